From an optimization exercise on the open Yosys and OpenROAD flow, aimed at small area and few clock cycles per item; shortcuts taken in it are not production practice.
Only simulation tests tie the RTL to the original design; equivalence was not proved.
The runs stand in the order in which they began. Some may have run side by side, so a run need not build on the results above it, and the first need not be the original design.
Some runs may be left out. An edit can pass the tests and still lose a function that they never use.
The clock port is modelled as an ideal driver; clocking choices that lean on that would not hold on a real chip.

**config.mk**
```make
export PLATFORM = sky130hd
export DESIGN_NAME = controller_report_formatter_unit
export DESIGN_NICKNAME = controller_report_formatter_unit
export VERILOG_FILES = /design/flow/design.v
export SDC_FILE = /design/flow/constraint.sdc
export NUM_CORES = 4
export LEC_CHECK = 0
export CAP_MARGIN = 20
export CORE_MARGIN = 2
export CORE_UTILIZATION = 40
export SLEW_MARGIN = 20
```
**constraint.sdc**
```tcl
create_clock -name core_clock -period 8.0 [get_ports {i_clk}]
set_input_delay 1.6000 -clock core_clock [delete_from_list [all_inputs] [get_ports {i_clk}]]
set_output_delay 1.6000 -clock core_clock [all_outputs]
set_load 0.01 [all_outputs]
```
**run.sh**
```bash
#!/bin/bash
# synth_recipe.tcl (not shown) runs the flow's synth.tcl, then flattens the netlist and writes it again
# the make line also repeats each setting of config.mk as NAME=value (left out here)
make -C /OpenROAD-flow-scripts/flow DESIGN_CONFIG=/design/flow/config.mk WORK_HOME=/design/flow/orfs CLKGATE_MAP_FILE= SYNTH_SCRIPT=/design/flow/synth_recipe.tcl finish
```
**design.v**
```verilog
package crf_pkg;
    localparam int CHAN_W  = 2;
    localparam int BTN_W   = 9;
    localparam int DPAD_W  = 4;
    localparam int AXIS_W  = 10;
    localparam int LEVEL_W = 10;
    localparam int MODE_W  = 8;
    localparam int RPT_W   = 13;
    localparam int VAL_W   = 8;
    localparam int BTN_A     = 0;
    localparam int BTN_B     = 1;
    localparam int BTN_X     = 2;
    localparam int BTN_Y     = 3;
    localparam int BTN_SHR   = 4;
    localparam int BTN_TL    = 5;
    localparam int BTN_TR    = 6;
    localparam int BTN_START = 7;
    localparam int BTN_SYS   = 8;
    localparam int PAD_UP = 0;
    localparam int PAD_DN = 1;
    localparam int PAD_RT = 2;
    localparam int PAD_LT = 3;
    localparam int STICK_GAIN   = 55;
    localparam int STICK_OFFSET = 127 * 256;
    localparam int STICK_NUM_W  = 18;
    localparam int TRIG_SHIFT  = 20;
    localparam int TRIG_RECIP  = 523240;
    localparam int TRIG_PROD_W = LEVEL_W + TRIG_SHIFT;
    localparam logic [VAL_W-1:0] VAL_MAX     = 8'd255;
    localparam logic [VAL_W-1:0] TRIG_KNEE   = 8'd245;
    localparam logic [MODE_W-1:0] MODE_TRIG_NIB  = 8'd0;
    localparam logic [MODE_W-1:0] MODE_STICK_NIB = 8'd1;
    localparam logic [MODE_W-1:0] MODE_BOTH_NIB  = 8'd2;
    localparam logic [MODE_W-1:0] MODE_AB_ZERO   = 8'd4;
    typedef struct packed {
        logic [CHAN_W-1:0]         channel;
        logic [BTN_W-1:0]          button_bits;
        logic [DPAD_W-1:0]         dpad_bits;
        logic signed [AXIS_W-1:0]  axis_left_x;
        logic signed [AXIS_W-1:0]  axis_left_y;
        logic signed [AXIS_W-1:0]  axis_right_x;
        logic signed [AXIS_W-1:0]  axis_right_y;
        logic [LEVEL_W-1:0]        brake_level;
        logic [LEVEL_W-1:0]        throttle_level;
        logic [MODE_W-1:0]         analog_mode;
    } t_upd_item;
    typedef struct packed {
        logic [CHAN_W-1:0] out_channel;
        logic [RPT_W-1:0]  report_buttons;
        logic [VAL_W-1:0]  stick_lx;
        logic [VAL_W-1:0]  stick_ly;
        logic [VAL_W-1:0]  stick_rx;
        logic [VAL_W-1:0]  stick_ry;
        logic [VAL_W-1:0]  trig_left;
        logic [VAL_W-1:0]  trig_right;
    } t_rpt_item;
    typedef struct packed {
        logic [VAL_W-1:0] level;
        logic             btn;
    } t_trig;
endpackage
module crf_stick_scale (
    input  logic signed [crf_pkg::AXIS_W:0] i_axis,    
    output logic [crf_pkg::VAL_W-1:0]       o_value
);
    logic signed [crf_pkg::STICK_NUM_W-1:0] w_num;
    assign w_num = crf_pkg::STICK_NUM_W'(i_axis) * crf_pkg::STICK_NUM_W'(signed'(crf_pkg::STICK_GAIN))
                 + crf_pkg::STICK_NUM_W'(signed'(crf_pkg::STICK_OFFSET));
    always_comb begin
        if (w_num[crf_pkg::STICK_NUM_W-1]) begin
            o_value = '0;
        end else if (|w_num[crf_pkg::STICK_NUM_W-2:crf_pkg::VAL_W+8]) begin
            o_value = crf_pkg::VAL_MAX;
        end else begin
            o_value = w_num[crf_pkg::VAL_W+7:8];
        end
    end
endmodule
module crf_trig_scale (
    input  logic [crf_pkg::LEVEL_W-1:0] i_level,
    input  logic                        i_btn,
    output crf_pkg::t_trig              o_trig
);
    logic [crf_pkg::TRIG_PROD_W-1:0] w_prod;
    logic [crf_pkg::LEVEL_W-1:0]     w_scaled;
    logic [crf_pkg::VAL_W-1:0]       w_sat;
    assign w_prod   = crf_pkg::TRIG_PROD_W'(i_level) * crf_pkg::TRIG_PROD_W'(crf_pkg::TRIG_RECIP);
    assign w_scaled = w_prod[crf_pkg::TRIG_PROD_W-1:crf_pkg::TRIG_SHIFT];
    assign w_sat    = (w_scaled > crf_pkg::LEVEL_W'(crf_pkg::VAL_MAX)) ? crf_pkg::VAL_MAX : w_scaled[crf_pkg::VAL_W-1:0];
    always_comb begin
        if (w_sat > crf_pkg::TRIG_KNEE) begin
            o_trig.level = i_btn ? crf_pkg::VAL_MAX : w_sat;
            o_trig.btn   = 1'b1;
        end else if (w_sat != '0) begin
            o_trig.level = w_sat;
            o_trig.btn   = 1'b0;
        end else begin
            o_trig.level = i_btn ? crf_pkg::VAL_MAX : '0;
            o_trig.btn   = i_btn;
        end
    end
endmodule
module crf_report_build (
    input  logic [crf_pkg::CHAN_W-1:0] i_channel,
    input  logic [crf_pkg::BTN_W-1:0]  i_buttons,
    input  logic [crf_pkg::DPAD_W-1:0] i_dpad,
    input  logic [crf_pkg::MODE_W-1:0] i_mode,
    input  logic [crf_pkg::VAL_W-1:0]  i_lx,
    input  logic [crf_pkg::VAL_W-1:0]  i_ly,
    input  logic [crf_pkg::VAL_W-1:0]  i_rx,
    input  logic [crf_pkg::VAL_W-1:0]  i_ry,
    input  crf_pkg::t_trig             i_tl,
    input  crf_pkg::t_trig             i_tr,
    output crf_pkg::t_rpt_item         o_rpt
);
    always_comb begin
        o_rpt.out_channel    = i_channel;
        o_rpt.report_buttons = {1'b1,
                                i_dpad[crf_pkg::PAD_RT], i_dpad[crf_pkg::PAD_LT],
                                i_dpad[crf_pkg::PAD_DN], i_dpad[crf_pkg::PAD_UP],
                                i_tr.btn, i_tl.btn, i_buttons[crf_pkg::BTN_SHR],
                                i_buttons[crf_pkg::BTN_START] | i_buttons[crf_pkg::BTN_SYS],
                                i_buttons[crf_pkg::BTN_Y], i_buttons[crf_pkg::BTN_X],
                                i_buttons[crf_pkg::BTN_B], i_buttons[crf_pkg::BTN_A]};
        o_rpt.stick_lx   = i_lx;
        o_rpt.stick_ly   = i_ly;
        o_rpt.stick_rx   = i_rx;
        o_rpt.stick_ry   = i_ry;
        o_rpt.trig_left  = i_tl.level;
        o_rpt.trig_right = i_tr.level;
        case (i_mode)
            crf_pkg::MODE_TRIG_NIB: begin
                o_rpt.trig_left  = i_tl.level >> 4;
                o_rpt.trig_right = i_tr.level >> 4;
            end
            crf_pkg::MODE_STICK_NIB: begin
                o_rpt.stick_rx = i_rx >> 4;
                o_rpt.stick_ry = i_ry >> 4;
            end
            crf_pkg::MODE_BOTH_NIB: begin
                o_rpt.trig_left  = i_tl.level >> 4;
                o_rpt.trig_right = i_tr.level >> 4;
                o_rpt.stick_rx   = i_rx >> 4;
                o_rpt.stick_ry   = i_ry >> 4;
            end
            crf_pkg::MODE_AB_ZERO: begin
                o_rpt.trig_left  = '0;
                o_rpt.trig_right = '0;
            end
            default: begin
            end
        endcase
    end
endmodule
module controller_report_formatter_unit (
    input  logic                              i_clk,
    input  logic                              i_rst_n,
    input  logic                              i_upd_valid,
    output logic                              o_upd_ready,
    input  logic [crf_pkg::CHAN_W-1:0]        i_upd_channel,
    input  logic [crf_pkg::BTN_W-1:0]         i_upd_button_bits,
    input  logic [crf_pkg::DPAD_W-1:0]        i_upd_dpad_bits,
    input  logic signed [crf_pkg::AXIS_W-1:0] i_upd_axis_left_x,
    input  logic signed [crf_pkg::AXIS_W-1:0] i_upd_axis_left_y,
    input  logic signed [crf_pkg::AXIS_W-1:0] i_upd_axis_right_x,
    input  logic signed [crf_pkg::AXIS_W-1:0] i_upd_axis_right_y,
    input  logic [crf_pkg::LEVEL_W-1:0]       i_upd_brake_level,
    input  logic [crf_pkg::LEVEL_W-1:0]       i_upd_throttle_level,
    input  logic [crf_pkg::MODE_W-1:0]        i_upd_analog_mode,
    output logic                              o_rpt_valid,
    input  logic                              i_rpt_ready,
    output logic [crf_pkg::CHAN_W-1:0]        o_rpt_out_channel,
    output logic [crf_pkg::RPT_W-1:0]         o_rpt_report_buttons,
    output logic [crf_pkg::VAL_W-1:0]         o_rpt_stick_lx,
    output logic [crf_pkg::VAL_W-1:0]         o_rpt_stick_ly,
    output logic [crf_pkg::VAL_W-1:0]         o_rpt_stick_rx,
    output logic [crf_pkg::VAL_W-1:0]         o_rpt_stick_ry,
    output logic [crf_pkg::VAL_W-1:0]         o_rpt_trig_left,
    output logic [crf_pkg::VAL_W-1:0]         o_rpt_trig_right
);
    logic       r_s1_valid;
    crf_pkg::t_upd_item  r_s1_item;
    logic       r_s2_valid;
    crf_pkg::t_rpt_item  r_s2_item;
    logic       w_s1_ready;
    logic       w_s2_ready;
    crf_pkg::t_upd_item  w_upd;
    crf_pkg::t_rpt_item  n_s2_item;
    logic signed [crf_pkg::AXIS_W:0] w_lx;
    logic signed [crf_pkg::AXIS_W:0] w_ly;
    logic signed [crf_pkg::AXIS_W:0] w_rx;
    logic signed [crf_pkg::AXIS_W:0] w_ry;
    logic [crf_pkg::VAL_W-1:0]       w_lx_val;
    logic [crf_pkg::VAL_W-1:0]       w_ly_val;
    logic [crf_pkg::VAL_W-1:0]       w_rx_val;
    logic [crf_pkg::VAL_W-1:0]       w_ry_val;
    crf_pkg::t_trig                  w_tl;
    crf_pkg::t_trig                  w_tr;
    assign w_s2_ready  = !r_s2_valid || i_rpt_ready;
    assign w_s1_ready  = !r_s1_valid || w_s2_ready;
    assign o_upd_ready = w_s1_ready;
    assign w_upd.channel        = i_upd_channel;
    assign w_upd.button_bits    = i_upd_button_bits;
    assign w_upd.dpad_bits      = i_upd_dpad_bits;
    assign w_upd.axis_left_x    = i_upd_axis_left_x;
    assign w_upd.axis_left_y    = i_upd_axis_left_y;
    assign w_upd.axis_right_x   = i_upd_axis_right_x;
    assign w_upd.axis_right_y   = i_upd_axis_right_y;
    assign w_upd.brake_level    = i_upd_brake_level;
    assign w_upd.throttle_level = i_upd_throttle_level;
    assign w_upd.analog_mode    = i_upd_analog_mode;
    always_ff @(posedge i_clk) begin
        if (!i_rst_n) begin
            r_s1_valid <= 1'b0;
        end else if (w_s1_ready) begin
            r_s1_valid <= i_upd_valid;
        end
    end
    always_ff @(posedge i_clk) begin
        if (w_s1_ready && i_upd_valid) begin
            r_s1_item <= w_upd;
        end
    end
    assign w_lx = (crf_pkg::AXIS_W+1)'(r_s1_item.axis_left_x);
    assign w_ly = -((crf_pkg::AXIS_W+1)'(r_s1_item.axis_left_y));
    assign w_rx = (crf_pkg::AXIS_W+1)'(r_s1_item.axis_right_x);
    assign w_ry = -((crf_pkg::AXIS_W+1)'(r_s1_item.axis_right_y));
    crf_stick_scale u_lx (.i_axis(w_lx), .o_value(w_lx_val));
    crf_stick_scale u_ly (.i_axis(w_ly), .o_value(w_ly_val));
    crf_stick_scale u_rx (.i_axis(w_rx), .o_value(w_rx_val));
    crf_stick_scale u_ry (.i_axis(w_ry), .o_value(w_ry_val));
    crf_trig_scale u_tl (
        .i_level (r_s1_item.brake_level),
        .i_btn   (r_s1_item.button_bits[crf_pkg::BTN_TL]),
        .o_trig  (w_tl)
    );
    crf_trig_scale u_tr (
        .i_level (r_s1_item.throttle_level),
        .i_btn   (r_s1_item.button_bits[crf_pkg::BTN_TR]),
        .o_trig  (w_tr)
    );
    crf_report_build u_build (
        .i_channel (r_s1_item.channel),
        .i_buttons (r_s1_item.button_bits),
        .i_dpad    (r_s1_item.dpad_bits),
        .i_mode    (r_s1_item.analog_mode),
        .i_lx      (w_lx_val),
        .i_ly      (w_ly_val),
        .i_rx      (w_rx_val),
        .i_ry      (w_ry_val),
        .i_tl      (w_tl),
        .i_tr      (w_tr),
        .o_rpt     (n_s2_item)
    );
    always_ff @(posedge i_clk) begin
        if (!i_rst_n) begin
            r_s2_valid <= 1'b0;
        end else if (w_s2_ready) begin
            r_s2_valid <= r_s1_valid;
        end
    end
    always_ff @(posedge i_clk) begin
        if (w_s2_ready && r_s1_valid) begin
            r_s2_item <= n_s2_item;
        end
    end
    assign o_rpt_valid          = r_s2_valid;
    assign o_rpt_out_channel    = r_s2_item.out_channel;
    assign o_rpt_report_buttons = r_s2_item.report_buttons;
    assign o_rpt_stick_lx       = r_s2_item.stick_lx;
    assign o_rpt_stick_ly       = r_s2_item.stick_ly;
    assign o_rpt_stick_rx       = r_s2_item.stick_rx;
    assign o_rpt_stick_ry       = r_s2_item.stick_ry;
    assign o_rpt_trig_left      = r_s2_item.trig_left;
    assign o_rpt_trig_right     = r_s2_item.trig_right;
endmodule
```
==> flow_metrics.py, run 1 <==
metrics = {
    "sta": {
        "maxSlewHeadroom_pct": 40.6,
        "fin_crit_sh_pct": 83.9,
        "setup-violations-final": 0,
        "rsz0062_at_grt": "no",
        "finalHoldViolCount": 0,
        "tns_ns": 0,
        "fin_skew_ns": 0.0148,
        "hold_slack_ns": 0.422,
        "min_period_ns": 6.71,
        "drv_slew": 0,
        "worstMarginPinSlew_ns": 0.888,
        "clock.fmax_mhz": 149,
    },
    "run_status": {
        "status": "finished clean",
    },
    "synth": {
        "synth_edf_count": 145,
        "yosys.area_share.xor_xnor_pct": 4.62,
        "synth_top_area_share_pct": 26.0,
        "synthFlopType": "edfxtp_1",
        "postSynthCellCount": 1668,
        "syn_nets": 2263,
        "synth_area_sq_mm": 0.0180,
        "yosys.area.top_type": "fa_1",
        "synth.mux.area_fraction_pct": 0.764,
        "synth-compound-area-share_pct": 9.76,
        "synth_cell_type_count": 82,
        "syn_avg_cell_area_sq_um": 10.8,
        "yosysWarningCount": 4,
        "synth_comb_area_leader": "adder cells",
        "synth-simple-area-share_pct": 6.97,
        "synth_fa_ha_area_share_pct": 45.0,
        "synth-seq-cells": 147,
        "seq_area_frac_synth_pct": 24.4,
        "synth_area_leaders": "fa_1 26%, edfxtp_1 24%, ha_1 19%, inv_1 8.1%, xnor2_1 2.7%",
        "synth-async-reset-ratio_pct": 0,
    },
    "die": {
        "num_rows": 77,
        "coreArea_sq_mm": 0.0443,
        "die_h_um": 216,
        "die_w_um": 216,
        "start_util_pct": 40.7,
        "ios": 152,
        "dieArea_sq_mm": 0.0468,
    },
    "routing": {
        "ant_nets": 0,
        "firstDrtPassIters": 5,
        "wl_per_cell_um": 15.5,
        "avgViaCountPerCell": 4.94,
        "drt_iter0_markers": 494,
        "drt_wl_total_um": 37700,
        "drc": 0,
        "vias": 12000,
    },
    "critical_path": {
        "path_depth": 20,
        "cp_max_fo": 8,
        "endpoint_kind": "register",
        "path_class": "reg2reg",
        "crit_slowest_cell": "fa_1",
        "ff2ff_path_depth": 20,
        "start_kind": "register",
        "crit_top_cell": "fa_1",
        "arrival_ns": 7.06,
        "path_buf_inv": 4,
        "crit_family": "adder cells",
        "cp.required_ns": 8.34,
        "slowest_delay_ns": 0.71,
        "crit_chain": "fa_1 -> fa_1 -> inv_1 -> fa_1 -> inv_1 -> fa_1 -> inv_1 -> fa_1 -> inv_1 -> ha_1 -> a21oi_1 -> a21boi_1 -> a211oi_2 -> o21ai_1 -> o41ai_1 -> xor2_1 -> or4_4 -> o32a_4 -> and2_4 -> a21oi_1",
    },
    "final_layout": {
        "drive_gt1_share_pct": 4.30,
        "postLayoutCoreUtil_pct": 47.1,
        "mostFrequentLayoutCell": "inv_1",
        "layout_common_cells": "390 x inv_1, 274 x ha_1, 234 x fa_1",
        "fillers": 4088,
        "nets": 2420,
        "area_growth_pct": 15.9,
        "antenna_cells": 0,
        "stdcell_area_sq_mm": 0.0209,
    },
    "cts": {
        "cts_buffers": 17,
        "h-tree-depth": 4,
        "cts_tree": "done",
        "cts_resized": 0,
        "clk_path_buf_depth": 2,
        "cts_hold_buffers": 0,
        "post_cts_buffers": 0,
        "path_clk_slew_ns": 0.08,
        "root_buffer": "clkbuf_16",
        "clkSinkCount": 147,
        "clkLatencyLatePin_ns": 0.50,
    },
    "global_routing": {
        "grt_max_degree": 49,
        "grt_pass1_wl_um": 64500,
        "antenna_found_initial": 0,
        "grt_usage_pct": 17.5,
        "overflow": 0,
        "first_global_vias": 13000,
    },
    "flow_run": {
        "maxCapViolCount": 0,
    },
    "place": {
        "placed_area_sq_mm": 0.0202,
        "dp_hpwl_um": 31700,
        "gp_congestion": 0.861,
        "io_buffer_count": 150,
    },
    "min_path": {
        "min_path_type": "reg2reg",
        "whs_path_depth": 0,
    },
}
registers in the layout, summed over array words and instances (netlist names):
signal / cells
r_s1_item: 83
r_s2_valid: 1
r_s1_valid: 1
r_s2_item: 62
cell type report:
class                      instances  area [sq um]  area share, %
multi-input combinational       1116         12100           58.1
sequential                       147          4390           21.0
timing repair buffer             153          1520           7.30
inverter                         390          1460           7.01
tap                              592           741           3.55
clock buffer                      17           425           2.04
clock inverter                    15           201          0.965
path summary, 6_finish.rpt:
kind	start	to	slack, ns
setup / recovery	r_s1_item[25]	r_s2_item[14]	1.29
hold / removal	r_s1_item[68]	r_s2_item[56]	0.42
setup reg to reg	r_s1_item[25]	r_s2_item[14]	1.29
hold reg to reg	r_s1_item[68]	r_s2_item[56]	0.42
metal layers:
metal	up-vias	GRT usage, %	wire, um
li1	5902	-	-
met1	5871	22.4	17400
met2	193	29.4	18100
met3	42	4.39	1580
met4	0	5.11	634
met5	-	0	0
cells by family after synthesis:
kind of cell,count (synthesis)
multiplexers,13
AO/OA/AOI/OAI,254
adder cells (fa/ha/maj),508
XOR/XNOR,95
other,1
buffers and inverters,405
flip-flops,147
AND/OR/NAND/NOR,245
cell usage after synthesis (3+ instances only):
cell / n
a2111oi_0: 3
a211o_1: 3
a211oi_1: 14
a21o_1: 24
a21oi_1: 68
a221oi_1: 3
a31oi_1: 22
a41oi_1: 4
and2_1: 6
and3_1: 7
and4_1: 4
clkbuf_1: 13
edfxtp_1: 145
fa_1: 234
ha_1: 274
inv_1: 390
mux2_2: 6
mux2i_1: 7
nand2_1: 49
nand2b_1: 11
nand3_1: 18
nand3b_1: 3
nand4_1: 6
nor2_1: 63
nor2b_1: 10
nor3_1: 30
nor4_1: 6
o211a_1: 3
o211ai_1: 7
o21a_1: 13
o21ai_0: 29
o21ai_1: 9
o21bai_1: 4
o221ai_1: 5
o22ai_1: 3
o31a_1: 3
o31ai_1: 4
o41ai_1: 3
or2_2: 6
or3_1: 10
xnor2_1: 55
xor2_1: 40
through the flow:
stage	std cells	setup slack, ns
after floorplan	1668	1.89
after global placement	2398	1.49
after detailed placement	2398	1.37
after CTS	2430	1.30
after global routing	2430	0.925
final	2430	1.29
Testbench counts, summed over its fixed seeds: cycles 16,016, items 16,000.
Power of run 1 is not shown: the default activity estimate is doubtful for this run.
==> run 2, diff against run 1 <==
==> design.v (replaced) <==
package crf_pkg;
    localparam int CHAN_W  = 2;
    localparam int BTN_W   = 9;
    localparam int DPAD_W  = 4;
    localparam int AXIS_W  = 10;
    localparam int LEVEL_W = 10;
    localparam int MODE_W  = 8;
    localparam int RPT_W   = 13;
    localparam int VAL_W   = 8;
endpackage
module crf_stick_scale #(
    parameter bit NEG = 1'b0
) (
    input  logic [crf_pkg::AXIS_W-1:0] i_axis,
    output logic [crf_pkg::VAL_W-1:0]  o_value
);
    logic [9:0] x;
    assign x = i_axis;
    generate
        if (NEG) begin : g_neg
            logic t1;
            logic t2;
            logic t3;
            logic t4;
            logic t5;
            logic t6;
            logic t7;
            logic t8;
            logic t9;
            logic t10;
            logic t11;
            logic t12;
            logic t13;
            logic t14;
            logic t15;
            logic t16;
            logic t17;
            logic t18;
            logic t19;
            logic t20;
            logic t21;
            logic t22;
            logic t23;
            logic t24;
            logic t25;
            logic t26;
            logic t27;
            logic t28;
            logic t29;
            logic t30;
            logic t31;
            logic t32;
            logic t33;
            logic t34;
            logic t35;
            logic t36;
            logic t37;
            logic t38;
            logic t39;
            logic t40;
            logic t41;
            logic t42;
            logic t43;
            logic t44;
            logic t45;
            assign t1 = x[0] & x[3];
            assign t2 = (x[1] & x[4]) | (x[1] & t1) | (x[4] & t1);
            assign t3 = (x[2] & x[5]) | (x[2] & t2) | (x[5] & t2);
            assign t4 = (x[3] & x[6]) | (x[3] & t3) | (x[6] & t3);
            assign t5 = x[3] ^ x[6] ^ t3;
            assign t6 = ~x[0] | t5;
            assign t7 = (x[4] & x[7]) | (x[4] & t4) | (x[7] & t4);
            assign t8 = x[4] ^ x[7] ^ t4;
            assign t9 = ~x[1];
            assign t10 = (t9 & t6) | (t9 & t8) | (t6 & t8);
            assign t11 = (x[5] & x[8]) | (x[5] & t7) | (x[8] & t7);
            assign t12 = x[5] ^ x[8] ^ t7;
            assign t13 = ~x[2];
            assign t14 = (t13 & t10) | (t13 & t12) | (t10 & t12);
            assign t15 = t13 ^ t10 ^ t12;
            assign t16 = (x[6] & t11) | (x[6] & t14) | (t11 & t14);
            assign t17 = x[6] ^ t11 ^ t14;
            assign t18 = ~t15;
            assign t19 = (x[3] & x[9]) | (x[3] & t18) | (x[9] & t18);
            assign t20 = x[3] ^ x[9] ^ t18;
            assign t21 = t17 ^ t20;
            assign t22 = t17 & ~t20;
            assign t23 = (x[7] & t16) | (x[7] & t22) | (t16 & t22);
            assign t24 = x[7] ^ t16 ^ t22;
            assign t25 = ~t24;
            assign t26 = (x[4] & t19) | (x[4] & t25) | (t19 & t25);
            assign t27 = x[4] ^ t19 ^ t25;
            assign t28 = (x[5] & t26) | (x[5] & t27) | (t26 & t27);
            assign t29 = x[5] ^ t26 ^ t27;
            assign t30 = ~t29;
            assign t31 = (x[8] & t23) | (x[8] & t30) | (t23 & t30);
            assign t32 = x[8] ^ t23 ^ t30;
            assign t33 = (x[6] & x[9]) | (x[6] & t28) | (x[9] & t28);
            assign t34 = x[6] ^ x[9] ^ t28;
            assign t35 = ~t34;
            assign t36 = (t31 & t32) | (t31 & t35) | (t32 & t35);
            assign t37 = t31 ^ t32 ^ t35;
            assign t38 = ~t36;
            assign t39 = (x[7] & t33) | (x[7] & t38) | (t33 & t38);
            assign t40 = x[7] ^ t33 ^ t38;
            assign t41 = (x[8] & t39) | (x[8] & t40) | (t39 & t40);
            assign t42 = x[8] ^ t39 ^ t40;
            assign t43 = ~x[9];
            assign t44 = (t43 & t41) | (t43 & t42) | (t41 & t42);
            assign t45 = t43 ^ t41 ^ t42;
            assign o_value = {t45, t42, t40, t37, ~t32, t27, ~t21, ~t15};
        end else begin : g_pos
            logic t1;
            logic t2;
            logic t3;
            logic t4;
            logic t5;
            logic t6;
            logic t7;
            logic t8;
            logic t9;
            logic t10;
            logic t11;
            logic t12;
            logic t13;
            logic t14;
            logic t15;
            logic t16;
            logic t17;
            logic t18;
            logic t19;
            logic t20;
            logic t21;
            logic t22;
            logic t23;
            logic t24;
            logic t25;
            logic t26;
            logic t27;
            logic t28;
            logic t29;
            logic t30;
            logic t31;
            logic t32;
            logic t33;
            logic t34;
            logic t35;
            logic t36;
            logic t37;
            logic t38;
            logic t39;
            logic t40;
            logic t41;
            logic t42;
            logic t43;
            logic t44;
            logic t45;
            logic t46;
            logic t47;
            logic t48;
            logic t49;
            logic t50;
            logic t51;
            logic t52;
            logic t53;
            assign t1 = ~x[1] & ~x[0];
            assign t2 = ~x[2] & t1;
            assign t3 = ~t2;
            assign t4 = (x[0] & x[3]) | (x[0] & t3) | (x[3] & t3);
            assign t5 = x[0] ^ x[3] ^ t3;
            assign t6 = (x[1] & x[4]) | (x[1] & t4) | (x[4] & t4);
            assign t7 = x[1] ^ x[4] ^ t4;
            assign t8 = ~t5 & ~t7;
            assign t9 = (x[2] & x[5]) | (x[2] & t6) | (x[5] & t6);
            assign t10 = x[2] ^ x[5] ^ t6;
            assign t11 = t8 & ~t10;
            assign t12 = (x[3] & x[6]) | (x[3] & t9) | (x[6] & t9);
            assign t13 = x[3] ^ x[6] ^ t9;
            assign t14 = ~t13;
            assign t15 = (x[0] & t11) | (x[0] & t14) | (t11 & t14);
            assign t16 = (x[4] & x[7]) | (x[4] & t12) | (x[7] & t12);
            assign t17 = x[4] ^ x[7] ^ t12;
            assign t18 = ~t17;
            assign t19 = (x[1] & t15) | (x[1] & t18) | (t15 & t18);
            assign t20 = (x[5] & x[8]) | (x[5] & t16) | (x[8] & t16);
            assign t21 = x[5] ^ x[8] ^ t16;
            assign t22 = ~t21;
            assign t23 = (x[2] & t19) | (x[2] & t22) | (t19 & t22);
            assign t24 = x[2] ^ t19 ^ t22;
            assign t25 = (x[3] & x[9]) | (x[3] & t23) | (x[9] & t23);
            assign t26 = x[3] ^ x[9] ^ t23;
            assign t27 = ~t24;
            assign t28 = (x[6] & t20) | (x[6] & t27) | (t20 & t27);
            assign t29 = x[6] ^ t20 ^ t27;
            assign t30 = t26 ^ t29;
            assign t31 = t26 & ~t29;
            assign t32 = (x[4] & t25) | (x[4] & t31) | (t25 & t31);
            assign t33 = x[4] ^ t25 ^ t31;
            assign t34 = ~t33;
            assign t35 = (x[7] & t28) | (x[7] & t34) | (t28 & t34);
            assign t36 = x[7] ^ t28 ^ t34;
            assign t37 = (x[8] & t35) | (x[8] & t36) | (t35 & t36);
            assign t38 = x[8] ^ t35 ^ t36;
            assign t39 = ~t38;
            assign t40 = (x[5] & t32) | (x[5] & t39) | (t32 & t39);
            assign t41 = x[5] ^ t32 ^ t39;
            assign t42 = (x[6] & x[9]) | (x[6] & t40) | (x[9] & t40);
            assign t43 = x[6] ^ x[9] ^ t40;
            assign t44 = ~t37;
            assign t45 = (t44 & t41) | (t44 & t43) | (t41 & t43);
            assign t46 = t44 ^ t41 ^ t43;
            assign t47 = (x[7] & t42) | (x[7] & t45) | (t42 & t45);
            assign t48 = x[7] ^ t42 ^ t45;
            assign t49 = (x[8] & t47) | (x[8] & t48) | (t47 & t48);
            assign t50 = x[8] ^ t47 ^ t48;
            assign t51 = ~x[9];
            assign t52 = (t51 & t49) | (t51 & t50) | (t49 & t50);
            assign t53 = t51 ^ t49 ^ t50;
            assign o_value = {~t53, ~t50, ~t48, t46, ~t41, t36, ~t30, ~t24};
        end
    endgenerate
endmodule
module crf_trig_scale (
    input  logic [crf_pkg::LEVEL_W-1:0] i_level,
    input  logic                        i_btn,
    output logic [crf_pkg::VAL_W-1:0]   o_level,
    output logic                        o_btn
);
    logic       w_dec;
    logic [7:0] w_s;
    logic       w_hi;
    logic       w_zero;
    assign w_dec  = i_level[0] ? (i_level[8:0] >= 9'd501) : (i_level[8:1] != 8'd0);
    assign w_s    = i_level[9] ? 8'hFF : (i_level[8:1] - 8'(w_dec));
    assign w_hi   = i_level >= 10'd493;
    assign w_zero = i_level < 10'd3;
    assign o_level = (i_btn && (w_hi || w_zero)) ? 8'hFF : w_s;
    assign o_btn   = w_hi || (w_zero && i_btn);
endmodule
module crf_report_build (
    input  logic [crf_pkg::BTN_W-1:0]  i_buttons,
    input  logic [crf_pkg::DPAD_W-1:0] i_dpad,
    input  logic [crf_pkg::MODE_W-1:0] i_mode,
    input  logic [crf_pkg::VAL_W-1:0]  i_rx,
    input  logic [crf_pkg::VAL_W-1:0]  i_ry,
    input  logic [crf_pkg::VAL_W-1:0]  i_tl,
    input  logic [crf_pkg::VAL_W-1:0]  i_tr,
    input  logic                       i_tl_btn,
    input  logic                       i_tr_btn,
    output logic [crf_pkg::RPT_W-2:0]  o_buttons,    
    output logic [crf_pkg::VAL_W-1:0]  o_rx,
    output logic [crf_pkg::VAL_W-1:0]  o_ry,
    output logic [crf_pkg::VAL_W-1:0]  o_tl,
    output logic [crf_pkg::VAL_W-1:0]  o_tr
);
    logic w_low;        
    logic w_snib;       
    logic w_tnib;       
    logic w_tzero;      
    assign w_low   = (i_mode[7:2] == 6'd0);
    assign w_snib  = w_low && (i_mode[1] ^ i_mode[0]);
    assign w_tnib  = w_low && !i_mode[0];
    assign w_tzero = (i_mode == 8'd4);
    assign o_buttons = {i_dpad[2], i_dpad[3], i_dpad[1], i_dpad[0],
                        i_tr_btn, i_tl_btn, i_buttons[4], i_buttons[7] | i_buttons[8],
                        i_buttons[3:0]};
    assign o_rx = w_snib ? {4'd0, i_rx[7:4]} : i_rx;
    assign o_ry = w_snib ? {4'd0, i_ry[7:4]} : i_ry;
    assign o_tl = w_tzero ? 8'd0 : w_tnib ? {4'd0, i_tl[7:4]} : i_tl;
    assign o_tr = w_tzero ? 8'd0 : w_tnib ? {4'd0, i_tr[7:4]} : i_tr;
endmodule
module controller_report_formatter_unit (
    input  logic                              i_clk,
    input  logic                              i_rst_n,
    input  logic                              i_upd_valid,
    output logic                              o_upd_ready,
    input  logic [crf_pkg::CHAN_W-1:0]        i_upd_channel,
    input  logic [crf_pkg::BTN_W-1:0]         i_upd_button_bits,
    input  logic [crf_pkg::DPAD_W-1:0]        i_upd_dpad_bits,
    input  logic signed [crf_pkg::AXIS_W-1:0] i_upd_axis_left_x,
    input  logic signed [crf_pkg::AXIS_W-1:0] i_upd_axis_left_y,
    input  logic signed [crf_pkg::AXIS_W-1:0] i_upd_axis_right_x,
    input  logic signed [crf_pkg::AXIS_W-1:0] i_upd_axis_right_y,
    input  logic [crf_pkg::LEVEL_W-1:0]       i_upd_brake_level,
    input  logic [crf_pkg::LEVEL_W-1:0]       i_upd_throttle_level,
    input  logic [crf_pkg::MODE_W-1:0]        i_upd_analog_mode,
    output logic                              o_rpt_valid,
    input  logic                              i_rpt_ready,
    output logic [crf_pkg::CHAN_W-1:0]        o_rpt_out_channel,
    output logic [crf_pkg::RPT_W-1:0]         o_rpt_report_buttons,
    output logic [crf_pkg::VAL_W-1:0]         o_rpt_stick_lx,
    output logic [crf_pkg::VAL_W-1:0]         o_rpt_stick_ly,
    output logic [crf_pkg::VAL_W-1:0]         o_rpt_stick_rx,
    output logic [crf_pkg::VAL_W-1:0]         o_rpt_stick_ry,
    output logic [crf_pkg::VAL_W-1:0]         o_rpt_trig_left,
    output logic [crf_pkg::VAL_W-1:0]         o_rpt_trig_right
);
    logic                      r_valid;
    logic                      w_take;
    logic [crf_pkg::VAL_W-1:0] w_lx, w_ly, w_rx, w_ry, w_tl, w_tr;
    logic                      w_tl_btn, w_tr_btn;
    logic [crf_pkg::RPT_W-2:0] n_buttons;
    logic [crf_pkg::VAL_W-1:0] n_rx, n_ry, n_tl, n_tr;
    logic [crf_pkg::CHAN_W-1:0] r_channel;
    logic [crf_pkg::RPT_W-2:0]  r_buttons;
    logic [crf_pkg::VAL_W-1:0]  r_lx, r_ly, r_rx, r_ry, r_tl, r_tr;
    assign o_upd_ready = !r_valid || i_rpt_ready;
    assign w_take      = o_upd_ready && i_upd_valid;
    crf_stick_scale #(.NEG(1'b0)) u_lx (.i_axis(i_upd_axis_left_x),  .o_value(w_lx));
    crf_stick_scale #(.NEG(1'b1)) u_ly (.i_axis(i_upd_axis_left_y),  .o_value(w_ly));
    crf_stick_scale #(.NEG(1'b0)) u_rx (.i_axis(i_upd_axis_right_x), .o_value(w_rx));
    crf_stick_scale #(.NEG(1'b1)) u_ry (.i_axis(i_upd_axis_right_y), .o_value(w_ry));
    crf_trig_scale u_tl (
        .i_level (i_upd_brake_level),
        .i_btn   (i_upd_button_bits[5]),
        .o_level (w_tl),
        .o_btn   (w_tl_btn)
    );
    crf_trig_scale u_tr (
        .i_level (i_upd_throttle_level),
        .i_btn   (i_upd_button_bits[6]),
        .o_level (w_tr),
        .o_btn   (w_tr_btn)
    );
    crf_report_build u_build (
        .i_buttons (i_upd_button_bits),
        .i_dpad    (i_upd_dpad_bits),
        .i_mode    (i_upd_analog_mode),
        .i_rx      (w_rx),
        .i_ry      (w_ry),
        .i_tl      (w_tl),
        .i_tr      (w_tr),
        .i_tl_btn  (w_tl_btn),
        .i_tr_btn  (w_tr_btn),
        .o_buttons (n_buttons),
        .o_rx      (n_rx),
        .o_ry      (n_ry),
        .o_tl      (n_tl),
        .o_tr      (n_tr)
    );
    always_ff @(posedge i_clk) begin
        if (!i_rst_n) begin
            r_valid <= 1'b0;
        end else if (o_upd_ready) begin
            r_valid <= i_upd_valid;
        end
    end
    always_ff @(posedge i_clk) begin
        if (w_take) begin
            r_channel <= i_upd_channel;
            r_buttons <= n_buttons;
            r_lx      <= w_lx;
            r_ly      <= w_ly;
            r_rx      <= n_rx;
            r_ry      <= n_ry;
            r_tl      <= n_tl;
            r_tr      <= n_tr;
        end
    end
    assign o_rpt_valid          = r_valid;
    assign o_rpt_out_channel    = r_channel;
    assign o_rpt_report_buttons = {1'b1, r_buttons};
    assign o_rpt_stick_lx       = r_lx;
    assign o_rpt_stick_ly       = r_ly;
    assign o_rpt_stick_rx       = r_rx;
    assign o_rpt_stick_ry       = r_ry;
    assign o_rpt_trig_left      = r_tl;
    assign o_rpt_trig_right     = r_tr;
endmodule
==> run 2 against run 1 <==
The layout now fails its checks (negative setup slack); utilization rose by 18 points; wire length fell by 68%; final cell count fell by 67%; non-clock buffer count rose by 90; die area fell by 73%; flip-flop and latch count fell by 84; via count fell by 69%; clock-buffer cell count fell by 4; clock skew fell by 0.0088 ns; global-route usage rose by 3.1 points.
==> flow_metrics.py, run 2 <==
metrics = {
    "routing": {
        "ant_nets": 0,
        "drt_wl_total_um": 11900,
        "firstDrtPassIters": 4,
        "vias": 3772,
        "avgViaCountPerCell": 4.76,
        "wl_per_cell_um": 15.1,
        "drc": 0,
        "drt_iter0_markers": 136,
    },
    "sta": {
        "clock.fmax_mhz": 105,
        "finalHoldViolCount": 0,
        "setup-violations-final": 19,
        "worstMarginPinSlew_ns": 0.787,
        "fin_skew_ns": 0.00607,
        "fin_ws_ns": -1.48,
        "maxSlewHeadroom_pct": 47.5,
        "drv_slew": 0,
        "rsz0062_at_grt": "yes",
        "fin_crit_sh_pct": 119,
        "tns_ns": -13.62,
        "min_period_ns": 9.48,
    },
    "critical_path": {
        "ff2ff_path_depth": 3,
        "startpoint": "i_upd_axis_right_x[0]",
        "reg2reg_to": "r_ry[4]",
        "cp.required_ns": 8.08,
        "rrSetupSlack_ns": 6.42,
        "path_class": "in2reg",
        "cp_max_fo": 2,
        "arrival_ns": 9.56,
        "endpoint_kind": "register",
        "endpoint": "r_rx[3]",
        "reg2reg_from": "r_valid",
        "start_kind": "primary input",
    },
    "cts": {
        "path_clk_slew_ns": 0.05,
        "cts_tree": "done",
        "clkLatencyLatePin_ns": 0.33,
        "clkSinkCount": 63,
        "root_buffer": "clkbuf_16",
        "h-tree-depth": 3,
        "clk_path_buf_depth": 2,
        "cts_buffers": 9,
    },
    "synth": {
        "synth-compound-area-share_pct": 8.08,
        "synth_fa_ha_area_share_pct": 30.3,
        "synth_top_area_share_pct": 39.7,
        "yosysWarningCount": 1,
        "synth-simple-area-share_pct": 9.01,
        "synth_commonest_cells": "95 x inv_1, 62 x edfxtp_1, 62 x fa_1, 19 x nor2_1, 11 x nor3_1",
        "synthFlopType": "edfxtp_1",
        "yosys.area.top_type": "edfxtp_1",
        "yosys.area_share.xor_xnor_pct": 2.61,
        "synth_area_leaders": "edfxtp_1 40%, fa_1 26%, inv_1 7.6%, ha_1 2.4%, nor2_1 1.5%",
        "synth_comb_area_leader": "adder cells",
        "synth_cell_type_count": 50,
        "syn_avg_cell_area_sq_um": 11.8,
        "synth.mux.area_fraction_pct": 1.31,
        "synth-seq-cells": 63,
        "postSynthCellCount": 399,
        "synth_edf_count": 62,
        "synth-async-reset-ratio_pct": 0,
        "syn_nets": 557,
        "yosys.cell_count.top_type": "inv_1",
        "seq_area_frac_synth_pct": 40.1,
        "synth_area_sq_mm": 0.00469,
    },
    "final_layout": {
        "fillers": 909,
        "mostFrequentLayoutCell": "clkdlybuf4s50_1",
        "postLayoutCoreUtil_pct": 65.5,
        "antenna_cells": 0,
        "regMostFlops": "r_buttons",
        "multi_input_area_sq_mm": 0.00257,
        "nets": 802,
        "largest_reg_flops": 12,
        "regArea_sq_mm": 0.00188,
        "layout_common_cells": "129 x clkdlybuf4s50_1, 85 x buf_4, 72 x inv_1",
        "area_growth_pct": 59.5,
        "drive_gt1_share_pct": 29.9,
    },
    "min_path": {
        "min_path_type": "reg2reg",
    },
    "die": {
        "dieArea_sq_mm": 0.0126,
        "ios": 152,
        "die_w_um": 112,
        "die_h_um": 112,
        "num_rows": 39,
        "start_util_pct": 41.1,
        "coreArea_sq_mm": 0.0114,
    },
    "global_routing": {
        "antenna_found_initial": 0,
        "first_global_vias": 4199,
        "grt_usage_pct": 20.7,
        "grt_max_degree": 63,
        "overflow": 0,
        "grt_pass1_wl_um": 20400,
    },
    "place": {
        "gp_congestion": 0.806,
        "io_buffer_count": 150,
        "dp_hpwl_um": 8820,
    },
    "run_status": {
        "status": "finished with violations",
        "violations": "negative setup slack",
    },
    "flow_run": {
        "maxCapViolCount": 0,
    },
}
-- run 2: cell types whose count changed in the layout (fill, tap and decap cells not counted), moves of 50 or more --
cell and change:
ha_1 -269, edfxtp_1 -83, fa_1 -194, inv_1 -318, buf_4 +82, xnor2_1 -50, a21oi_1 -61
-- run 2: layout make-up --
cell class	instances	share of cell area [%]
clock buffer	13	3.21
clock inverter	3	0.585
inverter	95	4.77
multi-input combinational	232	34.3
sequential	63	25.2
tap	143	2.39
timing repair buffer	243	29.6
-- run 2: cell families after synthesis --
group           after synthesis
simple gates                 77
flops                        63
buf+inv                     104
fa+ha+maj                    78
compound gates               56
xor+xnor                     14
other cells                   1
mux                           6
-- run 2: worst min path at each step --
stage	to	startpoint	slack, ns	cells past startpoint
floorplan	r_valid	r_valid	0.61	2
global placement	r_valid	r_valid	0.51	2
detailed placement	r_valid	r_valid	0.56	2
CTS	r_valid	r_valid	0.57	2
global route	r_valid	r_valid	0.58	2
finish	r_valid	r_valid	0.56	2
-- run 2: metrics by stage --
step | hold slack, ns | std cells | cell area (sq um) | setup WS (ns)
6_report | 0.558 | 792 | 7480 | -1.48
3_5_place_dp | 0.559 | 730 | 6770 | -2.21
3_3_place_gp | 0.508 | 730 | 6770 | -2.05
2_1_floorplan | 0.610 | 399 | 4770 | -1.57
4_1_cts | 0.565 | 793 | 7440 | -1.47
5_1_grt | 0.577 | 792 | 7480 | -1.67
-- run 2: repair_timing --
action                                  4_1_cts  5_1_grt
pin swaps                                    31       20
gates resized for setup                     100       13
hold buffers                                  0        0
setup buffers                                49        6
endpoints found under the setup margin       20       21
-- run 2: worst max-delay path, stage by stage --
cell and delay [ns]:
buf_6 0.09, or3_4 0.37, fa_2 0.34, fa_2 0.35, fa_2 0.34, fa_2 0.35, fa_2 0.53, inv_2 0.03
maj3_2 0.30, fa_1 0.52, inv_1 0.05, fa_1 0.43, inv_1 0.07, ha_2 0.17, inv_2 0.03, fa_1 0.45
fa_1 0.51, inv_2 0.05, fa_1 0.45, fa_2 0.35, inv_2 0.06, fa_1 0.42, fa_2 0.36, inv_2 0.07
fa_1 0.42, fa_2 0.60, xnor2_2 0.14, mux2i_1 0.09
-- run 2: routing by layer --
layer	up-vias	track usage [%]	share of wire (%)
met2	113	35.3	51
met4	0	8.46	2.0
met1	1814	25.4	41
li1	1827	-	-
met3	18	4.75	5.7
met5	-	0	0
Testbench counts for the RTL of run 2, summed over its fixed seeds: cycles 16,008, items 16,000.
Power of run 2 is not shown: the default activity estimate is doubtful for this run.
==> run 3, diff against run 2 <==
--- a/design.v
+++ b/design.v
@@ -63,52 +63,88 @@
             logic t43;
             logic t44;
             logic t45;
-            assign t1 = x[0] & x[3];
-            assign t2 = (x[1] & x[4]) | (x[1] & t1) | (x[4] & t1);
-            assign t3 = (x[2] & x[5]) | (x[2] & t2) | (x[5] & t2);
-            assign t4 = (x[3] & x[6]) | (x[3] & t3) | (x[6] & t3);
-            assign t5 = x[3] ^ x[6] ^ t3;
-            assign t6 = ~x[0] | t5;
-            assign t7 = (x[4] & x[7]) | (x[4] & t4) | (x[7] & t4);
-            assign t8 = x[4] ^ x[7] ^ t4;
-            assign t9 = ~x[1];
-            assign t10 = (t9 & t6) | (t9 & t8) | (t6 & t8);
-            assign t11 = (x[5] & x[8]) | (x[5] & t7) | (x[8] & t7);
-            assign t12 = x[5] ^ x[8] ^ t7;
-            assign t13 = ~x[2];
-            assign t14 = (t13 & t10) | (t13 & t12) | (t10 & t12);
-            assign t15 = t13 ^ t10 ^ t12;
-            assign t16 = (x[6] & t11) | (x[6] & t14) | (t11 & t14);
-            assign t17 = x[6] ^ t11 ^ t14;
-            assign t18 = ~t15;
-            assign t19 = (x[3] & x[9]) | (x[3] & t18) | (x[9] & t18);
-            assign t20 = x[3] ^ x[9] ^ t18;
-            assign t21 = t17 ^ t20;
-            assign t22 = t17 & ~t20;
-            assign t23 = (x[7] & t16) | (x[7] & t22) | (t16 & t22);
-            assign t24 = x[7] ^ t16 ^ t22;
-            assign t25 = ~t24;
-            assign t26 = (x[4] & t19) | (x[4] & t25) | (t19 & t25);
-            assign t27 = x[4] ^ t19 ^ t25;
-            assign t28 = (x[5] & t26) | (x[5] & t27) | (t26 & t27);
-            assign t29 = x[5] ^ t26 ^ t27;
-            assign t30 = ~t29;
-            assign t31 = (x[8] & t23) | (x[8] & t30) | (t23 & t30);
-            assign t32 = x[8] ^ t23 ^ t30;
-            assign t33 = (x[6] & x[9]) | (x[6] & t28) | (x[9] & t28);
-            assign t34 = x[6] ^ x[9] ^ t28;
-            assign t35 = ~t34;
-            assign t36 = (t31 & t32) | (t31 & t35) | (t32 & t35);
-            assign t37 = t31 ^ t32 ^ t35;
-            assign t38 = ~t36;
-            assign t39 = (x[7] & t33) | (x[7] & t38) | (t33 & t38);
-            assign t40 = x[7] ^ t33 ^ t38;
-            assign t41 = (x[8] & t39) | (x[8] & t40) | (t39 & t40);
-            assign t42 = x[8] ^ t39 ^ t40;
-            assign t43 = ~x[9];
-            assign t44 = (t43 & t41) | (t43 & t42) | (t41 & t42);
-            assign t45 = t43 ^ t41 ^ t42;
-            assign o_value = {t45, t42, t40, t37, ~t32, t27, ~t21, ~t15};
+            logic t46;
+            logic t47;
+            logic t48;
+            logic t49;
+            logic t50;
+            logic t51;
+            logic t52;
+            logic t53;
+            logic t54;
+            logic t55;
+            logic t56;
+            logic t57;
+            logic t58;
+            logic t59;
+            logic t60;
+            logic t61;
+            logic t62;
+            logic t63;
+            assign t1 = ~x[0];
+            assign t2 = (t1 & x[3]) | (t1 & x[6]) | (x[3] & x[6]);
+            assign t3 = t1 ^ x[3] ^ x[6];
+            assign t4 = ~x[1];
+            assign t5 = (t4 & x[4]) | (t4 & x[7]) | (x[4] & x[7]);
+            assign t6 = t4 ^ x[4] ^ x[7];
+            assign t7 = ~x[2];
+            assign t8 = (t7 & x[5]) | (t7 & x[8]) | (x[5] & x[8]);
+            assign t9 = t7 ^ x[5] ^ x[8];
+            assign t10 = ~x[6];
+            assign t11 = (x[3] & t10) | (x[3] & x[9]) | (t10 & x[9]);
+            assign t12 = x[3] ^ t10 ^ x[9];
+            assign t13 = ~x[4] | x[7];
+            assign t14 = x[4] ^ x[7];
+            assign t15 = ~x[5] | x[8];
+            assign t16 = x[5] ^ x[8];
+            assign t17 = t5 | t9;
+            assign t18 = t5 ^ t9;
+            assign t19 = ~t15;
+            assign t20 = (x[6] & x[9]) | (x[6] & t19) | (x[9] & t19);
+            assign t21 = x[6] ^ x[9] ^ t19;
+            assign t22 = ~t12;
+            assign t23 = (t8 & t22) | (t8 & t17) | (t22 & t17);
+            assign t24 = t8 ^ t22 ^ t17;
+            assign t25 = ~x[7] | ~t20;
+            assign t26 = x[7] ^ t20;
+            assign t27 = ~t11;
+            assign t28 = (t14 & t27) | (t14 & t23) | (t27 & t23);
+            assign t29 = t14 ^ t27 ^ t23;
+            assign t30 = ~x[8] | t25;
+            assign t31 = x[8] ^ t25;
+            assign t32 = (t13 & t16) | (t13 & t28) | (t16 & t28);
+            assign t33 = t13 ^ t16 ^ t28;
+            assign t34 = x[9] | t30;
+            assign t35 = x[9] ^ t30;
+            assign t36 = x[0] & x[3];
+            assign t37 = x[1] & x[4];
+            assign t38 = x[1] | x[4];
+            assign t39 = t37 | (t38 & t36);
+            assign t40 = x[2] & x[5];
+            assign t41 = x[2] | x[5];
+            assign t42 = t40 | (t41 & t39);
+            assign t43 = t3 | t42;
+            assign t44 = t2 & t6;
+            assign t45 = t2 | t6;
+            assign t46 = t44 | (t45 & t43);
+            assign t47 = ~t18 & t46;
+            assign t48 = t18 ^ t46;
+            assign t49 = t24 & t47;
+            assign t50 = t24 ^ t47;
+            assign t51 = t29 & t49;
+            assign t52 = t29 ^ t49;
+            assign t53 = t33 & t51;
+            assign t54 = t33 ^ t51;
+            assign t55 = ~t21;
+            assign t56 = (t55 & t32) | (t55 & t53) | (t32 & t53);
+            assign t57 = t55 ^ t32 ^ t53;
+            assign t58 = ~t26 & t56;
+            assign t59 = t26 ^ t56;
+            assign t60 = t31 & t58;
+            assign t61 = t31 ^ t58;
+            assign t62 = ~t35 & t60;
+            assign t63 = t35 ^ t60;
+            assign o_value = {~t63, t61, ~t59, t57, t54, t52, t50, ~t48};
         end else begin : g_pos
             logic t1;
             logic t2;
@@ -163,60 +199,88 @@
             logic t51;
             logic t52;
             logic t53;
-            assign t1 = ~x[1] & ~x[0];
-            assign t2 = ~x[2] & t1;
-            assign t3 = ~t2;
-            assign t4 = (x[0] & x[3]) | (x[0] & t3) | (x[3] & t3);
-            assign t5 = x[0] ^ x[3] ^ t3;
-            assign t6 = (x[1] & x[4]) | (x[1] & t4) | (x[4] & t4);
-            assign t7 = x[1] ^ x[4] ^ t4;
-            assign t8 = ~t5 & ~t7;
-            assign t9 = (x[2] & x[5]) | (x[2] & t6) | (x[5] & t6);
-            assign t10 = x[2] ^ x[5] ^ t6;
-            assign t11 = t8 & ~t10;
-            assign t12 = (x[3] & x[6]) | (x[3] & t9) | (x[6] & t9);
-            assign t13 = x[3] ^ x[6] ^ t9;
-            assign t14 = ~t13;
-            assign t15 = (x[0] & t11) | (x[0] & t14) | (t11 & t14);
-            assign t16 = (x[4] & x[7]) | (x[4] & t12) | (x[7] & t12);
-            assign t17 = x[4] ^ x[7] ^ t12;
-            assign t18 = ~t17;
-            assign t19 = (x[1] & t15) | (x[1] & t18) | (t15 & t18);
-            assign t20 = (x[5] & x[8]) | (x[5] & t16) | (x[8] & t16);
-            assign t21 = x[5] ^ x[8] ^ t16;
-            assign t22 = ~t21;
-            assign t23 = (x[2] & t19) | (x[2] & t22) | (t19 & t22);
-            assign t24 = x[2] ^ t19 ^ t22;
-            assign t25 = (x[3] & x[9]) | (x[3] & t23) | (x[9] & t23);
-            assign t26 = x[3] ^ x[9] ^ t23;
-            assign t27 = ~t24;
-            assign t28 = (x[6] & t20) | (x[6] & t27) | (t20 & t27);
-            assign t29 = x[6] ^ t20 ^ t27;
-            assign t30 = t26 ^ t29;
-            assign t31 = t26 & ~t29;
-            assign t32 = (x[4] & t25) | (x[4] & t31) | (t25 & t31);
-            assign t33 = x[4] ^ t25 ^ t31;
-            assign t34 = ~t33;
-            assign t35 = (x[7] & t28) | (x[7] & t34) | (t28 & t34);
-            assign t36 = x[7] ^ t28 ^ t34;
-            assign t37 = (x[8] & t35) | (x[8] & t36) | (t35 & t36);
-            assign t38 = x[8] ^ t35 ^ t36;
-            assign t39 = ~t38;
-            assign t40 = (x[5] & t32) | (x[5] & t39) | (t32 & t39);
-            assign t41 = x[5] ^ t32 ^ t39;
-            assign t42 = (x[6] & x[9]) | (x[6] & t40) | (x[9] & t40);
-            assign t43 = x[6] ^ x[9] ^ t40;
-            assign t44 = ~t37;
-            assign t45 = (t44 & t41) | (t44 & t43) | (t41 & t43);
-            assign t46 = t44 ^ t41 ^ t43;
-            assign t47 = (x[7] & t42) | (x[7] & t45) | (t42 & t45);
-            assign t48 = x[7] ^ t42 ^ t45;
-            assign t49 = (x[8] & t47) | (x[8] & t48) | (t47 & t48);
-            assign t50 = x[8] ^ t47 ^ t48;
-            assign t51 = ~x[9];
-            assign t52 = (t51 & t49) | (t51 & t50) | (t49 & t50);
-            assign t53 = t51 ^ t49 ^ t50;
-            assign o_value = {~t53, ~t50, ~t48, t46, ~t41, t36, ~t30, ~t24};
+            logic t54;
+            logic t55;
+            logic t56;
+            logic t57;
+            logic t58;
+            logic t59;
+            logic t60;
+            logic t61;
+            logic t62;
+            logic t63;
+            logic t64;
+            logic t65;
+            logic t66;
+            logic t67;
+            assign t1 = ~x[0] | ~x[3];
+            assign t2 = x[0] ^ x[3];
+            assign t3 = ~x[0];
+            assign t4 = (t3 & x[3]) | (t3 & x[6]) | (x[3] & x[6]);
+            assign t5 = t3 ^ x[3] ^ x[6];
+            assign t6 = ~x[1];
+            assign t7 = (t6 & x[4]) | (t6 & x[7]) | (x[4] & x[7]);
+            assign t8 = t6 ^ x[4] ^ x[7];
+            assign t9 = ~x[2];
+            assign t10 = (t9 & x[5]) | (t9 & x[8]) | (x[5] & x[8]);
+            assign t11 = t9 ^ x[5] ^ x[8];
+            assign t12 = ~x[6];
+            assign t13 = (x[3] & t12) | (x[3] & x[9]) | (t12 & x[9]);
+            assign t14 = x[3] ^ t12 ^ x[9];
+            assign t15 = x[4] | ~x[7];
+            assign t16 = x[4] ^ x[7];
+            assign t17 = x[5] | ~x[8];
+            assign t18 = x[5] ^ x[8];
+            assign t19 = ~t1;
+            assign t20 = (x[1] & x[4]) | (x[1] & t19) | (x[4] & t19);
+            assign t21 = x[1] ^ x[4] ^ t19;
+            assign t22 = ~t7 | ~t11;
+            assign t23 = t7 ^ t11;
+            assign t24 = (x[6] & x[9]) | (x[6] & t17) | (x[9] & t17);
+            assign t25 = x[6] ^ x[9] ^ t17;
+            assign t26 = (x[2] & x[5]) | (x[2] & t20) | (x[5] & t20);
+            assign t27 = x[2] ^ x[5] ^ t20;
+            assign t28 = ~t10;
+            assign t29 = (t28 & t14) | (t28 & t22) | (t14 & t22);
+            assign t30 = t28 ^ t14 ^ t22;
+            assign t31 = x[7] | t24;
+            assign t32 = x[7] ^ t24;
+            assign t33 = (t16 & t13) | (t16 & t29) | (t13 & t29);
+            assign t34 = t16 ^ t13 ^ t29;
+            assign t35 = x[8] | t31;
+            assign t36 = x[8] ^ t31;
+            assign t37 = (t15 & t18) | (t15 & t33) | (t18 & t33);
+            assign t38 = t15 ^ t18 ^ t33;
+            assign t39 = ~x[9] | t35;
+            assign t40 = x[9] ^ t35;
+            assign t41 = ~x[1] & ~x[0];
+            assign t42 = ~x[2] & t41;
+            assign t43 = ~t2 & t42;
+            assign t44 = ~t21 & t43;
+            assign t45 = ~t27 & t44;
+            assign t46 = ~t5 & ~t26;
+            assign t47 = ~t5 | ~t26;
+            assign t48 = t46 | (t47 & t45);
+            assign t49 = ~t4 & ~t8;
+            assign t50 = ~t4 | ~t8;
+            assign t51 = t49 | (t50 & t48);
+            assign t52 = ~t23 & t51;
+            assign t53 = t23 ^ t51;
+            assign t54 = t30 & t52;
+            assign t55 = t30 ^ t52;
+            assign t56 = t34 & t54;
+            assign t57 = t34 ^ t54;
+            assign t58 = t38 & t56;
+            assign t59 = t38 ^ t56;
+            assign t60 = (t25 & t37) | (t25 & t58) | (t37 & t58);
+            assign t61 = t25 ^ t37 ^ t58;
+            assign t62 = ~t32 & t60;
+            assign t63 = t32 ^ t60;
+            assign t64 = ~t36 & t62;
+            assign t65 = t36 ^ t62;
+            assign t66 = t40 & t64;
+            assign t67 = t40 ^ t64;
+            assign o_value = {t67, ~t65, ~t63, t61, t59, t57, t55, ~t53};
         end
     endgenerate
 endmodule
==> run 3 against run 2 <==
Now clean on timing, DRC and antenna; register-to-register slack lost 0.36 ns; clock skew down 0.0033 ns; flip-flop and latch count unchanged; utilization shrank 7.6 points; area after synthesis is 5.3% higher; setup slack better by 4.0 ns; global-route usage decreased by 3.7 points; die area is 5.1% higher; fmax grew 72%; critical endpoint unchanged; highest routed layer unchanged.
==> flow_metrics.py, run 3 <==
metrics = {
    "synth": {
        "syn_nets": 625,
        "synth_cell_type_count": 49,
        "synth_area_sq_mm": 0.00494,
        "synth_edf_count": 62,
        "postSynthCellCount": 435,
        "yosys.cell_count.top_type": "inv_1",
        "synth_commonest_cells": "109 x inv_1, 63 x ha_1, 62 x edfxtp_1, 40 x fa_1, 19 x nor2_1",
        "synth_area_leaders": "edfxtp_1 38%, fa_1 16%, ha_1 16%, inv_1 8.3%, xnor2_1 1.8%",
        "syn_avg_cell_area_sq_um": 11.4,
        "synth-seq-cells": 63,
        "synthFlopType": "edfxtp_1",
        "yosysWarningCount": 1,
        "yosys.area.top_type": "edfxtp_1",
        "synth-async-reset-ratio_pct": 0,
        "synth_top_area_share_pct": 37.7,
        "seq_area_frac_synth_pct": 38.1,
    },
    "global_routing": {
        "grt_usage_pct": 16.9,
        "first_global_vias": 3656,
        "grt_pass1_wl_um": 17200,
        "grt_max_degree": 37,
        "overflow": 0,
        "antenna_found_initial": 0,
    },
    "cts": {
        "cts_buffers": 9,
        "path_clk_slew_ns": 0.05,
        "post_cts_buffers": 0,
        "cts_tree": "done",
        "clkLatencyLatePin_ns": 0.34,
        "h-tree-depth": 3,
        "clk_path_buf_depth": 2,
        "cts_resized": 0,
        "cts_hold_buffers": 0,
        "root_buffer": "clkbuf_16",
        "clkSinkCount": 63,
    },
    "critical_path": {
        "arrival_ns": 5.59,
        "cp_max_fo": 4,
        "endpoint_kind": "register",
        "start_kind": "primary input",
        "path_class": "in2reg",
        "cp.required_ns": 8.08,
    },
    "sta": {
        "fin_crit_sh_pct": 68.8,
        "tns_ns": 0,
        "rsz0062_at_grt": "no",
        "drv_slew": 0,
        "clock.fmax_mhz": 182,
        "finalHoldViolCount": 0,
        "setup-violations-final": 0,
        "min_period_ns": 5.51,
        "hold_slack_ns": 0.552,
        "worstMarginPinSlew_ns": 1.01,
        "fin_skew_ns": 0.00280,
        "maxSlewHeadroom_pct": 31.9,
    },
    "die": {
        "ios": 152,
        "die_w_um": 115,
        "coreArea_sq_mm": 0.0120,
        "num_rows": 40,
        "start_util_pct": 41.1,
        "die_h_um": 115,
        "dieArea_sq_mm": 0.0133,
    },
    "routing": {
        "vias": 3570,
        "drt_iter0_markers": 116,
        "drc": 0,
        "ant_nets": 0,
        "wl_per_cell_um": 14.1,
        "firstDrtPassIters": 4,
        "drt_wl_total_um": 10500,
        "avgViaCountPerCell": 4.78,
    },
    "final_layout": {
        "layout_common_cells": "150 x clkdlybuf4s50_1, 109 x inv_1, 63 x ha_1",
        "drive_gt1_share_pct": 5.51,
        "nets": 784,
        "regMostFlops": "r_buttons",
        "mostFrequentLayoutCell": "clkdlybuf4s50_1",
        "fin_cells": 747,
        "largest_reg_flops": 12,
        "area_growth_pct": 40.9,
    },
    "flow_run": {
        "maxCapViolCount": 0,
    },
    "place": {
        "dp_hpwl_um": 8780,
        "dp.cells": 730,
        "gp_congestion": 0.855,
        "io_buffer_count": 150,
    },
    "min_path": {
        "min_path_type": "reg2reg",
    },
    "run_status": {
        "status": "finished clean",
    },
}
[run 3: cell count changes after synthesis, sizes merged, moves of 3 or more]
cell,previous run,this run
a21oi,8,13
clkbuf,5,1
fa,62,40
ha,9,63
inv,95,109
maj3,7,4
mux2,1,5
mux2i,5,1
nand2,8,3
o21ai,6,13
[run 3: final timing paths]
| path | from | endpoint | slack (ns) | cells past startpoint |
|---|---|---|---|---|
| setup / recovery | i_upd_axis_right_x[0] | r_rx[3] | 2.49 | 20 |
| hold / removal | r_valid | r_valid | 0.55 | 2 |
| setup reg to reg | r_valid | r_lx[7] | 6.06 | 3 |
| hold reg to reg | r_valid | r_valid | 0.55 | 2 |
[run 3: logic make-up (layout without fill, tap and decap cells)]
| logic type | Yosys count | count (layout) | synth area share, % |
|---|---|---|---|
| buffers and inverters | 114 | 278 | 8.99 |
| adders and majority gates | 107 | 107 | 33.0 |
| muxes | 6 | 6 | 1.34 |
| xor gates and xnor gates | 14 | 14 | 2.48 |
| other | 1 | 2 | 0.0759 |
| AOI/OAI and AO/OA | 60 | 60 | 7.67 |
| and+or+nand+nor | 70 | 70 | 8.36 |
| DFF | 63 | 63 | 38.1 |
[run 3: metrics by stage]
step                utilization [%]  worst slack [ns]  cell area, sq um
finish                         58.0              2.49              6960
global placement               55.1              2.24              6610
floorplan                         -              2.87              4940
CTS                            57.9              2.47              6960
detailed placement             55.1              2.10              6610
global route                   57.9              2.19              6960
[run 3: layer usage]
metal | track usage [%] | part of all wire, %
met1 | 21.4 | 44
met2 | 27.6 | 47
met3 | 5.01 | 6.4
met4 | 6.35 | 1.6
met5 | 0 | 0
[run 3: final cells by class]
cell class,instances,area [sq um]
fillers,1049,5050
multi-input cells,258,2620
flip-flops and latches,63,1880
repair buffers,153,1520
inverters,109,409
clock buffers,9,225
well taps,147,184
clock inverters,7,120
diodes,1,2.50
[run 3: worst max-delay path: stages]
cell             delay (ns)
clkdlybuf4s50_1        0.50
ha_1                   0.26
fa_1                   0.38
fa_1                   0.49
nor2_1                 0.05
a21oi_1                0.11
o21ai_0                0.09
maj3_1                 0.36
ha_1                   0.19
ha_1                   0.18
ha_1                   0.18
ha_1                   0.17
inv_1                  0.06
fa_1                   0.15
inv_1                  0.04
ha_1                   0.17
ha_1                   0.19
xnor2_1                0.17
xnor2_1                0.17
a21oi_1                0.09
Testbench counts for the RTL of run 3, summed over its fixed seeds: cycles 16,008, items 16,000.
Power of run 3 is not shown: the default activity estimate is doubtful for this run.
==> run 4, diff against run 3 <==
--- a/config.mk
+++ b/config.mk
@@ -8,4 +8,5 @@
 export CAP_MARGIN = 20
 export CORE_MARGIN = 2
 export CORE_UTILIZATION = 40
+export CTS_BUF_LIST = sky130_fd_sc_hd__clkbuf_4
 export SLEW_MARGIN = 20
==> run 4 against run 3 <==
Critical endpoint unchanged; wire length decreased by 0.28%; largest cell class unchanged; area after synthesis is the same; clock skew grew 0.0060 ns; critical path depth unchanged.
==> flow_metrics.py, run 4 <==
metrics = {
    "run_status": {
        "status": "finished clean",
    },
    "cts": {
        "cts_buffers": 9,
        "cts_tree": "done",
        "post_cts_buffers": 0,
        "path_clk_slew_ns": 0.11,
        "cts_hold_buffers": 0,
        "clkSinkCount": 63,
        "cts_resized": 0,
        "clkLatencyLatePin_ns": 0.43,
        "h-tree-depth": 3,
        "clk_path_buf_depth": 2,
        "root_buffer": "clkbuf_4",
    },
    "synth": {
        "yosys.area.top_type": "edfxtp_1",
        "synth_area_sq_mm": 0.00494,
        "yosysWarningCount": 1,
        "syn_avg_cell_area_sq_um": 11.4,
        "synth_cell_type_count": 49,
        "postSynthCellCount": 435,
        "synth_area_leaders": "edfxtp_1 38%, fa_1 16%, ha_1 16%, inv_1 8.3%, xnor2_1 1.8%",
        "seq_area_frac_synth_pct": 38.1,
        "synth-seq-cells": 63,
        "synth_edf_count": 62,
        "synth_commonest_cells": "109 x inv_1, 63 x ha_1, 62 x edfxtp_1, 40 x fa_1, 19 x nor2_1",
        "synthFlopType": "edfxtp_1",
        "syn_nets": 625,
        "yosys.cell_count.top_type": "inv_1",
        "synth_top_area_share_pct": 37.7,
        "synth-async-reset-ratio_pct": 0,
    },
    "global_routing": {
        "first_global_vias": 3657,
        "overflow": 0,
        "grt_pass1_wl_um": 17100,
        "globalRouteMet3Util_pct": 5.01,
        "met1_usage_pct": 21.3,
        "grt_most_used_layer": "met2",
        "grt_usage_pct": 16.9,
        "use_met2_pct": 27.6,
        "antenna_found_initial": 0,
        "grt_max_degree": 37,
    },
    "routing": {
        "vias": 3543,
        "avgViaCountPerCell": 4.74,
        "drt_wl_total_um": 10500,
        "wl_per_cell_um": 14.1,
        "drc": 0,
        "firstDrtPassIters": 4,
        "drt_iter0_markers": 120,
        "ant_nets": 0,
    },
    "die": {
        "start_util_pct": 41.1,
        "ios": 152,
        "num_rows": 40,
        "dieArea_sq_mm": 0.0133,
        "die_h_um": 115,
        "coreArea_sq_mm": 0.0120,
        "die_w_um": 115,
    },
    "sta": {
        "fin_crit_sh_pct": 67.6,
        "worstMarginPinSlew_ns": 1.01,
        "clock.fmax_mhz": 185,
        "rsz0062_at_grt": "no",
        "setup-violations-final": 0,
        "drv_slew": 0,
        "maxSlewHeadroom_pct": 32.2,
        "fin_skew_ns": 0.00882,
        "finalHoldViolCount": 0,
        "tns_ns": 0,
        "min_period_ns": 5.41,
    },
    "critical_path": {
        "arrival_ns": 5.59,
        "start_kind": "primary input",
        "cp.required_ns": 8.18,
        "cp_max_fo": 4,
        "endpoint_kind": "register",
        "ff2ff_path_depth": 3,
        "reg2reg_to": "r_lx[7]",
        "endpoint": "r_rx[3]",
        "reg2reg_from": "r_valid",
        "startpoint": "i_upd_axis_right_x[0]",
        "rrSetupSlack_ns": 6.07,
        "path_class": "in2reg",
    },
    "place": {
        "dp_hpwl_um": 8780,
        "gp_congestion": 0.855,
        "io_buffer_count": 150,
    },
    "min_path": {
        "whs_path_depth": 2,
        "min_path_type": "reg2reg",
    },
    "final_layout": {
        "area_growth_pct": 37.7,
        "regMostFlops": "r_buttons",
        "drive_gt1_share_pct": 5.51,
        "nets": 784,
        "mostFrequentLayoutCell": "clkdlybuf4s50_1",
        "layout_common_cells": "150 x clkdlybuf4s50_1, 109 x inv_1, 63 x ha_1",
        "fillers": 1075,
        "largest_reg_flops": 12,
    },
    "flow_run": {
        "maxCapViolCount": 0,
    },
}
run 4: metrics by stage:
step                area (sq um)  hold slack (ns)  cells  setup WS, ns  utilization [%]
global placement            6610            0.516    730          2.24             55.1
CTS                         6800            0.561    746          2.60             56.6
detailed placement          6610            0.545    730          2.10             55.1
finish                      6800            0.560    747          2.59             56.6
global route                6800            0.579    746          2.33             56.6
floorplan                   4940            0.610    435          2.87                -
run 4: cell families after synthesis:
group | after synthesis | synth area share, %
XOR/XNOR | 14 | 2.48
buffers and inverters | 114 | 8.99
adder cells (fa/ha/maj) | 107 | 33.0
AND/OR/NAND/NOR | 70 | 8.36
multiplexers | 6 | 1.34
other | 1 | 0.0759
flip-flops | 63 | 38.1
AO/OA/AOI/OAI | 60 | 7.67
run 4: final cells by class:
type	instances	area, sq um	share of cell area (%)
inverters	109	409	6.01
clock buffers	9	67.6	0.993
multi-input cells	258	2620	38.4
diodes	1	2.50	0.0368
repair buffers	153	1520	22.4
clock inverters	7	120	1.77
flip-flops and latches	63	1880	27.7
well taps	147	184	2.70
run 4: how the worst min path moves through the flow:
stage	startpoint	endpoint	slack [ns]
after floorplan	r_valid	r_valid	0.61
after CTS	r_valid	r_valid	0.56
after global routing	r_valid	r_valid	0.58
after detailed placement	r_valid	r_valid	0.55
final	r_valid	r_valid	0.56
after global placement	r_valid	r_valid	0.52
run 4: critical path, cell delays in order:
cell             delay, ns
clkdlybuf4s50_1       0.50
ha_1                  0.26
fa_1                  0.38
fa_1                  0.49
nor2_1                0.05
a21oi_1               0.11
o21ai_0               0.09
maj3_1                0.36
ha_1                  0.19
ha_1                  0.18
ha_1                  0.18
ha_1                  0.17
inv_1                 0.06
fa_1                  0.15
inv_1                 0.04
ha_1                  0.17
ha_1                  0.19
xnor2_1               0.16
xnor2_1               0.16
a21oi_1               0.09
run 4: metal layers:
metal	vias up	part of all wire, %
li1	1781	-
met1	1654	45
met2	96	47
met3	12	6.4
met4	0	1.6
met5	-	0
Power of run 4 is not shown: the default activity estimate is doubtful for this run.
==> run 5, diff against run 4 <==
--- a/config.mk
+++ b/config.mk
@@ -8,5 +8,5 @@
 export CAP_MARGIN = 20
 export CORE_MARGIN = 2
 export CORE_UTILIZATION = 40
-export CTS_BUF_LIST = sky130_fd_sc_hd__clkbuf_4
+export CTS_BUF_LIST = sky130_fd_sc_hd__clkbuf_8
 export SLEW_MARGIN = 20
==> run 5 against run 4 <==
Area after synthesis unchanged; clock-buffer cell count did not move; still clean on timing, DRC and antenna; worst hold slack got worse by 0.0057 ns; clock skew shrank 0.0040 ns; fmax decreased by 1.4%; synthesized cell count unchanged; die area unchanged; utilization up 0.45 points; global-route usage rose by 0.10 points; first-iteration DRC count down 6.7%.
==> flow_metrics.py, run 5 <==
metrics = {
    "critical_path": {
        "crit_slowest_cell": "clkdlybuf4s50_1",
        "ff2ff_path_depth": 3,
        "endpoint_kind": "register",
        "arrival_ns": 5.59,
        "start_kind": "primary input",
        "path_class": "in2reg",
        "crit_family": "adder cells",
        "reg2reg_from": "r_valid",
        "crit_chain": "clkdlybuf4s50_1 -> ha_1 -> fa_1 -> fa_1 -> nor2_1 -> a21oi_1 -> o21ai_0 -> maj3_1 -> ha_1 -> ha_1 -> ha_1 -> ha_1 -> inv_1 -> fa_1 -> inv_1 -> ha_1 -> ha_1 -> xnor2_1 -> xnor2_1 -> a21oi_1",
        "cp_max_fo": 4,
        "cp.required_ns": 8.10,
        "crit_top_cell": "ha_1",
        "slowest_delay_ns": 0.50,
        "path_buf_inv": 3,
        "rrSetupSlack_ns": 6.07,
        "reg2reg_to": "r_lx[7]",
    },
    "final_layout": {
        "antenna_cells": 0,
        "multi_input_area_sq_mm": 0.00262,
        "drive_gt1_share_pct": 5.51,
        "largest_reg_flops": 12,
        "mostFrequentLayoutCell": "clkdlybuf4s50_1",
        "layout_common_cells": "150 x clkdlybuf4s50_1, 109 x inv_1, 63 x ha_1",
        "area_growth_pct": 38.8,
        "regMostFlops": "r_buttons",
        "nets": 784,
        "regArea_sq_mm": 0.00188,
        "fillers": 1064,
    },
    "min_path": {
        "hp-start": "r_valid",
        "min_to": "r_valid",
        "min_path_type": "reg2reg",
        "whs_path_depth": 2,
    },
    "synth": {
        "yosys.cell_count.top_type": "inv_1",
        "synth_edf_count": 62,
        "synth_area_sq_mm": 0.00494,
        "yosysWarningCount": 1,
        "synth_cell_type_count": 49,
        "postSynthCellCount": 435,
        "synth-async-reset-ratio_pct": 0,
        "syn_nets": 625,
        "synth_commonest_cells": "109 x inv_1, 63 x ha_1, 62 x edfxtp_1, 40 x fa_1, 19 x nor2_1",
        "seq_area_frac_synth_pct": 38.1,
        "synth-seq-cells": 63,
        "syn_avg_cell_area_sq_um": 11.4,
        "synth_area_leaders": "edfxtp_1 38%, fa_1 16%, ha_1 16%, inv_1 8.3%, xnor2_1 1.8%",
        "yosys.area.top_type": "edfxtp_1",
        "synth_top_area_share_pct": 37.7,
        "synthFlopType": "edfxtp_1",
    },
    "cts": {
        "path_clk_slew_ns": 0.07,
        "cts_resized": 0,
        "clkSinkCount": 63,
        "cts_hold_buffers": 0,
        "root_buffer": "clkbuf_8",
        "cts_buffers": 9,
        "clkLatencyLatePin_ns": 0.36,
        "post_cts_buffers": 0,
        "clk_path_buf_depth": 2,
        "cts_tree": "done",
        "h-tree-depth": 3,
    },
    "flow_run": {
        "maxCapViolCount": 0,
    },
    "global_routing": {
        "overflow": 0,
        "grt_max_degree": 37,
        "grt_pass1_wl_um": 17200,
        "grt_usage_pct": 17.0,
        "antenna_found_initial": 0,
        "first_global_vias": 3662,
    },
    "sta": {
        "maxSlewHeadroom_pct": 32.0,
        "min_period_ns": 5.48,
        "fin_crit_sh_pct": 68.5,
        "setup-violations-final": 0,
        "clock.fmax_mhz": 182,
        "fin_skew_ns": 0.00477,
        "worstMarginPinSlew_ns": 1.01,
        "tns_ns": 0,
        "drv_slew": 0,
        "finalHoldViolCount": 0,
        "rsz0062_at_grt": "no",
    },
    "die": {
        "ios": 152,
        "num_rows": 40,
        "die_h_um": 115,
        "start_util_pct": 41.1,
        "coreArea_sq_mm": 0.0120,
        "die_w_um": 115,
        "dieArea_sq_mm": 0.0133,
    },
    "routing": {
        "ant_nets": 0,
        "drt_wl_total_um": 10500,
        "drt_iter0_markers": 112,
        "wl_per_cell_um": 14.1,
        "avgViaCountPerCell": 4.77,
        "vias": 3561,
        "firstDrtPassIters": 4,
        "drc": 0,
    },
    "place": {
        "io_buffer_count": 150,
        "dp_hpwl_um": 8780,
        "gp_congestion": 0.855,
    },
    "run_status": {
        "status": "finished clean",
    },
}
run 5: cell count changes in the layout (fill, tap and decap cells not counted):
cell,previous run,this run
clkbuf_8,0,9
clkbuf_4,9,0
diode_2,1,0
run 5: layer usage:
layer	up-vias	GRT usage [%]	share of wire [%]
met5	-	0	0
met4	0	7.55	2.1
met3	16	4.53	6.3
met2	102	27.6	47
met1	1664	21.4	45
li1	1779	-	-
run 5: worst max-delay path by stage:
stage,cells after the start,start,end,slack (ns)
detailed placement,20,i_upd_axis_right_x[0],r_rx[3],2.10
global placement,20,i_upd_axis_right_x[0],r_rx[3],2.24
CTS,20,i_upd_axis_right_x[0],r_rx[3],2.50
finish,20,i_upd_axis_right_x[0],r_rx[3],2.52
global route,20,i_upd_axis_right_x[0],r_rx[3],2.23
floorplan,19,i_upd_axis_right_x[0],r_rx[3],2.87
run 5: layout make-up:
class / instances / area share [%]
clock buffers: 9 / 1.81
clock inverters: 7 / 1.75
inverters: 109 / 5.97
multi-input cells: 258 / 38.1
flip-flops and latches: 63 / 27.4
well taps: 147 / 2.68
repair buffers: 153 / 22.2
run 5: worst register-to-register path, cell delays in order, from the launching register on:
cell and delay (ns):
dfxtp_1 0.31, nand2b_1 0.11, and2_2 0.60, buf_4 0.54
run 5: cells by family (layout without fill, tap and decap cells):
family,count (synthesis),count (layout),synth area share [%]
fa+ha+maj,107,107,33.0
flops,63,63,38.1
compound gates,60,60,7.67
xor+xnor,14,14,2.48
buf+inv,114,278,8.99
simple gates,70,70,8.36
other cells,1,1,0.0759
mux,6,6,1.34
run 5: through the flow:
stage	setup WS (ns)	hold WS [ns]	instances	area (sq um)	util (%)
final	2.52	0.555	746	6860	57.1
after global routing	2.23	0.573	746	6860	57.1
after CTS	2.50	0.555	746	6860	57.1
after detailed placement	2.10	0.545	730	6610	55.1
after global placement	2.24	0.516	730	6610	55.1
after floorplan	2.87	0.610	435	4940	-
Power of run 5 is not shown: the default activity estimate is doubtful for this run.
==> run 6, diff against run 5 <==
==> flow/run.sh (new file) <==
#!/bin/bash
# Own layout flow: the standard flow with three changes.
#  1. Synthesis is the standard synthesis script (synth_recipe.tcl and ORFS's synth.tcl) except
#     that Yosys's "abc -fast" pre-mapping in synth's fine step is skipped and extract_fa looks
#     for full adders only, so the hand-built adder structure of the RTL reaches the adder
#     mapping as written. Registers, their names and cell types are those of the standard
#     synthesis (only the combinational mapping differs).
#  2. Ports are buffered with sky130_fd_sc_hd__buf_1 (every input and output still gets its
#     own buffer, as in the standard flow).
#  3. Everything after synthesis is standard.sh (the standard flow's own layout) unchanged.
# Each tool's output goes to a log file in this folder.
set -euo pipefail
W=$PWD
S=$FLOW_HOME/scripts/synth.tcl
sed -e 's/synth -top \$::env(DESIGN_NAME) -run fine: {\*}\$synth_full_args/synth -top $::env(DESIGN_NAME) -run fine: -noabc {*}$synth_full_args/' \
    -e 's/extract_fa {\*}\[dont_use_extract_fa_args\]/extract_fa -fa/' "$S" > "$W/own_synth.tcl"
grep -q -- '-run fine: -noabc' "$W/own_synth.tcl"
grep -q -- 'extract_fa -fa$' "$W/own_synth.tcl"
sed -e "s#\$::env(SCRIPTS_DIR)/synth.tcl#$W/own_synth.tcl#" "$W/synth_recipe.tcl" > "$W/own_synth_recipe.tcl"
grep -q "$W/own_synth.tcl" "$W/own_synth_recipe.tcl"
KNOBS=$(sed -n 's/^make .* SYNTH_SCRIPT=[^ ]* \(.*\) "\${@:-finish}"$/\1/p' "$W/standard.sh")
eval "make -C $FLOW_HOME DESIGN_CONFIG=$W/config.mk WORK_HOME=$W/orfs CLKGATE_MAP_FILE= SYNTH_SCRIPT=$W/own_synth_recipe.tcl $KNOBS synth" > "$W/synth.log" 2>&1
export BUFFER_PORTS_ARGS="-buffer_cell sky130_fd_sc_hd__buf_1"
bash "$W/standard.sh" > "$W/layout.log" 2>&1
==> standard.sh (new file) <==
#!/bin/bash
# synth_recipe.tcl (not shown) runs the flow's synth.tcl, then flattens the netlist and writes it again
# the make line also repeats each setting of config.mk as NAME=value (left out here)
make -C /OpenROAD-flow-scripts/flow DESIGN_CONFIG=/design/flow/config.mk WORK_HOME=/design/flow/orfs CLKGATE_MAP_FILE= SYNTH_SCRIPT=/design/flow/synth_recipe.tcl "${@:-finish}"
removed: run.sh
==> run 6 against run 5 <==
Final area down 19%; final cell count down 2.5%; global-route usage up 0.23 points; non-clock buffer count down 1; clock-buffer cell count unchanged; worst hold slack better by 0.018 ns; die area down 4.3%; utilization down 8.6 points; via count up 6.0%; area after synthesis down 4.5%; fmax up 6.1%; first-iteration DRC count up 120%.
==> flow_metrics.py, run 6 <==
metrics = {
    "place": {
        "io_buffer_count": 150,
        "placed_area_sq_mm": 0.00541,
        "dp_hpwl_um": 8420,
        "gp_congestion": 0.887,
    },
    "critical_path": {
        "arrival_ns": 5.24,
        "cp.required_ns": 8.07,
        "start_kind": "primary input",
        "cp_max_fo": 7,
        "endpoint_kind": "register",
        "path_class": "in2reg",
    },
    "routing": {
        "vias": 3775,
        "drc": 0,
        "firstDrtPassIters": 5,
        "drt_iter0_markers": 243,
        "ant_nets": 0,
        "wl_per_cell_um": 14.5,
        "drt_wl_total_um": 10500,
        "avgViaCountPerCell": 5.19,
    },
    "sta": {
        "worstMarginPinSlew_ns": 0.800,
        "min_period_ns": 5.17,
        "maxSlewHeadroom_pct": 46.7,
        "tns_ns": 0,
        "setup-violations-final": 0,
        "rsz0062_at_grt": "no",
        "fin_skew_ns": 0.00450,
        "clock.fmax_mhz": 193,
        "drv_slew": 0,
        "finalHoldViolCount": 0,
        "fin_crit_sh_pct": 64.6,
    },
    "synth": {
        "yosys.area.top_type": "edfxtp_1",
        "synth_edf_count": 62,
        "seq_area_frac_synth_pct": 39.9,
        "synth_area_sq_mm": 0.00472,
        "synth_cell_type_count": 63,
        "yosysWarningCount": 1,
        "synth_commonest_cells": "62 x edfxtp_1, 52 x inv_1, 40 x fa_1, 40 x nor2_1, 22 x xnor2_1",
        "yosys.cell_count.top_type": "edfxtp_1",
        "synth-async-reset-ratio_pct": 0,
        "synthFlopType": "edfxtp_1",
        "postSynthCellCount": 432,
        "syn_avg_cell_area_sq_um": 10.9,
        "syn_nets": 559,
        "synth-seq-cells": 63,
        "synth_area_leaders": "edfxtp_1 39%, fa_1 17%, inv_1 4.1%, xnor2_1 4.1%, xor2_1 3.3%",
        "synth_top_area_share_pct": 39.4,
    },
    "global_routing": {
        "antenna_found_initial": 0,
        "grt_max_degree": 63,
        "grt_usage_pct": 17.2,
        "first_global_vias": 3796,
        "grt_pass1_wl_um": 17500,
        "overflow": 0,
    },
    "cts": {
        "clkLatencyLatePin_ns": 0.34,
        "cts_buffers": 9,
        "cts_tree": "done",
        "cts_resized": 0,
        "post_cts_buffers": 0,
        "clk_path_buf_depth": 2,
        "root_buffer": "clkbuf_8",
        "clkSinkCount": 63,
        "path_clk_slew_ns": 0.07,
        "cts_hold_buffers": 0,
        "h-tree-depth": 3,
    },
    "die": {
        "ios": 152,
        "start_util_pct": 41.2,
        "dieArea_sq_mm": 0.0127,
        "coreArea_sq_mm": 0.0115,
        "die_w_um": 113,
        "die_h_um": 113,
        "num_rows": 39,
    },
    "final_layout": {
        "antenna_cells": 0,
        "mostFrequentLayoutCell": "buf_1",
        "stdcell_area_sq_mm": 0.00556,
        "layout_common_cells": "150 x buf_1, 62 x edfxtp_1, 56 x inv_1",
        "area_growth_pct": 17.8,
        "regMostFlops": "r_buttons",
        "drive_gt1_share_pct": 6.16,
        "nets": 707,
        "largest_reg_flops": 12,
    },
    "min_path": {
        "min_path_type": "reg2reg",
    },
    "flow_run": {
        "maxCapViolCount": 0,
    },
    "run_status": {
        "status": "finished clean",
    },
}
-- run 6: layer usage --
| metal | GRT usage [%] | vias up | wire (um) |
|---|---|---|---|
| met5 | 0 | - | 0 |
| li1 | - | 1825 | - |
| met4 | 5.45 | 0 | 154 |
| met3 | 5.83 | 14 | 1010 |
| met2 | 28.7 | 156 | 5060 |
| met1 | 21.3 | 1780 | 4280 |
-- run 6: cell families (layout without fill, tap and decap cells) --
group / count (synthesis) / in the layout / synth area share (%)
flops: 63 / 63 / 39.9
simple gates: 137 / 137 / 16.0
mux: 2 / 2 / 0.424
compound gates: 81 / 81 / 13.4
fa+ha+maj: 41 / 41 / 17.2
other cells: 1 / 1 / 0.0795
buf+inv: 67 / 219 / 5.57
xor+xnor: 40 / 40 / 7.42
-- run 6: final cells by class --
| cell class | count | area [sq um] |
|---|---|---|
| clock inverter | 6 | 23.8 |
| fill | 1102 | 5910 |
| sequential | 63 | 1880 |
| tap | 143 | 179 |
| timing repair buffer | 152 | 578 |
| inverter | 52 | 195 |
| multi-input combinational | 302 | 2580 |
| clock buffer | 9 | 124 |
-- run 6: final timing paths --
path / from / endpoint / slack, ns / depth (start not counted)
setup / recovery: i_upd_axis_right_y[7] / r_ry[3] / 2.83 / 15
hold / removal: r_valid / r_valid / 0.57 / 2
setup reg to reg: r_valid / r_buttons[11] / 6.40 / 3
hold reg to reg: r_valid / r_valid / 0.57 / 2
-- run 6: critical path: stages --
cell and delay (ns):
buf_1 0.24, inv_1 0.12, fa_1 0.41, and2_1 0.19
fa_1 0.45, fa_1 0.42, inv_1 0.08, fa_1 0.20
nand2_1 0.08, fa_1 0.50, or4_1 0.53, nand2_1 0.10
xnor2_1 0.13, and2_1 0.15, a31oi_1 0.04
-- run 6: stage by stage --
stage / hold WS [ns] / std cells / setup slack, ns / util (%)
after floorplan: 0.610 / 432 / 2.70 / -
after global placement: 0.530 / 712 / 2.56 / 47.2
after detailed placement: 0.563 / 712 / 2.46 / 47.2
after CTS: 0.573 / 727 / 2.83 / 48.5
after global routing: 0.610 / 727 / 2.61 / 48.5
final: 0.573 / 727 / 2.83 / 48.5
Power of run 6 is not shown: the default activity estimate is doubtful for this run.
==> run 7, diff against run 6 <==
--- a/flow/run.sh
+++ b/flow/run.sh
@@ -5,6 +5,8 @@
 #     for full adders only, so the hand-built adder structure of the RTL reaches the adder
 #     mapping as written. Registers, their names and cell types are those of the standard
 #     synthesis (only the combinational mapping differs).
+#     The final ABC mapping of the remaining logic uses flow/abc_area.script (area-oriented
+#     amap) in place of ORFS's speed script.
 #  2. Ports are buffered with sky130_fd_sc_hd__buf_1 (every input and output still gets its
 #     own buffer, as in the standard flow).
 #  3. Everything after synthesis is standard.sh (the standard flow's own layout) unchanged.
@@ -13,9 +15,12 @@
 W=$PWD
 S=$FLOW_HOME/scripts/synth.tcl
 sed -e 's/synth -top \$::env(DESIGN_NAME) -run fine: {\*}\$synth_full_args/synth -top $::env(DESIGN_NAME) -run fine: -noabc {*}$synth_full_args/' \
-    -e 's/extract_fa {\*}\[dont_use_extract_fa_args\]/extract_fa -fa/' "$S" > "$W/own_synth.tcl"
+    -e 's/extract_fa {\*}\[dont_use_extract_fa_args\]/extract_fa -fa/' \
+    -e "s#^source \$::env(SCRIPTS_DIR)/synth_preamble.tcl\$#&\nlset abc_args 1 $W/flow/abc_area.script#" \
+    "$S" > "$W/own_synth.tcl"
 grep -q -- '-run fine: -noabc' "$W/own_synth.tcl"
 grep -q -- 'extract_fa -fa$' "$W/own_synth.tcl"
+grep -q -- "^lset abc_args 1 $W/flow/abc_area.script" "$W/own_synth.tcl"
 sed -e "s#\$::env(SCRIPTS_DIR)/synth.tcl#$W/own_synth.tcl#" "$W/synth_recipe.tcl" > "$W/own_synth_recipe.tcl"
 grep -q "$W/own_synth.tcl" "$W/own_synth_recipe.tcl"
 KNOBS=$(sed -n 's/^make .* SYNTH_SCRIPT=[^ ]* \(.*\) "\${@:-finish}"$/\1/p' "$W/standard.sh")
==> flow/abc_area.script (new file) <==
strash
ifraig
dc2
dch -f
amap
topo
stime -c
--- a/config.mk
+++ b/config.mk
@@ -9,4 +9,6 @@
 export CORE_MARGIN = 2
 export CORE_UTILIZATION = 40
 export CTS_BUF_LIST = sky130_fd_sc_hd__clkbuf_8
+export CTS_CLUSTER_DIAMETER = 100
+export CTS_CLUSTER_SIZE = 32
 export SLEW_MARGIN = 20
==> run 7 against run 6 <==
Non-clock buffer count stayed put; critical path depth up 2; critical endpoint unchanged; global-route usage grew 0.16 points; critical path type unchanged; sequential share of layout area grew 2.5 points; register-to-register slack lost 0.44 ns; area after synthesis shrank 10%; flip-flop and latch count unchanged; wire length decreased by 9.9%; still clean on timing, DRC and antenna; fmax rose by 5.2%.
==> flow_metrics.py, run 7 <==
metrics = {
    "synth": {
        "seq_area_frac_synth_pct": 44.5,
        "postSynthCellCount": 427,
        "synth_area_leaders": "edfxtp_1 44%, fa_1 19%, clkinv_1 6.8%, nor2_1 6.7%, o21ai_0 3.3%",
        "synth_top_area_share_pct": 44.0,
        "syn_avg_cell_area_sq_um": 9.91,
        "yosys.cell_count.top_type": "clkinv_1",
        "syn_nets": 554,
        "synth_edf_count": 62,
        "synthFlopType": "edfxtp_1",
        "synth-seq-cells": 63,
        "synth-async-reset-ratio_pct": 0,
        "yosys.area.top_type": "edfxtp_1",
        "synth_cell_type_count": 30,
        "synth_commonest_cells": "77 x clkinv_1, 75 x nor2_1, 62 x edfxtp_1, 40 x fa_1, 37 x nand2_1",
        "synth_area_sq_mm": 0.00423,
        "yosysWarningCount": 1,
    },
    "sta": {
        "hold_slack_ns": 0.694,
        "setup-violations-final": 0,
        "min_period_ns": 4.91,
        "fin_crit_sh_pct": 61.4,
        "drv_slew": 0,
        "fin_skew_ns": 0.00532,
        "maxSlewHeadroom_pct": 40.5,
        "tns_ns": 0,
        "worstMarginPinSlew_ns": 0.883,
        "rsz0062_at_grt": "no",
        "clock.fmax_mhz": 204,
        "finalHoldViolCount": 0,
    },
    "cts": {
        "clkSinkCount": 63,
        "cts_resized": 0,
        "root_buffer": "clkbuf_8",
        "cts_tree": "done",
        "cts_buffers": 9,
        "path_clk_slew_ns": 0.07,
        "clkLatencyLatePin_ns": 0.33,
        "cts_hold_buffers": 0,
        "post_cts_buffers": 0,
        "h-tree-depth": 3,
        "clk_path_buf_depth": 2,
    },
    "routing": {
        "vias": 3553,
        "drt_iter0_markers": 141,
        "drc": 0,
        "avgViaCountPerCell": 4.87,
        "drt_wl_total_um": 9470,
        "firstDrtPassIters": 7,
        "ant_nets": 0,
        "wl_per_cell_um": 13.0,
    },
    "critical_path": {
        "crit_family": "adder cells",
        "crit_chain": "buf_1 -> clkinv_1 -> fa_1 -> clkinv_1 -> nor2_1 -> fa_1 -> fa_1 -> clkinv_1 -> fa_1 -> nand2_1 -> fa_1 -> clkinv_1 -> nand2_1 -> o32ai_1 -> nor2_1 -> a21oi_1 -> o22ai_1",
        "path_buf_inv": 5,
        "endpoint_kind": "register",
        "slowest_delay_ns": 0.56,
        "cp.required_ns": 8.08,
        "path_class": "in2reg",
        "arrival_ns": 4.99,
        "start_kind": "primary input",
        "crit_slowest_cell": "fa_1",
        "cp_max_fo": 4,
        "crit_top_cell": "fa_1",
    },
    "global_routing": {
        "grt_most_used_layer": "met2",
        "grt_pass1_wl_um": 15700,
        "first_global_vias": 3429,
        "grt_max_degree": 34,
        "globalRouteMet3Util_pct": 3.59,
        "use_met2_pct": 29.5,
        "met1_usage_pct": 22.4,
        "grt_usage_pct": 17.4,
        "antenna_found_initial": 1,
        "overflow": 0,
    },
    "final_layout": {
        "regMostFlops": "r_buttons",
        "nets": 716,
        "stdcell_area_sq_mm": 0.00517,
        "mostFrequentLayoutCell": "buf_1",
        "layout_common_cells": "150 x buf_1, 77 x clkinv_1, 75 x nor2_1",
        "regArea_sq_mm": 0.00188,
        "area_growth_pct": 22.2,
        "antenna_cells": 0,
        "fin_cells": 730,
        "drive_gt1_share_pct": 3.20,
        "multi_input_area_sq_mm": 0.00207,
        "largest_reg_flops": 12,
        "fillers": 1025,
    },
    "die": {
        "coreArea_sq_mm": 0.0103,
        "num_rows": 37,
        "start_util_pct": 41.2,
        "die_w_um": 107,
        "die_h_um": 107,
        "ios": 152,
        "dieArea_sq_mm": 0.0114,
    },
    "min_path": {
        "min_path_type": "reg2reg",
    },
    "place": {
        "dp.cells": 714,
        "dp_hpwl_um": 7940,
        "gp_congestion": 0.844,
        "placed_area_sq_mm": 0.00499,
        "io_buffer_count": 150,
    },
    "run_status": {
        "status": "finished clean",
    },
    "flow_run": {
        "maxCapViolCount": 0,
    },
}
## run 7: cell types whose count changed after synthesis, moves of 13 or more
cell and delta:
clkinv_1 +77, inv_1 -52, nor2_1 +35, xnor2_1 -22, o21ai_0 +19, xor2_1 -18, nand2_1 +17, a21oi_1 +13
## run 7: layout make-up
type | count | share of cell area, %
clock buffer | 12 | 3.19
clock inverter | 4 | 0.411
inverter | 77 | 5.59
multi-input combinational | 286 | 40.0
sequential | 63 | 36.4
tap | 136 | 3.29
timing repair buffer | 152 | 11.2
## run 7: path summary, 6_finish.rpt
path | start | to | slack, ns | cells after the start
worst max-delay path | i_upd_axis_right_y[5] | r_ry[3] | 3.09 | 17
worst min-delay path | r_valid | r_valid | 0.69 | 2
worst max register to register | r_valid | r_tl[1] | 5.96 | 3
worst min register to register | r_valid | r_valid | 0.69 | 2
## run 7: kinds of logic after synthesis
family,Yosys count,synth area share (%)
fa+ha+maj,40,18.9
other cells,1,0.0886
buf+inv,78,7.01
flops,63,44.5
simple gates,138,13.5
compound gates,107,16.0
## run 7: layer usage
layer  wire, um  vias to the layer above
met5         16                        -
met4        132                        2
met3        528                       13
met2       4720                       91
met1       4070                     1634
li1           -                     1813
## run 7: worst register-to-register path, cell delays in order, from the launching register on
cell	delay [ns]
dfxtp_1	0.31
nor2b_1	0.17
nor2b_4	0.68
buf_4	0.53
## run 7: metrics by stage
| stage | util, % | setup WS (ns) |
|---|---|---|
| global placement | 48.5 | 2.85 |
| floorplan | - | 3.07 |
| detailed placement | 48.5 | 2.71 |
| global route | 50.3 | 2.66 |
| CTS | 50.3 | 3.07 |
| finish | 50.3 | 3.09 |
Power of run 7 is not shown: the default activity estimate is doubtful for this run.
==> run 8, diff against run 7 <==
--- a/config.mk
+++ b/config.mk
@@ -9,6 +9,4 @@
 export CORE_MARGIN = 2
 export CORE_UTILIZATION = 40
 export CTS_BUF_LIST = sky130_fd_sc_hd__clkbuf_8
-export CTS_CLUSTER_DIAMETER = 100
-export CTS_CLUSTER_SIZE = 32
 export SLEW_MARGIN = 20
==> run 8 against run 7 <==
Flip-flop and latch count is the same; final cell count unchanged; via count is the same; largest cell class unchanged; critical endpoint unchanged.
==> flow_metrics.py, run 8 <==
metrics = {
    "run_status": {
        "status": "finished clean",
    },
    "routing": {
        "firstDrtPassIters": 7,
        "vias": 3553,
        "drc": 0,
        "drt_wl_total_um": 9470,
        "avgViaCountPerCell": 4.87,
        "ant_nets": 0,
        "drt_iter0_markers": 141,
        "wl_per_cell_um": 13.0,
    },
    "critical_path": {
        "start_kind": "primary input",
        "startpoint": "i_upd_axis_right_y[5]",
        "endpoint_kind": "register",
        "path_class": "in2reg",
        "reg2reg_from": "r_valid",
        "arrival_ns": 4.99,
        "ff2ff_path_depth": 3,
        "cp_max_fo": 4,
        "cp.required_ns": 8.08,
    },
    "final_layout": {
        "antenna_cells": 0,
        "nets": 716,
        "postLayoutCoreUtil_pct": 50.3,
        "area_growth_pct": 22.2,
        "regMostFlops": "r_buttons",
        "layout_common_cells": "150 x buf_1, 77 x clkinv_1, 75 x nor2_1",
        "largest_reg_flops": 12,
        "drive_gt1_share_pct": 3.20,
        "mostFrequentLayoutCell": "buf_1",
    },
    "min_path": {
        "min_path_type": "reg2reg",
        "whs_path_depth": 2,
        "hp-start": "r_valid",
    },
    "global_routing": {
        "use_met2_pct": 29.5,
        "grt_max_degree": 34,
        "antenna_found_initial": 1,
        "met1_usage_pct": 22.4,
        "grt_usage_pct": 17.4,
        "overflow": 0,
        "grt_pass1_wl_um": 15700,
        "first_global_vias": 3429,
        "globalRouteMet3Util_pct": 3.59,
        "grt_most_used_layer": "met2",
    },
    "cts": {
        "post_cts_buffers": 0,
        "clk_path_buf_depth": 2,
        "root_buffer": "clkbuf_8",
        "path_clk_slew_ns": 0.07,
        "h-tree-depth": 3,
        "clkLatencyLatePin_ns": 0.33,
        "cts_tree": "done",
        "cts_resized": 0,
        "cts_buffers": 9,
        "clkSinkCount": 63,
        "cts_hold_buffers": 0,
    },
    "sta": {
        "fin_skew_ns": 0.00532,
        "min_period_ns": 4.91,
        "worstMarginPinSlew_ns": 0.883,
        "drv_slew": 0,
        "clock.fmax_mhz": 204,
        "tns_ns": 0,
        "fin_crit_sh_pct": 61.4,
        "finalHoldViolCount": 0,
        "rsz0062_at_grt": "no",
        "fin_ws_ns": 3.09,
        "setup-violations-final": 0,
        "maxSlewHeadroom_pct": 40.5,
    },
    "die": {
        "start_util_pct": 41.2,
        "die_h_um": 107,
        "ios": 152,
        "die_w_um": 107,
        "num_rows": 37,
        "dieArea_sq_mm": 0.0114,
        "coreArea_sq_mm": 0.0103,
    },
    "synth": {
        "syn_nets": 554,
        "synth_cell_type_count": 30,
        "synth_area_leaders": "edfxtp_1 44%, fa_1 19%, clkinv_1 6.8%, nor2_1 6.7%, o21ai_0 3.3%",
        "yosys.cell_count.top_type": "clkinv_1",
        "synth-seq-cells": 63,
        "synth-async-reset-ratio_pct": 0,
        "yosys.area.top_type": "edfxtp_1",
        "postSynthCellCount": 427,
        "seq_area_frac_synth_pct": 44.5,
        "synth_top_area_share_pct": 44.0,
        "synth_area_sq_mm": 0.00423,
        "synth_edf_count": 62,
        "syn_avg_cell_area_sq_um": 9.91,
        "synthFlopType": "edfxtp_1",
        "yosysWarningCount": 1,
        "synth_commonest_cells": "77 x clkinv_1, 75 x nor2_1, 62 x edfxtp_1, 40 x fa_1, 37 x nand2_1",
    },
    "place": {
        "dp_slack_ns": 2.71,
        "io_buffer_count": 150,
        "gp_congestion": 0.844,
        "dp_hpwl_um": 7940,
    },
    "flow_run": {
        "maxCapViolCount": 0,
    },
}
==> run 8: area by class of cell <==
class                           count  area, sq um
Sequential cell                    63         1880
Clock inverter                      4         21.3
Multi-Input combinational cell    286         2070
Clock buffer                       12          165
Timing Repair Buffer              152          578
Fill cell                        1025         5100
Inverter                           77          289
Tap cell                          136          170
==> run 8: worst paths after layout <==
kind,slack (ns),to
worst max-delay path,3.09,r_ry[3]
worst min-delay path,0.69,r_valid
worst max register to register,5.96,r_tl[1]
worst min register to register,0.69,r_valid
==> run 8: cell families after synthesis <==
family,Yosys count,share of synthesized area [%]
and+or+nand+nor,138,13.5
DFF,63,44.5
adders and majority gates,40,18.9
buffers and inverters,78,7.01
other,1,0.0886
AOI/OAI and AO/OA,107,16.0
==> run 8: through the flow <==
| step | cell area (sq um) | instances | hold slack, ns |
|---|---|---|---|
| finish | 5170 | 730 | 0.694 |
| global route | 5170 | 730 | 0.710 |
| CTS | 5170 | 730 | 0.697 |
| detailed placement | 4990 | 714 | 0.683 |
| global placement | 4990 | 714 | 0.674 |
| floorplan | 4230 | 427 | 0.672 |
==> run 8: worst max-delay path: stages <==
cell	delay [ns]
buf_1	0.16
clkinv_1	0.16
fa_1	0.55
clkinv_1	0.08
nor2_1	0.16
fa_1	0.24
fa_1	0.19
clkinv_1	0.09
fa_1	0.56
nand2_1	0.09
fa_1	0.43
clkinv_1	0.08
nand2_1	0.09
o32ai_1	0.18
nor2_1	0.07
a21oi_1	0.17
o22ai_1	0.09
==> run 8: metal layers <==
metal / up-vias / wire [um] / part of all wire, %
li1: 1813 / - / -
met1: 1634 / 4070 / 43
met2: 91 / 4720 / 50
met3: 13 / 528 / 5.6
met4: 2 / 132 / 1.4
met5: - / 16 / 0.17
Power of run 8 is not shown: the default activity estimate is doubtful for this run.
==> run 9, diff against run 8 <==
--- a/flow/run.sh
+++ b/flow/run.sh
@@ -9,7 +9,8 @@
 #     amap) in place of ORFS's speed script.
 #  2. Ports are buffered with sky130_fd_sc_hd__buf_1 (every input and output still gets its
 #     own buffer, as in the standard flow).
-#  3. Everything after synthesis is standard.sh (the standard flow's own layout) unchanged.
+#  3. Clock tree synthesis takes its arguments from flow/cts_args.txt (no dummy loads).
+#  4. Everything after synthesis is standard.sh (the standard flow's own layout) unchanged.
 # Each tool's output goes to a log file in this folder.
 set -euo pipefail
 W=$PWD
@@ -26,4 +27,8 @@
 KNOBS=$(sed -n 's/^make .* SYNTH_SCRIPT=[^ ]* \(.*\) "\${@:-finish}"$/\1/p' "$W/standard.sh")
 eval "make -C $FLOW_HOME DESIGN_CONFIG=$W/config.mk WORK_HOME=$W/orfs CLKGATE_MAP_FILE= SYNTH_SCRIPT=$W/own_synth_recipe.tcl $KNOBS synth" > "$W/synth.log" 2>&1
 export BUFFER_PORTS_ARGS="-buffer_cell sky130_fd_sc_hd__buf_1"
+# clock tree options (replace ORFS's clock_tree_synthesis arguments when flow/cts_args.txt exists)
+if [[ -f "$W/flow/cts_args.txt" ]]; then
+  export CTS_ARGS="$(cat "$W/flow/cts_args.txt")"
+fi
 bash "$W/standard.sh" > "$W/layout.log" 2>&1
==> flow/cts_args.txt (new file) <==
-sink_clustering_enable -repair_clock_nets -buf_list sky130_fd_sc_hd__clkbuf_8 -dont_use_dummy_load
==> run 9 against run 8 <==
Clock skew grew 0.011 ns; non-clock buffer count is the same; fmax shrank 0.20%; wire length shrank 1.1%; global-route usage shrank 0.16 points; first-iteration DRC count shrank 7.1%; setup slack lost 0.0099 ns; critical endpoint unchanged; register-to-register slack lost 0.03 ns; die area is the same; utilization shrank 0.61 points; synthesized cell count is the same.
==> flow_metrics.py, run 9 <==
metrics = {
    "sta": {
        "rsz0062_at_grt": "no",
        "worstMarginPinSlew_ns": 0.856,
        "maxSlewHeadroom_pct": 42.8,
        "tns_ns": 0,
        "fin_crit_sh_pct": 61.5,
        "fin_skew_ns": 0.0168,
        "min_period_ns": 4.92,
        "finalHoldViolCount": 0,
        "setup-violations-final": 0,
        "clock.fmax_mhz": 203,
        "drv_slew": 0,
    },
    "synth": {
        "synth_commonest_cells": "77 x clkinv_1, 75 x nor2_1, 62 x edfxtp_1, 40 x fa_1, 37 x nand2_1",
        "syn_avg_cell_area_sq_um": 9.91,
        "syn_nets": 554,
        "synth_top_area_share_pct": 44.0,
        "seq_area_frac_synth_pct": 44.5,
        "synth_edf_count": 62,
        "synth-async-reset-ratio_pct": 0,
        "synth-seq-cells": 63,
        "synth_area_sq_mm": 0.00423,
        "yosysWarningCount": 1,
        "postSynthCellCount": 427,
        "synthFlopType": "edfxtp_1",
        "yosys.cell_count.top_type": "clkinv_1",
        "synth_cell_type_count": 30,
        "yosys.area.top_type": "edfxtp_1",
        "synth_area_leaders": "edfxtp_1 44%, fa_1 19%, clkinv_1 6.8%, nor2_1 6.7%, o21ai_0 3.3%",
    },
    "routing": {
        "ant_nets": 0,
        "firstDrtPassIters": 6,
        "drt_wl_total_um": 9360,
        "vias": 3550,
        "drt_iter0_markers": 131,
        "wl_per_cell_um": 13.0,
        "drc": 0,
        "avgViaCountPerCell": 4.91,
    },
    "cts": {
        "post_cts_buffers": 0,
        "cts_buffers": 9,
        "clkSinkCount": 63,
        "cts_resized": 0,
        "cts_tree": "done",
        "clkLatencyLatePin_ns": 0.32,
        "cts_hold_buffers": 0,
        "path_clk_slew_ns": 0.06,
    },
    "final_layout": {
        "regArea_sq_mm": 0.00188,
        "largest_reg_flops": 12,
        "drive_gt1_share_pct": 2.21,
        "mostFrequentLayoutCell": "buf_1",
        "layout_common_cells": "150 x buf_1, 77 x clkinv_1, 75 x nor2_1",
        "nets": 716,
        "antenna_cells": 0,
        "area_growth_pct": 20.7,
        "multi_input_area_sq_mm": 0.00207,
        "fillers": 1023,
        "regMostFlops": "r_buttons",
    },
    "global_routing": {
        "grt_pass1_wl_um": 15600,
        "antenna_found_initial": 1,
        "grt_usage_pct": 17.3,
        "first_global_vias": 3394,
        "grt_max_degree": 34,
        "overflow": 0,
    },
    "critical_path": {
        "endpoint_kind": "register",
        "ff2ff_path_depth": 3,
        "rrSetupSlack_ns": 5.93,
        "arrival_ns": 4.99,
        "reg2reg_to": "r_buttons[1]",
        "start_kind": "primary input",
        "cp.required_ns": 8.07,
        "cp_max_fo": 4,
        "reg2reg_from": "r_valid",
        "path_class": "in2reg",
    },
    "run_status": {
        "status": "finished clean",
    },
    "die": {
        "die_h_um": 107,
        "num_rows": 37,
        "die_w_um": 107,
        "dieArea_sq_mm": 0.0114,
        "start_util_pct": 41.2,
        "ios": 152,
        "coreArea_sq_mm": 0.0103,
    },
    "place": {
        "dp_hpwl_um": 7940,
        "io_buffer_count": 150,
        "gp_congestion": 0.844,
    },
    "min_path": {
        "min_to": "r_valid",
        "min_path_type": "reg2reg",
        "hp-start": "r_valid",
        "whs_path_depth": 2,
    },
    "flow_run": {
        "maxCapViolCount": 0,
    },
}
## run 9: cell counts after synthesis
No cell type changed its count.
## run 9: per-layer routing
metal | GRT usage, % | wire (um) | part of all wire [%] | vias up
met5 | 0 | 16 | 0.17 | -
met4 | 5.75 | 131 | 1.4 | 2
met3 | 3.59 | 526 | 5.6 | 13
met2 | 29.0 | 4640 | 49 | 94
met1 | 22.3 | 4050 | 43 | 1632
li1 | - | - | - | 1809
## run 9: worst max-delay path, cell delays in order
cell and delay (ns):
buf_1 0.16, clkinv_1 0.16, fa_1 0.55, clkinv_1 0.08, nor2_1 0.16, fa_1 0.24, fa_1 0.19, clkinv_1 0.09
fa_1 0.56, nand2_1 0.09, fa_1 0.43, clkinv_1 0.08, nand2_1 0.09, o32ai_1 0.18, nor2_1 0.07, a21oi_1 0.17
o22ai_1 0.09
## run 9: area by class of cell
cell class / count / area share, %
inverter: 77 / 5.66
tap: 136 / 3.33
timing repair buffer: 152 / 11.3
multi-input combinational: 286 / 40.5
sequential: 63 / 36.8
clock buffer: 9 / 2.42
## run 9: metrics by stage
| step | utilization (%) | setup WS (ns) | area (sq um) | std cells | hold WS (ns) |
|---|---|---|---|---|---|
| detailed placement | 48.5 | 2.71 | 4990 | 714 | 0.683 |
| CTS | 49.7 | 3.07 | 5110 | 723 | 0.697 |
| global route | 49.7 | 2.65 | 5110 | 723 | 0.710 |
| global placement | 48.5 | 2.85 | 4990 | 714 | 0.674 |
| finish | 49.7 | 3.08 | 5110 | 723 | 0.694 |
| floorplan | - | 3.07 | 4230 | 427 | 0.672 |
## run 9: worst max path at each step
stage / startpoint / endpoint / slack (ns) / depth (start not counted)
after CTS: i_upd_axis_right_y[5] / r_ry[3] / 3.07 / 17
after global routing: i_upd_axis_right_y[5] / r_ry[3] / 2.65 / 17
after detailed placement: i_upd_axis_right_y[5] / r_ry[3] / 2.71 / 17
final: i_upd_axis_right_y[5] / r_ry[3] / 3.08 / 17
after floorplan: i_upd_axis_right_x[5] / r_rx[3] / 3.07 / 16
after global placement: i_upd_axis_right_x[5] / r_rx[3] / 2.85 / 17
## run 9: logic make-up (layout without fill, tap and decap cells)
family,count (synthesis),count (layout),share of synthesized area [%]
compound gates,107,107,16.0
fa+ha+maj,40,40,18.9
buf+inv,78,238,7.01
flops,63,63,44.5
other cells,1,1,0.0886
simple gates,138,138,13.5
Power of run 9 is not shown: the default activity estimate is doubtful for this run.
==> run 10, diff against run 9 <==
==> flow/cts_args.txt (replaced) <==
-sink_clustering_enable -repair_clock_nets -buf_list {sky130_fd_sc_hd__clkbuf_4 sky130_fd_sc_hd__clkbuf_8} -dont_use_dummy_load -sink_clustering_size 24 -sink_clustering_max_diameter 150
==> run 10 against run 9 <==
Final area is the same; synthesized cell count is the same; via count is the same; global-route usage is the same; critical path depth is the same; worst hold slack is the same.
==> flow_metrics.py, run 10 <==
metrics = {
    "final_layout": {
        "drive_gt1_share_pct": 2.21,
        "antenna_cells": 0,
        "layout_common_cells": "150 x buf_1, 77 x clkinv_1, 75 x nor2_1",
        "largest_reg_flops": 12,
        "area_growth_pct": 20.7,
        "fillers": 1023,
        "regMostFlops": "r_buttons",
        "nets": 716,
        "mostFrequentLayoutCell": "buf_1",
    },
    "synth": {
        "synth-async-reset-ratio_pct": 0,
        "synth_top_area_share_pct": 44.0,
        "synth_commonest_cells": "77 x clkinv_1, 75 x nor2_1, 62 x edfxtp_1, 40 x fa_1, 37 x nand2_1",
        "synth-compound-area-share_pct": 16.0,
        "synth_comb_area_leader": "adder cells",
        "synth.mux.area_fraction_pct": 0,
        "syn_nets": 554,
        "postSynthCellCount": 427,
        "yosys.cell_count.top_type": "clkinv_1",
        "synth-simple-area-share_pct": 13.5,
        "synth_edf_count": 62,
        "yosys.area.top_type": "edfxtp_1",
        "synth_area_leaders": "edfxtp_1 44%, fa_1 19%, clkinv_1 6.8%, nor2_1 6.7%, o21ai_0 3.3%",
        "synth_fa_ha_area_share_pct": 18.9,
        "seq_area_frac_synth_pct": 44.5,
        "yosys.area_share.xor_xnor_pct": 0,
        "syn_avg_cell_area_sq_um": 9.91,
        "synth_cell_type_count": 30,
        "synth_area_sq_mm": 0.00423,
        "synthFlopType": "edfxtp_1",
        "synth-seq-cells": 63,
        "yosysWarningCount": 1,
    },
    "routing": {
        "firstDrtPassIters": 6,
        "drc": 0,
        "drt_iter0_markers": 131,
        "ant_nets": 0,
        "avgViaCountPerCell": 4.91,
        "wl_per_cell_um": 13.0,
        "vias": 3550,
        "drt_wl_total_um": 9360,
    },
    "critical_path": {
        "arrival_ns": 4.99,
        "start_kind": "primary input",
        "path_class": "in2reg",
        "reg2reg_from": "r_valid",
        "startpoint": "i_upd_axis_right_y[5]",
        "cp_max_fo": 4,
        "reg2reg_to": "r_buttons[1]",
        "endpoint": "r_ry[3]",
        "cp.required_ns": 8.07,
        "rrSetupSlack_ns": 5.93,
        "ff2ff_path_depth": 3,
        "endpoint_kind": "register",
    },
    "sta": {
        "fin_skew_ns": 0.0168,
        "finalHoldViolCount": 0,
        "fin_crit_sh_pct": 61.5,
        "tns_ns": 0,
        "maxSlewHeadroom_pct": 42.8,
        "clock.fmax_mhz": 203,
        "drv_slew": 0,
        "worstMarginPinSlew_ns": 0.856,
        "setup-violations-final": 0,
        "rsz0062_at_grt": "no",
        "min_period_ns": 4.92,
    },
    "flow_run": {
        "maxCapViolCount": 0,
    },
    "cts": {
        "path_clk_slew_ns": 0.06,
        "clkLatencyLatePin_ns": 0.32,
        "cts_hold_buffers": 0,
        "clkSinkCount": 63,
        "cts_buffers": 9,
        "cts_resized": 0,
        "cts_tree": "done",
        "post_cts_buffers": 0,
    },
    "place": {
        "dp_hpwl_um": 7940,
        "gp_congestion": 0.844,
        "io_buffer_count": 150,
    },
    "global_routing": {
        "antenna_found_initial": 1,
        "overflow": 0,
        "grt_pass1_wl_um": 15600,
        "grt_max_degree": 34,
        "grt_usage_pct": 17.3,
        "first_global_vias": 3394,
    },
    "die": {
        "coreArea_sq_mm": 0.0103,
        "dieArea_sq_mm": 0.0114,
        "num_rows": 37,
        "die_h_um": 107,
        "die_w_um": 107,
        "start_util_pct": 41.2,
        "ios": 152,
    },
    "min_path": {
        "min_path_type": "reg2reg",
    },
    "run_status": {
        "status": "finished clean",
    },
}
run 10: worst min-delay path by stage:
stage	cells after the start	slack (ns)	end	from
floorplan	2	0.67	r_valid	r_valid
global placement	2	0.67	r_valid	r_valid
detailed placement	2	0.68	r_valid	r_valid
CTS	2	0.70	r_valid	r_valid
global route	2	0.71	r_valid	r_valid
finish	2	0.69	r_valid	r_valid
run 10: worst max-delay path: stages:
cell	delay, ns
buf_1	0.16
clkinv_1	0.16
fa_1	0.55
clkinv_1	0.08
nor2_1	0.16
fa_1	0.24
fa_1	0.19
clkinv_1	0.09
fa_1	0.56
nand2_1	0.09
fa_1	0.43
clkinv_1	0.08
nand2_1	0.09
o32ai_1	0.18
nor2_1	0.07
a21oi_1	0.17
o22ai_1	0.09
run 10: final cells by class:
| type | count | area (sq um) | share of cell area (%) |
|---|---|---|---|
| well taps | 136 | 170 | 3.33 |
| repair buffers | 152 | 578 | 11.3 |
| inverters | 77 | 289 | 5.66 |
| flip-flops and latches | 63 | 1880 | 36.8 |
| clock buffers | 9 | 124 | 2.42 |
| multi-input cells | 286 | 2070 | 40.5 |
run 10: cell families (layout without fill, tap and decap cells):
logic type | Yosys count | count (layout)
AOI/OAI and AO/OA | 107 | 107
DFF | 63 | 63
and+or+nand+nor | 138 | 138
buffers and inverters | 78 | 238
adders and majority gates | 40 | 40
other | 1 | 1
run 10: routing by layer:
metal  up-vias  routed length [um]  global-route usage (%)
met3        13                 526                    3.59
met4         2                 131                    5.75
met5         -                  16                       0
met2        94                4640                    29.0
met1      1632                4050                    22.3
li1       1809                   -                       -
run 10: through the flow:
| stage | hold WS (ns) | util [%] | cells | instance area (sq um) | worst slack, ns |
|---|---|---|---|---|---|
| after global placement | 0.674 | 48.5 | 714 | 4990 | 2.85 |
| after detailed placement | 0.683 | 48.5 | 714 | 4990 | 2.71 |
| after floorplan | 0.672 | - | 427 | 4230 | 3.07 |
| final | 0.694 | 49.7 | 723 | 5110 | 3.08 |
| after CTS | 0.697 | 49.7 | 723 | 5110 | 3.07 |
| after global routing | 0.710 | 49.7 | 723 | 5110 | 2.65 |
Power of run 10 is not shown: the default activity estimate is doubtful for this run.
==> run 11, diff against run 10 <==
==> flow/cts_args.txt (replaced) <==
-sink_clustering_enable -repair_clock_nets -buf_list sky130_fd_sc_hd__clkbuf_16 -dont_use_dummy_load
==> run 11 against run 10 <==
Still clean on timing, DRC and antenna; wire length is essentially flat; via count is 0.48% lower; clock-buffer cell count is the same; register-to-register slack is essentially flat; final cell count unchanged; area after synthesis is the same; highest routed layer unchanged.
==> flow_metrics.py, run 11 <==
metrics = {
    "run_status": {
        "status": "finished clean",
    },
    "global_routing": {
        "overflow": 0,
        "grt_pass1_wl_um": 15600,
        "antenna_found_initial": 1,
        "grt_usage_pct": 17.1,
        "first_global_vias": 3386,
        "grt_max_degree": 34,
    },
    "cts": {
        "clkLatencyLatePin_ns": 0.31,
        "cts_resized": 0,
        "post_cts_buffers": 0,
        "cts_hold_buffers": 0,
        "cts_tree": "done",
        "clkSinkCount": 63,
        "path_clk_slew_ns": 0.05,
        "cts_buffers": 9,
    },
    "routing": {
        "ant_nets": 0,
        "drt_iter0_markers": 119,
        "drc": 0,
        "avgViaCountPerCell": 4.89,
        "firstDrtPassIters": 6,
        "vias": 3533,
        "drt_wl_total_um": 9360,
        "wl_per_cell_um": 12.9,
    },
    "critical_path": {
        "endpoint_kind": "register",
        "crit_slowest_cell": "fa_1",
        "startpoint": "i_upd_axis_right_y[5]",
        "reg2reg_from": "r_valid",
        "path_class": "in2reg",
        "path_buf_inv": 5,
        "arrival_ns": 4.99,
        "crit_family": "adder cells",
        "rrSetupSlack_ns": 5.94,
        "crit_top_cell": "fa_1",
        "reg2reg_to": "r_buttons[1]",
        "ff2ff_path_depth": 3,
        "cp.required_ns": 8.06,
        "endpoint": "r_ry[3]",
        "cp_max_fo": 4,
        "slowest_delay_ns": 0.56,
        "path_depth": 17,
        "start_kind": "primary input",
        "crit_chain": "buf_1 -> clkinv_1 -> fa_1 -> clkinv_1 -> nor2_1 -> fa_1 -> fa_1 -> clkinv_1 -> fa_1 -> nand2_1 -> fa_1 -> clkinv_1 -> nand2_1 -> o32ai_1 -> nor2_1 -> a21oi_1 -> o22ai_1",
    },
    "sta": {
        "drv_slew": 0,
        "setup-violations-final": 0,
        "min_period_ns": 4.94,
        "fin_skew_ns": 0.0138,
        "finalHoldViolCount": 0,
        "maxSlewHeadroom_pct": 43.1,
        "fin_crit_sh_pct": 61.7,
        "clock.fmax_mhz": 203,
        "worstMarginPinSlew_ns": 0.845,
        "tns_ns": 0,
        "rsz0062_at_grt": "no",
    },
    "min_path": {
        "min_path_type": "reg2reg",
    },
    "final_layout": {
        "regArea_sq_mm": 0.00188,
        "nets": 716,
        "layout_common_cells": "150 x buf_1, 77 x clkinv_1, 75 x nor2_1",
        "largest_reg_flops": 12,
        "drive_gt1_share_pct": 2.21,
        "fillers": 1008,
        "multi_input_area_sq_mm": 0.00207,
        "antenna_cells": 0,
        "area_growth_pct": 23.1,
        "mostFrequentLayoutCell": "buf_1",
        "regMostFlops": "r_buttons",
    },
    "die": {
        "die_h_um": 107,
        "dieArea_sq_mm": 0.0114,
        "start_util_pct": 41.2,
        "coreArea_sq_mm": 0.0103,
        "num_rows": 37,
        "die_w_um": 107,
        "ios": 152,
    },
    "synth": {
        "syn_nets": 554,
        "synth_edf_count": 62,
        "synth_top_area_share_pct": 44.0,
        "synth-async-reset-ratio_pct": 0,
        "syn_avg_cell_area_sq_um": 9.91,
        "seq_area_frac_synth_pct": 44.5,
        "yosys.cell_count.top_type": "clkinv_1",
        "synthFlopType": "edfxtp_1",
        "synth_area_sq_mm": 0.00423,
        "yosys.area.top_type": "edfxtp_1",
        "synth-seq-cells": 63,
        "yosysWarningCount": 1,
        "postSynthCellCount": 427,
        "synth_cell_type_count": 30,
        "synth_area_leaders": "edfxtp_1 44%, fa_1 19%, clkinv_1 6.8%, nor2_1 6.7%, o21ai_0 3.3%",
        "synth_commonest_cells": "77 x clkinv_1, 75 x nor2_1, 62 x edfxtp_1, 40 x fa_1, 37 x nand2_1",
    },
    "flow_run": {
        "maxCapViolCount": 0,
    },
    "place": {
        "dp_hpwl_um": 7940,
        "io_buffer_count": 150,
        "gp_congestion": 0.844,
    },
}
[run 11: cell counts after synthesis]
No cell type changed its count.
[run 11: cells by family (layout without fill, tap and decap cells)]
group | Yosys count | after routing | share of synthesized area, %
buffers and inverters | 78 | 238 | 7.01
flip-flops | 63 | 63 | 44.5
AND/OR/NAND/NOR | 138 | 138 | 13.5
AO/OA/AOI/OAI | 107 | 107 | 16.0
adder cells (fa/ha/maj) | 40 | 40 | 18.9
other | 1 | 1 | 0.0886
[run 11: metrics by stage]
stage / cell area (sq um) / util [%] / hold slack (ns) / worst slack [ns] / instances
5_1_grt: 5210 / 50.7 / 0.708 / 2.63 / 723
3_3_place_gp: 4990 / 48.5 / 0.674 / 2.85 / 714
4_1_cts: 5210 / 50.7 / 0.695 / 3.04 / 723
6_report: 5210 / 50.7 / 0.692 / 3.06 / 723
2_1_floorplan: 4230 / - / 0.672 / 3.07 / 427
3_5_place_dp: 4990 / 48.5 / 0.683 / 2.71 / 714
[run 11: per-layer routing]
layer	vias to the layer above	GRT usage (%)	wire (um)
met2	84	29.2	4710
met5	-	0	13
met1	1632	22.3	4080
met3	4	4.13	507
met4	2	3.53	46
li1	1811	-	-
[run 11: worst min-delay path by stage]
| stage | start | end | slack [ns] | cells past startpoint |
|---|---|---|---|---|
| 2_1_floorplan | r_valid | r_valid | 0.67 | 2 |
| 3_3_place_gp | r_valid | r_valid | 0.67 | 2 |
| 3_5_place_dp | r_valid | r_valid | 0.68 | 2 |
| 4_1_cts | r_valid | r_valid | 0.70 | 2 |
| 5_1_grt | r_valid | r_valid | 0.71 | 2 |
| 6_report | r_valid | r_valid | 0.69 | 2 |
[run 11: cell type report]
class	instances	area share, %
tap	136	3.27
multi-input combinational	286	39.7
timing repair buffer	152	11.1
inverter	77	5.55
clock buffer	9	4.32
sequential	63	36.1
[run 11: worst min-delay path: cells and delay by family, from the launching register on]
family             cells  cell delay (ns)
AOI/OAI and AO/OA      1             0.17
DFF                    1             0.30
and+or+nand+nor        1             0.17
Power of run 11 is not shown: the default activity estimate is doubtful for this run.
==> run 12, diff against run 11 <==
==> flow/cts_args.txt (replaced) <==
-repair_clock_nets -buf_list sky130_fd_sc_hd__clkbuf_8 -dont_use_dummy_load -distance_between_buffers 500 -branching_point_buffers_distance 500
==> run 12 against run 11 <==
Fmax is 0.27% higher; synthesized cell count stayed put; critical path type unchanged; highest routed layer unchanged; final cell count stayed put.
==> flow_metrics.py, run 12 <==
metrics = {
    "die": {
        "coreArea_sq_mm": 0.0103,
        "ios": 152,
        "num_rows": 37,
        "start_util_pct": 41.2,
        "die_h_um": 107,
        "die_w_um": 107,
        "dieArea_sq_mm": 0.0114,
    },
    "final_layout": {
        "area_growth_pct": 20.7,
        "drive_gt1_share_pct": 2.21,
        "largest_reg_flops": 12,
        "antenna_cells": 0,
        "regMostFlops": "r_buttons",
        "nets": 716,
        "layout_common_cells": "150 x buf_1, 77 x clkinv_1, 75 x nor2_1",
        "mostFrequentLayoutCell": "buf_1",
    },
    "synth": {
        "synth_commonest_cells": "77 x clkinv_1, 75 x nor2_1, 62 x edfxtp_1, 40 x fa_1, 37 x nand2_1",
        "seq_area_frac_synth_pct": 44.5,
        "synth-async-reset-ratio_pct": 0,
        "synth_cell_type_count": 30,
        "yosys.area.top_type": "edfxtp_1",
        "synth_edf_count": 62,
        "syn_avg_cell_area_sq_um": 9.91,
        "synthFlopType": "edfxtp_1",
        "synth_top_area_share_pct": 44.0,
        "synth-seq-cells": 63,
        "synth_area_sq_mm": 0.00423,
        "yosys.cell_count.top_type": "clkinv_1",
        "yosysWarningCount": 1,
        "synth_area_leaders": "edfxtp_1 44%, fa_1 19%, clkinv_1 6.8%, nor2_1 6.7%, o21ai_0 3.3%",
        "postSynthCellCount": 427,
        "syn_nets": 554,
    },
    "cts": {
        "cts_tree": "done",
        "cts_buffers": 9,
        "cts_hold_buffers": 0,
        "path_clk_slew_ns": 0.06,
        "cts_resized": 0,
        "clkLatencyLatePin_ns": 0.32,
        "clkSinkCount": 63,
        "post_cts_buffers": 0,
    },
    "critical_path": {
        "path_buf_inv": 5,
        "crit_slowest_cell": "fa_1",
        "path_class": "in2reg",
        "crit_family": "adder cells",
        "crit_top_cell": "fa_1",
        "slowest_delay_ns": 0.56,
        "cp.required_ns": 8.07,
        "endpoint_kind": "register",
        "cp_max_fo": 4,
        "crit_chain": "buf_1 -> clkinv_1 -> fa_1 -> clkinv_1 -> nor2_1 -> fa_1 -> fa_1 -> clkinv_1 -> fa_1 -> nand2_1 -> fa_1 -> clkinv_1 -> nand2_1 -> o32ai_1 -> nor2_1 -> a21oi_1 -> o22ai_1",
        "arrival_ns": 4.99,
        "start_kind": "primary input",
    },
    "sta": {
        "tns_ns": 0,
        "finalHoldViolCount": 0,
        "fin_crit_sh_pct": 61.5,
        "drv_slew": 0,
        "worstMarginPinSlew_ns": 0.856,
        "fin_skew_ns": 0.0168,
        "setup-violations-final": 0,
        "min_period_ns": 4.92,
        "maxSlewHeadroom_pct": 42.8,
        "rsz0062_at_grt": "no",
        "clock.fmax_mhz": 203,
    },
    "place": {
        "dp_hpwl_um": 7940,
        "io_buffer_count": 150,
        "gp_congestion": 0.844,
    },
    "routing": {
        "drc": 0,
        "wl_per_cell_um": 13.0,
        "drt_wl_total_um": 9360,
        "firstDrtPassIters": 6,
        "vias": 3550,
        "avgViaCountPerCell": 4.91,
        "ant_nets": 0,
        "drt_iter0_markers": 131,
    },
    "global_routing": {
        "grt_usage_pct": 17.3,
        "first_global_vias": 3394,
        "grt_pass1_wl_um": 15600,
        "overflow": 0,
        "grt_max_degree": 34,
        "antenna_found_initial": 1,
    },
    "run_status": {
        "status": "finished clean",
    },
    "flow_run": {
        "maxCapViolCount": 0,
    },
    "min_path": {
        "min_path_type": "reg2reg",
    },
}
-- run 12: cell counts after synthesis --
No cell type changed its count.
-- run 12: logic make-up (layout without fill, tap and decap cells) --
logic type	count (synthesis)	count (layout)	share of synthesized area, %
and+or+nand+nor	138	138	13.5
AOI/OAI and AO/OA	107	107	16.0
buffers and inverters	78	238	7.01
DFF	63	63	44.5
adders and majority gates	40	40	18.9
other	1	1	0.0886
-- run 12: worst min-delay path: cells and delay by family, from the launching register on --
family	cells	cell delay, ns
simple gates	1	0.17
compound gates	1	0.17
flops	1	0.31
-- run 12: through the flow --
stage / hold slack (ns) / cell area [sq um] / setup slack [ns] / utilization [%] / instances
after floorplan: 0.672 / 4230 / 3.07 / - / 427
after global placement: 0.674 / 4990 / 2.85 / 48.5 / 714
after detailed placement: 0.683 / 4990 / 2.71 / 48.5 / 714
after CTS: 0.697 / 5110 / 3.07 / 49.7 / 723
after global routing: 0.710 / 5110 / 2.65 / 49.7 / 723
final: 0.694 / 5110 / 3.08 / 49.7 / 723
-- run 12: path summary, 6_finish.rpt --
check / start / endpoint / slack [ns] / depth (start not counted)
min: r_valid / r_valid / 0.69 / 2
max: i_upd_axis_right_y[5] / r_ry[3] / 3.08 / 17
min reg2reg: r_valid / r_valid / 0.69 / 2
max reg2reg: r_valid / r_buttons[1] / 5.93 / 3
-- run 12: final cells by class --
class	instances	area, sq um
Fill cell	1023	5170
Multi-Input combinational cell	286	2070
Sequential cell	63	1880
Timing Repair Buffer	152	578
Inverter	77	289
Tap cell	136	170
Clock buffer	9	124
-- run 12: per-layer routing --
layer	part of all wire (%)	routed length [um]	vias to the layer above	global-route usage [%]
li1	-	-	1809	-
met1	43	4050	1632	22.3
met2	49	4640	94	29.0
met3	5.6	526	13	3.59
met4	1.4	131	2	5.75
met5	0.17	16	-	0
Power of run 12 is not shown: the default activity estimate is doubtful for this run.
==> run 13, diff against run 12 <==
--- a/flow/run.sh
+++ b/flow/run.sh
@@ -1,10 +1,10 @@
 #!/bin/bash
 # Own layout flow: the standard flow with three changes.
 #  1. Synthesis is the standard synthesis script (synth_recipe.tcl and ORFS's synth.tcl) except
-#     that Yosys's "abc -fast" pre-mapping in synth's fine step is skipped and extract_fa looks
-#     for full adders only, so the hand-built adder structure of the RTL reaches the adder
-#     mapping as written. Registers, their names and cell types are those of the standard
-#     synthesis (only the combinational mapping differs).
+#     that Yosys's "abc -fast" pre-mapping in synth's fine step is skipped and no full or half
+#     adder cells are extracted, so the hand-built adder structure of the RTL reaches ABC as
+#     written. Registers, their names and cell types are those of the standard synthesis
+#     (only the combinational mapping differs).
 #     The final ABC mapping of the remaining logic uses flow/abc_area.script (area-oriented
 #     amap) in place of ORFS's speed script.
 #  2. Ports are buffered with sky130_fd_sc_hd__buf_1 (every input and output still gets its
@@ -16,11 +16,11 @@
 W=$PWD
 S=$FLOW_HOME/scripts/synth.tcl
 sed -e 's/synth -top \$::env(DESIGN_NAME) -run fine: {\*}\$synth_full_args/synth -top $::env(DESIGN_NAME) -run fine: -noabc {*}$synth_full_args/' \
-    -e 's/extract_fa {\*}\[dont_use_extract_fa_args\]/extract_fa -fa/' \
+    -e 's/^  extract_fa {\*}\[dont_use_extract_fa_args\]$/  puts "own flow: no adder extraction"/' \
     -e "s#^source \$::env(SCRIPTS_DIR)/synth_preamble.tcl\$#&\nlset abc_args 1 $W/flow/abc_area.script#" \
     "$S" > "$W/own_synth.tcl"
 grep -q -- '-run fine: -noabc' "$W/own_synth.tcl"
-grep -q -- 'extract_fa -fa$' "$W/own_synth.tcl"
+grep -q -- 'own flow: no adder extraction' "$W/own_synth.tcl"
 grep -q -- "^lset abc_args 1 $W/flow/abc_area.script" "$W/own_synth.tcl"
 sed -e "s#\$::env(SCRIPTS_DIR)/synth.tcl#$W/own_synth.tcl#" "$W/synth_recipe.tcl" > "$W/own_synth_recipe.tcl"
 grep -q "$W/own_synth.tcl" "$W/own_synth_recipe.tcl"
==> flow/cts_args.txt (replaced) <==
-sink_clustering_enable -repair_clock_nets -buf_list sky130_fd_sc_hd__clkbuf_8 -dont_use_dummy_load
==> run 13 against run 12 <==
Non-clock buffer count is the same; wire length grew 6.5%; utilization shrank 0.44 points; sequential share of layout area grew 0.49 points; worst hold slack gained 0.0029 ns; setup slack gained 0.37 ns; fmax grew 8.1%; synthesized cell count grew 24%; register-to-register slack gained 0.46 ns; clock-buffer cell count is the same; first-iteration DRC count grew 20%; largest cell class unchanged.
==> flow_metrics.py, run 13 <==
metrics = {
    "final_layout": {
        "mostFrequentLayoutCell": "buf_1",
        "postLayoutCoreUtil_pct": 49.3,
        "nets": 780,
        "drive_gt1_share_pct": 1.88,
        "antenna_cells": 0,
        "area_growth_pct": 21.1,
        "largest_reg_flops": 12,
        "regMostFlops": "r_buttons",
        "fin_cells": 827,
        "layout_common_cells": "150 x buf_1, 124 x nor2_1, 69 x clkinv_1",
    },
    "critical_path": {
        "path_buf_inv": 3,
        "crit_top_cell": "nor2_1",
        "cp_max_fo": 4,
        "crit_family": "compound AO/OA/AOI/OAI gates",
        "path_class": "in2reg",
        "endpoint_kind": "register",
        "cp.required_ns": 8.04,
        "arrival_ns": 4.60,
        "slowest_delay_ns": 0.33,
        "crit_chain": "buf_1 -> clkinv_1 -> nor2_1 -> clkinv_1 -> o21ai_0 -> nor2_1 -> a21oi_1 -> nor2_1 -> o22ai_1 -> o22ai_1 -> nor2b_1 -> nor2_1 -> nor2_1 -> a21oi_1 -> nor2_1 -> or3_1 -> nand2_1 -> nor2_1 -> o21ai_0 -> o32ai_1",
        "crit_slowest_cell": "or3_1",
        "start_kind": "primary input",
    },
    "sta": {
        "hold_slack_ns": 0.697,
        "rsz0062_at_grt": "no",
        "fin_crit_sh_pct": 56.9,
        "min_period_ns": 4.55,
        "drv_slew": 0,
        "worstMarginPinSlew_ns": 0.785,
        "clock.fmax_mhz": 220,
        "maxSlewHeadroom_pct": 47.7,
        "fin_skew_ns": 0.0258,
        "setup-violations-final": 0,
        "finalHoldViolCount": 0,
        "tns_ns": 0,
    },
    "synth": {
        "syn_avg_cell_area_sq_um": 7.84,
        "synth_top_area_share_pct": 44.7,
        "yosys.cell_count.top_type": "nor2_1",
        "postSynthCellCount": 531,
        "yosys.area.top_type": "edfxtp_1",
        "yosysWarningCount": 1,
        "synthFlopType": "edfxtp_1",
        "synth_edf_count": 62,
        "synth_area_sq_mm": 0.00417,
        "synth-async-reset-ratio_pct": 0,
        "synth-seq-cells": 63,
        "syn_nets": 618,
        "synth_commonest_cells": "124 x nor2_1, 69 x clkinv_1, 66 x o21ai_0, 62 x edfxtp_1, 44 x a21oi_1",
        "seq_area_frac_synth_pct": 45.2,
        "synth_cell_type_count": 38,
        "synth_area_leaders": "edfxtp_1 45%, nor2_1 11%, o21ai_0 7.9%, clkinv_1 6.2%, a21oi_1 5.3%",
    },
    "global_routing": {
        "overflow": 0,
        "first_global_vias": 3709,
        "antenna_found_initial": 0,
        "grt_usage_pct": 17.8,
        "grt_pass1_wl_um": 16200,
        "grt_max_degree": 63,
    },
    "die": {
        "start_util_pct": 40.7,
        "ios": 152,
        "die_h_um": 106,
        "dieArea_sq_mm": 0.0112,
        "coreArea_sq_mm": 0.0102,
        "die_w_um": 106,
        "num_rows": 37,
    },
    "cts": {
        "path_clk_slew_ns": 0.05,
        "cts_hold_buffers": 0,
        "clkLatencyLatePin_ns": 0.34,
        "cts_resized": 0,
        "post_cts_buffers": 0,
        "clkSinkCount": 63,
        "cts_tree": "done",
        "cts_buffers": 9,
    },
    "place": {
        "io_buffer_count": 150,
        "dp_hpwl_um": 8140,
        "dp.cells": 818,
        "gp_congestion": 0.850,
    },
    "routing": {
        "drt_wl_total_um": 9970,
        "avgViaCountPerCell": 5.05,
        "drc": 0,
        "wl_per_cell_um": 12.1,
        "drt_iter0_markers": 157,
        "firstDrtPassIters": 6,
        "vias": 4175,
        "ant_nets": 0,
    },
    "min_path": {
        "min_path_type": "reg2reg",
    },
    "run_status": {
        "status": "finished clean",
    },
    "flow_run": {
        "maxCapViolCount": 0,
    },
}
==> run 13: cell types whose count changed in the layout (fill, tap and decap cells not counted), sizes merged, moves of 6 or more <==
cell and delta:
o21ai +38, a21oi +22, nand2 +6, fa -40
nor2 +49, o22ai +18, clkinv -8
==> run 13: metrics by stage <==
step	setup slack, ns	instance area [sq um]
detailed placement	3.19	4920
global route	3.05	5040
floorplan	3.08	4170
finish	3.45	5040
CTS	3.51	5040
global placement	3.26	4920
==> run 13: worst reg2reg max path: cells and delay by family, from the launching register on <==
kind	cells	cell delay (ns)
buffers and inverters	1	0.60
DFF	1	0.30
and+or+nand+nor	2	0.28
==> run 13: final cells by class <==
type / instances / area (sq um)
multi-input combinational: 398 / 2030
sequential: 63 / 1880
fill: 1042 / 5190
timing repair buffer: 152 / 578
clock buffer: 9 / 124
inverter: 69 / 259
tap: 136 / 170
==> run 13: final timing paths <==
| kind | from | endpoint | slack, ns | cells after the start |
|---|---|---|---|---|
| min reg2reg | r_valid | r_valid | 0.70 | 2 |
| max | i_upd_axis_right_x[8] | r_rx[2] | 3.45 | 20 |
| min | r_valid | r_valid | 0.70 | 2 |
| max reg2reg | r_valid | r_buttons[4] | 6.39 | 3 |
==> run 13: layer usage <==
| metal | global-route usage [%] | up-vias | wire (um) |
|---|---|---|---|
| li1 | - | 2248 | - |
| met1 | 23.1 | 1788 | 4520 |
| met2 | 28.6 | 127 | 4580 |
| met3 | 4.23 | 12 | 711 |
| met4 | 7.71 | 0 | 161 |
| met5 | 0 | - | 0 |
==> run 13: kinds of logic after synthesis <==
kind of cell / Yosys count / synth area share [%]
AO/OA/AOI/OAI: 199 / 28.7
flip-flops: 63 / 45.2
other: 1 / 0.0900
XOR/XNOR: 1 / 0.210
buffers and inverters: 70 / 6.40
AND/OR/NAND/NOR: 197 / 19.5
Power of run 13 is not shown: the default activity estimate is doubtful for this run.
==> run 14, diff against run 13 <==
==> flow/cts_args.txt (replaced) <==
-sink_clustering_enable -repair_clock_nets -buf_list sky130_fd_sc_hd__clkbuf_8 -dont_use_dummy_load -sink_buffer_max_cap_derate 1.0
==> run 14 against run 13 <==
Still clean; first-iteration DRC count stayed put; critical path depth did not move; final area stayed put.
==> flow_metrics.py, run 14 <==
metrics = {
    "sta": {
        "fin_crit_sh_pct": 56.9,
        "finalHoldViolCount": 0,
        "min_period_ns": 4.55,
        "fin_skew_ns": 0.0258,
        "hold_slack_ns": 0.697,
        "worstMarginPinSlew_ns": 0.785,
        "tns_ns": 0,
        "setup-violations-final": 0,
        "drv_slew": 0,
        "maxSlewHeadroom_pct": 47.7,
        "rsz0062_at_grt": "no",
        "clock.fmax_mhz": 220,
    },
    "place": {
        "placed_area_sq_mm": 0.00492,
        "gp_congestion": 0.850,
        "io_buffer_count": 150,
        "dp_hpwl_um": 8140,
    },
    "global_routing": {
        "overflow": 0,
        "antenna_found_initial": 0,
        "grt_max_degree": 63,
        "grt_usage_pct": 17.8,
        "first_global_vias": 3709,
        "grt_pass1_wl_um": 16200,
    },
    "synth": {
        "syn_avg_cell_area_sq_um": 7.84,
        "synth-async-reset-ratio_pct": 0,
        "seq_area_frac_synth_pct": 45.2,
        "postSynthCellCount": 531,
        "synth_area_leaders": "edfxtp_1 45%, nor2_1 11%, o21ai_0 7.9%, clkinv_1 6.2%, a21oi_1 5.3%",
        "synth_commonest_cells": "124 x nor2_1, 69 x clkinv_1, 66 x o21ai_0, 62 x edfxtp_1, 44 x a21oi_1",
        "synth-seq-cells": 63,
        "synth_area_sq_mm": 0.00417,
        "synth_top_area_share_pct": 44.7,
        "yosys.cell_count.top_type": "nor2_1",
        "yosysWarningCount": 1,
        "yosys.area.top_type": "edfxtp_1",
        "synthFlopType": "edfxtp_1",
        "syn_nets": 618,
        "synth_cell_type_count": 38,
        "synth_edf_count": 62,
    },
    "critical_path": {
        "cp_max_fo": 4,
        "arrival_ns": 4.60,
        "ff2ff_path_depth": 3,
        "crit_top_cell": "nor2_1",
        "reg2reg_from": "r_valid",
        "path_buf_inv": 3,
        "path_depth": 20,
        "endpoint_kind": "register",
        "start_kind": "primary input",
        "slowest_delay_ns": 0.33,
        "crit_chain": "buf_1 -> clkinv_1 -> nor2_1 -> clkinv_1 -> o21ai_0 -> nor2_1 -> a21oi_1 -> nor2_1 -> o22ai_1 -> o22ai_1 -> nor2b_1 -> nor2_1 -> nor2_1 -> a21oi_1 -> nor2_1 -> or3_1 -> nand2_1 -> nor2_1 -> o21ai_0 -> o32ai_1",
        "crit_family": "compound AO/OA/AOI/OAI gates",
        "crit_slowest_cell": "or3_1",
        "startpoint": "i_upd_axis_right_x[8]",
        "cp.required_ns": 8.04,
        "path_class": "in2reg",
    },
    "final_layout": {
        "multi_input_area_sq_mm": 0.00203,
        "regMostFlops": "r_buttons",
        "regArea_sq_mm": 0.00188,
        "layout_common_cells": "150 x buf_1, 124 x nor2_1, 69 x clkinv_1",
        "stdcell_area_sq_mm": 0.00504,
        "largest_reg_flops": 12,
        "nets": 780,
        "drive_gt1_share_pct": 1.88,
        "antenna_cells": 0,
        "area_growth_pct": 21.1,
        "mostFrequentLayoutCell": "buf_1",
        "fillers": 1042,
    },
    "cts": {
        "clkLatencyLatePin_ns": 0.34,
        "cts_buffers": 9,
        "clkSinkCount": 63,
        "path_clk_slew_ns": 0.05,
        "post_cts_buffers": 0,
        "cts_tree": "done",
        "cts_hold_buffers": 0,
        "cts_resized": 0,
    },
    "die": {
        "die_h_um": 106,
        "die_w_um": 106,
        "ios": 152,
        "dieArea_sq_mm": 0.0112,
        "coreArea_sq_mm": 0.0102,
        "num_rows": 37,
        "start_util_pct": 40.7,
    },
    "routing": {
        "firstDrtPassIters": 6,
        "ant_nets": 0,
        "wl_per_cell_um": 12.1,
        "drt_wl_total_um": 9970,
        "drc": 0,
        "avgViaCountPerCell": 5.05,
        "vias": 4175,
        "drt_iter0_markers": 157,
    },
    "min_path": {
        "hp-start": "r_valid",
        "whs_path_depth": 2,
        "min_path_type": "reg2reg",
    },
    "flow_run": {
        "maxCapViolCount": 0,
    },
    "run_status": {
        "status": "finished clean",
    },
}
[run 14: cell counts after synthesis]
No cell type changed its count.
[run 14: worst reg2reg max path: stages, from the launching register on]
cell	delay [ns]
dfxtp_1	0.30
nor2b_1	0.17
nor2b_4	0.11
buf_4	0.60
[run 14: layout make-up]
| cell class | instances | area share, % |
|---|---|---|
| repair buffers | 152 | 11.5 |
| well taps | 136 | 3.37 |
| inverters | 69 | 5.14 |
| clock buffers | 9 | 2.46 |
| multi-input cells | 398 | 40.2 |
| flip-flops and latches | 63 | 37.3 |
[run 14: per-layer routing]
layer | GRT usage [%] | up-vias | wire, um | part of all wire (%)
met4 | 7.71 | 0 | 161 | 1.6
met2 | 28.6 | 127 | 4580 | 46
met3 | 4.23 | 12 | 711 | 7.1
met5 | 0 | - | 0 | 0
li1 | - | 2248 | - | -
met1 | 23.1 | 1788 | 4520 | 45
[run 14: cell families (layout without fill, tap and decap cells)]
kind of cell	Yosys count	count (layout)	share of synthesized area [%]
AOI/OAI and AO/OA	199	199	28.7
DFF	63	63	45.2
other	1	1	0.0900
buffers and inverters	70	230	6.40
and+or+nand+nor	197	197	19.5
xor gates and xnor gates	1	1	0.210
[run 14: path summary, 6_finish.rpt]
kind	end	slack [ns]
worst max-delay path	r_rx[2]	3.45
worst min register to register	r_valid	0.70
worst min-delay path	r_valid	0.70
worst max register to register	r_buttons[4]	6.39
[run 14: stage by stage]
stage          std cells  setup WS, ns  utilization, %
2_1_floorplan        531          3.08               -
3_3_place_gp         818          3.26            48.1
3_5_place_dp         818          3.19            48.1
4_1_cts              827          3.51            49.3
5_1_grt              827          3.05            49.3
6_report             827          3.45            49.3
Power of run 14 is not shown: the default activity estimate is doubtful for this run.
==> run 15, diff against run 14 <==
==> flow/cts_args.txt (replaced) <==
-sink_clustering_enable -repair_clock_nets -buf_list sky130_fd_sc_hd__clkbuf_8 -dont_use_dummy_load -sink_clustering_size 32 -sink_clustering_max_diameter 200 -sink_clustering_levels 1 -sink_buffer_max_cap_derate 1.0
==> run 15 against run 14 <==
Still clean; critical path depth unchanged; synthesized cell count unchanged; die area stayed put; register-to-register slack about the same; setup slack stayed put; sequential share of layout area unchanged; global-route usage is the same; fmax is the same; flip-flop and latch count stayed put; highest routed layer unchanged.
==> flow_metrics.py, run 15 <==
metrics = {
    "critical_path": {
        "endpoint_kind": "register",
        "slowest_delay_ns": 0.33,
        "path_buf_inv": 3,
        "crit_family": "compound AO/OA/AOI/OAI gates",
        "cp.required_ns": 8.04,
        "cp_max_fo": 4,
        "path_class": "in2reg",
        "crit_chain": "buf_1 -> clkinv_1 -> nor2_1 -> clkinv_1 -> o21ai_0 -> nor2_1 -> a21oi_1 -> nor2_1 -> o22ai_1 -> o22ai_1 -> nor2b_1 -> nor2_1 -> nor2_1 -> a21oi_1 -> nor2_1 -> or3_1 -> nand2_1 -> nor2_1 -> o21ai_0 -> o32ai_1",
        "start_kind": "primary input",
        "crit_top_cell": "nor2_1",
        "crit_slowest_cell": "or3_1",
        "arrival_ns": 4.60,
    },
    "synth": {
        "synth_area_sq_mm": 0.00417,
        "synthFlopType": "edfxtp_1",
        "yosys.area.top_type": "edfxtp_1",
        "syn_avg_cell_area_sq_um": 7.84,
        "synth_commonest_cells": "124 x nor2_1, 69 x clkinv_1, 66 x o21ai_0, 62 x edfxtp_1, 44 x a21oi_1",
        "postSynthCellCount": 531,
        "synth_edf_count": 62,
        "syn_nets": 618,
        "synth-async-reset-ratio_pct": 0,
        "yosys.cell_count.top_type": "nor2_1",
        "yosysWarningCount": 1,
        "synth-seq-cells": 63,
        "seq_area_frac_synth_pct": 45.2,
        "synth_top_area_share_pct": 44.7,
        "synth_cell_type_count": 38,
        "synth_area_leaders": "edfxtp_1 45%, nor2_1 11%, o21ai_0 7.9%, clkinv_1 6.2%, a21oi_1 5.3%",
    },
    "die": {
        "ios": 152,
        "die_w_um": 106,
        "dieArea_sq_mm": 0.0112,
        "coreArea_sq_mm": 0.0102,
        "die_h_um": 106,
        "num_rows": 37,
        "start_util_pct": 40.7,
    },
    "final_layout": {
        "nets": 780,
        "area_growth_pct": 21.1,
        "mostFrequentLayoutCell": "buf_1",
        "layout_common_cells": "150 x buf_1, 124 x nor2_1, 69 x clkinv_1",
        "regMostFlops": "r_buttons",
        "largest_reg_flops": 12,
        "antenna_cells": 0,
        "drive_gt1_share_pct": 1.88,
        "fillers": 1042,
    },
    "sta": {
        "min_period_ns": 4.55,
        "worstMarginPinSlew_ns": 0.785,
        "tns_ns": 0,
        "rsz0062_at_grt": "no",
        "finalHoldViolCount": 0,
        "fin_crit_sh_pct": 56.9,
        "drv_slew": 0,
        "setup-violations-final": 0,
        "clock.fmax_mhz": 220,
        "maxSlewHeadroom_pct": 47.7,
        "fin_skew_ns": 0.0258,
    },
    "cts": {
        "clkLatencyLatePin_ns": 0.34,
        "post_cts_buffers": 0,
        "cts_resized": 0,
        "clkSinkCount": 63,
        "cts_tree": "done",
        "cts_buffers": 9,
        "path_clk_slew_ns": 0.05,
        "cts_hold_buffers": 0,
    },
    "global_routing": {
        "first_global_vias": 3709,
        "grt_max_degree": 63,
        "antenna_found_initial": 0,
        "grt_usage_pct": 17.8,
        "overflow": 0,
        "grt_pass1_wl_um": 16200,
    },
    "routing": {
        "avgViaCountPerCell": 5.05,
        "vias": 4175,
        "wl_per_cell_um": 12.1,
        "ant_nets": 0,
        "drt_wl_total_um": 9970,
        "drt_iter0_markers": 157,
        "drc": 0,
        "firstDrtPassIters": 6,
    },
    "place": {
        "io_buffer_count": 150,
        "gp_congestion": 0.850,
        "dp_hpwl_um": 8140,
    },
    "min_path": {
        "min_path_type": "reg2reg",
    },
    "flow_run": {
        "maxCapViolCount": 0,
    },
    "run_status": {
        "status": "finished clean",
    },
}
==> run 15: cell counts after synthesis <==
No cell type changed its count.
==> run 15: cell type report <==
cell class | count | area (sq um) | area share [%]
clock buffers | 9 | 124 | 2.46
well taps | 136 | 170 | 3.37
multi-input cells | 398 | 2030 | 40.2
flip-flops and latches | 63 | 1880 | 37.3
inverters | 69 | 259 | 5.14
repair buffers | 152 | 578 | 11.5
==> run 15: cell families (layout without fill, tap and decap cells) <==
logic type	Yosys count	in the layout	share of synthesized area, %
other	1	1	0.0900
AOI/OAI and AO/OA	199	199	28.7
DFF	63	63	45.2
buffers and inverters	70	230	6.40
xor gates and xnor gates	1	1	0.210
and+or+nand+nor	197	197	19.5
==> run 15: worst paths after layout <==
kind	startpoint	to	slack (ns)	depth (start not counted)
worst min register to register	r_valid	r_valid	0.70	2
worst max register to register	r_valid	r_buttons[4]	6.39	3
worst max-delay path	i_upd_axis_right_x[8]	r_rx[2]	3.45	20
worst min-delay path	r_valid	r_valid	0.70	2
==> run 15: worst register-to-register path: stages (launching register included) <==
cell	delay [ns]
dfxtp_1	0.30
nor2b_1	0.17
nor2b_4	0.11
buf_4	0.60
==> run 15: through the flow <==
| step | instances | worst slack, ns | hold WS, ns | area, sq um | util, % |
|---|---|---|---|---|---|
| detailed placement | 818 | 3.19 | 0.689 | 4920 | 48.1 |
| global placement | 818 | 3.26 | 0.672 | 4920 | 48.1 |
| CTS | 827 | 3.51 | 0.697 | 5040 | 49.3 |
| finish | 827 | 3.45 | 0.697 | 5040 | 49.3 |
| floorplan | 531 | 3.08 | 0.672 | 4170 | - |
| global route | 827 | 3.05 | 0.733 | 5040 | 49.3 |
==> run 15: layer usage <==
metal,up-vias,share of wire [%],track usage (%)
met5,-,0,0
met4,0,1.6,7.71
met3,12,7.1,4.23
met2,127,46,28.6
met1,1788,45,23.1
li1,2248,-,-
Power of run 15 is not shown: the default activity estimate is doubtful for this run.
==> run 16, diff against run 15 <==
==> flow/cts_args.txt (replaced) <==
-sink_clustering_enable -repair_clock_nets -root_buf sky130_fd_sc_hd__clkbuf_8 -buf_list sky130_fd_sc_hd__clkbuf_4 -dont_use_dummy_load
==> run 16 against run 15 <==
Largest cell class unchanged; setup slack unchanged; non-clock buffer count stayed put; critical path type unchanged; worst hold slack unchanged; via count did not move; fmax unchanged; utilization unchanged.
==> flow_metrics.py, run 16 <==
metrics = {
    "run_status": {
        "status": "finished clean",
    },
    "routing": {
        "drc": 0,
        "wl_per_cell_um": 12.1,
        "vias": 4175,
        "drt_wl_total_um": 9970,
        "drt_iter0_markers": 157,
        "ant_nets": 0,
        "avgViaCountPerCell": 5.05,
        "firstDrtPassIters": 6,
    },
    "die": {
        "coreArea_sq_mm": 0.0102,
        "die_h_um": 106,
        "start_util_pct": 40.7,
        "num_rows": 37,
        "ios": 152,
        "die_w_um": 106,
        "dieArea_sq_mm": 0.0112,
    },
    "synth": {
        "synth_cell_type_count": 38,
        "yosys.area_share.xor_xnor_pct": 0.210,
        "yosys.area.top_type": "edfxtp_1",
        "postSynthCellCount": 531,
        "synth_area_leaders": "edfxtp_1 45%, nor2_1 11%, o21ai_0 7.9%, clkinv_1 6.2%, a21oi_1 5.3%",
        "synth.mux.area_fraction_pct": 0,
        "seq_area_frac_synth_pct": 45.2,
        "synth-compound-area-share_pct": 28.7,
        "syn_nets": 618,
        "synthFlopType": "edfxtp_1",
        "synth-async-reset-ratio_pct": 0,
        "synth-simple-area-share_pct": 19.5,
        "syn_avg_cell_area_sq_um": 7.84,
        "synth_fa_ha_area_share_pct": 0,
        "synth_area_sq_mm": 0.00417,
        "synth_edf_count": 62,
        "yosysWarningCount": 1,
        "synth-seq-cells": 63,
        "yosys.cell_count.top_type": "nor2_1",
        "synth_commonest_cells": "124 x nor2_1, 69 x clkinv_1, 66 x o21ai_0, 62 x edfxtp_1, 44 x a21oi_1",
        "synth_top_area_share_pct": 44.7,
        "synth_comb_area_leader": "compound AO/OA/AOI/OAI gates",
    },
    "sta": {
        "rsz0062_at_grt": "no",
        "tns_ns": 0,
        "clock.fmax_mhz": 220,
        "min_period_ns": 4.55,
        "finalHoldViolCount": 0,
        "fin_crit_sh_pct": 56.9,
        "setup-violations-final": 0,
        "drv_slew": 0,
        "worstMarginPinSlew_ns": 0.785,
        "fin_skew_ns": 0.0258,
        "maxSlewHeadroom_pct": 47.7,
    },
    "global_routing": {
        "overflow": 0,
        "antenna_found_initial": 0,
        "grt_pass1_wl_um": 16200,
        "grt_usage_pct": 17.8,
        "grt_max_degree": 63,
        "first_global_vias": 3709,
    },
    "critical_path": {
        "startpoint": "i_upd_axis_right_x[8]",
        "start_kind": "primary input",
        "reg2reg_to": "r_buttons[4]",
        "reg2reg_from": "r_valid",
        "cp.required_ns": 8.04,
        "endpoint_kind": "register",
        "arrival_ns": 4.60,
        "ff2ff_path_depth": 3,
        "rrSetupSlack_ns": 6.39,
        "endpoint": "r_rx[2]",
        "path_class": "in2reg",
        "cp_max_fo": 4,
    },
    "final_layout": {
        "drive_gt1_share_pct": 1.88,
        "stdcell_area_sq_mm": 0.00504,
        "multi_input_area_sq_mm": 0.00203,
        "mostFrequentLayoutCell": "buf_1",
        "largest_reg_flops": 12,
        "fillers": 1042,
        "fin_cells": 827,
        "regMostFlops": "r_buttons",
        "postLayoutCoreUtil_pct": 49.3,
        "antenna_cells": 0,
        "nets": 780,
        "area_growth_pct": 21.1,
        "layout_common_cells": "150 x buf_1, 124 x nor2_1, 69 x clkinv_1",
        "regArea_sq_mm": 0.00188,
    },
    "flow_run": {
        "maxCapViolCount": 0,
    },
    "cts": {
        "post_cts_buffers": 0,
        "cts_resized": 0,
        "path_clk_slew_ns": 0.05,
        "cts_tree": "done",
        "cts_hold_buffers": 0,
        "cts_buffers": 9,
        "clkSinkCount": 63,
        "clkLatencyLatePin_ns": 0.34,
    },
    "min_path": {
        "min_path_type": "reg2reg",
        "hp-start": "r_valid",
    },
    "place": {
        "gp_congestion": 0.850,
        "placed_area_sq_mm": 0.00492,
        "io_buffer_count": 150,
        "dp.cells": 818,
        "dp_hpwl_um": 8140,
    },
}
## run 16: cell counts after synthesis
No cell type changed its count.
## run 16: area by class of cell
cell class                      count  area share (%)
Clock buffer                        9            2.46
Inverter                           69            5.14
Multi-Input combinational cell    398            40.2
Sequential cell                    63            37.3
Tap cell                          136            3.37
Timing Repair Buffer              152            11.5
## run 16: worst min path at each step
| stage | to | slack, ns | cells past startpoint |
|---|---|---|---|
| floorplan | r_valid | 0.67 | 2 |
| global placement | r_valid | 0.67 | 2 |
| detailed placement | r_valid | 0.69 | 2 |
| CTS | r_valid | 0.70 | 2 |
| global route | r_valid | 0.73 | 2 |
| finish | r_valid | 0.70 | 2 |
## run 16: worst max-delay path: stages
cell and delay, ns:
buf_1 0.17, clkinv_1 0.16, nor2_1 0.16, clkinv_1 0.11, o21ai_0 0.18, nor2_1 0.07
a21oi_1 0.16, nor2_1 0.11, o22ai_1 0.24, o22ai_1 0.15, nor2b_1 0.17, nor2_1 0.14
nor2_1 0.05, a21oi_1 0.15, nor2_1 0.07, or3_1 0.33, nand2_1 0.10, nor2_1 0.07
o21ai_0 0.29, o32ai_1 0.12
## run 16: cell families (layout without fill, tap and decap cells)
logic type             after synthesis  count (layout)
AO/OA/AOI/OAI                      199             199
XOR/XNOR                             1               1
buffers and inverters               70             230
flip-flops                          63              63
other                                1               1
AND/OR/NAND/NOR                    197             197
## run 16: per-layer routing
metal / global-route usage (%) / vias up / part of all wire (%)
met5: 0 / - / 0
met4: 7.71 / 0 / 1.6
met3: 4.23 / 12 / 7.1
met2: 28.6 / 127 / 46
met1: 23.1 / 1788 / 45
li1: - / 2248 / -
## run 16: metrics by stage
step           hold slack (ns)  worst slack (ns)
3_3_place_gp             0.672              3.26
2_1_floorplan            0.672              3.08
4_1_cts                  0.697              3.51
6_report                 0.697              3.45
5_1_grt                  0.733              3.05
3_5_place_dp             0.689              3.19
Power of run 16 is not shown: the default activity estimate is doubtful for this run.
==> run 17, diff against run 16 <==
==> flow/cts_args.txt (replaced) <==
-sink_clustering_enable -repair_clock_nets -root_buf sky130_fd_sc_hd__clkbuf_8 -buf_list sky130_fd_sc_hd__clkbuf_2 -dont_use_dummy_load
==> run 17 against run 16 <==
Worst hold slack did not move; area after synthesis did not move; final cell count did not move; final area did not move; register-to-register slack barely moved; die area did not move; non-clock buffer count did not move; largest cell class unchanged; wire length did not move; synthesized cell count did not move.
==> flow_metrics.py, run 17 <==
metrics = {
    "die": {
        "dieArea_sq_mm": 0.0112,
        "ios": 152,
        "start_util_pct": 40.7,
        "die_w_um": 106,
        "die_h_um": 106,
        "num_rows": 37,
        "coreArea_sq_mm": 0.0102,
    },
    "sta": {
        "worstMarginPinSlew_ns": 0.785,
        "setup-violations-final": 0,
        "fin_skew_ns": 0.0258,
        "tns_ns": 0,
        "rsz0062_at_grt": "no",
        "drv_slew": 0,
        "fin_crit_sh_pct": 56.9,
        "fin_ws_ns": 3.45,
        "finalHoldViolCount": 0,
        "maxSlewHeadroom_pct": 47.7,
        "min_period_ns": 4.55,
        "clock.fmax_mhz": 220,
    },
    "critical_path": {
        "cp.required_ns": 8.04,
        "start_kind": "primary input",
        "path_class": "in2reg",
        "endpoint_kind": "register",
        "cp_max_fo": 4,
        "arrival_ns": 4.60,
    },
    "place": {
        "dp_hpwl_um": 8140,
        "io_buffer_count": 150,
        "dp_slack_ns": 3.19,
        "gp_congestion": 0.850,
    },
    "global_routing": {
        "grt_usage_pct": 17.8,
        "overflow": 0,
        "antenna_found_initial": 0,
        "first_global_vias": 3709,
        "grt_max_degree": 63,
        "grt_pass1_wl_um": 16200,
    },
    "cts": {
        "post_cts_buffers": 0,
        "cts_resized": 0,
        "clkLatencyLatePin_ns": 0.34,
        "cts_hold_buffers": 0,
        "cts_tree": "done",
        "cts_buffers": 9,
        "path_clk_slew_ns": 0.05,
        "clkSinkCount": 63,
    },
    "routing": {
        "drc": 0,
        "firstDrtPassIters": 6,
        "drt_wl_total_um": 9970,
        "drt_iter0_markers": 157,
        "vias": 4175,
        "avgViaCountPerCell": 5.05,
        "wl_per_cell_um": 12.1,
        "ant_nets": 0,
    },
    "synth": {
        "synth-seq-cells": 63,
        "syn_avg_cell_area_sq_um": 7.84,
        "seq_area_frac_synth_pct": 45.2,
        "synthFlopType": "edfxtp_1",
        "synth_cell_type_count": 38,
        "yosys.cell_count.top_type": "nor2_1",
        "synth_area_sq_mm": 0.00417,
        "synth_top_area_share_pct": 44.7,
        "synth_edf_count": 62,
        "syn_nets": 618,
        "synth_commonest_cells": "124 x nor2_1, 69 x clkinv_1, 66 x o21ai_0, 62 x edfxtp_1, 44 x a21oi_1",
        "yosys.area.top_type": "edfxtp_1",
        "postSynthCellCount": 531,
        "yosysWarningCount": 1,
        "synth-async-reset-ratio_pct": 0,
        "synth_area_leaders": "edfxtp_1 45%, nor2_1 11%, o21ai_0 7.9%, clkinv_1 6.2%, a21oi_1 5.3%",
    },
    "flow_run": {
        "maxCapViolCount": 0,
    },
    "final_layout": {
        "antenna_cells": 0,
        "layout_common_cells": "150 x buf_1, 124 x nor2_1, 69 x clkinv_1",
        "fillers": 1042,
        "drive_gt1_share_pct": 1.88,
        "multi_input_area_sq_mm": 0.00203,
        "nets": 780,
        "regArea_sq_mm": 0.00188,
        "largest_reg_flops": 12,
        "regMostFlops": "r_buttons",
        "area_growth_pct": 21.1,
        "mostFrequentLayoutCell": "buf_1",
    },
    "run_status": {
        "status": "finished clean",
    },
    "min_path": {
        "min_path_type": "reg2reg",
    },
}
## run 17: cell counts after synthesis
No cell type changed its count.
## run 17: through the flow
step | util (%) | cell area [sq um] | hold WS [ns] | instances
finish | 49.3 | 5040 | 0.697 | 827
global route | 49.3 | 5040 | 0.733 | 827
CTS | 49.3 | 5040 | 0.697 | 827
detailed placement | 48.1 | 4920 | 0.689 | 818
global placement | 48.1 | 4920 | 0.672 | 818
floorplan | - | 4170 | 0.672 | 531
## run 17: cell type report
cell class	instances	share of cell area, %
inverters	69	5.14
well taps	136	3.37
clock buffers	9	2.46
flip-flops and latches	63	37.3
repair buffers	152	11.5
multi-input cells	398	40.2
## run 17: worst max-delay path, cell delays in order
cell	delay, ns
buf_1	0.17
clkinv_1	0.16
nor2_1	0.16
clkinv_1	0.11
o21ai_0	0.18
nor2_1	0.07
a21oi_1	0.16
nor2_1	0.11
o22ai_1	0.24
o22ai_1	0.15
nor2b_1	0.17
nor2_1	0.14
nor2_1	0.05
a21oi_1	0.15
nor2_1	0.07
or3_1	0.33
nand2_1	0.10
nor2_1	0.07
o21ai_0	0.29
o32ai_1	0.12
## run 17: metal layers
metal / wire length (um) / global-route usage [%] / up-vias
li1: - / - / 2248
met1: 4520 / 23.1 / 1788
met2: 4580 / 28.6 / 127
met3: 711 / 4.23 / 12
met4: 161 / 7.71 / 0
met5: 0 / 0 / -
## run 17: kinds of logic (layout without fill, tap and decap cells)
kind of cell	after synthesis	in the layout	share of synthesized area [%]
AOI/OAI and AO/OA	199	199	28.7
and+or+nand+nor	197	197	19.5
buffers and inverters	70	230	6.40
DFF	63	63	45.2
other	1	1	0.0900
xor gates and xnor gates	1	1	0.210
## run 17: final timing paths
check,startpoint,endpoint,slack [ns],cells past startpoint
min,r_valid,r_valid,0.70,2
min reg2reg,r_valid,r_valid,0.70,2
max,i_upd_axis_right_x[8],r_rx[2],3.45,20
max reg2reg,r_valid,r_buttons[4],6.39,3
Power of run 17 is not shown: the default activity estimate is doubtful for this run.
==> run 18, diff against run 17 <==
==> flow/cts_args.txt (replaced) <==
-sink_clustering_enable -repair_clock_nets -root_buf sky130_fd_sc_hd__clkbuf_8 -tree_buf sky130_fd_sc_hd__clkbuf_4 -buf_list sky130_fd_sc_hd__clkbuf_4 -dont_use_dummy_load
==> run 18 against run 17 <==
Still clean; synthesized cell count unchanged; via count unchanged; setup slack unchanged; final cell count unchanged; global-route usage unchanged; worst hold slack unchanged; utilization unchanged; critical path type unchanged; critical endpoint unchanged.
==> flow_metrics.py, run 18 <==
metrics = {
    "run_status": {
        "status": "finished clean",
    },
    "die": {
        "die_h_um": 106,
        "die_w_um": 106,
        "num_rows": 37,
        "dieArea_sq_mm": 0.0112,
        "ios": 152,
        "coreArea_sq_mm": 0.0102,
        "start_util_pct": 40.7,
    },
    "routing": {
        "ant_nets": 0,
        "drc": 0,
        "drt_wl_total_um": 9970,
        "wl_per_cell_um": 12.1,
        "vias": 4175,
        "firstDrtPassIters": 6,
        "avgViaCountPerCell": 5.05,
        "drt_iter0_markers": 157,
    },
    "critical_path": {
        "reg2reg_from": "r_valid",
        "startpoint": "i_upd_axis_right_x[8]",
        "ff2ff_path_depth": 3,
        "path_class": "in2reg",
        "arrival_ns": 4.60,
        "cp.required_ns": 8.04,
        "endpoint_kind": "register",
        "reg2reg_to": "r_buttons[4]",
        "rrSetupSlack_ns": 6.39,
        "start_kind": "primary input",
        "cp_max_fo": 4,
    },
    "synth": {
        "synth_cell_type_count": 38,
        "synth_area_sq_mm": 0.00417,
        "synth-seq-cells": 63,
        "synth-async-reset-ratio_pct": 0,
        "yosys.area.top_type": "edfxtp_1",
        "synth_commonest_cells": "124 x nor2_1, 69 x clkinv_1, 66 x o21ai_0, 62 x edfxtp_1, 44 x a21oi_1",
        "synth_edf_count": 62,
        "synth_area_leaders": "edfxtp_1 45%, nor2_1 11%, o21ai_0 7.9%, clkinv_1 6.2%, a21oi_1 5.3%",
        "yosysWarningCount": 1,
        "postSynthCellCount": 531,
        "syn_nets": 618,
        "seq_area_frac_synth_pct": 45.2,
        "synth_top_area_share_pct": 44.7,
        "yosys.cell_count.top_type": "nor2_1",
        "synthFlopType": "edfxtp_1",
        "syn_avg_cell_area_sq_um": 7.84,
    },
    "global_routing": {
        "grt_max_degree": 63,
        "grt_pass1_wl_um": 16200,
        "grt_usage_pct": 17.8,
        "overflow": 0,
        "antenna_found_initial": 0,
        "first_global_vias": 3709,
    },
    "min_path": {
        "min_path_type": "reg2reg",
        "min_to": "r_valid",
        "whs_path_depth": 2,
        "hp-start": "r_valid",
    },
    "final_layout": {
        "antenna_cells": 0,
        "area_growth_pct": 21.1,
        "nets": 780,
        "regMostFlops": "r_buttons",
        "largest_reg_flops": 12,
        "mostFrequentLayoutCell": "buf_1",
        "layout_common_cells": "150 x buf_1, 124 x nor2_1, 69 x clkinv_1",
        "drive_gt1_share_pct": 1.88,
    },
    "cts": {
        "cts_resized": 0,
        "clkLatencyLatePin_ns": 0.34,
        "cts_hold_buffers": 0,
        "path_clk_slew_ns": 0.05,
        "post_cts_buffers": 0,
        "cts_buffers": 9,
        "clkSinkCount": 63,
        "cts_tree": "done",
    },
    "place": {
        "gp_congestion": 0.850,
        "io_buffer_count": 150,
        "dp_hpwl_um": 8140,
    },
    "sta": {
        "min_period_ns": 4.55,
        "fin_skew_ns": 0.0258,
        "rsz0062_at_grt": "no",
        "tns_ns": 0,
        "drv_slew": 0,
        "worstMarginPinSlew_ns": 0.785,
        "hold_slack_ns": 0.697,
        "finalHoldViolCount": 0,
        "maxSlewHeadroom_pct": 47.7,
        "fin_crit_sh_pct": 56.9,
        "setup-violations-final": 0,
        "clock.fmax_mhz": 220,
    },
    "flow_run": {
        "maxCapViolCount": 0,
    },
}
run 18: cell counts after synthesis:
Identical to the previous run, type by type.
run 18: kinds of logic (layout without fill, tap and decap cells):
logic type	Yosys count	after routing	share of synthesized area, %
compound gates	199	199	28.7
xor+xnor	1	1	0.210
buf+inv	70	230	6.40
flops	63	63	45.2
other cells	1	1	0.0900
simple gates	197	197	19.5
run 18: area by class of cell:
cell class | instances | area, sq um
sequential | 63 | 1880
tap | 136 | 170
multi-input combinational | 398 | 2030
timing repair buffer | 152 | 578
fill | 1042 | 5190
inverter | 69 | 259
clock buffer | 9 | 124
run 18: critical path, cell delays in order:
cell and delay [ns]:
buf_1 0.17, clkinv_1 0.16, nor2_1 0.16, clkinv_1 0.11, o21ai_0 0.18, nor2_1 0.07
a21oi_1 0.16, nor2_1 0.11, o22ai_1 0.24, o22ai_1 0.15, nor2b_1 0.17, nor2_1 0.14
nor2_1 0.05, a21oi_1 0.15, nor2_1 0.07, or3_1 0.33, nand2_1 0.10, nor2_1 0.07
o21ai_0 0.29, o32ai_1 0.12
run 18: worst max-delay path by stage:
stage,slack (ns),cells past startpoint,to
6_report,3.45,20,r_rx[2]
5_1_grt,3.05,21,r_ly[6]
4_1_cts,3.51,20,r_rx[2]
3_5_place_dp,3.19,20,r_rx[2]
3_3_place_gp,3.26,20,r_rx[2]
2_1_floorplan,3.08,2,r_buttons[0]
run 18: per-layer routing:
metal  wire length [um]  track usage, %  share of wire, %
met5                  0               0                 0
met4                161            7.71               1.6
met3                711            4.23               7.1
met2               4580            28.6                46
met1               4520            23.1                45
run 18: per-stage QoR:
step / area (sq um) / utilization, % / instances / setup slack [ns]
after global placement: 4920 / 48.1 / 818 / 3.26
after detailed placement: 4920 / 48.1 / 818 / 3.19
after global routing: 5040 / 49.3 / 827 / 3.05
after CTS: 5040 / 49.3 / 827 / 3.51
after floorplan: 4170 / - / 531 / 3.08
final: 5040 / 49.3 / 827 / 3.45
Power of run 18 is not shown: the default activity estimate is doubtful for this run.
==> run 19, diff against run 18 <==
==> flow/cts_args.txt (replaced) <==
-sink_clustering_enable -repair_clock_nets -root_buf sky130_fd_sc_hd__clkbuf_4 -tree_buf sky130_fd_sc_hd__clkbuf_2 -buf_list sky130_fd_sc_hd__clkbuf_2 -dont_use_dummy_load
==> run 19 against run 18 <==
Clock skew rose by 0.012 ns; area after synthesis did not move; utilization fell by 0.55 points; die area did not move; synthesized cell count did not move.
==> flow_metrics.py, run 19 <==
metrics = {
    "sta": {
        "fin_crit_sh_pct": 56.2,
        "drv_slew": 0,
        "worstMarginPinSlew_ns": 0.772,
        "setup-violations-final": 0,
        "fin_skew_ns": 0.0376,
        "finalHoldViolCount": 0,
        "tns_ns": 0,
        "maxSlewHeadroom_pct": 48.5,
        "min_period_ns": 4.50,
        "clock.fmax_mhz": 222,
        "rsz0062_at_grt": "no",
        "hold_slack_ns": 0.700,
    },
    "routing": {
        "firstDrtPassIters": 5,
        "drt_iter0_markers": 158,
        "drc": 0,
        "ant_nets": 0,
        "wl_per_cell_um": 12.0,
        "drt_wl_total_um": 9940,
        "vias": 4183,
        "avgViaCountPerCell": 5.06,
    },
    "cts": {
        "clkLatencyLatePin_ns": 0.40,
        "post_cts_buffers": 0,
        "path_clk_slew_ns": 0.07,
        "cts_buffers": 9,
        "cts_tree": "done",
        "cts_hold_buffers": 0,
        "cts_resized": 0,
        "clkSinkCount": 63,
    },
    "global_routing": {
        "antenna_found_initial": 0,
        "use_met2_pct": 28.6,
        "grt_most_used_layer": "met2",
        "grt_max_degree": 63,
        "met1_usage_pct": 23.0,
        "globalRouteMet3Util_pct": 3.86,
        "grt_pass1_wl_um": 16200,
        "first_global_vias": 3701,
        "overflow": 0,
        "grt_usage_pct": 17.7,
    },
    "synth": {
        "postSynthCellCount": 531,
        "synth-seq-cells": 63,
        "synth_commonest_cells": "124 x nor2_1, 69 x clkinv_1, 66 x o21ai_0, 62 x edfxtp_1, 44 x a21oi_1",
        "synth-async-reset-ratio_pct": 0,
        "synth_edf_count": 62,
        "yosys.cell_count.top_type": "nor2_1",
        "syn_nets": 618,
        "synth_cell_type_count": 38,
        "yosys.area.top_type": "edfxtp_1",
        "synth_area_sq_mm": 0.00417,
        "synthFlopType": "edfxtp_1",
        "syn_avg_cell_area_sq_um": 7.84,
        "yosysWarningCount": 1,
        "synth_area_leaders": "edfxtp_1 45%, nor2_1 11%, o21ai_0 7.9%, clkinv_1 6.2%, a21oi_1 5.3%",
        "synth_top_area_share_pct": 44.7,
        "seq_area_frac_synth_pct": 45.2,
    },
    "flow_run": {
        "maxCapViolCount": 0,
    },
    "die": {
        "dieArea_sq_mm": 0.0112,
        "die_w_um": 106,
        "ios": 152,
        "start_util_pct": 40.7,
        "die_h_um": 106,
        "coreArea_sq_mm": 0.0102,
        "num_rows": 37,
    },
    "final_layout": {
        "mostFrequentLayoutCell": "buf_1",
        "nets": 780,
        "postLayoutCoreUtil_pct": 48.7,
        "regMostFlops": "r_buttons",
        "area_growth_pct": 19.7,
        "largest_reg_flops": 12,
        "antenna_cells": 0,
        "layout_common_cells": "150 x buf_1, 124 x nor2_1, 69 x clkinv_1",
        "drive_gt1_share_pct": 1.88,
    },
    "critical_path": {
        "cp_max_fo": 4,
        "start_kind": "primary input",
        "cp.required_ns": 8.10,
        "arrival_ns": 4.59,
        "endpoint_kind": "register",
        "path_class": "in2reg",
    },
    "place": {
        "io_buffer_count": 150,
        "gp_congestion": 0.850,
        "dp_hpwl_um": 8140,
    },
    "min_path": {
        "min_path_type": "reg2reg",
    },
    "run_status": {
        "status": "finished clean",
    },
}
-- run 19: per-stage QoR --
stage | setup slack, ns | cell area [sq um] | cells
2_1_floorplan | 3.08 | 4170 | 531
3_3_place_gp | 3.26 | 4920 | 818
3_5_place_dp | 3.19 | 4920 | 818
4_1_cts | 3.58 | 4990 | 827
5_1_grt | 3.11 | 4990 | 827
6_report | 3.50 | 4990 | 827
-- run 19: kinds of logic after synthesis --
family | after synthesis | synth area share, %
compound gates | 199 | 28.7
xor+xnor | 1 | 0.210
buf+inv | 70 | 6.40
flops | 63 | 45.2
other cells | 1 | 0.0900
simple gates | 197 | 19.5
-- run 19: metal layers --
layer,vias up,share of wire [%]
li1,2250,-
met1,1804,46
met2,115,46
met3,14,6.3
met4,0,2.1
met5,-,0
-- run 19: critical path, cell delays in order --
cell,delay (ns)
buf_1,0.17
clkinv_1,0.16
nor2_1,0.16
clkinv_1,0.11
o21ai_0,0.18
nor2_1,0.07
a21oi_1,0.16
nor2_1,0.11
o22ai_1,0.24
o22ai_1,0.15
nor2b_1,0.17
nor2_1,0.14
nor2_1,0.05
a21oi_1,0.15
nor2_1,0.07
or3_1,0.33
nand2_1,0.10
nor2_1,0.07
o21ai_0,0.29
o32ai_1,0.12
-- run 19: path summary, 6_finish.rpt --
kind,startpoint,endpoint,slack (ns),cells past startpoint
setup reg to reg,r_valid,r_buttons[4],6.40,3
hold reg to reg,r_valid,r_valid,0.70,2
setup / recovery,i_upd_axis_right_x[8],r_rx[2],3.50,20
hold / removal,r_valid,r_valid,0.70,2
-- run 19: area by class of cell --
class / instances / area, sq um
clock buffer: 9 / 67.6
multi-input combinational: 398 / 2030
timing repair buffer: 152 / 578
inverter: 69 / 259
sequential: 63 / 1880
tap: 136 / 170
fill: 1051 / 5250
Power of run 19 is not shown: the default activity estimate is doubtful for this run.
==> run 20, diff against run 19 <==
==> flow/cts_args.txt (replaced) <==
-sink_clustering_enable -repair_clock_nets -root_buf sky130_fd_sc_hd__clkbuf_8 -tree_buf sky130_fd_sc_hd__clkbuf_8 -buf_list sky130_fd_sc_hd__clkbuf_8 -dont_use_dummy_load
--- a/config.mk
+++ b/config.mk
@@ -7,6 +7,6 @@
 export LEC_CHECK = 0
 export CAP_MARGIN = 20
 export CORE_MARGIN = 2
-export CORE_UTILIZATION = 40
+export CORE_UTILIZATION = 65
 export CTS_BUF_LIST = sky130_fd_sc_hd__clkbuf_8
 export SLEW_MARGIN = 20
==> run 20 against run 19 <==
Synthesized cell count stayed put; clock-buffer cell count is the same; critical path depth up 1; final area decreased by 0.35%.
==> flow_metrics.py, run 20 <==
metrics = {
    "run_status": {
        "status": "finished clean",
    },
    "synth": {
        "postSynthCellCount": 531,
        "synth_edf_count": 62,
        "yosys.cell_count.top_type": "nor2_1",
        "synth_top_area_share_pct": 44.7,
        "synth_area_sq_mm": 0.00417,
        "synth-async-reset-ratio_pct": 0,
        "synth_area_leaders": "edfxtp_1 45%, nor2_1 11%, o21ai_0 7.9%, clkinv_1 6.2%, a21oi_1 5.3%",
        "synth-seq-cells": 63,
        "synth_cell_type_count": 38,
        "syn_nets": 618,
        "synth_commonest_cells": "124 x nor2_1, 69 x clkinv_1, 66 x o21ai_0, 62 x edfxtp_1, 44 x a21oi_1",
        "synthFlopType": "edfxtp_1",
        "yosys.area.top_type": "edfxtp_1",
        "seq_area_frac_synth_pct": 45.2,
        "yosysWarningCount": 1,
        "syn_avg_cell_area_sq_um": 7.84,
    },
    "sta": {
        "worstMarginPinSlew_ns": 0.770,
        "finalHoldViolCount": 0,
        "min_period_ns": 4.69,
        "clock.fmax_mhz": 213,
        "drv_slew": 0,
        "setup-violations-final": 0,
        "fin_skew_ns": 0.0178,
        "maxSlewHeadroom_pct": 48.7,
        "tns_ns": 0,
        "fin_crit_sh_pct": 58.6,
        "rsz0062_at_grt": "no",
    },
    "final_layout": {
        "fillers": 458,
        "regMostFlops": "r_buttons",
        "nets": 780,
        "layout_common_cells": "150 x buf_1, 124 x nor2_1, 69 x clkinv_1",
        "area_growth_pct": 19.3,
        "antenna_cells": 0,
        "regArea_sq_mm": 0.00188,
        "multi_input_area_sq_mm": 0.00203,
        "largest_reg_flops": 12,
        "drive_gt1_share_pct": 1.88,
        "mostFrequentLayoutCell": "buf_1",
    },
    "die": {
        "dieArea_sq_mm": 0.00706,
        "die_w_um": 84.1,
        "num_rows": 29,
        "ios": 152,
        "die_h_um": 84.1,
        "start_util_pct": 66.4,
        "coreArea_sq_mm": 0.00628,
    },
    "global_routing": {
        "overflow": 0,
        "antenna_found_initial": 0,
        "grt_usage_pct": 31.1,
        "grt_max_degree": 63,
        "grt_pass1_wl_um": 17900,
        "first_global_vias": 4113,
    },
    "critical_path": {
        "path_buf_inv": 3,
        "crit_slowest_cell": "o21ai_0",
        "crit_chain": "buf_1 -> clkinv_1 -> nor2_1 -> clkinv_1 -> o21ai_0 -> nor2_1 -> a21oi_1 -> nor2_1 -> o22ai_1 -> nor2_1 -> o21ai_0 -> nand2_1 -> o21ai_0 -> nand2_1 -> o21ai_0 -> nand2_1 -> o211ai_1 -> nand2_1 -> nor2_1 -> nand2_1 -> o21a_1",
        "arrival_ns": 4.77,
        "start_kind": "primary input",
        "path_class": "in2reg",
        "crit_family": "compound AO/OA/AOI/OAI gates",
        "endpoint_kind": "register",
        "cp.required_ns": 8.08,
        "cp_max_fo": 5,
        "slowest_delay_ns": 0.29,
    },
    "routing": {
        "vias": 4548,
        "avgViaCountPerCell": 5.92,
        "firstDrtPassIters": 6,
        "ant_nets": 0,
        "wl_per_cell_um": 13.7,
        "drc": 0,
        "drt_iter0_markers": 316,
        "drt_wl_total_um": 10600,
    },
    "place": {
        "dp_hpwl_um": 8430,
        "gp_congestion": 0.894,
        "io_buffer_count": 150,
    },
    "cts": {
        "post_cts_buffers": 0,
        "path_clk_slew_ns": 0.06,
        "cts_resized": 0,
        "cts_hold_buffers": 0,
        "clkLatencyLatePin_ns": 0.32,
        "cts_tree": "done",
        "clkSinkCount": 63,
        "cts_buffers": 9,
    },
    "flow_run": {
        "maxCapViolCount": 0,
    },
    "min_path": {
        "min_path_type": "reg2reg",
    },
}
## run 20: logic make-up (layout without fill, tap and decap cells)
logic type,Yosys count,after routing,share of synthesized area [%]
AO/OA/AOI/OAI,199,199,28.7
XOR/XNOR,1,1,0.210
buffers and inverters,70,230,6.40
flip-flops,63,63,45.2
other,1,1,0.0900
AND/OR/NAND/NOR,197,197,19.5
## run 20: area by class of cell
| cell class | instances | area share, % |
|---|---|---|
| multi-input combinational | 398 | 40.8 |
| clock buffer | 9 | 2.49 |
| inverter | 69 | 5.21 |
| timing repair buffer | 152 | 11.6 |
| sequential | 63 | 37.9 |
| tap | 77 | 1.94 |
## run 20: final timing paths
path / start / endpoint / slack (ns) / depth (start not counted)
min reg2reg: r_valid / r_valid / 0.72 / 2
min: r_valid / r_valid / 0.72 / 2
max: i_upd_axis_left_x[8] / r_lx[6] / 3.31 / 21
max reg2reg: r_valid / r_tr[2] / 6.36 / 3
## run 20: worst min-delay path: cells and delay by family (launching register included)
family	cells	cell delay [ns]
AO/OA/AOI/OAI	1	0.18
flip-flops	1	0.32
AND/OR/NAND/NOR	1	0.18
## run 20: per-layer routing
metal | track usage, % | wire (um) | vias up | share of wire, %
met3 | 6.53 | 955 | 46 | 9.0
met4 | 11.1 | 351 | 0 | 3.3
li1 | - | - | 2248 | -
met1 | 37.8 | 4090 | 1985 | 39
met5 | 0 | 0 | - | 0
met2 | 54.5 | 5160 | 269 | 49
## run 20: per-stage QoR
stage	hold slack (ns)	utilization, %	instances	instance area (sq um)	setup WS [ns]
2_1_floorplan	0.672	-	531	4170	3.08
6_report	0.721	79.2	768	4970	3.31
4_1_cts	0.727	79.2	768	4970	3.43
3_5_place_dp	0.716	77.2	759	4840	3.10
3_3_place_gp	0.675	77.2	759	4840	3.32
5_1_grt	0.744	79.2	768	4970	2.93
Power of run 20 is not shown: the default activity estimate is doubtful for this run.
==> run 21, diff against run 20 <==
==> flow/cts_args.txt (replaced) <==
-sink_clustering_enable -repair_clock_nets -root_buf sky130_fd_sc_hd__clkbuf_4 -tree_buf sky130_fd_sc_hd__clkbuf_2 -buf_list sky130_fd_sc_hd__clkbuf_2 -dont_use_dummy_load
==> run 21 against run 20 <==
Synthesized cell count did not move; register-to-register slack hardly changed; clock skew up 0.015 ns; critical path depth did not move; sequential share of layout area is 0.43 points higher; highest routed layer unchanged; final area down 1.1%.
==> flow_metrics.py, run 21 <==
metrics = {
    "cts": {
        "post_cts_buffers": 0,
        "cts_buffers": 9,
        "clkSinkCount": 63,
        "cts_tree": "done",
        "clkLatencyLatePin_ns": 0.36,
        "cts_hold_buffers": 0,
        "path_clk_slew_ns": 0.09,
        "cts_resized": 0,
    },
    "routing": {
        "drt_wl_total_um": 10500,
        "avgViaCountPerCell": 5.90,
        "wl_per_cell_um": 13.7,
        "drt_iter0_markers": 306,
        "ant_nets": 0,
        "firstDrtPassIters": 5,
        "drc": 0,
        "vias": 4531,
    },
    "final_layout": {
        "area_growth_pct": 17.9,
        "mostFrequentLayoutCell": "buf_1",
        "antenna_cells": 0,
        "nets": 780,
        "largest_reg_flops": 12,
        "fillers": 467,
        "drive_gt1_share_pct": 1.88,
        "layout_common_cells": "150 x buf_1, 124 x nor2_1, 69 x clkinv_1",
        "regMostFlops": "r_buttons",
    },
    "critical_path": {
        "cp.required_ns": 8.11,
        "reg2reg_from": "r_valid",
        "start_kind": "primary input",
        "cp_max_fo": 5,
        "rrSetupSlack_ns": 6.35,
        "ff2ff_path_depth": 3,
        "path_class": "in2reg",
        "path_buf_inv": 3,
        "crit_slowest_cell": "o21ai_0",
        "arrival_ns": 4.77,
        "reg2reg_to": "r_ry[6]",
        "endpoint_kind": "register",
        "crit_top_cell": "nand2_1",
        "slowest_delay_ns": 0.31,
        "crit_chain": "buf_1 -> clkinv_1 -> nor2_1 -> clkinv_1 -> o21ai_0 -> a21oi_1 -> nand2_1 -> and2_0 -> o21bai_1 -> nor2_1 -> o21ai_0 -> nand2_1 -> o21ai_0 -> nor2_1 -> a21oi_1 -> nand2_1 -> o211ai_1 -> nand2_1 -> nor2_1 -> nand2_1 -> o21a_1",
        "crit_family": "compound AO/OA/AOI/OAI gates",
    },
    "global_routing": {
        "first_global_vias": 4096,
        "overflow": 0,
        "grt_pass1_wl_um": 17800,
        "antenna_found_initial": 0,
        "grt_usage_pct": 30.7,
        "grt_max_degree": 63,
    },
    "sta": {
        "hold_slack_ns": 0.725,
        "drv_slew": 0,
        "tns_ns": 0,
        "maxSlewHeadroom_pct": 49.2,
        "clock.fmax_mhz": 215,
        "finalHoldViolCount": 0,
        "rsz0062_at_grt": "no",
        "fin_crit_sh_pct": 58.2,
        "min_period_ns": 4.66,
        "setup-violations-final": 0,
        "fin_skew_ns": 0.0330,
        "worstMarginPinSlew_ns": 0.761,
    },
    "place": {
        "gp_congestion": 0.894,
        "io_buffer_count": 150,
        "dp_hpwl_um": 8430,
    },
    "min_path": {
        "whs_path_depth": 2,
        "min_to": "r_valid",
        "min_path_type": "reg2reg",
        "hp-start": "r_valid",
    },
    "die": {
        "ios": 152,
        "coreArea_sq_mm": 0.00628,
        "num_rows": 29,
        "dieArea_sq_mm": 0.00706,
        "die_w_um": 84.1,
        "die_h_um": 84.1,
        "start_util_pct": 66.4,
    },
    "synth": {
        "synth_area_sq_mm": 0.00417,
        "postSynthCellCount": 531,
        "yosys.cell_count.top_type": "nor2_1",
        "synth_cell_type_count": 38,
        "yosys.area.top_type": "edfxtp_1",
        "syn_avg_cell_area_sq_um": 7.84,
        "synthFlopType": "edfxtp_1",
        "syn_nets": 618,
        "synth-async-reset-ratio_pct": 0,
        "synth_edf_count": 62,
        "synth-seq-cells": 63,
        "seq_area_frac_synth_pct": 45.2,
        "synth_area_leaders": "edfxtp_1 45%, nor2_1 11%, o21ai_0 7.9%, clkinv_1 6.2%, a21oi_1 5.3%",
        "synth_commonest_cells": "124 x nor2_1, 69 x clkinv_1, 66 x o21ai_0, 62 x edfxtp_1, 44 x a21oi_1",
        "synth_top_area_share_pct": 44.7,
        "yosysWarningCount": 1,
    },
    "run_status": {
        "status": "finished clean",
    },
    "flow_run": {
        "maxCapViolCount": 0,
    },
}
run 21: cell families after synthesis:
group | after synthesis | share of synthesized area (%)
AO/OA/AOI/OAI | 199 | 28.7
AND/OR/NAND/NOR | 197 | 19.5
buffers and inverters | 70 | 6.40
flip-flops | 63 | 45.2
XOR/XNOR | 1 | 0.210
other | 1 | 0.0900
run 21: final cells by class:
class	instances	area, sq um	area share (%)
tap	77	96.3	1.96
sequential	63	1880	38.3
timing repair buffer	152	578	11.8
multi-input combinational	398	2030	41.3
clock buffer	9	67.6	1.38
inverter	69	259	5.27
run 21: through the flow:
step	setup WS (ns)	std cells	utilization [%]	instance area, sq um
after global placement	3.32	759	77.2	4840
after global routing	2.97	768	78.3	4910
after detailed placement	3.10	759	77.2	4840
final	3.34	768	78.3	4910
after CTS	3.47	768	78.3	4910
after floorplan	3.08	531	-	4170
run 21: how the worst max path moves through the flow:
| stage | startpoint | end | cells after the start |
|---|---|---|---|
| after CTS | i_upd_axis_left_x[8] | r_lx[6] | 21 |
| after detailed placement | i_upd_axis_left_y[5] | r_ly[6] | 21 |
| after global placement | i_upd_axis_right_x[8] | r_rx[2] | 20 |
| final | i_upd_axis_left_y[5] | r_ly[6] | 21 |
| after global routing | i_upd_axis_right_y[5] | r_ry[2] | 21 |
| after floorplan | i_rpt_ready | r_buttons[0] | 2 |
run 21: routing by layer:
layer,share of wire (%),GRT usage [%]
met4,2.3,8.21
met3,8.4,5.34
met1,39,37.6
met2,50,55.7
met5,0,0
run 21: tightest hold or removal path, delay by kind of cell, from the launching register on:
kind | cells | cell delay (ns)
DFF | 1 | 0.33
and+or+nand+nor | 1 | 0.18
AOI/OAI and AO/OA | 1 | 0.18
Power of run 21 is not shown: the default activity estimate is doubtful for this run.
==> run 22, diff against run 21 <==
==> flow/abc_area.script (replaced) <==
strash
ifraig
dc2
&get -n
&deepsyn -T 60
&put
dch -f
amap
topo
stime -c
==> flow/cts_args.txt (replaced) <==
-sink_clustering_enable -repair_clock_nets -root_buf sky130_fd_sc_hd__clkbuf_4 -tree_buf sky130_fd_sc_hd__clkbuf_4 -buf_list sky130_fd_sc_hd__clkbuf_4 -dont_use_dummy_load
==> run 22 against run 21 <==
Still clean on timing, DRC and antenna; die area decreased by 3.8%; clock-buffer cell count unchanged; sequential share of layout area increased by 1.4 points.
==> flow_metrics.py, run 22 <==
metrics = {
    "synth": {
        "synthFlopType": "edfxtp_1",
        "syn_avg_cell_area_sq_um": 8.06,
        "synth-async-reset-ratio_pct": 0,
        "yosys.area.top_type": "edfxtp_1",
        "postSynthCellCount": 496,
        "synth_top_area_share_pct": 46.6,
        "synth_cell_type_count": 39,
        "yosys.cell_count.top_type": "nor2_1",
        "yosysWarningCount": 1,
        "synth_edf_count": 62,
        "synth-seq-cells": 63,
        "syn_nets": 583,
        "seq_area_frac_synth_pct": 47.1,
        "synth_area_leaders": "edfxtp_1 47%, nor2_1 10%, o21ai_0 6.8%, clkinv_1 6.0%, a21oi_1 5.0%",
        "synth_commonest_cells": "107 x nor2_1, 64 x clkinv_1, 62 x edfxtp_1, 54 x o21ai_0, 47 x nand2_1",
        "synth_area_sq_mm": 0.00400,
    },
    "global_routing": {
        "grt_usage_pct": 30.7,
        "first_global_vias": 3692,
        "overflow": 0,
        "grt_pass1_wl_um": 15900,
        "antenna_found_initial": 0,
        "grt_max_degree": 61,
    },
    "final_layout": {
        "area_growth_pct": 18.7,
        "drive_gt1_share_pct": 1.98,
        "antenna_cells": 0,
        "layout_common_cells": "150 x buf_1, 107 x nor2_1, 64 x clkinv_1",
        "fin_cells": 732,
        "nets": 746,
        "largest_reg_flops": 12,
        "regMostFlops": "r_buttons",
        "postLayoutCoreUtil_pct": 80.1,
        "fillers": 436,
        "mostFrequentLayoutCell": "buf_1",
    },
    "critical_path": {
        "cp_max_fo": 6,
        "endpoint_kind": "register",
        "start_kind": "primary input",
        "crit_top_cell": "o21ai_0",
        "crit_slowest_cell": "o22ai_1",
        "crit_chain": "buf_1 -> clkinv_1 -> nor2_1 -> a21oi_1 -> o22ai_1 -> nand2_1 -> o21ai_0 -> o21ai_0 -> and2_0 -> nand2_1 -> o21ai_0 -> nand2_1 -> clkinv_1 -> o21ai_0 -> o21ai_0 -> o22ai_1 -> nand2_1 -> o21ai_0 -> nor3_1 -> a311oi_1 -> o21ai_0 -> a211oi_1 -> nand2b_1 -> o21ai_0",
        "ff2ff_path_depth": 3,
        "path_class": "in2reg",
        "slowest_delay_ns": 0.31,
        "cp.required_ns": 8.15,
        "arrival_ns": 5.43,
    },
    "die": {
        "dieArea_sq_mm": 0.00679,
        "die_h_um": 82.4,
        "start_util_pct": 67.5,
        "num_rows": 28,
        "die_w_um": 82.4,
        "coreArea_sq_mm": 0.00592,
        "ios": 152,
    },
    "routing": {
        "wl_per_cell_um": 14.0,
        "drc": 0,
        "drt_iter0_markers": 219,
        "ant_nets": 0,
        "firstDrtPassIters": 7,
        "avgViaCountPerCell": 5.81,
        "drt_wl_total_um": 10200,
        "vias": 4250,
    },
    "sta": {
        "finalHoldViolCount": 0,
        "tns_ns": 0,
        "rsz0062_at_grt": "no",
        "fin_skew_ns": 0.0165,
        "min_period_ns": 5.28,
        "maxSlewHeadroom_pct": 49.7,
        "setup-violations-final": 0,
        "drv_slew": 0,
        "worstMarginPinSlew_ns": 0.754,
        "fin_crit_sh_pct": 66.0,
        "clock.fmax_mhz": 190,
    },
    "run_status": {
        "status": "finished clean",
    },
    "cts": {
        "clkLatencyLatePin_ns": 0.40,
        "path_clk_slew_ns": 0.10,
        "cts_buffers": 9,
        "clkSinkCount": 63,
        "post_cts_buffers": 0,
        "cts_tree": "done",
        "cts_hold_buffers": 0,
        "cts_resized": 0,
    },
    "flow_run": {
        "maxCapViolCount": 0,
    },
    "place": {
        "dp_hpwl_um": 8170,
        "gp_congestion": 0.963,
        "io_buffer_count": 150,
        "dp.cells": 723,
    },
    "min_path": {
        "min_path_type": "reg2reg",
        "whs_path_depth": 2,
    },
}
==> run 22: changes by cell type in the layout (fill, tap and decap cells not counted), moves of 9 or more <==
cell / change
o22ai_1: -9
o21ai_0: -12
nor2_1: -17
o21a_1: -10
nor3_1: +12
==> run 22: metal layers <==
layer  track usage (%)  part of all wire (%)  wire length [um]
met5                 0                     0                 0
met4              11.5                   2.8               288
met3              5.00                   8.3               850
met2              52.7                    50              5090
met1              39.0                    39              4010
==> run 22: cells by family after synthesis <==
group | share of synthesized area [%]
buf+inv | 6.20
compound gates | 24.8
flops | 47.1
other cells | 0.0938
simple gates | 21.8
==> run 22: worst paths after layout <==
kind,endpoint,slack (ns),start
min reg2reg,r_valid,0.76,r_valid
min,r_valid,0.76,r_valid
max reg2reg,r_lx[0],6.30,r_valid
max,r_ly[5],2.72,i_upd_axis_left_y[4]
==> run 22: final cells by class <==
cell class              instances  area (sq um)  share of cell area (%)
clock buffers                   9          67.6                    1.42
inverters                      64           240                    5.06
multi-input cells             368          1880                    39.5
flip-flops and latches         63          1880                    39.7
well taps                      75          93.8                    1.98
repair buffers                153           586                    12.3
==> run 22: critical path: cells and delay by family <==
family / cells / cell delay (ns)
compound gates: 13 / 2.40
simple gates: 8 / 1.13
buf+inv: 3 / 0.29
==> run 22: stage by stage <==
step                hold WS, ns  worst slack (ns)  cell area [sq um]
finish                    0.760              2.72               4740
floorplan                 0.672              3.08               4000
global route              0.786              2.12               4740
global placement          0.751              2.61               4680
detailed placement        0.751              2.36               4680
CTS                       0.764              2.78               4740
Power of run 22 is not shown: the default activity estimate is doubtful for this run.
==> run 23, diff against run 22 <==
==> flow/run.sh (replaced) <==
#!/bin/bash
# Own layout flow: the standard flow with these changes.
#  1. Synthesis is the standard synthesis script (synth_recipe.tcl, which sources ORFS's
#     synth.tcl) with three edits to a copy of synth.tcl:
#       - Yosys's "abc -fast" pre-mapping in synth's fine step is skipped (-noabc),
#       - no full or half adder cells are extracted (extract_fa is left out),
#  2. Ports are buffered with sky130_fd_sc_hd__buf_1 (every input and output still gets its
#     own buffer, as in the standard flow).
#  3. Clock tree synthesis takes its arguments from flow/cts_args.txt (clkbuf_4 buffers, no
#     dummy loads).
#  4. Everything after synthesis is standard.sh (the standard flow's own layout), unchanged.
# Each tool's output goes to a log file in this folder (synth.log, layout.log; ORFS's per-step
# logs are under orfs/logs).
set -euo pipefail
W=$PWD
S=$FLOW_HOME/scripts/synth.tcl
sed -e 's/synth -top \$::env(DESIGN_NAME) -run fine: {\*}\$synth_full_args/synth -top $::env(DESIGN_NAME) -run fine: -noabc {*}$synth_full_args/' \
    -e 's/^  extract_fa {\*}\[dont_use_extract_fa_args\]$/  puts "own flow: no adder extraction"/' \
    -e "s#^source \$::env(SCRIPTS_DIR)/synth_preamble.tcl\$#&\nlset abc_args 1 $W/flow/abc_area.script#" \
    "$S" > "$W/own_synth.tcl"
grep -q -- '-run fine: -noabc' "$W/own_synth.tcl"
grep -q -- 'own flow: no adder extraction' "$W/own_synth.tcl"
grep -q -- "^lset abc_args 1 $W/flow/abc_area.script" "$W/own_synth.tcl"
sed -e "s#\$::env(SCRIPTS_DIR)/synth.tcl#$W/own_synth.tcl#" "$W/synth_recipe.tcl" > "$W/own_synth_recipe.tcl"
grep -q "$W/own_synth.tcl" "$W/own_synth_recipe.tcl"
KNOBS=$(sed -n 's/^make .* SYNTH_SCRIPT=[^ ]* \(.*\) "\${@:-finish}"$/\1/p' "$W/standard.sh")
eval "make -C $FLOW_HOME DESIGN_CONFIG=$W/config.mk WORK_HOME=$W/orfs CLKGATE_MAP_FILE= SYNTH_SCRIPT=$W/own_synth_recipe.tcl $KNOBS synth" > "$W/synth.log" 2>&1
export BUFFER_PORTS_ARGS="-buffer_cell sky130_fd_sc_hd__buf_1"
export CTS_ARGS="$(cat "$W/flow/cts_args.txt")"
bash "$W/standard.sh" > "$W/layout.log" 2>&1
==> flow/abc_area.script (replaced) <==
strash
ifraig
dc2
&get -n
&deepsyn -T 60 -I 4
&put
dch -f
amap
topo
stime -c
--- a/config.mk
+++ b/config.mk
@@ -8,5 +8,5 @@
 export CAP_MARGIN = 20
 export CORE_MARGIN = 2
 export CORE_UTILIZATION = 65
-export CTS_BUF_LIST = sky130_fd_sc_hd__clkbuf_8
+export CTS_BUF_LIST = sky130_fd_sc_hd__clkbuf_4
 export SLEW_MARGIN = 20
==> run 23 against run 22 <==
Still clean; die area is 1.3% lower; final area is 1.2% lower; clock-buffer cell count stayed put; synthesized cell count is 2.8% lower; final cell count is 2.0% lower; wire length is 0.83% higher; via count hardly changed; flip-flop and latch count stayed put; critical path depth is 3 lower; setup slack worse by 0.52 ns; critical path type unchanged.
==> flow_metrics.py, run 23 <==
metrics = {
    "run_status": {
        "status": "finished clean",
    },
    "sta": {
        "fin_skew_ns": 0.0273,
        "finalHoldViolCount": 0,
        "setup-violations-final": 0,
        "clock.fmax_mhz": 173,
        "drv_slew": 0,
        "rsz0062_at_grt": "no",
        "min_period_ns": 5.79,
        "fin_crit_sh_pct": 72.4,
        "worstMarginPinSlew_ns": 0.761,
        "maxSlewHeadroom_pct": 49.2,
        "tns_ns": 0,
    },
    "die": {
        "num_rows": 28,
        "dieArea_sq_mm": 0.00670,
        "ios": 152,
        "die_h_um": 81.9,
        "coreArea_sq_mm": 0.00589,
        "start_util_pct": 67.0,
        "die_w_um": 81.9,
    },
    "routing": {
        "ant_nets": 0,
        "firstDrtPassIters": 5,
        "drt_iter0_markers": 311,
        "wl_per_cell_um": 14.4,
        "avgViaCountPerCell": 5.92,
        "drc": 0,
        "drt_wl_total_um": 10300,
        "vias": 4247,
    },
    "critical_path": {
        "start_kind": "primary input",
        "endpoint_kind": "register",
        "cp.required_ns": 8.11,
        "reg2reg_from": "r_valid",
        "cp_max_fo": 5,
        "rrSetupSlack_ns": 6.37,
        "reg2reg_to": "r_rx[4]",
        "ff2ff_path_depth": 3,
        "arrival_ns": 5.90,
        "path_class": "in2reg",
    },
    "min_path": {
        "min_path_type": "reg2reg",
        "min_to": "r_valid",
        "whs_path_depth": 2,
        "hp-start": "r_valid",
    },
    "synth": {
        "seq_area_frac_synth_pct": 47.7,
        "synth_top_area_share_pct": 47.2,
        "synth.mux.area_fraction_pct": 0,
        "postSynthCellCount": 482,
        "syn_nets": 569,
        "synth-async-reset-ratio_pct": 0,
        "synthFlopType": "edfxtp_1",
        "synth_comb_area_leader": "compound AO/OA/AOI/OAI gates",
        "synth-seq-cells": 63,
        "synth_edf_count": 62,
        "synth-simple-area-share_pct": 20.0,
        "synth_area_leaders": "edfxtp_1 47%, nor2_1 9.1%, a21oi_1 6.0%, clkinv_1 5.7%, o21ai_0 5.5%",
        "synth_area_sq_mm": 0.00394,
        "synth_cell_type_count": 36,
        "yosysWarningCount": 1,
        "synth_fa_ha_area_share_pct": 0,
        "synth_commonest_cells": "96 x nor2_1, 62 x edfxtp_1, 60 x clkinv_1, 47 x a21oi_1, 45 x nand2_1",
        "syn_avg_cell_area_sq_um": 8.18,
        "yosys.area_share.xor_xnor_pct": 0,
        "yosys.area.top_type": "edfxtp_1",
        "yosys.cell_count.top_type": "nor2_1",
        "synth-compound-area-share_pct": 26.3,
    },
    "global_routing": {
        "overflow": 0,
        "grt_usage_pct": 31.3,
        "first_global_vias": 3716,
        "antenna_found_initial": 0,
        "grt_pass1_wl_um": 16100,
        "grt_max_degree": 63,
    },
    "final_layout": {
        "fin_cells": 717,
        "largest_reg_flops": 12,
        "stdcell_area_sq_mm": 0.00469,
        "mostFrequentLayoutCell": "buf_1",
        "area_growth_pct": 18.9,
        "regMostFlops": "r_buttons",
        "drive_gt1_share_pct": 2.02,
        "antenna_cells": 0,
        "nets": 731,
        "layout_common_cells": "150 x buf_1, 96 x nor2_1, 62 x edfxtp_1",
    },
    "place": {
        "dp_hpwl_um": 8230,
        "gp_congestion": 0.897,
        "io_buffer_count": 150,
        "placed_area_sq_mm": 0.00462,
        "dp.cells": 708,
    },
    "cts": {
        "post_cts_buffers": 0,
        "root_buffer": "clkbuf_4",
        "cts_buffers": 9,
        "clkLatencyLatePin_ns": 0.39,
        "clk_path_buf_depth": 2,
        "cts_tree": "done",
        "cts_resized": 0,
        "clkSinkCount": 63,
        "h-tree-depth": 3,
        "path_clk_slew_ns": 0.10,
        "cts_hold_buffers": 0,
    },
    "flow_run": {
        "maxCapViolCount": 0,
    },
}
## run 23: cell count changes in the layout (fill, tap and decap cells not counted), sizes merged, moves of 4 or more
cell,delta
a21oi,+7
nor2,-11
o22ai,+12
o21a,+12
o21ai,-11
clkinv,-4
a31oi,+6
## run 23: how the worst max path moves through the flow
stage                                from       to  slack, ns  cells past startpoint
CTS                 i_upd_axis_right_y[7]  r_ry[2]       2.32                     21
floorplan           i_upd_axis_right_x[7]  r_rx[2]       2.63                     24
finish              i_upd_axis_right_y[7]  r_ry[2]       2.21                     21
detailed placement  i_upd_axis_right_y[7]  r_ry[2]       1.93                     21
global placement    i_upd_axis_right_x[7]  r_rx[3]       2.13                     27
global route        i_upd_axis_right_x[7]  r_rx[2]       1.57                     26
## run 23: logic make-up after synthesis
| family | count (synthesis) |
|---|---|
| AND/OR/NAND/NOR | 185 |
| AO/OA/AOI/OAI | 172 |
| flip-flops | 63 |
| buffers and inverters | 61 |
| other | 1 |
## run 23: layout make-up
cell class | count | area (sq um)
Sequential cell | 63 | 1880
Multi-Input combinational cell | 358 | 1840
Fill cell | 410 | 1200
Timing Repair Buffer | 152 | 578
Inverter | 60 | 225
Tap cell | 75 | 93.8
Clock buffer | 9 | 67.6
## run 23: worst max-delay path: stages
cell and delay (ns):
buf_1 0.20, clkinv_1 0.19, o21ai_0 0.41, nor2_1 0.07, a21oi_1 0.18, o21a_1 0.17
nor2_1 0.04, o41ai_1 0.36, nor2_1 0.11, a21oi_1 0.25, nor3_1 0.10, o32ai_1 0.52
clkinv_1 0.18, a311oi_1 0.35, o22ai_1 0.14, o22ai_1 0.27, nand2_1 0.13, nor2_1 0.15
nor2_1 0.06, a221oi_1 0.32, o22ai_1 0.12
## run 23: metrics by stage
stage	util [%]	hold slack [ns]	setup slack [ns]
after global placement	78.5	0.672	2.13
after floorplan	-	0.672	2.63
final	79.6	0.710	2.21
after detailed placement	78.5	0.700	1.93
after global routing	79.6	0.751	1.57
after CTS	79.6	0.715	2.32
## run 23: metal layers
layer / track usage (%) / part of all wire [%]
met1: 37.0 / 38
met3: 4.84 / 8.0
met5: 0 / 0
met2: 55.0 / 50
met4: 15.7 / 3.6
Power of run 23 is not shown: the default activity estimate is doubtful for this run.
==> run 24, diff against run 23 <==
--- a/flow/run.sh
+++ b/flow/run.sh
@@ -27,4 +27,5 @@
 eval "make -C $FLOW_HOME DESIGN_CONFIG=$W/config.mk WORK_HOME=$W/orfs CLKGATE_MAP_FILE= SYNTH_SCRIPT=$W/own_synth_recipe.tcl $KNOBS synth" > "$W/synth.log" 2>&1
 export BUFFER_PORTS_ARGS="-buffer_cell sky130_fd_sc_hd__buf_1"
 export CTS_ARGS="$(cat "$W/flow/cts_args.txt")"
+if [[ -f "$W/flow/pre_cts.tcl" ]]; then export PRE_CTS_TCL="$W/flow/pre_cts.tcl"; fi
 bash "$W/standard.sh" > "$W/layout.log" 2>&1
==> flow/abc_area.script (replaced) <==
strash
ifraig
dc2
dch -f
amap
topo
stime -c
==> flow/pre_cts.tcl (new file) <==
insert_buffer -buffer_cell sky130_fd_sc_hd__clkbuf_16 -net i_clk -buffer_name clkroot_buf -net_name clkroot
==> run 24 against run 23 <==
First-iteration DRC count up 10%; critical path depth stayed put; worst hold slack improved by 0.015 ns; clock skew is 0.0089 ns higher; largest cell class is now multi-input gates.
==> flow_metrics.py, run 24 <==
metrics = {
    "run_status": {
        "status": "finished clean",
    },
    "routing": {
        "avgViaCountPerCell": 5.88,
        "vias": 4523,
        "wl_per_cell_um": 13.8,
        "ant_nets": 0,
        "drt_iter0_markers": 342,
        "firstDrtPassIters": 5,
        "drc": 0,
        "drt_wl_total_um": 10600,
    },
    "die": {
        "coreArea_sq_mm": 0.00628,
        "num_rows": 29,
        "die_w_um": 84.1,
        "die_h_um": 84.1,
        "ios": 152,
        "start_util_pct": 66.4,
        "dieArea_sq_mm": 0.00706,
    },
    "final_layout": {
        "antenna_cells": 0,
        "layout_common_cells": "150 x buf_1, 124 x nor2_1, 69 x clkinv_1",
        "drive_gt1_share_pct": 2.02,
        "nets": 781,
        "mostFrequentLayoutCell": "buf_1",
        "regMostFlops": "r_buttons",
        "largest_reg_flops": 12,
        "area_growth_pct": 18.5,
    },
    "critical_path": {
        "start_kind": "primary input",
        "cp_max_fo": 5,
        "ff2ff_path_depth": 3,
        "path_buf_inv": 3,
        "crit_family": "compound AO/OA/AOI/OAI gates",
        "arrival_ns": 4.79,
        "slowest_delay_ns": 0.30,
        "path_depth": 21,
        "rrSetupSlack_ns": 6.33,
        "crit_top_cell": "nand2_1",
        "endpoint_kind": "register",
        "crit_slowest_cell": "o21ai_0",
        "crit_chain": "buf_1 -> clkinv_1 -> nor2_1 -> clkinv_1 -> o21ai_0 -> a21oi_1 -> nand2_1 -> and2_0 -> o21bai_1 -> nor2_1 -> o21ai_0 -> nand2_1 -> o21ai_0 -> nor2_1 -> a21oi_1 -> nand2_1 -> o211ai_1 -> nand2_1 -> nor2_1 -> nand2_1 -> o21a_1",
        "path_class": "in2reg",
        "cp.required_ns": 8.22,
    },
    "sta": {
        "drv_slew": 0,
        "maxSlewHeadroom_pct": 48.4,
        "fin_crit_sh_pct": 57.0,
        "setup-violations-final": 0,
        "worstMarginPinSlew_ns": 0.774,
        "clock.fmax_mhz": 219,
        "min_period_ns": 4.56,
        "finalHoldViolCount": 0,
        "fin_skew_ns": 0.0362,
        "tns_ns": 0,
        "rsz0062_at_grt": "no",
    },
    "cts": {
        "post_cts_buffers": 0,
        "cts_resized": 0,
        "clkLatencyLatePin_ns": 0.48,
        "cts_tree": "done",
        "cts_hold_buffers": 0,
        "path_clk_slew_ns": 0.09,
        "cts_buffers": 9,
        "clkSinkCount": 63,
    },
    "synth": {
        "synth_edf_count": 62,
        "yosys.area.top_type": "edfxtp_1",
        "yosysWarningCount": 1,
        "seq_area_frac_synth_pct": 45.2,
        "synthFlopType": "edfxtp_1",
        "synth-seq-cells": 63,
        "syn_avg_cell_area_sq_um": 7.84,
        "syn_nets": 618,
        "synth_cell_type_count": 38,
        "synth_top_area_share_pct": 44.7,
        "yosys.cell_count.top_type": "nor2_1",
        "synth_area_leaders": "edfxtp_1 45%, nor2_1 11%, o21ai_0 7.9%, clkinv_1 6.2%, a21oi_1 5.3%",
        "postSynthCellCount": 531,
        "synth_commonest_cells": "124 x nor2_1, 69 x clkinv_1, 66 x o21ai_0, 62 x edfxtp_1, 44 x a21oi_1",
        "synth_area_sq_mm": 0.00417,
        "synth-async-reset-ratio_pct": 0,
    },
    "min_path": {
        "min_path_type": "reg2reg",
        "whs_path_depth": 2,
    },
    "global_routing": {
        "first_global_vias": 4097,
        "grt_pass1_wl_um": 17900,
        "grt_usage_pct": 30.7,
        "grt_max_degree": 63,
        "overflow": 0,
        "antenna_found_initial": 0,
    },
    "place": {
        "io_buffer_count": 150,
        "dp_hpwl_um": 8430,
        "gp_congestion": 0.894,
    },
    "flow_run": {
        "maxCapViolCount": 0,
    },
}
run 24: per-stage QoR:
step	util (%)	setup slack, ns	instance area, sq um	hold WS, ns	std cells
2_1_floorplan	-	3.08	4170	0.672	531
3_3_place_gp	77.2	3.32	4840	0.675	759
3_5_place_dp	77.2	3.10	4840	0.716	759
4_1_cts	78.7	3.59	4940	0.731	769
5_1_grt	78.7	3.09	4940	0.749	769
6_report	78.7	3.44	4940	0.725	769
run 24: tightest hold or removal path, delay by kind of cell (launching register included):
kind	cells	cell delay (ns)
compound gates	1	0.18
flops	1	0.33
simple gates	1	0.18
run 24: kinds of logic after synthesis:
kind of cell | count (synthesis) | share of synthesized area (%)
AO/OA/AOI/OAI | 199 | 28.7
AND/OR/NAND/NOR | 197 | 19.5
buffers and inverters | 70 | 6.40
flip-flops | 63 | 45.2
XOR/XNOR | 1 | 0.210
other | 1 | 0.0900
run 24: final timing paths:
check                  startpoint       to
max          i_upd_axis_left_y[5]  r_ly[6]
max reg2reg               r_valid  r_tr[2]
min reg2reg               r_valid  r_valid
min                       r_valid  r_valid
run 24: layout make-up, without the clock buffers:
class	count	area [sq um]
Multi-Input combinational cell	398	2030
Sequential cell	63	1880
Fill cell	462	1340
Timing Repair Buffer	152	578
Inverter	69	259
Tap cell	77	96.3
run 24: metal layers:
metal | wire length (um) | vias up | track usage [%] | share of wire [%]
met5 | 0 | - | 0 | 0
met4 | 235 | 0 | 8.21 | 2.2
met3 | 842 | 33 | 5.04 | 8.0
met2 | 5330 | 259 | 55.7 | 50
met1 | 4180 | 1977 | 37.8 | 40
li1 | - | 2254 | - | -
Power of run 24 is not shown: the default activity estimate is doubtful for this run.
==> run 25, diff against run 24 <==
--- a/flow/run.sh
+++ b/flow/run.sh
@@ -27,5 +27,4 @@
 eval "make -C $FLOW_HOME DESIGN_CONFIG=$W/config.mk WORK_HOME=$W/orfs CLKGATE_MAP_FILE= SYNTH_SCRIPT=$W/own_synth_recipe.tcl $KNOBS synth" > "$W/synth.log" 2>&1
 export BUFFER_PORTS_ARGS="-buffer_cell sky130_fd_sc_hd__buf_1"
 export CTS_ARGS="$(cat "$W/flow/cts_args.txt")"
-if [[ -f "$W/flow/pre_cts.tcl" ]]; then export PRE_CTS_TCL="$W/flow/pre_cts.tcl"; fi
 bash "$W/standard.sh" > "$W/layout.log" 2>&1
==> flow/cts_args.txt (replaced) <==
-sink_clustering_enable -repair_clock_nets -root_buf sky130_fd_sc_hd__clkbuf_4 -tree_buf sky130_fd_sc_hd__clkbuf_4 -buf_list sky130_fd_sc_hd__clkbuf_4 -dont_use_dummy_load -sink_clustering_size 20 -sink_clustering_max_diameter 300 -sink_clustering_levels 1
removed: flow/pre_cts.tcl
==> run 25 against run 24 <==
Global-route usage about the same; setup slack worse by 0.093 ns; clock skew down 0.0032 ns; worst hold slack about the same; area after synthesis unchanged; critical path depth unchanged; final cell count down 0.13%; wire length down 0.62%; die area unchanged; critical endpoint unchanged; largest cell class unchanged.
==> flow_metrics.py, run 25 <==
metrics = {
    "run_status": {
        "status": "finished clean",
    },
    "global_routing": {
        "grt_usage_pct": 30.7,
        "overflow": 0,
        "grt_max_degree": 63,
        "antenna_found_initial": 0,
        "grt_pass1_wl_um": 17800,
        "first_global_vias": 4096,
    },
    "place": {
        "dp_hpwl_um": 8430,
        "gp_congestion": 0.894,
        "io_buffer_count": 150,
    },
    "critical_path": {
        "rrSetupSlack_ns": 6.35,
        "endpoint_kind": "register",
        "arrival_ns": 4.77,
        "path_class": "in2reg",
        "crit_slowest_cell": "o21ai_0",
        "crit_chain": "buf_1 -> clkinv_1 -> nor2_1 -> clkinv_1 -> o21ai_0 -> a21oi_1 -> nand2_1 -> and2_0 -> o21bai_1 -> nor2_1 -> o21ai_0 -> nand2_1 -> o21ai_0 -> nor2_1 -> a21oi_1 -> nand2_1 -> o211ai_1 -> nand2_1 -> nor2_1 -> nand2_1 -> o21a_1",
        "cp_max_fo": 5,
        "cp.required_ns": 8.11,
        "slowest_delay_ns": 0.31,
        "start_kind": "primary input",
        "crit_top_cell": "nand2_1",
    },
    "min_path": {
        "min_path_type": "reg2reg",
    },
    "cts": {
        "root_buffer": "clkbuf_4",
        "post_cts_buffers": 0,
        "path_clk_slew_ns": 0.09,
        "cts_resized": 0,
        "cts_buffers": 9,
        "cts_hold_buffers": 0,
        "cts_tree": "done",
        "clkSinkCount": 63,
        "clkLatencyLatePin_ns": 0.36,
        "h-tree-depth": 3,
        "clk_path_buf_depth": 2,
    },
    "final_layout": {
        "layout_common_cells": "150 x buf_1, 124 x nor2_1, 69 x clkinv_1",
        "multi_input_area_sq_mm": 0.00203,
        "largest_reg_flops": 12,
        "drive_gt1_share_pct": 1.88,
        "area_growth_pct": 17.9,
        "fillers": 467,
        "regMostFlops": "r_buttons",
        "nets": 780,
        "mostFrequentLayoutCell": "buf_1",
        "antenna_cells": 0,
        "regArea_sq_mm": 0.00188,
    },
    "die": {
        "dieArea_sq_mm": 0.00706,
        "die_h_um": 84.1,
        "coreArea_sq_mm": 0.00628,
        "die_w_um": 84.1,
        "num_rows": 29,
        "start_util_pct": 66.4,
        "ios": 152,
    },
    "synth": {
        "syn_nets": 618,
        "seq_area_frac_synth_pct": 45.2,
        "synth-seq-cells": 63,
        "synth_area_sq_mm": 0.00417,
        "syn_avg_cell_area_sq_um": 7.84,
        "synth_area_leaders": "edfxtp_1 45%, nor2_1 11%, o21ai_0 7.9%, clkinv_1 6.2%, a21oi_1 5.3%",
        "yosysWarningCount": 1,
        "synth_cell_type_count": 38,
        "synth_top_area_share_pct": 44.7,
        "postSynthCellCount": 531,
        "synth_commonest_cells": "124 x nor2_1, 69 x clkinv_1, 66 x o21ai_0, 62 x edfxtp_1, 44 x a21oi_1",
        "yosys.area.top_type": "edfxtp_1",
        "synthFlopType": "edfxtp_1",
        "yosys.cell_count.top_type": "nor2_1",
        "synth-async-reset-ratio_pct": 0,
        "synth_edf_count": 62,
    },
    "sta": {
        "drv_slew": 0,
        "tns_ns": 0,
        "clock.fmax_mhz": 215,
        "rsz0062_at_grt": "no",
        "min_period_ns": 4.66,
        "worstMarginPinSlew_ns": 0.761,
        "finalHoldViolCount": 0,
        "fin_crit_sh_pct": 58.2,
        "fin_skew_ns": 0.0330,
        "maxSlewHeadroom_pct": 49.2,
        "setup-violations-final": 0,
    },
    "routing": {
        "vias": 4531,
        "drc": 0,
        "drt_iter0_markers": 306,
        "avgViaCountPerCell": 5.90,
        "drt_wl_total_um": 10500,
        "firstDrtPassIters": 5,
        "wl_per_cell_um": 13.7,
        "ant_nets": 0,
    },
    "flow_run": {
        "maxCapViolCount": 0,
    },
}
run 25: final cells by class:
cell class	count	area share, %
inverters	69	5.27
flip-flops and latches	63	38.3
repair buffers	152	11.8
clock buffers	9	1.38
multi-input cells	398	41.3
well taps	77	1.96
run 25: logic make-up after synthesis:
logic type             synth area share (%)
AO/OA/AOI/OAI                          28.7
XOR/XNOR                              0.210
buffers and inverters                  6.40
flip-flops                             45.2
other                                0.0900
AND/OR/NAND/NOR                        19.5
run 25: path summary, 6_finish.rpt:
path,startpoint,end,cells past startpoint
worst min-delay path,r_valid,r_valid,2
worst min register to register,r_valid,r_valid,2
worst max-delay path,i_upd_axis_left_y[5],r_ly[6],21
worst max register to register,r_valid,r_ry[6],3
run 25: metal layers:
metal / vias up / wire length [um] / GRT usage, %
met5: - / 0 / 0
li1: 2253 / - / -
met4: 0 / 239 / 8.21
met3: 32 / 887 / 5.34
met2: 265 / 5290 / 55.7
met1: 1981 / 4100 / 37.6
run 25: per-stage QoR:
stage / setup slack [ns] / hold slack (ns) / cells / utilization, % / area, sq um
5_1_grt: 2.97 / 0.749 / 768 / 78.3 / 4910
4_1_cts: 3.47 / 0.731 / 768 / 78.3 / 4910
6_report: 3.34 / 0.725 / 768 / 78.3 / 4910
3_3_place_gp: 3.32 / 0.675 / 759 / 77.2 / 4840
2_1_floorplan: 3.08 / 0.672 / 531 / - / 4170
3_5_place_dp: 3.10 / 0.716 / 759 / 77.2 / 4840
run 25: worst max-delay path, delay by kind of cell:
kind	cells	cell delay, ns
AO/OA/AOI/OAI	8	1.46
buffers and inverters	3	0.46
AND/OR/NAND/NOR	10	1.25
Power of run 25 is not shown: the default activity estimate is doubtful for this run.
==> run 26, diff against run 25 <==
==> flow/cts_args.txt (replaced) <==
-sink_clustering_enable -repair_clock_nets -root_buf sky130_fd_sc_hd__clkbuf_4 -tree_buf sky130_fd_sc_hd__clkbuf_4 -buf_list sky130_fd_sc_hd__clkbuf_4 -dont_use_dummy_load -num_static_layers 1 -sink_clustering_size 20 -sink_clustering_max_diameter 300
==> run 26 against run 25 <==
Still clean on timing, DRC and antenna; final area unchanged; setup slack better by 0.024 ns; die area unchanged; via count down 0.42%; worst hold slack about the same.
==> flow_metrics.py, run 26 <==
metrics = {
    "critical_path": {
        "start_kind": "primary input",
        "path_class": "in2reg",
        "cp.required_ns": 8.14,
        "rrSetupSlack_ns": 6.36,
        "cp_max_fo": 5,
        "endpoint_kind": "register",
        "arrival_ns": 4.77,
    },
    "routing": {
        "vias": 4512,
        "firstDrtPassIters": 7,
        "ant_nets": 0,
        "wl_per_cell_um": 13.6,
        "drt_iter0_markers": 313,
        "avgViaCountPerCell": 5.88,
        "drc": 0,
        "drt_wl_total_um": 10500,
    },
    "synth": {
        "syn_nets": 618,
        "synthFlopType": "edfxtp_1",
        "synth_comb_area_leader": "compound AO/OA/AOI/OAI gates",
        "synth_area_leaders": "edfxtp_1 45%, nor2_1 11%, o21ai_0 7.9%, clkinv_1 6.2%, a21oi_1 5.3%",
        "yosys.area_share.xor_xnor_pct": 0.210,
        "postSynthCellCount": 531,
        "synth.mux.area_fraction_pct": 0,
        "synth_commonest_cells": "124 x nor2_1, 69 x clkinv_1, 66 x o21ai_0, 62 x edfxtp_1, 44 x a21oi_1",
        "synth-simple-area-share_pct": 19.5,
        "synth-compound-area-share_pct": 28.7,
        "synth_edf_count": 62,
        "synth-seq-cells": 63,
        "yosys.cell_count.top_type": "nor2_1",
        "yosysWarningCount": 1,
        "synth_top_area_share_pct": 44.7,
        "syn_avg_cell_area_sq_um": 7.84,
        "synth_fa_ha_area_share_pct": 0,
        "yosys.area.top_type": "edfxtp_1",
        "seq_area_frac_synth_pct": 45.2,
        "synth-async-reset-ratio_pct": 0,
        "synth_cell_type_count": 38,
        "synth_area_sq_mm": 0.00417,
    },
    "run_status": {
        "status": "finished clean",
    },
    "min_path": {
        "min_path_type": "reg2reg",
    },
    "sta": {
        "setup-violations-final": 0,
        "clock.fmax_mhz": 216,
        "maxSlewHeadroom_pct": 49.0,
        "hold_slack_ns": 0.725,
        "worstMarginPinSlew_ns": 0.765,
        "finalHoldViolCount": 0,
        "drv_slew": 0,
        "rsz0062_at_grt": "no",
        "tns_ns": 0,
        "min_period_ns": 4.63,
        "fin_crit_sh_pct": 57.9,
        "fin_skew_ns": 0.0192,
    },
    "global_routing": {
        "met1_usage_pct": 37.5,
        "use_met2_pct": 54.0,
        "first_global_vias": 4084,
        "antenna_found_initial": 0,
        "overflow": 0,
        "grt_max_degree": 63,
        "globalRouteMet3Util_pct": 7.32,
        "grt_pass1_wl_um": 17700,
        "grt_usage_pct": 31.0,
        "grt_most_used_layer": "met2",
    },
    "final_layout": {
        "fillers": 469,
        "mostFrequentLayoutCell": "buf_1",
        "layout_common_cells": "150 x buf_1, 124 x nor2_1, 69 x clkinv_1",
        "postLayoutCoreUtil_pct": 78.3,
        "drive_gt1_share_pct": 1.88,
        "largest_reg_flops": 12,
        "nets": 780,
        "antenna_cells": 0,
        "stdcell_area_sq_mm": 0.00491,
        "regMostFlops": "r_buttons",
        "area_growth_pct": 17.9,
    },
    "die": {
        "num_rows": 29,
        "die_w_um": 84.1,
        "dieArea_sq_mm": 0.00706,
        "coreArea_sq_mm": 0.00628,
        "die_h_um": 84.1,
        "ios": 152,
        "start_util_pct": 66.4,
    },
    "cts": {
        "cts_resized": 0,
        "path_clk_slew_ns": 0.09,
        "post_cts_buffers": 0,
        "cts_hold_buffers": 0,
        "cts_tree": "done",
        "h-tree-depth": 3,
        "clk_path_buf_depth": 2,
        "cts_buffers": 9,
        "clkLatencyLatePin_ns": 0.39,
        "clkSinkCount": 63,
        "root_buffer": "clkbuf_4",
    },
    "flow_run": {
        "maxCapViolCount": 0,
    },
    "place": {
        "placed_area_sq_mm": 0.00484,
        "gp_congestion": 0.894,
        "dp_hpwl_um": 8430,
        "io_buffer_count": 150,
    },
}
==> run 26: cell counts in the layout (fill, tap and decap cells not counted) <==
Identical to the previous run, type by type.
==> run 26: worst paths after layout <==
| path | from | end | cells after the start |
|---|---|---|---|
| setup / recovery | i_upd_axis_left_y[5] | r_ly[6] | 21 |
| setup reg to reg | r_valid | r_ry[3] | 3 |
| hold reg to reg | r_valid | r_valid | 2 |
| hold / removal | r_valid | r_valid | 2 |
==> run 26: stage by stage <==
stage	worst slack, ns	cells
2_1_floorplan	3.08	531
3_3_place_gp	3.32	759
3_5_place_dp	3.10	759
4_1_cts	3.49	768
5_1_grt	2.98	768
6_report	3.37	768
==> run 26: final cells by class <==
type                       count  area, sq um  area share (%)
tap                           77         96.3            1.96
timing repair buffer         152          578            11.8
sequential                    63         1880            38.3
multi-input combinational    398         2030            41.3
inverter                      69          259            5.27
clock buffer                   9         67.6            1.38
==> run 26: kinds of logic (layout without fill, tap and decap cells) <==
group / after synthesis / count (layout)
compound gates: 199 / 199
simple gates: 197 / 197
buf+inv: 70 / 230
flops: 63 / 63
other cells: 1 / 1
xor+xnor: 1 / 1
==> run 26: per-layer routing <==
layer / part of all wire (%) / vias to the layer above
met5: 0 / -
met4: 2.4 / 0
met3: 8.8 / 28
met2: 49 / 256
met1: 39 / 1977
li1: - / 2251
==> run 26: critical path: stages <==
cell	delay, ns
buf_1	0.19
clkinv_1	0.12
nor2_1	0.19
clkinv_1	0.14
o21ai_0	0.24
a21oi_1	0.17
nand2_1	0.13
and2_0	0.16
o21bai_1	0.16
nor2_1	0.06
o21ai_0	0.31
nand2_1	0.13
o21ai_0	0.16
nor2_1	0.07
a21oi_1	0.16
nand2_1	0.10
o211ai_1	0.13
nand2_1	0.14
nor2_1	0.19
nand2_1	0.09
o21a_1	0.12
Power of run 26 is not shown: the default activity estimate is doubtful for this run.

-- re-timing with driven ports --
No port has a modelled driver above. Below, the same layouts with a new extraction and two added sets of constraints. Step 1: set_driving_cell puts a clkbuf_16 on i_clk and a buf_2 on each other input, an assumption about the parent block. Step 2 also shifts input and output timing later by t, the mid clock arrival at the registers, as if the neighbouring blocks saw the same clock. Slacks: no drivers / after step 1 / after step 2; pairs: no drivers / after step 1.
| run | t (ns) | slack for setup (ns) | latest minus earliest clock arrival (ns) | worst register clock-pin slew, ns |
|---|---|---|---|---|
| run 1 | 0.539 | 1.287 / 1.287 / 1.287 | 0.017 / 0.016 | 0.08 / 0.08 |
| run 2 | 0.365 | -1.482 / -1.475 / -1.840 | 0.009 / 0.009 | 0.05 / 0.05 |
| run 3 | 0.372 | 2.493 / 2.506 / 2.133 | 0.005 / 0.005 | 0.06 / 0.06 |
| run 4 | 0.464 | 2.594 / 2.605 / 2.141 | 0.016 / 0.015 | 0.12 / 0.12 |
| run 5 | 0.393 | 2.517 / 2.528 / 2.135 | 0.009 / 0.008 | 0.08 / 0.08 |
| run 6 | 0.371 | 2.830 / 2.842 / 2.471 | 0.008 / 0.008 | 0.07 / 0.07 |
| run 7 | 0.355 | 3.088 / 3.095 / 2.740 | 0.008 / 0.009 | 0.07 / 0.07 |
| run 8 | 0.355 | 3.088 / 3.095 / 2.740 | 0.008 / 0.009 | 0.07 / 0.07 |
| run 9 | 0.346 | 3.078 / 3.085 / 2.740 | 0.017 / 0.017 | 0.06 / 0.06 |
| run 10 | 0.346 | 3.078 / 3.085 / 2.740 | 0.017 / 0.017 | 0.06 / 0.06 |
| run 11 | 0.339 | 3.064 / 3.077 / 2.739 | 0.015 / 0.015 | 0.05 / 0.05 |
| run 12 | 0.346 | 3.078 / 3.085 / 2.740 | 0.017 / 0.017 | 0.06 / 0.06 |
| run 13 | 0.355 | 3.448 / 3.458 / 3.103 | 0.031 / 0.031 | 0.08 / 0.08 |
| run 14 | 0.355 | 3.448 / 3.458 / 3.103 | 0.031 / 0.031 | 0.08 / 0.08 |
| run 15 | 0.355 | 3.448 / 3.458 / 3.103 | 0.031 / 0.031 | 0.08 / 0.08 |
| run 16 | 0.355 | 3.448 / 3.458 / 3.103 | 0.031 / 0.031 | 0.08 / 0.08 |
| run 17 | 0.355 | 3.448 / 3.458 / 3.103 | 0.031 / 0.031 | 0.08 / 0.08 |
| run 18 | 0.355 | 3.448 / 3.458 / 3.103 | 0.031 / 0.031 | 0.08 / 0.08 |
| run 19 | 0.408 | 3.502 / 3.512 / 3.103 | 0.044 / 0.045 | 0.12 / 0.12 |
| run 20 | 0.349 | 3.312 / 3.320 / 2.971 | 0.025 / 0.025 | 0.07 / 0.07 |
| run 21 | 0.380 | 3.344 / 3.350 / 2.970 | 0.046 / 0.046 | 0.11 / 0.11 |
| run 22 | 0.416 | 2.724 / 2.730 / 2.313 | 0.017 / 0.017 | 0.10 / 0.10 |
| run 23 | 0.399 | 2.206 / 2.207 / 1.808 | 0.027 / 0.027 | 0.10 / 0.10 |
| run 24 | 0.487 | 3.436 / 3.435 / 2.948 | 0.050 / 0.049 | 0.11 / 0.11 |
| run 25 | 0.380 | 3.344 / 3.350 / 2.970 | 0.046 / 0.046 | 0.11 / 0.11 |
| run 26 | 0.410 | 3.368 / 3.374 / 2.964 | 0.032 / 0.031 | 0.11 / 0.11 |
For run 24, which loses most, drivers alone change the setup slack by -0.001 ns; drivers and shift together by -0.488 ns.
